This design comes from an exercise in tuning for small area, a short achievable clock period and few clock cycles on the open sky130 flow, not from production work.
Where RTL was checked, it was by simulation tests only, not by an equivalence proof against the original.
The runs stand in the order in which they began. Some may have run side by side, so a run need not build on the results above it, and the first need not be the original design.
Not every run is shown, and edits may drop behaviour that the tests do not exercise.
For runs 1 to 9, 11, 13 and 14, only the layout was checked, not whether the RTL still works.
Power figures rest on the tool's default switching activity, not on a simulated workload.

$ cat config.mk
export PLATFORM = sky130hd
export DESIGN_NAME = lin_input_ctrl_top
export DESIGN_NICKNAME = lin_input_ctrl_top
export VERILOG_FILES = /design/flow/design.v
export SDC_FILE = /design/flow/constraint.sdc
export NUM_CORES = 4
export LEC_CHECK = 0
export CAP_MARGIN = 20
export CORE_MARGIN = 2
export CORE_UTILIZATION = 40
export SLEW_MARGIN = 20
$ cat constraint.sdc
create_clock -name core_clock -period 5.5 [get_ports {ACLK}]
set_input_delay 1.1000 -clock core_clock [delete_from_list [all_inputs] [get_ports {ACLK}]]
set_output_delay 1.1000 -clock core_clock [all_outputs]
set_load 0.01 [all_outputs]
$ cat design.v
`timescale 1ns/1ps
package lin_pkg;
    typedef logic [32-1:0] addr_t;
    typedef logic [32-1:0] data_t;
    typedef logic [4-1:0]   axi_id_t;
    typedef logic [16-1:0]  cnt_t;
    typedef logic [7:0]             burst_len_t;    
    typedef struct packed {
        addr_t addr;
        cnt_t  beats_left;     
        logic  is_bias;
    } rd_cmd_t;
    typedef struct packed {
        data_t data;
        logic  last;
    } fifo_word_t;
    typedef enum logic [3:0] {
        IDLE,
        READY,
        BIAS_CMD,
        BIAS_DATA,
        BIAS_ZERO,
        VEC_CMD,
        VEC_DATA,
        DONE
    } seq_state_t;
endpackage
`timescale 1ns/1ps
module lin_burst_issuer (
    input  logic                ACLK,
    input  logic                ARESETn,
    input  logic                linear_init,
    input  logic                start,         
    input  logic                has_bias,
    input  lin_pkg::addr_t      bias_address,
    input  lin_pkg::addr_t      input_address,
    input  lin_pkg::cnt_t       input_size,
    input  lin_pkg::cnt_t       input_num,
    input  lin_pkg::burst_len_t input_leng,
    input  logic                vec_pop,       
    input  logic                axi_arready,
    output lin_pkg::axi_id_t    axi_arid,
    output lin_pkg::addr_t      axi_araddr,
    output lin_pkg::burst_len_t axi_arlen,
    output logic [2:0]          axi_arsize,
    output logic [1:0]          axi_arburst,
    output logic                axi_arvalid
);
    localparam int CRED = 32;    
    logic                 c_valid;
    logic                 c_bias;
    logic [29:0]          c_vaddr;      
    lin_pkg::cnt_t        c_rm1;        
    logic [4:0]           c_len;        
    lin_pkg::cnt_t        c_line;       
    logic [5:0]           avail;        
    logic [4:0]           leng;
    lin_pkg::cnt_t        size_m1;
    logic [4:0]           len0;
    logic                 line_last;    
    logic                 job_last;     
    lin_pkg::cnt_t        rm1_next;
    logic [29:0]          baddr;
    logic                 ar_free;
    logic                 move;
    logic [4:0]           ar_len_q;
    logic [29:0]          ar_addr_q;
    assign leng      = input_leng[4:0];
    assign size_m1   = input_size - 1'b1;
    assign len0      = (size_m1 > 16'(leng)) ? leng : size_m1[4:0];
    assign line_last = (c_rm1 <= 16'(leng));
    assign job_last  = (c_line + 1'b1) == input_num;
    assign rm1_next  = c_rm1 - 16'(leng) - 1'b1;
    assign baddr     = bias_address[31:2] + 30'(c_line);
    assign ar_free = ~axi_arvalid | axi_arready;
    assign move    = ar_free & c_valid & (c_bias | (avail > {1'b0, c_len}));
    always_ff @(posedge ACLK or negedge ARESETn) begin
        if (!ARESETn) begin
            c_valid     <= 1'b0;
            c_bias      <= 1'b0;
            axi_arvalid <= 1'b0;
            axi_arid    <= 4'd1;
            avail       <= 6'(CRED);
        end else if (linear_init) begin
            c_valid     <= 1'b0;
            c_bias      <= 1'b0;
            axi_arvalid <= 1'b0;
            axi_arid    <= 4'd1;
            avail       <= 6'(CRED);
        end else begin
            if (axi_arvalid & axi_arready) axi_arid <= axi_arid + 1'b1;
            if (ar_free) axi_arvalid <= move;
            avail <= avail + 6'(vec_pop) - ((move & ~c_bias) ? 6'(c_len) + 6'd1 : 6'd0);
            if (start) begin
                c_valid <= 1'b1;
                c_bias  <= has_bias;
            end else if (move) begin
                if (c_bias) begin
                    c_bias <= 1'b0;
                end else if (line_last) begin
                    if (job_last) c_valid <= 1'b0;
                    c_bias <= has_bias;
                end
            end
        end
    end
    always_ff @(posedge ACLK) begin
        if (start) begin
            c_vaddr <= input_address[31:2];
            c_rm1   <= size_m1;
            c_len   <= len0;
            c_line  <= '0;
        end else if (move & ~c_bias) begin
            if (line_last) begin
                c_vaddr <= input_address[31:2];
                c_rm1   <= size_m1;
                c_len   <= len0;
                c_line  <= c_line + 1'b1;
            end else begin
                c_vaddr <= c_vaddr + 30'(leng) + 30'd1;
                c_rm1   <= rm1_next;
                c_len   <= (rm1_next > 16'(leng)) ? leng : rm1_next[4:0];
            end
        end
        if (move) begin
            ar_addr_q <= c_bias ? baddr : c_vaddr;
            ar_len_q  <= c_bias ? 5'd0 : c_len;
        end
    end
    assign axi_araddr  = {ar_addr_q, 2'b00};
    assign axi_arlen   = {3'b000, ar_len_q};
    assign axi_arsize  = 3'(2);
    assign axi_arburst = 2'b01;
endmodule
`timescale 1ns/1ps
module lin_fetch_seq (
    input  logic                ACLK,
    input  logic                ARESETn,
    input  logic                linear_init,
    input  logic                bias_go,
    input  logic                input_go,
    input  logic                has_bias,
    input  lin_pkg::cnt_t       output_size,
    input  lin_pkg::cnt_t       input_size,
    input  lin_pkg::cnt_t       input_num,
    input  lin_pkg::data_t      axi_rdata,
    input  logic                axi_rvalid,
    output logic                axi_rready,
    output logic                linear_ready,
    output logic                job_done,
    output logic                start,
    output logic                vec_wr_valid,
    output logic                vec_wr_last,
    input  logic                out_bias_ready,
    output logic                out_bias_valid,
    output lin_pkg::data_t      out_bias_data,
    output logic                out_bias_last
);
    logic          run;         
    logic          r_bias;      
    lin_pkg::cnt_t r_wcnt;      
    lin_pkg::cnt_t r_line;      
    lin_pkg::cnt_t zcnt;        
    logic          z_pend;
    logic          beat;
    logic          bias_beat;
    logic          line_end;
    logic          job_end;
    logic          b_free;
    logic          b_zero;
    logic          b_valid_n;
    logic          r_bias_n;
    logic          z_pend_n;
    assign start     = linear_ready & ~run & ~job_done & ~z_pend & bias_go & input_go;
    assign beat      = axi_rvalid & axi_rready & run;
    assign bias_beat = beat & r_bias;
    assign vec_wr_valid = beat & ~r_bias;
    assign line_end  = (r_wcnt == '0);
    assign vec_wr_last = line_end;
    assign job_end   = (r_line + 1'b1) == input_num;
    assign z_pend    = (zcnt != '0);
    assign b_free    = ~out_bias_valid | out_bias_ready;
    assign b_zero    = b_free & z_pend;
    assign b_valid_n = (out_bias_valid & ~out_bias_ready) | bias_beat | b_zero;
    assign z_pend_n  = start ? ~has_bias : (zcnt > 16'd1) | (z_pend & ~b_zero);
    always_comb begin
        r_bias_n = r_bias;
        if (start) r_bias_n = has_bias;
        else if (bias_beat) r_bias_n = 1'b0;
        else if (vec_wr_valid & line_end & ~job_end) r_bias_n = has_bias;
    end
    always_ff @(posedge ACLK or negedge ARESETn) begin
        if (!ARESETn) begin
            linear_ready   <= 1'b0;
            run            <= 1'b0;
            job_done       <= 1'b0;
            r_bias         <= 1'b0;
            zcnt           <= '0;
            out_bias_valid <= 1'b0;
            axi_rready     <= 1'b1;
        end else if (linear_init) begin
            linear_ready   <= 1'b0;
            run            <= 1'b0;
            job_done       <= 1'b0;
            r_bias         <= 1'b0;
            zcnt           <= '0;
            out_bias_valid <= 1'b0;
            axi_rready     <= 1'b1;
        end else begin
            linear_ready   <= 1'b1;
            r_bias         <= r_bias_n;
            out_bias_valid <= b_valid_n;
            axi_rready     <= ~r_bias_n | ~(b_valid_n | z_pend_n);
            if (start) begin
                run <= 1'b1;
            end else if (vec_wr_valid & line_end & job_end) begin
                run      <= 1'b0;
                job_done <= 1'b1;
            end else if (job_done & ~bias_go & ~input_go) begin
                job_done <= 1'b0;
            end
            if (start) zcnt <= has_bias ? '0 : input_num;    
            else if (b_zero) zcnt <= zcnt - 1'b1;
        end
    end
    always_ff @(posedge ACLK) begin
        if (start) begin
            r_wcnt <= input_size - 1'b1;
            r_line <= '0;
        end else if (vec_wr_valid) begin
            if (line_end) begin
                r_wcnt <= input_size - 1'b1;
                r_line <= r_line + 1'b1;
            end else begin
                r_wcnt <= r_wcnt - 1'b1;
            end
        end
        if (bias_beat) begin
            out_bias_data <= axi_rdata;
            out_bias_last <= (r_line + 1'b1) == output_size;
        end else if (b_zero) begin
            out_bias_data <= '0;
            out_bias_last <= 1'b0;
        end
    end
endmodule
`timescale 1ns/1ps
module lin_sync_fifo #(
    parameter int WIDTH = 33,
    parameter int DEPTH = 31,
    parameter int PW    = 5
) (
    input  logic             ACLK,
    input  logic             ARESETn,
    input  logic             clr,
    input  logic             wr_valid,     
    input  logic [WIDTH-1:0] wr_data,
    output logic             rd_valid,
    output logic [WIDTH-1:0] rd_data,
    input  logic             rd_ready,
    output logic             pop
);
    logic [WIDTH-1:0] mem [DEPTH];
    logic [PW-1:0]    wr_ptr;
    logic [PW-1:0]    rd_ptr;
    logic             wr_lap;
    logic             rd_lap;
    logic             arr_empty;
    logic             take;         
    logic [PW-1:0]    wr_inc;
    logic [PW-1:0]    rd_inc;
    logic             wr_wrap;
    logic             rd_wrap;
    assign arr_empty = (wr_ptr == rd_ptr) & (wr_lap == rd_lap);
    assign pop       = rd_valid & rd_ready;
    assign take      = ~rd_valid | rd_ready;
    assign wr_wrap   = (wr_ptr == PW'(DEPTH - 1));
    assign rd_wrap   = (rd_ptr == PW'(DEPTH - 1));
    assign wr_inc    = wr_wrap ? '0 : wr_ptr + 1'b1;
    assign rd_inc    = rd_wrap ? '0 : rd_ptr + 1'b1;
    always_ff @(posedge ACLK or negedge ARESETn) begin
        if (!ARESETn) begin
            wr_ptr   <= '0;
            rd_ptr   <= '0;
            wr_lap   <= 1'b0;
            rd_lap   <= 1'b0;
            rd_valid <= 1'b0;
        end else if (clr) begin
            wr_ptr   <= '0;
            rd_ptr   <= '0;
            wr_lap   <= 1'b0;
            rd_lap   <= 1'b0;
            rd_valid <= 1'b0;
        end else begin
            if (wr_valid) begin
                wr_ptr <= wr_inc;
                wr_lap <= wr_lap ^ wr_wrap;
            end
            if (take) begin
                rd_valid <= ~arr_empty | wr_valid;
                if (~arr_empty | wr_valid) begin
                    rd_ptr <= rd_inc;
                    rd_lap <= rd_lap ^ rd_wrap;
                end
            end
        end
    end
    always_ff @(posedge ACLK) begin
        if (wr_valid) mem[wr_ptr] <= wr_data;
    end
    always_ff @(posedge ACLK) begin
        if (take) rd_data <= arr_empty ? wr_data : mem[rd_ptr];
    end
endmodule
`timescale 1ns/1ps
module lin_input_ctrl_top (
    input  logic                ACLK,
    input  logic                ARESETn,
    output lin_pkg::axi_id_t    axi_arid,
    output lin_pkg::addr_t      axi_araddr,
    output lin_pkg::burst_len_t axi_arlen,
    output logic [2:0]          axi_arsize,
    output logic [1:0]          axi_arburst,
    output logic                axi_arvalid,
    input  logic                axi_arready,
    input  lin_pkg::data_t      axi_rdata,
    input  logic                axi_rlast,
    input  logic                axi_rvalid,
    output logic                axi_rready,
    input  logic                out_bias_ready,
    output logic                out_bias_valid,
    output lin_pkg::data_t      out_bias_data,
    output logic                out_bias_last,
    input  logic                out_ready,
    output logic                out_valid,
    output lin_pkg::data_t      out_data,
    output logic                out_last,     
    input  logic                linear_init,
    output logic                linear_ready,
    input  logic                bias_go,
    output logic                bias_done,
    input  lin_pkg::addr_t      bias_address,
    input  lin_pkg::cnt_t       bias_size,
    input  lin_pkg::cnt_t       output_size,
    input  logic                input_go,
    output logic                input_done,
    input  lin_pkg::addr_t      input_address,
    input  lin_pkg::cnt_t       input_size,
    input  lin_pkg::cnt_t       input_num,
    input  lin_pkg::burst_len_t input_leng
);
    logic                has_bias;
    logic                start;
    logic                job_done;
    logic                vec_wr_valid;
    logic                vec_wr_last;
    logic                vec_pop;
    assign has_bias   = (bias_size != '0);
    assign bias_done  = job_done;
    assign input_done = job_done;
    lin_burst_issuer u_issuer (
        .ACLK          (ACLK),
        .ARESETn       (ARESETn),
        .linear_init   (linear_init),
        .start         (start),
        .has_bias      (has_bias),
        .bias_address  (bias_address),
        .input_address (input_address),
        .input_size    (input_size),
        .input_num     (input_num),
        .input_leng    (input_leng),
        .vec_pop       (vec_pop),
        .axi_arready   (axi_arready),
        .axi_arid      (axi_arid),
        .axi_araddr    (axi_araddr),
        .axi_arlen     (axi_arlen),
        .axi_arsize    (axi_arsize),
        .axi_arburst   (axi_arburst),
        .axi_arvalid   (axi_arvalid)
    );
    lin_fetch_seq u_seq (
        .ACLK           (ACLK),
        .ARESETn        (ARESETn),
        .linear_init    (linear_init),
        .bias_go        (bias_go),
        .input_go       (input_go),
        .has_bias       (has_bias),
        .output_size    (output_size),
        .input_size     (input_size),
        .input_num      (input_num),
        .axi_rdata      (axi_rdata),
        .axi_rvalid     (axi_rvalid),
        .axi_rready     (axi_rready),
        .linear_ready   (linear_ready),
        .job_done       (job_done),
        .start          (start),
        .vec_wr_valid   (vec_wr_valid),
        .vec_wr_last    (vec_wr_last),
        .out_bias_ready (out_bias_ready),
        .out_bias_valid (out_bias_valid),
        .out_bias_data  (out_bias_data),
        .out_bias_last  (out_bias_last)
    );
    lin_sync_fifo #(.WIDTH(32 + 1), .DEPTH(31), .PW(5)) u_vec_fifo (
        .ACLK     (ACLK),
        .ARESETn  (ARESETn),
        .clr      (linear_init),
        .wr_valid (vec_wr_valid),
        .wr_data  ({vec_wr_last, axi_rdata}),
        .rd_valid (out_valid),
        .rd_data  ({out_last, out_data}),
        .rd_ready (out_ready),
        .pop      (vec_pop)
    );
endmodule
$ cat run.sh
#!/bin/bash
# synth_recipe.tcl (not shown) runs the flow's synth.tcl, then flattens the netlist and writes it again
# the make line also repeats each setting of config.mk as NAME=value (left out here)
make -C /OpenROAD-flow-scripts/flow DESIGN_CONFIG=/design/flow/config.mk WORK_HOME=/design/flow/orfs CLKGATE_MAP_FILE= SYNTH_SCRIPT=/design/flow/synth_recipe.tcl finish
==> results of run 1 <==
stage by stage:
step                total power [mW]    util  area (um2)
global placement               14.88  0.4431       59800
floorplan                      13.43       -       54180
CTS                            23.78  0.4750       64110
global route                   24.43  0.4744       64030
detailed placement             14.91  0.4431       59800
finish                         23.53  0.4744       64030
final cells by class:
cell class | count | area, um2
Clock buffer | 171 | 3598
Clock inverter | 79 | 704.4
Fill cell | 11373 | 70930
Inverter | 53 | 198.9
Multi-Input combinational cell | 1716 | 15970
Sequential cell | 1271 | 37630
Tap cell | 1781 | 2228
Timing Repair Buffer | 359 | 3696
critical path, delay by kind of cell:
kind / cells / cell delay (ps)
AO/OA/AOI/OAI: 3 / 740
XOR/XNOR: 1 / 220
adder cells (fa/ha/maj): 2 / 700
buffers and inverters: 2 / 710
AND/OR/NAND/NOR: 4 / 1250
kinds of logic (layout without fill, tap and decap cells):
family                   count (synthesis)  after routing  synth area share
XOR/XNOR                               193            193           0.03122
other                                    2             10         0.0001387
buffers and inverters                  217            662           0.01615
multiplexers                           383            383            0.1397
flip-flops                            1271           1271            0.6945
AO/OA/AOI/OAI                          376            376           0.04078
adder cells (fa/ha/maj)                 69             69           0.01650
AND/OR/NAND/NOR                        685            685           0.06100
registers in the layout, indices dropped and copies added, names as in the netlist, 4 cells and up:
signal,count
u_vec_fifo.mem,1023
u_vec_fifo.rd_data,33
u_seq.out_bias_data,32
u_issuer.ar_addr_q,30
u_issuer.c_vaddr,30
u_issuer.c_line,16
u_issuer.c_rm1,16
u_seq.r_line,16
u_seq.r_wcnt,16
u_seq.zcnt,16
u_issuer.avail,6
u_issuer.ar_len_q,5
u_issuer.c_len,5
u_vec_fifo.rd_ptr,5
u_vec_fifo.wr_ptr,5
u_issuer.axi_arid,4
Yosys cell counts, types with 7 or more instances:
master       n
dfrtp_1     45
nand4_1     24
and2_1      42
ha_1        65
a31oi_1     11
xor2_1      90
buf_1       27
nand2b_1    15
nand2_1    209
nor4_1      16
nor3b_1      7
mux4_2     297
dfxtp_1     32
mux2i_1     74
buf_4       11
nor3_1      45
nand3b_1     7
o21a_1      11
buf_2       15
and3_1      24
a21o_1      15
a21oi_1    107
clkbuf_1   111
xnor2_1    103
mux2_2      12
nor2_1     179
or3_1       22
a211oi_1     9
inv_1       53
edfxtp_1  1191
o211ai_1    11
nor2b_1     16
and4_1       9
nand3_1     45
o21ai_0    156
power breakdown:
part / switching [mW] / internal (mW) / leakage (nW)
registers: 0.272 / 11.0 / 11.7
logic: 1.75 / 1.63 / 6.42
clock network: 3.84 / 5.02 / 2.09
metal layers:
layer,share of wire,up-vias,routed length [um]
met1,0.43,15540,60660
met3,0.070,214,9824
met5,0.00034,-,48
met2,0.47,1033,66000
met4,0.022,10,3010
li1,-,13263,-
worst min path at each step:
stage / from / end / slack, ps / cells past startpoint
finish: ARESETn / u_seq.linear_ready / 460 / 2
floorplan: u_seq.r_line[15] / u_seq.r_line[15] / 470 / 2
detailed placement: u_seq.r_line[1] / u_seq.r_line[1] / 500 / 2
global route: ARESETn / u_seq.linear_ready / 500 / 2
CTS: ARESETn / u_seq.linear_ready / 440 / 2
global placement: u_seq.r_line[15] / u_seq.r_line[15] / 500 / 2
==> out/metrics.yaml, run 1 <==
status: "timing/DRC/antenna clean"
root_buffer: "clkbuf_16"
wl_per_cell_um: 25.70
synth_edf_count: 1191
slew_headroom: 0.2929
synth_largest_area_cell: "edfxtp_1"
grt_pass1_vias: 29890
grt_busiest_layer: "met2"
irDropWorstVdd_v: 0.0002829
fin_crit_sh: 0.7533
cts_repair_resize_count: 0
startpoint_type: "input port"
max_stage_delay_ps: 580
drt_pass1_iterations: 5
end_kind: "register"
p_per_area_nw_per_um2: 367.5
cpMostUsedCell: "a211oi_1"
arrival_ps: 4730
hold_buffers: 0
cts_tree: "built"
dp_hpwl_um: 84170
synth_flop_cell: "edfxtp_1"
antenna_found_initial: 8
place_ws_ps: 626.4
clock_latency_ps: 770
io_pins: 300
path_clk_slew_ps: 60
min_period_ps: 4143
ys_ff_latch: 1271
drv_cap: 0
criticalPathCategory: "input port to register"
synthArstFlopShare: 0.03777
wirelength_um: 139500
cts_num_sinks: 1271
worstPathCellList: "clkdlybuf4s50_1 -> inv_1 -> ha_1 -> fa_1 -> a211oi_1 -> o21ai_1 -> nor4b_1 -> xnor2_1 -> nand4b_1 -> or3_1 -> and3_1 -> a211oi_1"
layout-drive-gt1-share: 0.1809
hold_viol: 0
areaGrowthSynthToFinish_pct: 18.24
die_area_um2: 138300
critPathLaunch: "input_leng[0]"
regToRegEndpoint: "u_seq.r_line[12]"
reg2reg_from: "u_seq.r_wcnt[7]"
r2r.worst_path.cells: 8
critPathRequiredTime_ps: 6090
fp-row-count: 135
initial_utilization: 0.4012
netlist_area_um2: 54150
antenna_cells: 0
tns_ps: 0
cts-htree-levels: 4
coreArea_um2: 135000
met3_usage: 0.04138
setup_ws_ps: 1357
critical_path_peak_fanout: 7
grt_max_degree: 114
ys_top_cells_by_area: "edfxtp_1 66%, mux4_2 12%, dfrtp_1 2.1%, xnor2_1 1.7%, ha_1 1.5%"
layout.nets: 3786
rsz0062_at_grt: "false"
cts_buffers: 138
post_cts_buffers: 0
grt_use_total: 0.2020
ant_nets: 0
drc: 0
routabilityCongestion: 0.8643
dp_cells: 5180
reg2reg_setup_slack_ps: 1880
yosys_warnings: 3
die_h_um: 371.9
grt_use_met1: 0.2832
ys_types: 75
port_buffers: 281
seq_area_frac_synth: 0.6945
hp-class: "input port to asynchronous set/reset pin"
instances_no_fill: 5430
setup.worst_path.end: "u_issuer.c_len[0]"
mostFrequentLayoutCells: "1,191 x edfxtp_1, 297 x mux4_2, 263 x clkdlybuf4s50_1"
groute.layer.met2.usage: 0.3222
fin_skew_ps: 41.36
clockBufferDepth: 3
syn_inst: 3196
avgSynthCellArea_um2: 16.94
first_iter_violations: 3072
crit_slowest_cell: "clkdlybuf4s50_1"
clock.fmax_mhz: 241.4
die_w_um: 371.9
worst_pin_slew_ps: 1057
routed_via_density: 5.536
grt_pass1_wl_um: 203300
layout_commonest_cell: "edfxtp_1"
hold-worst-slack_ps: 462.8
overflow: 0
slew_violations: 0
setup_viol: 0
power_leakage_nw: 20.18
yosys.area.top_type_share: 0.6604
vias: 30060
==> run 2, diff against run 1 <==
--- a/design.v
+++ b/design.v
@@ -39,4 +39,6 @@
     input  lin_pkg::burst_len_t input_leng,
     input  logic                vec_pop,       
+    input  logic                bias_free,     
+    output logic                zero_push,     
     input  logic                axi_arready,
     output lin_pkg::axi_id_t    axi_arid,
@@ -49,5 +51,6 @@
     localparam int CRED = 32;    
     logic                 c_valid;
-    logic                 c_bias;
+    logic                 c_bias;       
+    logic                 c_first;      
     logic [29:0]          c_vaddr;      
     lin_pkg::cnt_t        c_rm1;        
@@ -64,4 +67,5 @@
     logic                 ar_free;
     logic                 move;
+    logic                 cred_ok;
     logic [4:0]           ar_len_q;
     logic [29:0]          ar_addr_q;
@@ -73,10 +77,14 @@
     assign rm1_next  = c_rm1 - 16'(leng) - 1'b1;
     assign baddr     = bias_address[31:2] + 30'(c_line);
+    assign cred_ok = (avail > {1'b0, c_len}) | (vec_pop & (avail == {1'b0, c_len}));
     assign ar_free = ~axi_arvalid | axi_arready;
-    assign move    = ar_free & c_valid & (c_bias | (avail > {1'b0, c_len}));
+    assign move    = ar_free & c_valid &
+                     (c_bias | (cred_ok & (has_bias | ~c_first | bias_free)));
+    assign zero_push = move & ~c_bias & c_first & ~has_bias;
     always_ff @(posedge ACLK or negedge ARESETn) begin
         if (!ARESETn) begin
             c_valid     <= 1'b0;
             c_bias      <= 1'b0;
+            c_first     <= 1'b0;
             axi_arvalid <= 1'b0;
             axi_arid    <= 4'd1;
@@ -85,4 +93,5 @@
             c_valid     <= 1'b0;
             c_bias      <= 1'b0;
+            c_first     <= 1'b0;
             axi_arvalid <= 1'b0;
             axi_arid    <= 4'd1;
@@ -90,15 +99,20 @@
         end else begin
             if (axi_arvalid & axi_arready) axi_arid <= axi_arid + 1'b1;
-            if (ar_free) axi_arvalid <= move;
+            if (start) axi_arvalid <= has_bias;    
+            else if (ar_free) axi_arvalid <= move;
             avail <= avail + 6'(vec_pop) - ((move & ~c_bias) ? 6'(c_len) + 6'd1 : 6'd0);
             if (start) begin
                 c_valid <= 1'b1;
-                c_bias  <= has_bias;
+                c_bias  <= 1'b0;
+                c_first <= 1'b1;
             end else if (move) begin
+                c_first <= 1'b0;
                 if (c_bias) begin
-                    c_bias <= 1'b0;
+                    c_bias  <= 1'b0;
+                    c_first <= 1'b1;
                 end else if (line_last) begin
                     if (job_last) c_valid <= 1'b0;
-                    c_bias <= has_bias;
+                    c_bias  <= has_bias;
+                    c_first <= 1'b1;
                 end
             end
@@ -123,5 +137,8 @@
             end
         end
-        if (move) begin
+        if (start) begin
+            ar_addr_q <= bias_address[31:2];
+            ar_len_q  <= 5'd0;
+        end else if (move) begin
             ar_addr_q <= c_bias ? baddr : c_vaddr;
             ar_len_q  <= c_bias ? 5'd0 : c_len;
@@ -152,4 +169,6 @@
     output logic                vec_wr_valid,
     output logic                vec_wr_last,
+    input  logic                zero_push,
+    output logic                bias_free,
     input  logic                out_bias_ready,
     output logic                out_bias_valid,
@@ -161,16 +180,11 @@
     lin_pkg::cnt_t r_wcnt;      
     lin_pkg::cnt_t r_line;      
-    lin_pkg::cnt_t zcnt;        
-    logic          z_pend;
     logic          beat;
     logic          bias_beat;
     logic          line_end;
     logic          job_end;
-    logic          b_free;
-    logic          b_zero;
     logic          b_valid_n;
     logic          r_bias_n;
-    logic          z_pend_n;
-    assign start     = linear_ready & ~run & ~job_done & ~z_pend & bias_go & input_go;
+    assign start     = linear_ready & ~run & ~job_done & bias_go & input_go;
     assign beat      = axi_rvalid & axi_rready & run;
     assign bias_beat = beat & r_bias;
@@ -179,9 +193,6 @@
     assign vec_wr_last = line_end;
     assign job_end   = (r_line + 1'b1) == input_num;
-    assign z_pend    = (zcnt != '0);
-    assign b_free    = ~out_bias_valid | out_bias_ready;
-    assign b_zero    = b_free & z_pend;
-    assign b_valid_n = (out_bias_valid & ~out_bias_ready) | bias_beat | b_zero;
-    assign z_pend_n  = start ? ~has_bias : (zcnt > 16'd1) | (z_pend & ~b_zero);
+    assign bias_free = ~out_bias_valid | out_bias_ready;
+    assign b_valid_n = (out_bias_valid & ~out_bias_ready) | bias_beat | zero_push;
     always_comb begin
         r_bias_n = r_bias;
@@ -196,5 +207,4 @@
             job_done       <= 1'b0;
             r_bias         <= 1'b0;
-            zcnt           <= '0;
             out_bias_valid <= 1'b0;
             axi_rready     <= 1'b1;
@@ -204,5 +214,4 @@
             job_done       <= 1'b0;
             r_bias         <= 1'b0;
-            zcnt           <= '0;
             out_bias_valid <= 1'b0;
             axi_rready     <= 1'b1;
@@ -211,5 +220,5 @@
             r_bias         <= r_bias_n;
             out_bias_valid <= b_valid_n;
-            axi_rready     <= ~r_bias_n | ~(b_valid_n | z_pend_n);
+            axi_rready     <= ~r_bias_n | ~b_valid_n;
             if (start) begin
                 run <= 1'b1;
@@ -220,6 +229,4 @@
                 job_done <= 1'b0;
             end
-            if (start) zcnt <= has_bias ? '0 : input_num;    
-            else if (b_zero) zcnt <= zcnt - 1'b1;
         end
     end
@@ -239,5 +246,5 @@
             out_bias_data <= axi_rdata;
             out_bias_last <= (r_line + 1'b1) == output_size;
-        end else if (b_zero) begin
+        end else if (zero_push) begin
             out_bias_data <= '0;
             out_bias_last <= 1'b0;
@@ -262,4 +269,6 @@
 );
     logic [WIDTH-1:0] mem [DEPTH];
+    logic [DEPTH-1:0] rd_sel;       
+    logic [WIDTH-1:0] head;
     logic [PW-1:0]    wr_ptr;
     logic [PW-1:0]    rd_ptr;
@@ -309,6 +318,13 @@
         if (wr_valid) mem[wr_ptr] <= wr_data;
     end
+    always_comb begin
+        head = '0;
+        for (int i = 0; i < DEPTH; i++) begin
+            rd_sel[i] = (rd_ptr == PW'(i));
+            head = head | (mem[i] & {WIDTH{rd_sel[i]}});
+        end
+    end
     always_ff @(posedge ACLK) begin
-        if (take) rd_data <= arr_empty ? wr_data : mem[rd_ptr];
+        if (take) rd_data <= arr_empty ? wr_data : head;
     end
 endmodule
@@ -356,4 +372,6 @@
     logic                vec_wr_last;
     logic                vec_pop;
+    logic                zero_push;
+    logic                bias_free;
     assign has_bias   = (bias_size != '0);
     assign bias_done  = job_done;
@@ -371,4 +389,6 @@
         .input_leng    (input_leng),
         .vec_pop       (vec_pop),
+        .bias_free     (bias_free),
+        .zero_push     (zero_push),
         .axi_arready   (axi_arready),
         .axi_arid      (axi_arid),
@@ -397,4 +417,6 @@
         .vec_wr_valid   (vec_wr_valid),
         .vec_wr_last    (vec_wr_last),
+        .zero_push      (zero_push),
+        .bias_free      (bias_free),
         .out_bias_ready (out_bias_ready),
         .out_bias_valid (out_bias_valid),
--- a/config.mk
+++ b/config.mk
@@ -9,3 +9,4 @@
 export CORE_MARGIN = 2
 export CORE_UTILIZATION = 40
+export SETUP_SLACK_MARGIN = 3.0
 export SLEW_MARGIN = 20
==> out/metrics.yaml, run 2 <==
reg.largest.list: "u_vec_fifo.mem (1023), u_vec_fifo.rd_data (33), u_seq.out_bias_data (32)"
clock.fmax_mhz: 316.0
place_ws_ps: 674.9
io_pins: 300
synth-compound-area-share: 0.1193
layout-drive-gt1-share: 0.2938
vias: 36380
cts-htree-levels: 4
critPathRequiredTime_ps: 6000
grt_pass1_vias: 34508
port_buffers: 281
critical_path_peak_fanout: 5
hold_buffers: 0
wirelength_um: 186600
synthTopCellsByCount: "1,186 x edfxtp_1, 259 x a22oi_1, 252 x nor2_1"
fillerInstances: 10274
die_area_um2: 131200
slew_headroom: 0.2559
cts_tree: "built"
initial_utilization: 0.4026
hp-class: "input port to asynchronous set/reset pin"
top_register: "u_vec_fifo.mem"
grt_pass1_wl_um: 254700
layout.nets: 4350
slew_violations: 0
criticalPathCategory: "input port to register"
ys_types: 92
dp_hpwl_um: 95890
rsz0062_at_grt: "true"
hold_viol: 0
groute.layer.met2.usage: 0.4493
tns_ps: 0
startpoint_type: "input port"
cts_num_sinks: 1256
yosys_warnings: 3
avgSynthCellArea_um2: 15.07
synth_xor_area_frac: 0.03115
coreArea_um2: 127500
min_period_ps: 3164
wl_per_cell_um: 31.84
reg2reg_setup_slack_ps: 2350
multiInputGateArea_um2: 16540
p_per_area_nw_per_um2: 332.2
antenna_found_initial: 12
met3_usage: 0.05782
grt_max_degree: 46
routed_via_density: 6.207
syn_inst: 3406
synthMostInstantiatedCell: "edfxtp_1"
synthArstFlopShare: 0.02627
max_stage_delay_ps: 540
root_buffer: "clkbuf_16"
drv_cap: 0
synthAdderAreaFrac: 0.01789
layout_commonest_cell: "edfxtp_1"
first_iter_violations: 5035
fp-row-count: 131
synth-simple-area-share: 0.08064
end_kind: "register"
setup_ws_ps: 2336
synth_comb_area_leader: "compound AO/OA/AOI/OAI gates"
clockBufferDepth: 3
overflow: 0
synth_flop_cell: "edfxtp_1"
synth_edf_count: 1186
clock_latency_ps: 760
drt_pass1_iterations: 8
ys_ff_latch: 1256
ys_top_cells_by_area: "edfxtp_1 69%, a22oi_1 3.8%, a22o_1 1.9%, a221oi_1 1.8%, nor2_1 1.8%"
status: "timing/DRC/antenna clean"
power_leakage_nw: 22.62
grt_busiest_layer: "met2"
place_area_um2: 57760
worstPathCellList: "clkdlybuf4s50_1 -> nor4_1 -> nand4_1 -> xor2_2 -> nor4bb_1 -> o2111a_2 -> a21oi_2 -> a221o_1"
regArea_um2: 37240
cts_buffers: 135
die_w_um: 362.3
synth_largest_area_cell: "edfxtp_1"
fin_skew_ps: 25.62
mostFrequentLayoutCells: "1,186 x edfxtp_1, 255 x buf_4, 249 x a22oi_1"
largest_reg_flops: 1023
muxShareOfSynthArea: 0.008164
worst_pin_slew_ps: 1113
seq_area_frac_synth: 0.7243
crit_slowest_cell: "clkdlybuf4s50_1"
fin_crit_sh: 0.5754
arrival_ps: 3660
irDropWorstVdd_v: 0.0002401
yosys.area.top_type_share: 0.6937
drc: 0
ant_nets: 0
path_clk_slew_ps: 60
routabilityCongestion: 0.8067
areaGrowthSynthToFinish_pct: 31.80
die_h_um: 362.3
setup_viol: 0
design_area_um2: 67660
grt_use_met1: 0.3565
netlist_area_um2: 51340
grt_use_total: 0.2726
==> run 2: where the power goes <==
part	internal, mW	switching [mW]
Combinational	1.30	1.76
Clock	4.73	3.79
Sequential	10.8	0.134
==> run 2: path summary, 6_finish.rpt <==
path | startpoint | to | cells after the start
setup / recovery | input_size[11] | u_issuer.c_len[3] | 8
hold / removal | ARESETn | u_issuer.axi_arid[2] | 1
setup reg to reg | u_issuer.c_len[3] | u_issuer.avail[5] | 17
hold reg to reg | u_issuer.ar_len_q[1] | u_issuer.ar_len_q[1] | 1
max in group asynchronous | ARESETn | u_vec_fifo.rd_ptr[1] | 1
min in group core_clock | u_issuer.ar_len_q[1] | u_issuer.ar_len_q[1] | 1
==> run 2: per-stage QoR <==
stage	instances	hold WS, ps	power [mW]	utilization
5_1_grt	5860	488.4	23.16	0.5306
2_1_floorplan	3414	466.9	12.34	-
3_3_place_gp	5281	480.3	13.49	0.4530
4_1_cts	5760	454.4	22.34	0.5163
6_report	5861	436.3	22.48	0.5306
3_5_place_dp	5281	478.1	13.51	0.4530
==> run 2: worst max-delay path, delay by kind of cell <==
family	cells	cell delay, ps
AND/OR/NAND/NOR	3	980
AO/OA/AOI/OAI	3	730
buffers and inverters	1	540
XOR/XNOR	1	300
==> run 2: repair_timing <==
action                     in CTS  in global routing
gates resized for setup       837                286
setup buffers                 230                 89
setup endpoints to repair    1422                989
pin swaps                     169                178
cloned                         16                 10
==> run 2: cell type report <==
cell class / instances / area share
antenna: 2 / 0.00007397
timing repair buffer: 724 / 0.1100
timing repair inverter: 2 / 0.0005363
sequential: 1256 / 0.5504
multi-input combinational: 1928 / 0.2445
clock buffer: 176 / 0.05252
inverter: 54 / 0.003957
clock inverter: 57 / 0.007267
tap: 1662 / 0.03073
==> run 2: kinds of logic after synthesis <==
| logic type | Yosys count |
|---|---|
| flip-flops | 1256 |
| AO/OA/AOI/OAI | 812 |
| AND/OR/NAND/NOR | 807 |
| other | 2 |
| multiplexers | 41 |
| buffers and inverters | 236 |
| XOR/XNOR | 181 |
| adder cells (fa/ha/maj) | 71 |
==> run 2: metal layers <==
| layer | vias up | share of wire |
|---|---|---|
| met2 | 2327 | 0.47 |
| met5 | - | 0.00039 |
| met4 | 12 | 0.040 |
| li1 | 15066 | - |
| met3 | 398 | 0.11 |
| met1 | 18577 | 0.37 |
==> run 3, diff against run 2 <==
--- a/design.v
+++ b/design.v
@@ -68,4 +68,5 @@
     logic                 move;
     logic                 cred_ok;
+    logic [6:0]           avail_d;
     logic [4:0]           ar_len_q;
     logic [29:0]          ar_addr_q;
@@ -77,5 +78,6 @@
     assign rm1_next  = c_rm1 - 16'(leng) - 1'b1;
     assign baddr     = bias_address[31:2] + 30'(c_line);
-    assign cred_ok = (avail > {1'b0, c_len}) | (vec_pop & (avail == {1'b0, c_len}));
+    assign avail_d = {1'b0, avail} - {2'b00, c_len} - 7'd1;    
+    assign cred_ok = ~avail_d[6] | (vec_pop & (avail_d == 7'h7f));
     assign ar_free = ~axi_arvalid | axi_arready;
     assign move    = ar_free & c_valid &
@@ -101,5 +103,5 @@
             if (start) axi_arvalid <= has_bias;    
             else if (ar_free) axi_arvalid <= move;
-            avail <= avail + 6'(vec_pop) - ((move & ~c_bias) ? 6'(c_len) + 6'd1 : 6'd0);
+            avail <= ((move & ~c_bias) ? avail_d[5:0] : avail) + 6'(vec_pop);
             if (start) begin
                 c_valid <= 1'b1;
@@ -179,8 +181,8 @@
     logic          r_bias;      
     lin_pkg::cnt_t r_wcnt;      
+    logic          line_end;    
     lin_pkg::cnt_t r_line;      
     logic          beat;
     logic          bias_beat;
-    logic          line_end;
     logic          job_end;
     logic          b_valid_n;
@@ -190,5 +192,4 @@
     assign bias_beat = beat & r_bias;
     assign vec_wr_valid = beat & ~r_bias;
-    assign line_end  = (r_wcnt == '0);
     assign vec_wr_last = line_end;
     assign job_end   = (r_line + 1'b1) == input_num;
@@ -233,12 +234,15 @@
     always_ff @(posedge ACLK) begin
         if (start) begin
-            r_wcnt <= input_size - 1'b1;
-            r_line <= '0;
+            r_wcnt   <= input_size - 1'b1;
+            line_end <= (input_size == 16'd1);
+            r_line   <= '0;
         end else if (vec_wr_valid) begin
             if (line_end) begin
-                r_wcnt <= input_size - 1'b1;
-                r_line <= r_line + 1'b1;
+                r_wcnt   <= input_size - 1'b1;
+                line_end <= (input_size == 16'd1);
+                r_line   <= r_line + 1'b1;
             end else begin
-                r_wcnt <= r_wcnt - 1'b1;
+                r_wcnt   <= r_wcnt - 1'b1;
+                line_end <= (r_wcnt == 16'd1);
             end
         end
==> flow/run.sh (new file) <==
#!/bin/bash
# Standard layout, except that the port buffers are buf_2 cells instead of
# the default clkdlybuf4s50_1. The make output goes to flow_make.log here;
# ORFS keeps each step's own log under orfs/logs/.
set -euo pipefail
export BUFFER_PORTS_ARGS="-buffer_cell sky130_fd_sc_hd__buf_2"
bash standard.sh > flow_make.log 2>&1
==> standard.sh (new file) <==
#!/bin/bash
# synth_recipe.tcl (not shown) runs the flow's synth.tcl, then flattens the netlist and writes it again
# the make line also repeats each setting of config.mk as NAME=value (left out here)
make -C /OpenROAD-flow-scripts/flow DESIGN_CONFIG=/design/flow/config.mk WORK_HOME=/design/flow/orfs CLKGATE_MAP_FILE= SYNTH_SCRIPT=/design/flow/synth_recipe.tcl "${@:-finish}"
removed: run.sh
==> out/metrics.yaml, run 3 <==
ys_ff_latch: 1257
synth_xor_area_frac: 0.03103
overflow: 0
slew_violations: 0
synth_comb_area_leader: "compound AO/OA/AOI/OAI gates"
grt_max_degree: 61
multiInputGateArea_um2: 16040
wl_per_cell_um: 31.82
p_seq_frac: 0.486
io_pins: 300
ys_types: 82
cts-htree-levels: 4
wl_met2_um: 85900
yosys_warnings: 3
tns_ps: 0
drv_cap: 0
synthArstFlopShare: 0.02625
avgSynthCellArea_um2: 15.01
layout-drive-gt1-share: 0.3339
first_iter_violations: 5293
p_total_mw: 22.30
pwr-share-clk: 0.398
layout.nets: 4385
fin_crit_sh: 0.6221
ant_nets: 0
grt_pass1_vias: 33721
switchingPower_mw: 5.589
synth_edf_count: 1187
clock.fmax_mhz: 292.2
grt_pass1_wl_um: 249800
reg.largest.list: "u_vec_fifo.mem (1023), u_vec_fifo.rd_data (33), u_seq.out_bias_data (32)"
die_h_um: 361.4
initial_utilization: 0.4016
worst_pin_slew_ps: 970.4
cts_tree: "built"
seq_area_frac_synth: 0.7285
hp-class: "input port to asynchronous set/reset pin"
vias: 36415
synth_largest_area_cell: "edfxtp_1"
power_leakage_nw: 22.84
root_buffer: "clkbuf_16"
muxShareOfSynthArea: 0.006809
design_area_um2: 66620
routabilityCongestion: 0.8488
startpoint_type: "register"
dp_hpwl_um: 96350
mostFrequentLayoutCells: "1,187 x edfxtp_1, 300 x buf_4, 273 x buf_2"
synthMostInstantiatedCell: "edfxtp_1"
top_layer_used: "met5"
hold_viol: 0
grt_use_total: 0.2684
rsz0062_at_grt: "true"
fillerInstances: 10293
wirelength_um: 188000
criticalPathCategory: "register to register"
place_area_um2: 55860
layout_commonest_cell: "edfxtp_1"
port_buffers: 281
irDropWorstVdd_v: 0.0003561
p_per_area_nw_per_um2: 334.8
largest_reg_flops: 1023
drt_pass1_iterations: 9
coreArea_um2: 127200
clock_latency_ps: 790
cts_buffers: 133
min_period_ps: 3422
critPathRequiredTime_ps: 6190
hold_buffers: 0
p_sw_frac: 0.2506
synth-simple-area-share: 0.08002
routed_via_density: 6.162
fin_skew_ps: 33.49
synth-compound-area-share: 0.1185
combPwrFrac: 0.116
place_ws_ps: 1115
setup_ws_ps: 2078
fp-row-count: 131
regArea_um2: 37270
path_clk_slew_ps: 60
synthAdderAreaFrac: 0.01602
cts_num_sinks: 1257
critical_path_peak_fanout: 3
netlist_area_um2: 51090
slew_headroom: 0.3531
clockBufferDepth: 3
ys_top_cells_by_area: "edfxtp_1 70%, a22oi_1 3.9%, a22o_1 1.9%, a221oi_1 1.8%, nor2_1 1.7%"
wl_met3_um: 22240
yosys.area.top_type_share: 0.6977
setup_viol: 0
synth_flop_cell: "edfxtp_1"
die_w_um: 361.4
areaGrowthSynthToFinish_pct: 30.41
die_area_um2: 130600
status: "timing/DRC/antenna clean"
syn_inst: 3403
drc: 0
top_register: "u_vec_fifo.mem"
end_kind: "register"
p_int_mw: 16.72
wl_met1_um: 70390
antenna_found_initial: 16
synthTopCellsByCount: "1,187 x edfxtp_1, 262 x a22oi_1, 238 x nor2_1"
arrival_ps: 4110
## run 3: cell types whose count changed after synthesis, sizes merged, moves of 6 or more
cell and delta:
a21oi +7, xnor2 -11, ha -8, mux2i -6, o21ai +32, a31oi -7, xor2 +12, and2 -9
and3 -7, a2111oi -7, nor2 -14, nor4 +7, nand2 +31
## run 3: power groups by stage
stage,Clock (mW),Combinational (mW),Sequential (mW)
after floorplan,0,0.908,11.1
after global placement,0,1.84,11.0
after detailed placement,0,1.86,11.1
after CTS,8.95,2.31,10.8
after global routing,9.31,2.72,10.9
final,8.87,2.59,10.8
## run 3: cells by family (layout without fill, tap and decap cells)
family                     count (synthesis)  in the layout
AOI/OAI and AO/OA                        820            820
xor gates and xnor gates                 181            181
adders and majority gates                 63             63
DFF                                     1257           1257
other                                      2             14
muxes                                     34             34
buffers and inverters                    238           1055
and+or+nand+nor                          808            824
## run 3: worst paths after layout
check	start	to	slack [ps]	cells past startpoint
max	u_issuer.c_len[0]	u_issuer.avail[5]	2080	16
min	ARESETn	u_issuer.avail[0]	470	1
max reg2reg	u_issuer.c_len[0]	u_issuer.avail[5]	2080	16
min reg2reg	u_issuer.ar_len_q[1]	u_issuer.ar_len_q[1]	480	1
max in group asynchronous	ARESETn	u_vec_fifo.rd_ptr[4]	4390	1
min in group core_clock	u_issuer.ar_len_q[1]	u_issuer.ar_len_q[1]	480	1
## run 3: metal layers
layer	vias to the layer above	global-route usage
met5	-	0
met3	535	0.06654
met4	20	0.1085
li1	15132	-
met2	2443	0.4212
met1	18285	0.3580
## run 3: repair_timing
item                                    in CTS  in global routing
pin swaps                                  160                171
cloned                                      17                 23
setup buffers                              226                138
endpoints found under the setup margin    1128                540
resized for setup                          333                221
## run 3: cell type report
type | count | share of cell area
repair inverters | 1 | 0.0001127
diodes | 4 | 0.0001503
clock buffers | 169 | 0.05325
clock inverters | 66 | 0.01052
repair buffers | 762 | 0.1009
multi-input cells | 1932 | 0.2407
well taps | 1662 | 0.03121
flip-flops and latches | 1257 | 0.5594
inverters | 57 | 0.003738
## run 3: stage by stage
stage | hold slack, ps | util | std cells
after CTS | 435.0 | 0.5032 | 5745
final | 472.1 | 0.5238 | 5910
after global placement | 458.6 | 0.4392 | 5267
after floorplan | 460.9 | - | 3411
after detailed placement | 460.1 | 0.4392 | 5267
after global routing | 505.3 | 0.5237 | 5908
## run 3: worst max-delay path, cell delays in order (launching register included)
cell	delay (ps)
edfxtp_1	460
inv_1	100
ha_2	190
fa_2	440
and4_1	160
o211a_1	140
a221oi_2	250
nand3b_1	190
mux2_4	330
ha_4	170
nand3_4	70
nor3_4	40
a311o_1	280
a22oi_2	120
o21ai_1	80
o21a_1	180
mux2i_1	150
==> run 4, diff against run 3 <==
--- a/design.v
+++ b/design.v
@@ -57,5 +57,5 @@
     logic [4:0]           c_len;        
     lin_pkg::cnt_t        c_line;       
-    logic [5:0]           avail;        
+    logic [6:0]           spare;        
     logic [4:0]           leng;
     lin_pkg::cnt_t        size_m1;
@@ -68,5 +68,5 @@
     logic                 move;
     logic                 cred_ok;
-    logic [6:0]           avail_d;
+    logic [4:0]           len_nxt;      
     logic [4:0]           ar_len_q;
     logic [29:0]          ar_addr_q;
@@ -78,6 +78,8 @@
     assign rm1_next  = c_rm1 - 16'(leng) - 1'b1;
     assign baddr     = bias_address[31:2] + 30'(c_line);
-    assign avail_d = {1'b0, avail} - {2'b00, c_len} - 7'd1;    
-    assign cred_ok = ~avail_d[6] | (vec_pop & (avail_d == 7'h7f));
+    assign c_vaddr   = c_first ? input_address[31:2] : ar_addr_q + 30'(ar_len_q) + 30'd1;
+    assign cred_ok = ~spare[6] | (vec_pop & (spare == 7'h7f));
+    assign len_nxt = line_last ? len0 :
+                     (rm1_next > 16'(leng)) ? leng : rm1_next[4:0];
     assign ar_free = ~axi_arvalid | axi_arready;
     assign move    = ar_free & c_valid &
@@ -91,5 +93,6 @@
             axi_arvalid <= 1'b0;
             axi_arid    <= 4'd1;
-            avail       <= 6'(CRED);
+            spare       <= 7'(CRED - 1);
+            c_len       <= '0;
         end else if (linear_init) begin
             c_valid     <= 1'b0;
@@ -98,10 +101,19 @@
             axi_arvalid <= 1'b0;
             axi_arid    <= 4'd1;
-            avail       <= 6'(CRED);
+            spare       <= 7'(CRED - 1);
+            c_len       <= '0;
         end else begin
             if (axi_arvalid & axi_arready) axi_arid <= axi_arid + 1'b1;
             if (start) axi_arvalid <= has_bias;    
             else if (ar_free) axi_arvalid <= move;
-            avail <= ((move & ~c_bias) ? avail_d[5:0] : avail) + 6'(vec_pop);
+            if (start) begin
+                spare <= spare + 7'(vec_pop) + 7'(c_len) - 7'(len0);
+                c_len <= len0;
+            end else if (move & ~c_bias) begin
+                spare <= spare + 7'(vec_pop) - 7'(len_nxt) - 7'd1;
+                c_len <= len_nxt;
+            end else begin
+                spare <= spare + 7'(vec_pop);
+            end
             if (start) begin
                 c_valid <= 1'b1;
@@ -123,18 +135,12 @@
     always_ff @(posedge ACLK) begin
         if (start) begin
-            c_vaddr <= input_address[31:2];
             c_rm1   <= size_m1;
-            c_len   <= len0;
             c_line  <= '0;
         end else if (move & ~c_bias) begin
             if (line_last) begin
-                c_vaddr <= input_address[31:2];
                 c_rm1   <= size_m1;
-                c_len   <= len0;
                 c_line  <= c_line + 1'b1;
             end else begin
-                c_vaddr <= c_vaddr + 30'(leng) + 30'd1;
                 c_rm1   <= rm1_next;
-                c_len   <= (rm1_next > 16'(leng)) ? leng : rm1_next[4:0];
             end
         end
--- a/config.mk
+++ b/config.mk
@@ -9,4 +9,5 @@
 export CORE_MARGIN = 2
 export CORE_UTILIZATION = 40
+export CTS_BUF_LIST = sky130_fd_sc_hd__clkbuf_4 sky130_fd_sc_hd__clkbuf_8
 export SETUP_SLACK_MARGIN = 3.0
 export SLEW_MARGIN = 20
==> out/metrics.yaml, run 4 <==
avgSynthCellArea_um2: 14.64
design_area_um2: 66000
drv_cap: 0
cts_num_sinks: 1228
grt_max_degree: 68
areaGrowthSynthToFinish_pct: 29.90
cts-htree-levels: 4
wirelength_um: 187100
layout-drive-gt1-share: 0.3561
synthMostInstantiatedCell: "edfxtp_1"
die_w_um: 360.4
drt_pass1_iterations: 8
antenna_found_initial: 8
synth_largest_area_cell: "edfxtp_1"
seq_area_frac_synth: 0.7148
io_pins: 300
largest_reg_flops: 1023
top_register: "u_vec_fifo.mem"
path_clk_slew_ps: 60
clockBufferDepth: 3
cts_buffers: 198
synth_edf_count: 1152
slew_headroom: 0.3448
arrival_ps: 5370
hold-worst-slack_ps: 247.3
regArea_um2: 36400
yosys_warnings: 3
coreArea_um2: 125900
die_area_um2: 129900
multiInputGateArea_um2: 16520
reg.largest.list: "u_vec_fifo.mem (1023), u_vec_fifo.rd_data (33), u_seq.out_bias_data (32)"
port_buffers: 281
ant_nets: 0
rsz0062_at_grt: "true"
worst_pin_slew_ps: 982.9
grt_pass1_vias: 35264
wl_per_cell_um: 30.78
vias: 36852
startpoint_type: "input port"
layout_commonest_cell: "edfxtp_1"
fillerInstances: 10332
routed_via_density: 6.062
p_total_mw: 21.23
hp-class: "input port to asynchronous set/reset pin"
min_period_ps: 4549
irDropWorstVdd_v: 0.0002619
initial_utilization: 0.4036
grt_use_total: 0.2746
p_per_area_nw_per_um2: 321.7
root_buffer: "clkbuf_8"
critical_path_peak_fanout: 7
criticalPathCategory: "input port to register"
fp-row-count: 130
reg2reg_setup_slack_ps: 1000
fin_skew_ps: 37.83
post-route-util: 0.5242
place_ws_ps: -26.50
end_kind: "register"
grt_pass1_wl_um: 255700
first_iter_violations: 5205
place_area_um2: 55780
synthTopCellsByCount: "1,152 x edfxtp_1, 275 x a22oi_1, 222 x nor2_1"
netlist_area_um2: 50810
ys_ff_latch: 1228
power_leakage_nw: 22.51
routabilityCongestion: 0.8670
critPathRequiredTime_ps: 6320
layout.nets: 4522
die_h_um: 360.4
yosys.area.top_type_share: 0.6809
synth_flop_cell: "edfxtp_1"
dp_hpwl_um: 98310
drc: 0
status: "timing/DRC/antenna clean"
cts_tree: "built"
synthArstFlopShare: 0.03176
setup_ws_ps: 950.8
ys_top_cells_by_area: "edfxtp_1 68%, a22oi_1 4.1%, a22o_1 1.8%, a221oi_1 1.7%, nor2_1 1.6%"
ys_types: 82
clock_latency_ps: 900
mostFrequentLayoutCells: "1,152 x edfxtp_1, 314 x buf_4, 260 x a22oi_1"
hold_buffers: 0
fin_crit_sh: 0.8271
slew_violations: 0
setup_viol: 0
syn_inst: 3470
overflow: 0
clock.fmax_mhz: 219.8
hold_viol: 0
run 4: changes by cell type after synthesis, moves of 17 or more:
| cell | delta |
|---|---|
| edfxtp_1 | -35 |
| o21ai_0 | +28 |
| and3_1 | -17 |
| inv_1 | +21 |
run 4: power by group:
part           switching (mW)  internal (mW)
clock                    3.74           4.13
combinational            1.66           1.13
sequential              0.103           10.5
total                    5.50           15.7
run 4: logic make-up after synthesis:
kind of cell    Yosys count  synth area share
flops                  1228            0.7148
simple gates            829           0.08393
xor+xnor                172           0.03019
fa+ha+maj                75           0.01980
compound gates          887            0.1269
other cells               2         0.0001478
mux                      18          0.003694
buf+inv                 259           0.02049
run 4: path summary, 6_finish.rpt:
kind | start | cells past startpoint | to
min in group core_clock | axi_arready | 3 | u_issuer.axi_arid[1]
worst min-delay path | ARESETn | 2 | u_issuer.axi_arid[3]
max in group asynchronous | ARESETn | 2 | u_vec_fifo.rd_ptr[3]
worst max register to register | u_issuer.c_rm1[0] | 24 | u_issuer.spare[6]
worst min register to register | u_issuer.ar_len_q[0] | 2 | u_issuer.ar_len_q[0]
worst max-delay path | input_size[3] | 21 | u_issuer.spare[6]
run 4: critical path, stage by stage:
cell and delay, ps:
buf_2 140, or4_4 570, nand2_4 130, ha_4 210, nand4b_1 90, o211a_1 170
o211ai_2 110, nor4_4 180, nand2_2 180, buf_4 220, mux2_2 310, fa_1 480
inv_1 40, ha_1 280, o21ai_1 110, a21boi_1 110, o21ai_1 160, nor3b_2 180
nor3_1 70, or3_1 370, a21oi_2 150
run 4: metal layers:
layer  up-vias  routed length [um]  track usage  share of wire
met2      2492               87010       0.4470           0.47
met3       473               22240      0.06428           0.12
met1     18389               69490       0.3609           0.37
met5         -                 119            0        0.00064
li1      15492                   -            -              -
met4         6                8227      0.09550          0.044
run 4: layout make-up:
type / instances / area share
Antenna cell: 3 / 0.0001138
Clock buffer: 270 / 0.04996
Timing Repair Buffer: 763 / 0.1030
Tap cell: 1650 / 0.03128
Timing Repair inverter: 2 / 0.0001896
Multi-Input combinational cell: 1999 / 0.2504
Sequential cell: 1228 / 0.5515
Clock inverter: 87 / 0.008778
Inverter: 77 / 0.004834
run 4: through the flow:
step                std cells  setup TNS, ps
finish                   6079              0
CTS                      5954              0
global route             6077              0
global placement         5351              0
floorplan                3478              0
detailed placement       5351         -26.50
run 4: repair_timing:
action / CTS / global route
setup endpoints to repair: 1252 / 423
pin swaps: 167 / 187
gates resized for setup: 398 / 245
hold endpoints to repair: 0 / 0
setup buffers: 230 / 113
cloned: 16 / 9
==> run 5, diff against run 4 <==
--- a/design.v
+++ b/design.v
@@ -53,37 +53,52 @@
     logic                 c_bias;       
     logic                 c_first;      
-    logic [29:0]          c_vaddr;      
-    lin_pkg::cnt_t        c_rm1;        
-    logic [4:0]           c_len;        
+    logic                 c_last;
+    logic [4:0]           c_len;
     lin_pkg::cnt_t        c_line;       
+    lin_pkg::cnt_t        n_rm1;        
+    logic [4:0]           n_len;
+    logic                 n_last;
+    logic [5:0]           avail;        
     logic [6:0]           spare;        
     logic [4:0]           leng;
     lin_pkg::cnt_t        size_m1;
-    logic [4:0]           len0;
-    logic                 line_last;    
+    logic [4:0]           len0;         
+    logic                 last0;
+    lin_pkg::cnt_t        rm1_1;        
+    logic [4:0]           len1;
+    logic                 last1;
+    lin_pkg::cnt_t        rm1_adv;      
+    logic [4:0]           len_adv;
+    logic                 last_adv;
+    logic [4:0]           cl_new;       
     logic                 job_last;     
-    lin_pkg::cnt_t        rm1_next;
     logic [29:0]          baddr;
+    logic [29:0]          c_vaddr;
     logic                 ar_free;
     logic                 move;
+    logic                 vmove;
     logic                 cred_ok;
-    logic [4:0]           len_nxt;      
     logic [4:0]           ar_len_q;
     logic [29:0]          ar_addr_q;
-    assign leng      = input_leng[4:0];
-    assign size_m1   = input_size - 1'b1;
-    assign len0      = (size_m1 > 16'(leng)) ? leng : size_m1[4:0];
-    assign line_last = (c_rm1 <= 16'(leng));
-    assign job_last  = (c_line + 1'b1) == input_num;
-    assign rm1_next  = c_rm1 - 16'(leng) - 1'b1;
-    assign baddr     = bias_address[31:2] + 30'(c_line);
-    assign c_vaddr   = c_first ? input_address[31:2] : ar_addr_q + 30'(ar_len_q) + 30'd1;
-    assign cred_ok = ~spare[6] | (vec_pop & (spare == 7'h7f));
-    assign len_nxt = line_last ? len0 :
-                     (rm1_next > 16'(leng)) ? leng : rm1_next[4:0];
-    assign ar_free = ~axi_arvalid | axi_arready;
-    assign move    = ar_free & c_valid &
-                     (c_bias | (cred_ok & (has_bias | ~c_first | bias_free)));
-    assign zero_push = move & ~c_bias & c_first & ~has_bias;
+    assign leng     = input_leng[4:0];
+    assign size_m1  = input_size - 1'b1;
+    assign last0    = (size_m1 <= 16'(leng));
+    assign len0     = last0 ? size_m1[4:0] : leng;
+    assign rm1_1    = size_m1 - 16'(leng) - 1'b1;
+    assign last1    = (rm1_1 <= 16'(leng));
+    assign len1     = last1 ? rm1_1[4:0] : leng;
+    assign rm1_adv  = n_rm1 - 16'(leng) - 1'b1;
+    assign last_adv = (rm1_adv <= 16'(leng));
+    assign len_adv  = last_adv ? rm1_adv[4:0] : leng;
+    assign cl_new   = c_last ? len0 : n_len;
+    assign job_last = (c_line + 1'b1) == input_num;
+    assign baddr    = bias_address[31:2] + 30'(c_line);
+    assign c_vaddr  = c_first ? input_address[31:2] : ar_addr_q + 30'(ar_len_q) + 30'd1;
+    assign cred_ok   = ~spare[6] | (vec_pop & (spare == 7'h7f));
+    assign ar_free   = ~axi_arvalid | axi_arready;
+    assign move      = ar_free & c_valid &
+                       (c_bias | (cred_ok & (has_bias | ~c_first | bias_free)));
+    assign vmove     = move & ~c_bias;
+    assign zero_push = vmove & c_first & ~has_bias;
     always_ff @(posedge ACLK or negedge ARESETn) begin
         if (!ARESETn) begin
@@ -93,4 +108,5 @@
             axi_arvalid <= 1'b0;
             axi_arid    <= 4'd1;
+            avail       <= 6'(CRED);
             spare       <= 7'(CRED - 1);
             c_len       <= '0;
@@ -101,4 +117,5 @@
             axi_arvalid <= 1'b0;
             axi_arid    <= 4'd1;
+            avail       <= 6'(CRED);
             spare       <= 7'(CRED - 1);
             c_len       <= '0;
@@ -108,10 +125,13 @@
             else if (ar_free) axi_arvalid <= move;
             if (start) begin
-                spare <= spare + 7'(vec_pop) + 7'(c_len) - 7'(len0);
+                avail <= avail + 6'(vec_pop);
+                spare <= {1'b0, avail} + 7'(vec_pop) - 7'(len0) - 7'd1;
                 c_len <= len0;
-            end else if (move & ~c_bias) begin
-                spare <= spare + 7'(vec_pop) - 7'(len_nxt) - 7'd1;
-                c_len <= len_nxt;
+            end else if (vmove) begin
+                avail <= spare[5:0] + 6'(vec_pop);
+                spare <= spare + 7'(vec_pop) - 7'(cl_new) - 7'd1;
+                c_len <= cl_new;
             end else begin
+                avail <= avail + 6'(vec_pop);
                 spare <= spare + 7'(vec_pop);
             end
@@ -125,5 +145,5 @@
                     c_bias  <= 1'b0;
                     c_first <= 1'b1;
-                end else if (line_last) begin
+                end else if (c_last) begin
                     if (job_last) c_valid <= 1'b0;
                     c_bias  <= has_bias;
@@ -134,15 +154,17 @@
     end
     always_ff @(posedge ACLK) begin
-        if (start) begin
-            c_rm1   <= size_m1;
-            c_line  <= '0;
-        end else if (move & ~c_bias) begin
-            if (line_last) begin
-                c_rm1   <= size_m1;
-                c_line  <= c_line + 1'b1;
-            end else begin
-                c_rm1   <= rm1_next;
-            end
+        if (start | (vmove & c_last)) begin
+            c_last <= last0;
+            n_rm1  <= rm1_1;
+            n_len  <= len1;
+            n_last <= last1;
+        end else if (vmove) begin
+            c_last <= n_last;
+            n_rm1  <= rm1_adv;
+            n_len  <= len_adv;
+            n_last <= last_adv;
         end
+        if (start) c_line <= '0;
+        else if (vmove & c_last) c_line <= c_line + 1'b1;
         if (start) begin
             ar_addr_q <= bias_address[31:2];
--- a/config.mk
+++ b/config.mk
@@ -9,5 +9,4 @@
 export CORE_MARGIN = 2
 export CORE_UTILIZATION = 40
-export CTS_BUF_LIST = sky130_fd_sc_hd__clkbuf_4 sky130_fd_sc_hd__clkbuf_8
 export SETUP_SLACK_MARGIN = 3.0
 export SLEW_MARGIN = 20
==> out/metrics.yaml, run 5 <==
status: "timing/DRC/antenna clean"
synth_edf_count: 1159
synthArstFlopShare: 0.03626
hold-worst-slack_ps: 421.8
synthTopCellsByCount: "1,159 x edfxtp_1, 250 x a22oi_1, 236 x nor2_1"
clock.fmax_mhz: 243.7
dp_hpwl_um: 99920
regToRegEndpoint: "u_issuer.n_len[2]"
root_buffer: "clkbuf_16"
seq_area_frac_synth: 0.7121
ant_nets: 0
dp_cells: 5420
die_area_um2: 131700
arrival_ps: 4710
r2r.worst_path.cells: 14
cts_tree: "built"
drt_pass1_iterations: 8
synthMostInstantiatedCell: "edfxtp_1"
reg.largest.list: "u_vec_fifo.mem (1023), u_vec_fifo.rd_data (33), u_seq.out_bias_data (32)"
mostFrequentLayoutCells: "1,159 x edfxtp_1, 319 x buf_4, 251 x buf_2"
min_period_ps: 4104
overflow: 0
first_iter_violations: 5271
irDropWorstVdd_v: 0.0003041
netlist_area_um2: 51510
instances_no_fill: 6070
ys_types: 80
grt_max_degree: 76
layout-drive-gt1-share: 0.3369
synth_largest_area_cell: "edfxtp_1"
worstPathCellList: "buf_12 -> or4_4 -> nand2_4 -> ha_4 -> buf_4 -> nand3_2 -> o211ai_1 -> or4_4 -> or4_4 -> a21bo_1 -> or4_4 -> o32a_4 -> a211oi_2"
p_per_area_nw_per_um2: 333.6
fp-row-count: 131
drc: 0
top_register: "u_vec_fifo.mem"
syn_inst: 3538
slew_headroom: 0.3415
largest_reg_flops: 1023
cp_num_cells: 13
crit_slowest_cell: "or4_4"
drv_cap: 0
critPathLaunch: "input_size[1]"
grt_pass1_vias: 34903
areaGrowthSynthToFinish_pct: 31.53
avgSynthCellArea_um2: 14.56
die_h_um: 362.9
coreArea_um2: 127700
synth_flop_cell: "edfxtp_1"
die_w_um: 362.9
io_pins: 300
tns_ps: 0
reg2reg_from: "u_issuer.n_rm1[0]"
antenna_found_initial: 10
criticalPathCategory: "input port to register"
clockBufferDepth: 3
critical_path_peak_fanout: 6
initial_utilization: 0.4034
fin_crit_sh: 0.7461
wirelength_um: 188400
cts_buffers: 133
slew_violations: 0
worst_pin_slew_ps: 980.7
critPathRequiredTime_ps: 6110
rsz0062_at_grt: "true"
hp-class: "input port to asynchronous set/reset pin"
yosys_warnings: 3
grt_pass1_wl_um: 257300
path_buf_inv: 2
layout.nets: 4555
yosys.area.top_type_share: 0.6757
clock_latency_ps: 790
ys_ff_latch: 1241
crit_family: "simple AND/OR/NAND/NOR gates"
max_stage_delay_ps: 550
grt_use_total: 0.2750
power_leakage_nw: 23.05
fin_skew_ps: 36.92
ys_top_cells_by_area: "edfxtp_1 68%, a22oi_1 3.6%, xnor2_1 2.0%, a221oi_1 1.9%, a22o_1 1.9%"
port_buffers: 281
routed_via_density: 6.171
vias: 37455
cts-htree-levels: 4
startpoint_type: "input port"
path_clk_slew_ps: 60
hold_viol: 0
layout_commonest_cell: "edfxtp_1"
routabilityCongestion: 0.8603
cts_num_sinks: 1241
reg2reg_setup_slack_ps: 2040
setup_viol: 0
end_kind: "register"
cpMostUsedCell: "or4_4"
wl_per_cell_um: 31.04
==> run 5: changes by cell type in the layout (fill, tap and decap cells not counted), sizes merged, moves of 11 or more <==
cell,delta
a22oi,-25
buf,+32
inv,-19
clkinv,-19
nor3,+11
a221oi,+11
nand3,+13
o21ai,-22
a21oi,-12
clkbuf,-104
nand2,+29
xnor2,+26
and3,+12
==> run 5: worst max-delay path by stage <==
stage	end	slack, ps
floorplan	u_issuer.spare[6]	770
global placement	u_issuer.spare[6]	210
detailed placement	u_issuer.spare[6]	200
CTS	u_issuer.spare[6]	1580
global route	u_issuer.spare[6]	1360
finish	u_issuer.n_len[2]	1400
==> run 5: cell families (layout without fill, tap and decap cells) <==
group                    count (synthesis)  in the layout  synth area share
AO/OA/AOI/OAI                          861            862            0.1235
XOR/XNOR                               202            202           0.03490
adder cells (fa/ha/maj)                 77             77           0.01972
buffers and inverters                  238           1092           0.01817
flip-flops                            1241           1241            0.7121
multiplexers                            25             25          0.004931
other                                    2             13         0.0001458
AND/OR/NAND/NOR                        892            896           0.08652
==> run 5: metrics by stage <==
stage                     power [mW]    util  cell area (um2)  worst slack (ps)
after floorplan                12.11       -            52470             773.9
after global placement         13.09  0.4412            56340             207.1
after detailed placement       13.10  0.4414            56360             196.9
after CTS                      22.31  0.5106            65200              1581
after global routing           23.21  0.5305            67740              1358
final                          22.60  0.5306            67750              1396
==> run 5: cell type report <==
cell class / instances / area (um2)
Antenna cell: 3 / 7.507
Clock buffer: 168 / 3512
Clock inverter: 72 / 739.5
Fill cell: 10196 / 59930
Inverter: 55 / 234.0
Multi-Input combinational cell: 2072 / 17160
Sequential cell: 1241 / 36720
Tap cell: 1662 / 2079
Timing Repair Buffer: 795 / 7287
Timing Repair inverter: 2 / 12.51
==> run 5: routing by layer <==
metal / part of all wire / GRT usage / wire length [um] / vias up
li1: - / - / - / 15705
met1: 0.38 / 0.3637 / 71040 / 18807
met2: 0.46 / 0.4285 / 85820 / 2434
met3: 0.12 / 0.07534 / 22220 / 501
met4: 0.049 / 0.1115 / 9295 / 8
met5: 0.00029 / 0 / 55 / -
==> run 5: worst register-to-register path: stages, from the launching register on <==
cell       delay, ps
edfxtp_1         360
ha_1             190
inv_1             60
fa_1             440
nor2b_1          140
o21a_1           160
o21a_1           220
nor2_1           110
ha_1             300
nand4_1           80
o22ai_1          160
o21a_1           130
o2111ai_1        300
o32a_4           360
a211oi_2         260
==> run 5: what timing repair did <==
action                                  4_1_cts  5_1_grt
endpoints found under the setup margin     1131      343
hold buffers                                  0        0
pin swaps                                   173      209
setup buffers                               283      105
cloned                                       13        6
resized for setup                           400      305
==> run 5: where the power goes <==
| group | switching, mW | total, mW | internal, mW |
|---|---|---|---|
| Combinational | 1.81 | 2.99 | 1.18 |
| Clock | 3.89 | 8.90 | 5.01 |
| Sequential | 0.116 | 10.7 | 10.6 |
==> run 6, diff against run 5 <==
--- a/design.v
+++ b/design.v
@@ -86,9 +86,9 @@
     assign len0     = last0 ? size_m1[4:0] : leng;
     assign rm1_1    = size_m1 - 16'(leng) - 1'b1;
-    assign last1    = (rm1_1 <= 16'(leng));
+    assign last1    = (size_m1 <= 16'({leng, 1'b1}));
     assign len1     = last1 ? rm1_1[4:0] : leng;
     assign rm1_adv  = n_rm1 - 16'(leng) - 1'b1;
-    assign last_adv = (rm1_adv <= 16'(leng));
-    assign len_adv  = last_adv ? rm1_adv[4:0] : leng;
+    assign last_adv = (n_rm1 <= 16'({leng, 1'b1}));
+    assign len_adv  = last_adv ? (n_rm1[4:0] - leng - 1'b1) : leng;
     assign cl_new   = c_last ? len0 : n_len;
     assign job_last = (c_line + 1'b1) == input_num;
==> out/metrics.yaml, run 6 <==
status: "timing/DRC/antenna clean"
ys_ff_latch: 1241
ys_top_cells_by_area: "edfxtp_1 67%, a22oi_1 3.8%, a221oi_1 1.9%, nor2_1 1.9%, a22o_1 1.8%"
wirelength_um: 190200
tns_ps: 0
seq_area_frac_synth: 0.7091
reg2reg_from: "u_issuer.n_rm1[6]"
regToRegEndpoint: "u_issuer.n_len[1]"
synth_largest_area_cell: "edfxtp_1"
initial_utilization: 0.4041
drc: 0
layout.nets: 4536
synthMostInstantiatedCell: "edfxtp_1"
clock_latency_ps: 780
fin_crit_sh: 0.8244
post-route-util: 0.5259
die_w_um: 363.6
setup_ws_ps: 965.6
largest_reg_flops: 1023
clock.fmax_mhz: 220.5
grt_pass1_vias: 35255
io_pins: 300
layout-drive-gt1-share: 0.3247
hold_viol: 0
groute.layer.met2.usage: 0.4387
first_iter_violations: 4961
instances_no_fill: 6113
die_area_um2: 132200
routed_via_density: 6.118
fp-row-count: 131
drv_cap: 0
grt_use_met1: 0.3693
areaGrowthSynthToFinish_pct: 30.15
cts_num_sinks: 1241
p_per_area_nw_per_um2: 340.0
grt_use_total: 0.2773
grt_busiest_layer: "met2"
synthTopCellsByCount: "1,159 x edfxtp_1, 263 x nor2_1, 261 x a22oi_1"
min_period_ps: 4534
critical_path_peak_fanout: 3
wl_per_cell_um: 31.11
syn_inst: 3569
drt_pass1_iterations: 6
antenna_found_initial: 14
critPathRequiredTime_ps: 6110
layout_commonest_cell: "edfxtp_1"
slew_headroom: 0.3743
routabilityCongestion: 0.8704
setup_viol: 0
irDropWorstVdd_v: 0.0002495
path_clk_slew_ps: 60
slew_violations: 0
hold_buffers: 0
startpoint_type: "input port"
grt_pass1_wl_um: 260600
yosys_warnings: 3
cts_tree: "built"
overflow: 0
synth_flop_cell: "edfxtp_1"
root_buffer: "clkbuf_16"
arrival_ps: 5140
power_leakage_nw: 22.84
worst_pin_slew_ps: 938.6
clockBufferDepth: 3
grt_max_degree: 69
ys_types: 82
hp-class: "input port to asynchronous set/reset pin"
end_kind: "register"
fin_skew_ps: 31.61
cts-htree-levels: 4
ant_nets: 0
yosys.area.top_type_share: 0.6728
rsz0062_at_grt: "true"
reg.largest.list: "u_vec_fifo.mem (1023), u_vec_fifo.rd_data (33), u_seq.out_bias_data (32)"
netlist_area_um2: 51730
synthArstFlopShare: 0.03626
port_buffers: 281
criticalPathCategory: "input port to register"
hold-worst-slack_ps: 438.8
reg2reg_setup_slack_ps: 2460
dp_cells: 5528
coreArea_um2: 128000
cts_buffers: 135
synth_edf_count: 1159
r2r.worst_path.cells: 6
dp_hpwl_um: 99490
vias: 37402
mostFrequentLayoutCells: "1,159 x edfxtp_1, 313 x buf_4, 264 x buf_2"
die_h_um: 363.6
avgSynthCellArea_um2: 14.49
top_register: "u_vec_fifo.mem"
place_ws_ps: -90.72
met3_usage: 0.06991
run 6: cell types whose count changed in the layout (fill, tap and decap cells not counted), sizes merged, moves of 12 or more:
cell	delta
buf	-32
nand2	-15
nand2b	+12
nor2	+27
xnor2	-15
run 6: layout make-up:
type	instances	area [um2]
repair inverters	1	7.507
flip-flops and latches	1241	36760
repair buffers	757	6614
multi-input cells	2088	17160
clock inverters	63	755.7
clock buffers	170	3616
fillers	10354	60690
inverters	57	229.0
diodes	7	17.52
well taps	1729	2163
run 6: repair_timing:
| item | 4_1_cts | 5_1_grt |
|---|---|---|
| gates resized for setup | 310 | 231 |
| endpoints found under the setup margin | 1092 | 327 |
| gates cloned | 14 | 2 |
| pin swaps | 119 | 174 |
| setup buffers | 220 | 109 |
run 6: per-layer routing:
metal,routed length [um],share of wire
met3,23040,0.12
met2,87960,0.46
met1,71950,0.38
met5,90,0.00047
met4,7146,0.038
run 6: where the power goes:
group          internal [mW]  switching, mW  leakage [nW]  total (mW)
sequential              10.6          0.123          11.3        10.7
combinational           1.28           1.82          9.41        3.11
clock                   5.25           3.82          2.11        9.06
total                   17.1           5.76          22.8        22.9
run 6: how the worst max path moves through the flow:
| stage | from | endpoint | slack (ps) | cells past startpoint |
|---|---|---|---|---|
| after CTS | input_size[0] | u_issuer.spare[5] | 970 | 17 |
| after detailed placement | input_size[0] | u_issuer.spare[5] | -90 | 17 |
| after global placement | input_size[0] | u_issuer.spare[5] | -40 | 17 |
| after global routing | input_size[0] | u_issuer.spare[5] | 830 | 17 |
| final | input_size[0] | u_issuer.spare[5] | 970 | 17 |
| after floorplan | input_size[0] | u_issuer.spare[5] | 290 | 17 |
run 6: per-stage QoR:
step                      area, um2  total power, mW
after floorplan               52930            12.13
after global placement        57090            13.11
after detailed placement      57090            13.14
after CTS                     65130            22.64
after global routing          67310            23.57
final                         67320            22.89
run 6: cell families (layout without fill, tap and decap cells):
logic type               Yosys count  count (layout)  share of synthesized area
flip-flops                      1241            1241                     0.7091
AO/OA/AOI/OAI                    874             875                     0.1254
other                              2              17                  0.0001452
AND/OR/NAND/NOR                  893             898                    0.08555
buffers and inverters            254            1048                    0.01933
multiplexers                      36              36                   0.008030
XOR/XNOR                         192             192                    0.03280
adder cells (fa/ha/maj)           77              77                    0.01964
run 6: critical path, cell delays in order:
cell	delay (ps)
buf_6	90
or4_4	550
or4b_4	510
a2111oi_4	370
o21ai_2	90
or4_4	580
buf_6	160
mux2i_4	190
a21o_1	220
ha_1	280
a21o_1	170
a21oi_2	140
o21bai_1	90
a211oi_2	210
xor2_1	110
a211oi_2	210
nor2_1	60
==> run 7, diff against run 6 <==
--- a/design.v
+++ b/design.v
@@ -41,4 +41,5 @@
     input  logic                bias_free,     
     output logic                zero_push,     
+    output logic                vec_idle,      
     input  logic                axi_arready,
     output lin_pkg::axi_id_t    axi_arid,
@@ -62,5 +63,7 @@
     logic [6:0]           spare;        
     logic [4:0]           leng;
+    logic [6:0]           lim0;
     lin_pkg::cnt_t        size_m1;
+    logic [6:0]           lim1;
     logic [4:0]           len0;         
     logic                 last0;
@@ -71,5 +74,4 @@
     logic [4:0]           len_adv;
     logic                 last_adv;
-    logic [4:0]           cl_new;       
     logic                 job_last;     
     logic [29:0]          baddr;
@@ -82,14 +84,15 @@
     logic [29:0]          ar_addr_q;
     assign leng     = input_leng[4:0];
-    assign size_m1  = input_size - 1'b1;
-    assign last0    = (size_m1 <= 16'(leng));
-    assign len0     = last0 ? size_m1[4:0] : leng;
-    assign rm1_1    = size_m1 - 16'(leng) - 1'b1;
-    assign last1    = (size_m1 <= 16'({leng, 1'b1}));
-    assign len1     = last1 ? rm1_1[4:0] : leng;
-    assign rm1_adv  = n_rm1 - 16'(leng) - 1'b1;
-    assign last_adv = (n_rm1 <= 16'({leng, 1'b1}));
-    assign len_adv  = last_adv ? (n_rm1[4:0] - leng - 1'b1) : leng;
-    assign cl_new   = c_last ? len0 : n_len;
+    assign lim0     = {2'b00, leng} + 7'd1;           
+    assign lim1     = {1'b0, leng, 1'b0} + 7'd2;      
+    assign last0    = (input_size[15:7] == '0) & (input_size[6:0] <= lim0);
+    assign last1    = (input_size[15:7] == '0) & (input_size[6:0] <= lim1);
+    assign len0     = last0 ? (input_size[4:0] - 5'd1) : leng;
+    assign len1     = last1 ? (input_size[4:0] - leng - 5'd2) : leng;
+    assign rm1_1    = input_size - 16'(leng) - 16'd2;
+    assign size_m1  = input_size - 16'd1;
+    assign last_adv = (n_rm1[15:7] == '0) & (n_rm1[6:0] < lim1);
+    assign len_adv  = last_adv ? (n_rm1[4:0] - leng - 5'd1) : leng;
+    assign rm1_adv  = n_rm1 - 16'(leng) - 16'd1;
     assign job_last = (c_line + 1'b1) == input_num;
     assign baddr    = bias_address[31:2] + 30'(c_line);
@@ -101,4 +104,5 @@
     assign vmove     = move & ~c_bias;
     assign zero_push = vmove & c_first & ~has_bias;
+    assign vec_idle  = avail[5];
     always_ff @(posedge ACLK or negedge ARESETn) begin
         if (!ARESETn) begin
@@ -125,11 +129,10 @@
             else if (ar_free) axi_arvalid <= move;
             if (start) begin
-                avail <= avail + 6'(vec_pop);
-                spare <= {1'b0, avail} + 7'(vec_pop) - 7'(len0) - 7'd1;
+                spare <= {2'b00, ~len0};
                 c_len <= len0;
             end else if (vmove) begin
                 avail <= spare[5:0] + 6'(vec_pop);
-                spare <= spare + 7'(vec_pop) - 7'(cl_new) - 7'd1;
-                c_len <= cl_new;
+                spare <= spare + 7'(vec_pop) - 7'(n_len) - 7'd1;
+                c_len <= n_len;
             end else begin
                 avail <= avail + 6'(vec_pop);
@@ -154,14 +157,26 @@
     end
     always_ff @(posedge ACLK) begin
-        if (start | (vmove & c_last)) begin
+        if (start) begin
             c_last <= last0;
-            n_rm1  <= rm1_1;
-            n_len  <= len1;
-            n_last <= last1;
+            if (last0) begin
+                n_rm1  <= size_m1;
+                n_len  <= len0;
+                n_last <= 1'b1;
+            end else begin
+                n_rm1  <= rm1_1;
+                n_len  <= len1;
+                n_last <= last1;
+            end
         end else if (vmove) begin
             c_last <= n_last;
-            n_rm1  <= rm1_adv;
-            n_len  <= len_adv;
-            n_last <= last_adv;
+            if (n_last) begin
+                n_rm1  <= size_m1;
+                n_len  <= len0;
+                n_last <= last0;
+            end else begin
+                n_rm1  <= rm1_adv;
+                n_len  <= len_adv;
+                n_last <= last_adv;
+            end
         end
         if (start) c_line <= '0;
@@ -200,4 +215,5 @@
     output logic                vec_wr_last,
     input  logic                zero_push,
+    input  logic                vec_idle,
     output logic                bias_free,
     input  logic                out_bias_ready,
@@ -216,5 +232,5 @@
     logic          b_valid_n;
     logic          r_bias_n;
-    assign start     = linear_ready & ~run & ~job_done & bias_go & input_go;
+    assign start     = linear_ready & ~run & ~job_done & vec_idle & bias_go & input_go;
     assign beat      = axi_rvalid & axi_rready & run;
     assign bias_beat = beat & r_bias;
@@ -406,4 +422,5 @@
     logic                zero_push;
     logic                bias_free;
+    logic                vec_idle;
     assign has_bias   = (bias_size != '0);
     assign bias_done  = job_done;
@@ -423,4 +440,5 @@
         .bias_free     (bias_free),
         .zero_push     (zero_push),
+        .vec_idle      (vec_idle),
         .axi_arready   (axi_arready),
         .axi_arid      (axi_arid),
@@ -450,4 +468,5 @@
         .vec_wr_last    (vec_wr_last),
         .zero_push      (zero_push),
+        .vec_idle       (vec_idle),
         .bias_free      (bias_free),
         .out_bias_ready (out_bias_ready),
==> out/metrics.yaml, run 7 <==
largest_reg_flops: 1023
synth_flop_cell: "edfxtp_1"
drc: 0
pwr-share-clk: 0.406
rsz0062_at_grt: "true"
fp-row-count: 131
status: "timing/DRC/antenna clean"
wl_per_cell_um: 31.88
irDropWorstVdd_v: 0.0003529
slew_violations: 0
ys_top_cells_by_area: "edfxtp_1 67%, a22oi_1 3.8%, xnor2_1 2.1%, ha_1 1.9%, a221oi_1 1.8%"
startpoint_type: "input port"
worstPathCellList: "buf_6 -> ha_4 -> inv_2 -> fa_2 -> nand2b_4 -> a21oi_4 -> o21ai_2 -> o211ai_1 -> a41oi_2 -> buf_6 -> or2_4 -> mux2_2 -> a221o_1"
hold-worst-slack_ps: 428.7
critPathRequiredTime_ps: 6020
grt_max_degree: 51
die_area_um2: 132000
reg.largest.list: "u_vec_fifo.mem (1023), u_vec_fifo.rd_data (33), u_seq.out_bias_data (32)"
crit_slowest_cell: "fa_2"
grt_use_total: 0.2818
fin_skew_ps: 27.34
end_kind: "register"
mostFrequentLayoutCells: "1,159 x edfxtp_1, 360 x buf_4, 254 x a22oi_1"
slew_headroom: 0.3772
p_sw_frac: 0.2502
synthTopCellsByCount: "1,159 x edfxtp_1, 263 x a22oi_1, 250 x nor2_1"
hold_buffers: 0
ant_nets: 0
critical_path_peak_fanout: 3
root_buffer: "clkbuf_16"
avgSynthCellArea_um2: 14.52
fin_crit_sh: 0.5428
cts_tree: "built"
wirelength_um: 195100
cts-htree-levels: 4
place_ws_ps: 1248
routabilityCongestion: 0.8611
min_period_ps: 2985
io_pins: 300
dp_hpwl_um: 102700
ys_ff_latch: 1241
cts_buffers: 135
grt_pass1_vias: 35923
design_area_um2: 68240
hold_viol: 0
drt_pass1_iterations: 7
ys_types: 80
synthMostInstantiatedCell: "edfxtp_1"
hp-class: "input port to asynchronous set/reset pin"
p_total_mw: 22.72
max_stage_delay_ps: 330
initial_utilization: 0.4040
cts_num_sinks: 1241
path_buf_inv: 3
antenna_found_initial: 15
yosys_warnings: 3
p_seq_frac: 0.472
worst_pin_slew_ps: 934.1
routed_via_density: 6.257
clock_latency_ps: 770
first_iter_violations: 5690
p_per_area_nw_per_um2: 333.0
setup_ws_ps: 2515
overflow: 0
layout.nets: 4610
grt_pass1_wl_um: 264700
arrival_ps: 3510
netlist_area_um2: 51650
layout_commonest_cell: "edfxtp_1"
path_clk_slew_ps: 60
combPwrFrac: 0.122
areaGrowthSynthToFinish_pct: 32.13
vias: 38299
power_leakage_nw: 23.54
die_w_um: 363.3
synthArstFlopShare: 0.03626
synth_edf_count: 1159
clock.fmax_mhz: 335.0
drv_cap: 0
criticalPathCategory: "input port to register"
cpMostUsedCell: "buf_6"
coreArea_um2: 127800
syn_inst: 3556
port_buffers: 281
setup_viol: 0
crit_family: "compound AO/OA/AOI/OAI gates"
yosys.area.top_type_share: 0.6739
seq_area_frac_synth: 0.7102
clockBufferDepth: 3
place_area_um2: 56400
synth_largest_area_cell: "edfxtp_1"
switchingPower_mw: 5.685
tns_ps: 0
top_register: "u_vec_fifo.mem"
p_int_mw: 17.04
die_h_um: 363.3
layout-drive-gt1-share: 0.3535
## run 7: power by group through the flow
stage / logic, mW / registers (mW) / clock network [mW]
after floorplan: 1.06 / 11.0 / 0
after global placement: 2.00 / 10.9 / 0
after detailed placement: 2.02 / 10.9 / 0
after CTS: 2.45 / 10.7 / 9.30
after global routing: 2.95 / 10.7 / 9.68
final: 2.77 / 10.7 / 9.23
## run 7: per-stage QoR
step                      cells  utilization
after floorplan            3564            -
after global routing       6118       0.5337
after detailed placement   5425       0.4411
after global placement     5422       0.4406
final                      6121       0.5338
after CTS                  5986       0.5134
## run 7: timing repair
item / CTS / global route
gates resized for setup: 437 / 313
setup endpoints to repair: 1160 / 283
setup buffers: 300 / 123
pin swaps: 181 / 199
gates cloned: 16 / 9
## run 7: worst paths after layout
check	to	depth (start not counted)	slack, ps	startpoint
worst max-delay path	u_issuer.ar_addr_q[22]	13	2510	bias_address[2]
min in group core_clock	u_issuer.ar_len_q[0]	2	510	u_issuer.c_len[0]
worst min register to register	u_issuer.ar_len_q[0]	2	510	u_issuer.c_len[0]
worst min-delay path	u_issuer.c_len[4]	2	430	ARESETn
max in group asynchronous	u_vec_fifo.rd_ptr[0]	2	4580	ARESETn
worst max register to register	u_issuer.ar_addr_q[22]	12	2550	u_issuer.c_line[0]
## run 7: cells by family after synthesis
family / count (synthesis) / synth area share
XOR/XNOR: 191 / 0.03268
AO/OA/AOI/OAI: 896 / 0.1281
buffers and inverters: 255 / 0.01957
AND/OR/NAND/NOR: 851 / 0.08104
flip-flops: 1241 / 0.7102
other: 2 / 0.0001454
adder cells (fa/ha/maj): 84 / 0.02108
multiplexers: 36 / 0.007195
## run 7: final cells by class
class / count / area [um2]
clock buffer: 165 / 3596
clock inverter: 80 / 860.8
inverter: 65 / 271.5
antenna: 3 / 7.507
timing repair inverter: 1 / 7.507
fill: 10270 / 59600
timing repair buffer: 825 / 7321
sequential: 1241 / 36760
tap: 1662 / 2079
multi-input combinational: 2079 / 17340
## run 7: per-layer routing
layer / track usage / routed length [um] / share of wire / up-vias
met5: 0 / 98 / 0.00050 / -
li1: - / - / - / 15795
met2: 0.4442 / 89790 / 0.46 / 2729
met1: 0.3785 / 73450 / 0.38 / 19272
met3: 0.07004 / 23780 / 0.12 / 489
met4: 0.1019 / 8015 / 0.041 / 14
==> run 8, diff against run 7 <==
--- a/design.v
+++ b/design.v
@@ -56,24 +56,24 @@
     logic                 c_last;
     logic [4:0]           c_len;
-    lin_pkg::cnt_t        c_line;       
-    lin_pkg::cnt_t        n_rm1;        
+    lin_pkg::cnt_t        c_left;       
+    logic [16:0]          n_j;
     logic [4:0]           n_len;
     logic                 n_last;
+    logic [29:0]          b_addr;       
     logic [5:0]           avail;        
     logic [6:0]           spare;        
     logic [4:0]           leng;
     logic [6:0]           lim0;
-    lin_pkg::cnt_t        size_m1;
     logic [6:0]           lim1;
+    logic [6:0]           lim2;
     logic [4:0]           len0;         
     logic                 last0;
-    lin_pkg::cnt_t        rm1_1;        
-    logic [4:0]           len1;
+    logic [16:0]          j0;
+    logic [4:0]           len1;         
     logic                 last1;
-    lin_pkg::cnt_t        rm1_adv;      
+    logic [16:0]          j_adv;        
     logic [4:0]           len_adv;
     logic                 last_adv;
     logic                 job_last;     
-    logic [29:0]          baddr;
     logic [29:0]          c_vaddr;
     logic                 ar_free;
@@ -84,17 +84,16 @@
     logic [29:0]          ar_addr_q;
     assign leng     = input_leng[4:0];
-    assign lim0     = {2'b00, leng} + 7'd1;           
-    assign lim1     = {1'b0, leng, 1'b0} + 7'd2;      
+    assign lim0     = {2'b00, leng} + 7'd1;                     
+    assign lim1     = {1'b0, leng, 1'b0} + 7'd2;                
+    assign lim2     = {1'b0, leng, 1'b0} + {2'b00, leng} + 7'd3;   
     assign last0    = (input_size[15:7] == '0) & (input_size[6:0] <= lim0);
-    assign last1    = (input_size[15:7] == '0) & (input_size[6:0] <= lim1);
     assign len0     = last0 ? (input_size[4:0] - 5'd1) : leng;
+    assign j0       = {1'b0, input_size} + 17'(leng) + 17'd1;
+    assign last1    = (input_size[15:7] == '0) & (input_size[6:0] <= lim1);
     assign len1     = last1 ? (input_size[4:0] - leng - 5'd2) : leng;
-    assign rm1_1    = input_size - 16'(leng) - 16'd2;
-    assign size_m1  = input_size - 16'd1;
-    assign last_adv = (n_rm1[15:7] == '0) & (n_rm1[6:0] < lim1);
-    assign len_adv  = last_adv ? (n_rm1[4:0] - leng - 5'd1) : leng;
-    assign rm1_adv  = n_rm1 - 16'(leng) - 16'd1;
-    assign job_last = (c_line + 1'b1) == input_num;
-    assign baddr    = bias_address[31:2] + 30'(c_line);
+    assign j_adv    = n_j - 17'(leng) - 17'd1;
+    assign last_adv = (n_j[16:7] == '0) & (n_j[6:0] <= lim2);
+    assign len_adv  = last_adv ? (n_j[4:0] - {leng, 1'b0} - 5'd3) : leng;
+    assign job_last = (c_left == '0);
     assign c_vaddr  = c_first ? input_address[31:2] : ar_addr_q + 30'(ar_len_q) + 30'd1;
     assign cred_ok   = ~spare[6] | (vec_pop & (spare == 7'h7f));
@@ -160,9 +159,9 @@
             c_last <= last0;
             if (last0) begin
-                n_rm1  <= size_m1;
+                n_j    <= j0;
                 n_len  <= len0;
                 n_last <= 1'b1;
             end else begin
-                n_rm1  <= rm1_1;
+                n_j    <= {1'b0, input_size};
                 n_len  <= len1;
                 n_last <= last1;
@@ -171,20 +170,22 @@
             c_last <= n_last;
             if (n_last) begin
-                n_rm1  <= size_m1;
+                n_j    <= j0;
                 n_len  <= len0;
                 n_last <= last0;
             end else begin
-                n_rm1  <= rm1_adv;
+                n_j    <= j_adv;
                 n_len  <= len_adv;
                 n_last <= last_adv;
             end
         end
-        if (start) c_line <= '0;
-        else if (vmove & c_last) c_line <= c_line + 1'b1;
+        if (start) c_left <= input_num - 1'b1;
+        else if (vmove & c_last) c_left <= c_left - 1'b1;
+        if (start) b_addr <= bias_address[31:2] + 30'd1;
+        else if (move & c_bias) b_addr <= b_addr + 30'd1;
         if (start) begin
             ar_addr_q <= bias_address[31:2];
             ar_len_q  <= 5'd0;
         end else if (move) begin
-            ar_addr_q <= c_bias ? baddr : c_vaddr;
+            ar_addr_q <= c_bias ? b_addr : c_vaddr;
             ar_len_q  <= c_bias ? 5'd0 : c_len;
         end
==> out/metrics.yaml, run 8 <==
status: "timing/DRC/antenna clean"
top_register: "u_vec_fifo.mem"
reg.largest.list: "u_vec_fifo.mem (1023), u_vec_fifo.rd_data (33), u_seq.out_bias_data (32)"
met3_usage: 0.06977
io_pins: 300
worstPathCellList: "buf_12 -> clkinvlp_4 -> ha_4 -> inv_2 -> ha_4 -> a21o_1 -> a21oi_2 -> xor2_1 -> ha_1 -> o21ai_2 -> nand2b_1 -> a21oi_2 -> a211oi_4 -> or2_4 -> o311a_1 -> a32o_1"
fin_skew_ps: 49.38
critPathRequiredTime_ps: 6020
syn_inst: 3705
muxShareOfSynthArea: 0.009758
startpoint_type: "input port"
cts_num_sinks: 1272
grt_use_total: 0.2779
netlist_area_um2: 53600
synth_largest_area_cell: "edfxtp_1"
dp_hpwl_um: 102300
irDropWorstVdd_v: 0.0002758
reg2reg_setup_slack_ps: 2740
cts-htree-levels: 4
crit_slowest_cell: "o311a_1"
routed_via_density: 6.219
ys_types: 82
max_stage_delay_ps: 290
layout-drive-gt1-share: 0.3417
setup_ws_ps: 2346
yosys_warnings: 3
wirelength_um: 200700
avgSynthCellArea_um2: 14.47
mostFrequentLayoutCells: "1,206 x edfxtp_1, 310 x buf_4, 259 x buf_2"
ys_ff_latch: 1272
drv_cap: 0
fin_crit_sh: 0.5734
groute.layer.met2.usage: 0.4378
synthMostInstantiatedCell: "edfxtp_1"
overflow: 0
grt_pass1_wl_um: 271800
root_buffer: "clkbuf_16"
r2r.worst_path.cells: 8
p_per_area_nw_per_um2: 325.0
critPathLaunch: "input_leng[1]"
synth-simple-area-share: 0.08478
routabilityCongestion: 0.8463
clock.fmax_mhz: 317.1
path_clk_slew_ps: 50
slew_violations: 0
setup_viol: 0
place_ws_ps: 1161
grt_use_met1: 0.3659
cts_buffers: 136
clock_latency_ps: 800
die_w_um: 370.1
port_buffers: 281
grt_pass1_vias: 36853
wl_per_cell_um: 31.48
power_leakage_nw: 24.12
synth_flop_cell: "edfxtp_1"
synthTopCellsByCount: "1,206 x edfxtp_1, 265 x a22oi_1, 216 x nor2_1"
post-route-util: 0.5346
synth_comb_area_leader: "compound AO/OA/AOI/OAI gates"
initial_utilization: 0.4021
ys_top_cells_by_area: "edfxtp_1 68%, a22oi_1 3.7%, xnor2_1 1.9%, ha_1 1.9%, a221oi_1 1.8%"
synth-compound-area-share: 0.1246
critical_path_peak_fanout: 4
areaGrowthSynthToFinish_pct: 32.95
synthAdderAreaFrac: 0.02138
hp-class: "input port to asynchronous set/reset pin"
die_area_um2: 136900
fp-row-count: 134
hold_viol: 0
seq_area_frac_synth: 0.7047
layout_commonest_cell: "edfxtp_1"
regToRegEndpoint: "u_issuer.c_left[15]"
layout.nets: 4766
reg2reg_from: "u_issuer.avail[5]"
yosys.area.top_type_share: 0.6757
drt_pass1_iterations: 8
coreArea_um2: 133300
rsz0062_at_grt: "true"
criticalPathCategory: "input port to register"
end_kind: "register"
worst_pin_slew_ps: 980.2
synth_edf_count: 1206
ant_nets: 0
synth_xor_area_frac: 0.03359
clockBufferDepth: 3
first_iter_violations: 5658
arrival_ps: 3670
vias: 39657
largest_reg_flops: 1023
slew_headroom: 0.3441
drc: 0
tns_ps: 0
min_period_ps: 3154
die_h_um: 370.1
synthArstFlopShare: 0.03538
hold_buffers: 0
antenna_found_initial: 9
cts_tree: "built"
grt_max_degree: 59
grt_busiest_layer: "met2"
run 8: worst max-delay path by stage:
stage,slack [ps],cells after the start,end
CTS,2370,16,u_issuer.n_len[0]
finish,2350,16,u_issuer.n_len[0]
global route,2240,15,u_issuer.n_len[0]
global placement,1130,15,u_issuer.n_len[0]
floorplan,1730,16,u_issuer.n_len[0]
detailed placement,1160,12,u_issuer.n_j[9]
run 8: critical path, delay by kind of cell:
kind                     cells  cell delay, ps
XOR/XNOR                     1             170
adder cells (fa/ha/maj)      3             630
AND/OR/NAND/NOR              2             330
buffers and inverters        3             250
AO/OA/AOI/OAI                7            1180
run 8: routing by layer:
metal  vias up  wire length, um
met1     19872            73050
li1      16408                -
met3       609            25400
met5         -              153
met4         8            11140
met2      2760            90990
run 8: where the power goes:
part           switching (mW)  internal, mW
Sequential              0.134          10.9
Combinational            1.85          1.23
Clock                    4.02          5.04
run 8: cell families after synthesis:
group | after synthesis
AOI/OAI and AO/OA | 907
DFF | 1272
muxes | 51
adders and majority gates | 88
buffers and inverters | 284
and+or+nand+nor | 897
xor gates and xnor gates | 204
other | 2
run 8: through the flow:
stage	power, mW	instances	hold WS, ps	instance area, um2
after floorplan	12.48	3713	443.9	54980
after global routing	23.80	6375	391.1	71250
after global placement	13.41	5651	479.5	58670
after CTS	22.94	6213	349.4	68370
final	23.16	6377	377.5	71260
after detailed placement	13.45	5653	482.5	58730
run 8: repair_timing:
item / 4_1_cts / 5_1_grt
pin swaps: 209 / 240
resized for setup: 454 / 270
setup buffers: 294 / 150
setup endpoints to repair: 1303 / 604
cloned: 22 / 11
hold endpoints to repair: 0 / 0
run 8: layout make-up:
cell class              instances  area [um2]
clock inverters                75       753.2
fillers                     10645       62030
diodes                          3       7.507
clock buffers                 169        3590
repair buffers                850        8228
multi-input cells            2169       18350
well taps                    1768        2212
flip-flops and latches       1272       37810
inverters                      71       310.3
==> run 9, diff against run 8 <==
--- a/design.v
+++ b/design.v
@@ -305,5 +305,5 @@
     parameter int WIDTH = 33,
     parameter int DEPTH = 31,
-    parameter int PW    = 5
+    parameter int CW    = 5      
 ) (
     input  logic             ACLK,
@@ -318,57 +318,41 @@
 );
     logic [WIDTH-1:0] mem [DEPTH];
+    logic [DEPTH-1:0] wr_sel;       
     logic [DEPTH-1:0] rd_sel;       
-    logic [WIDTH-1:0] head;
-    logic [PW-1:0]    wr_ptr;
-    logic [PW-1:0]    rd_ptr;
-    logic             wr_lap;
-    logic             rd_lap;
+    logic [CW-1:0]    arr_cnt;      
     logic             arr_empty;
     logic             take;         
-    logic [PW-1:0]    wr_inc;
-    logic [PW-1:0]    rd_inc;
-    logic             wr_wrap;
-    logic             rd_wrap;
-    assign arr_empty = (wr_ptr == rd_ptr) & (wr_lap == rd_lap);
+    logic             adv;          
+    logic [WIDTH-1:0] head;
+    assign arr_empty = (arr_cnt == '0);
     assign pop       = rd_valid & rd_ready;
     assign take      = ~rd_valid | rd_ready;
-    assign wr_wrap   = (wr_ptr == PW'(DEPTH - 1));
-    assign rd_wrap   = (rd_ptr == PW'(DEPTH - 1));
-    assign wr_inc    = wr_wrap ? '0 : wr_ptr + 1'b1;
-    assign rd_inc    = rd_wrap ? '0 : rd_ptr + 1'b1;
+    assign adv       = take & (~arr_empty | wr_valid);
     always_ff @(posedge ACLK or negedge ARESETn) begin
         if (!ARESETn) begin
-            wr_ptr   <= '0;
-            rd_ptr   <= '0;
-            wr_lap   <= 1'b0;
-            rd_lap   <= 1'b0;
+            wr_sel   <= DEPTH'(1);
+            rd_sel   <= DEPTH'(1);
+            arr_cnt  <= '0;
             rd_valid <= 1'b0;
         end else if (clr) begin
-            wr_ptr   <= '0;
-            rd_ptr   <= '0;
-            wr_lap   <= 1'b0;
-            rd_lap   <= 1'b0;
+            wr_sel   <= DEPTH'(1);
+            rd_sel   <= DEPTH'(1);
+            arr_cnt  <= '0;
             rd_valid <= 1'b0;
         end else begin
-            if (wr_valid) begin
-                wr_ptr <= wr_inc;
-                wr_lap <= wr_lap ^ wr_wrap;
-            end
-            if (take) begin
-                rd_valid <= ~arr_empty | wr_valid;
-                if (~arr_empty | wr_valid) begin
-                    rd_ptr <= rd_inc;
-                    rd_lap <= rd_lap ^ rd_wrap;
-                end
-            end
+            if (wr_valid) wr_sel <= {wr_sel[DEPTH-2:0], wr_sel[DEPTH-1]};
+            if (adv) rd_sel <= {rd_sel[DEPTH-2:0], rd_sel[DEPTH-1]};
+            arr_cnt <= arr_cnt + CW'(wr_valid) - CW'(adv);
+            if (take) rd_valid <= ~arr_empty | wr_valid;
         end
     end
     always_ff @(posedge ACLK) begin
-        if (wr_valid) mem[wr_ptr] <= wr_data;
+        for (int i = 0; i < DEPTH; i++) begin
+            if (wr_valid & wr_sel[i]) mem[i] <= wr_data;
+        end
     end
     always_comb begin
         head = '0;
         for (int i = 0; i < DEPTH; i++) begin
-            rd_sel[i] = (rd_ptr == PW'(i));
             head = head | (mem[i] & {WIDTH{rd_sel[i]}});
         end
@@ -476,5 +460,5 @@
         .out_bias_last  (out_bias_last)
     );
-    lin_sync_fifo #(.WIDTH(32 + 1), .DEPTH(31), .PW(5)) u_vec_fifo (
+    lin_sync_fifo #(.WIDTH(32 + 1), .DEPTH(31), .CW(5)) u_vec_fifo (
         .ACLK     (ACLK),
         .ARESETn  (ARESETn),
==> out/metrics.yaml, run 9 <==
p_total_mw: 24.05
synth_flop_cell: "edfxtp_1"
vias: 39589
min_period_ps: 3260
syn_inst: 3906
clock_latency_ps: 820
ys_top_cells_by_area: "edfxtp_1 65%, dfrtp_1 4.1%, a22oi_1 2.7%, a221oi_1 2.3%, a22o_1 2.2%"
grt_max_degree: 68
die_h_um: 376.7
die_area_um2: 141900
tns_ps: 0
path_clk_slew_ps: 60
fin_skew_ps: 44.65
hp-class: "input port to asynchronous set/reset pin"
grt_pass1_vias: 37197
drv_cap: 0
yosys_warnings: 4
top_register: "u_vec_fifo.mem"
io_pins: 300
fp-row-count: 136
grt_use_total: 0.2773
avgSynthCellArea_um2: 14.22
drt_pass1_iterations: 7
routabilityCongestion: 0.8637
synthArstFlopShare: 0.07536
yosys.area.top_type_share: 0.6518
arrival_ps: 3800
wl_met2_um: 93980
critical_path_peak_fanout: 5
clock.fmax_mhz: 306.7
top_layer_used: "met5"
cts_buffers: 141
fillerInstances: 11584
slew_violations: 0
criticalPathCategory: "input port to register"
p_per_area_nw_per_um2: 348.9
slew_headroom: 0.2012
wl_met1_um: 76820
largest_reg_flops: 1023
routed_via_density: 6.195
synth_edf_count: 1206
mostFrequentLayoutCells: "1,206 x edfxtp_1, 259 x buf_2, 247 x buf_4"
ys_ff_latch: 1327
dp_hpwl_um: 103500
drc: 0
ant_nets: 0
hold_buffers: 0
fin_crit_sh: 0.5928
irDropWorstVdd_v: 0.0003291
cts_tree: "built"
die_w_um: 376.7
post-route-util: 0.5008
port_buffers: 281
wl_per_cell_um: 31.73
startpoint_type: "input port"
coreArea_um2: 137700
wirelength_um: 202800
clockBufferDepth: 3
initial_utilization: 0.4036
rsz0062_at_grt: "true"
layout-drive-gt1-share: 0.2722
layout_commonest_cell: "edfxtp_1"
synth_largest_area_cell: "edfxtp_1"
first_iter_violations: 5710
layout.nets: 4729
hold-worst-slack_ps: 415.6
overflow: 0
critPathRequiredTime_ps: 6040
synthTopCellsByCount: "1,206 x edfxtp_1, 270 x nand2_1, 206 x clkbuf_1"
grt_pass1_wl_um: 278600
worst_pin_slew_ps: 1192
seq_area_frac_synth: 0.7047
wl_met3_um: 22060
synthMostInstantiatedCell: "edfxtp_1"
cts_num_sinks: 1327
antenna_found_initial: 19
ys_types: 87
hold_viol: 0
reg.largest.list: "u_vec_fifo.mem (1023), u_vec_fifo.rd_data (33), u_seq.out_bias_data (32)"
power_leakage_nw: 23.79
status: "timing/DRC/antenna clean"
setup_viol: 0
cts-htree-levels: 4
areaGrowthSynthToFinish_pct: 24.08
root_buffer: "clkbuf_16"
end_kind: "register"
netlist_area_um2: 55560
## run 9: cell count changes after synthesis, sizes merged, moves of 28 or more
cell | before | now
inv | 71 | 112
clkbuf | 173 | 206
a21oi | 129 | 188
a22o | 109 | 140
nand2 | 179 | 270
nand3 | 67 | 106
a22oi | 265 | 202
nor2 | 217 | 183
nand4 | 126 | 98
a221oi | 113 | 149
dfrtp | 37 | 90
## run 9: where the power goes
part           switching (mW)  internal, mW
Clock                    4.17          5.22
Sequential              0.187          11.4
Combinational            1.94          1.18
Total                    6.30          17.8
## run 9: final timing paths
path	from	endpoint	slack, ps	cells past startpoint
worst max register to register	u_issuer.n_j[0]	u_issuer.n_j[12]	2790	9
worst max-delay path	input_leng[2]	u_issuer.n_len[0]	2240	15
min in group core_clock	u_vec_fifo.rd_sel[0]	u_vec_fifo.rd_sel[0]	480	2
max in group asynchronous	ARESETn	u_vec_fifo.rd_sel[28]	3880	2
worst min-delay path	ARESETn	u_issuer.axi_arid[2]	420	1
worst min register to register	u_vec_fifo.rd_sel[0]	u_vec_fifo.rd_sel[0]	480	2
## run 9: repair_timing
item                        CTS  global route
pin swaps                    57           108
setup endpoints to repair  1130           340
gates cloned                 32             1
setup buffers               155           104
gates resized for setup     216           210
## run 9: through the flow
stage	setup WS, ps	std cells	cell area [um2]
2_1_floorplan	1696	3914	57020
3_3_place_gp	1029	5823	60080
3_5_place_dp	1064	5824	60100
4_1_cts	2289	6270	67020
5_1_grt	2129	6388	68930
6_report	2240	6390	68940
## run 9: critical path, stage by stage
cell      delay, ps
buf_12          110
ha_4            230
ha_4            260
inv_2            30
o21bai_1        170
a21oi_2          80
xor2_1          160
ha_1            290
a21o_1          170
a21oi_2         170
inv_2            60
o31ai_4         270
nand2_2         100
o311a_1         350
a32o_1          220
## run 9: area by class of cell
type                       count  area, um2  area share
multi-input combinational   2234      17160      0.2489
timing repair buffer         627       4930     0.07151
inverter                     113      605.6    0.008785
clock inverter                82      823.3     0.01194
clock buffer                 177       3695     0.05360
tap                         1794       2245     0.03256
sequential                  1327      39280      0.5698
antenna                       15      37.54   0.0005445
timing repair inverter        21      160.2    0.002323
## run 9: kinds of logic (layout without fill, tap and decap cells)
family | count (synthesis) | count (layout) | synth area share
simple gates | 916 | 921 | 0.08046
xor+xnor | 203 | 203 | 0.03274
other cells | 2 | 25 | 0.0001352
fa+ha+maj | 86 | 86 | 0.02031
buf+inv | 361 | 1020 | 0.02540
flops | 1327 | 1327 | 0.7047
mux | 53 | 53 | 0.009683
compound gates | 958 | 961 | 0.1266
## run 9: per-layer routing
layer,global-route usage,vias up
met1,0.3724,20197
li1,-,16492
met3,0.05525,477
met5,0,-
met4,0.1202,4
met2,0.4380,2419
==> run 10, diff against run 9 <==
--- a/design.v
+++ b/design.v
@@ -61,4 +61,7 @@
     logic                 n_last;
     logic [29:0]          b_addr;       
+    logic [6:0]           k_lim2;       
+    logic [4:0]           k_adv;        
+    logic [5:0]           k_step;       
     logic [5:0]           avail;        
     logic [6:0]           spare;        
@@ -77,4 +80,6 @@
     logic                 job_last;     
     logic [29:0]          c_vaddr;
+    logic [5:0]           vlo;
+    logic [24:0]          vhi;
     logic                 ar_free;
     logic                 move;
@@ -92,9 +97,11 @@
     assign last1    = (input_size[15:7] == '0) & (input_size[6:0] <= lim1);
     assign len1     = last1 ? (input_size[4:0] - leng - 5'd2) : leng;
-    assign j_adv    = n_j - 17'(leng) - 17'd1;
-    assign last_adv = (n_j[16:7] == '0) & (n_j[6:0] <= lim2);
-    assign len_adv  = last_adv ? (n_j[4:0] - {leng, 1'b0} - 5'd3) : leng;
-    assign job_last = (c_left == '0);
-    assign c_vaddr  = c_first ? input_address[31:2] : ar_addr_q + 30'(ar_len_q) + 30'd1;
+    assign j_adv    = n_j - 17'(k_step);
+    assign last_adv = (n_j[16:7] == '0) & (n_j[6:0] <= k_lim2);
+    assign len_adv  = last_adv ? (n_j[4:0] + k_adv) : leng;
+    assign job_last = (c_left == 16'd1);
+    assign vlo      = {1'b0, ar_addr_q[4:0]} + {1'b0, ar_len_q} + 6'd1;
+    assign vhi      = ar_addr_q[29:5] + 25'(vlo[5]);
+    assign c_vaddr  = c_first ? input_address[31:2] : {vhi, vlo[4:0]};
     assign cred_ok   = ~spare[6] | (vec_pop & (spare == 7'h7f));
     assign ar_free   = ~axi_arvalid | axi_arready;
@@ -179,7 +186,10 @@
             end
         end
-        if (start) c_left <= input_num - 1'b1;
+        k_lim2 <= lim2;
+        k_adv  <= 5'd0 - {leng[3:0], 1'b0} - 5'd3;
+        k_step <= {1'b0, leng} + 6'd1;
+        if (start) c_left <= input_num;
         else if (vmove & c_last) c_left <= c_left - 1'b1;
-        if (start) b_addr <= bias_address[31:2] + 30'd1;
+        if (start) b_addr <= bias_address[31:2];
         else if (move & c_bias) b_addr <= b_addr + 30'd1;
         if (start) begin
@@ -187,5 +197,5 @@
             ar_len_q  <= 5'd0;
         end else if (move) begin
-            ar_addr_q <= c_bias ? b_addr : c_vaddr;
+            ar_addr_q <= c_bias ? b_addr + 30'd1 : c_vaddr;
             ar_len_q  <= c_bias ? 5'd0 : c_len;
         end
@@ -305,5 +315,5 @@
     parameter int WIDTH = 33,
     parameter int DEPTH = 31,
-    parameter int CW    = 5      
+    parameter int PW    = 5
 ) (
     input  logic             ACLK,
@@ -318,41 +328,57 @@
 );
     logic [WIDTH-1:0] mem [DEPTH];
-    logic [DEPTH-1:0] wr_sel;       
     logic [DEPTH-1:0] rd_sel;       
-    logic [CW-1:0]    arr_cnt;      
+    logic [WIDTH-1:0] head;
+    logic [PW-1:0]    wr_ptr;
+    logic [PW-1:0]    rd_ptr;
+    logic             wr_lap;
+    logic             rd_lap;
     logic             arr_empty;
     logic             take;         
-    logic             adv;          
-    logic [WIDTH-1:0] head;
-    assign arr_empty = (arr_cnt == '0);
+    logic [PW-1:0]    wr_inc;
+    logic [PW-1:0]    rd_inc;
+    logic             wr_wrap;
+    logic             rd_wrap;
+    assign arr_empty = (wr_ptr == rd_ptr) & (wr_lap == rd_lap);
     assign pop       = rd_valid & rd_ready;
     assign take      = ~rd_valid | rd_ready;
-    assign adv       = take & (~arr_empty | wr_valid);
+    assign wr_wrap   = (wr_ptr == PW'(DEPTH - 1));
+    assign rd_wrap   = (rd_ptr == PW'(DEPTH - 1));
+    assign wr_inc    = wr_wrap ? '0 : wr_ptr + 1'b1;
+    assign rd_inc    = rd_wrap ? '0 : rd_ptr + 1'b1;
     always_ff @(posedge ACLK or negedge ARESETn) begin
         if (!ARESETn) begin
-            wr_sel   <= DEPTH'(1);
-            rd_sel   <= DEPTH'(1);
-            arr_cnt  <= '0;
+            wr_ptr   <= '0;
+            rd_ptr   <= '0;
+            wr_lap   <= 1'b0;
+            rd_lap   <= 1'b0;
             rd_valid <= 1'b0;
         end else if (clr) begin
-            wr_sel   <= DEPTH'(1);
-            rd_sel   <= DEPTH'(1);
-            arr_cnt  <= '0;
+            wr_ptr   <= '0;
+            rd_ptr   <= '0;
+            wr_lap   <= 1'b0;
+            rd_lap   <= 1'b0;
             rd_valid <= 1'b0;
         end else begin
-            if (wr_valid) wr_sel <= {wr_sel[DEPTH-2:0], wr_sel[DEPTH-1]};
-            if (adv) rd_sel <= {rd_sel[DEPTH-2:0], rd_sel[DEPTH-1]};
-            arr_cnt <= arr_cnt + CW'(wr_valid) - CW'(adv);
-            if (take) rd_valid <= ~arr_empty | wr_valid;
+            if (wr_valid) begin
+                wr_ptr <= wr_inc;
+                wr_lap <= wr_lap ^ wr_wrap;
+            end
+            if (take) begin
+                rd_valid <= ~arr_empty | wr_valid;
+                if (~arr_empty | wr_valid) begin
+                    rd_ptr <= rd_inc;
+                    rd_lap <= rd_lap ^ rd_wrap;
+                end
+            end
         end
     end
     always_ff @(posedge ACLK) begin
-        for (int i = 0; i < DEPTH; i++) begin
-            if (wr_valid & wr_sel[i]) mem[i] <= wr_data;
-        end
+        if (wr_valid) mem[wr_ptr] <= wr_data;
     end
     always_comb begin
         head = '0;
         for (int i = 0; i < DEPTH; i++) begin
+            rd_sel[i] = (rd_ptr == PW'(i));
             head = head | (mem[i] & {WIDTH{rd_sel[i]}});
         end
@@ -460,5 +486,5 @@
         .out_bias_last  (out_bias_last)
     );
-    lin_sync_fifo #(.WIDTH(32 + 1), .DEPTH(31), .CW(5)) u_vec_fifo (
+    lin_sync_fifo #(.WIDTH(32 + 1), .DEPTH(31), .PW(5)) u_vec_fifo (
         .ACLK     (ACLK),
         .ARESETn  (ARESETn),
==> out/metrics.yaml, run 10 <==
status: "timing/DRC/antenna clean"
combPwrFrac: 0.130
synth-simple-area-share: 0.08237
mostFrequentLayoutCells: "1,206 x edfxtp_1, 301 x buf_4, 263 x buf_2"
overflow: 0
arrival_ps: 3380
syn_inst: 3642
muxShareOfSynthArea: 0.003967
io_pins: 300
worst_pin_slew_ps: 1222
path_clk_slew_ps: 60
synth_edf_count: 1206
cts-htree-levels: 4
first_iter_violations: 6019
ant_nets: 0
ys_top_cells_by_area: "edfxtp_1 68%, a22oi_1 3.5%, xnor2_1 2.1%, ha_1 1.9%, a22o_1 1.8%"
worstPathCellList: "buf_6 -> clkinvlp_4 -> ha_4 -> nand2_4 -> nor2_4 -> buf_4 -> a221oi_1 -> nand4_1 -> nor3_2 -> a21oi_4"
fin_skew_ps: 52.44
switchingPower_mw: 5.926
synth-compound-area-share: 0.1232
startpoint_type: "register"
wl_per_cell_um: 31.43
yosys_warnings: 3
dp_hpwl_um: 102900
rsz0062_at_grt: "true"
grt_use_total: 0.2738
setup_viol: 0
fp-row-count: 133
p_int_mw: 17.23
initial_utilization: 0.4044
place_ws_ps: 1377
end_kind: "register"
coreArea_um2: 131800
critical_path_peak_fanout: 7
cts_tree: "built"
die_area_um2: 136200
hp-class: "input port to asynchronous set/reset pin"
synthAdderAreaFrac: 0.02127
path_buf_inv: 3
slew_violations: 0
synth_xor_area_frac: 0.03240
grt_max_degree: 69
min_period_ps: 2863
netlist_area_um2: 53300
drt_pass1_iterations: 6
cts_buffers: 139
seq_area_frac_synth: 0.7147
yosys.area.top_type_share: 0.6795
die_h_um: 369.0
max_stage_delay_ps: 460
fin_crit_sh: 0.5205
wirelength_um: 197000
p_per_area_nw_per_um2: 332.5
largest_reg_flops: 1023
irDropWorstVdd_v: 0.0002802
fillerInstances: 10675
grt_pass1_vias: 35811
avgSynthCellArea_um2: 14.63
p_total_mw: 23.16
ys_ff_latch: 1288
antenna_found_initial: 18
crit_slowest_cell: "a221oi_1"
synth_flop_cell: "edfxtp_1"
synth_comb_area_leader: "compound AO/OA/AOI/OAI gates"
ys_types: 96
layout-drive-gt1-share: 0.3299
p_seq_frac: 0.482
routed_via_density: 6.183
crit_family: "simple AND/OR/NAND/NOR gates"
routabilityCongestion: 0.8561
setup_ws_ps: 2637
port_buffers: 281
power_leakage_nw: 23.60
clock.fmax_mhz: 349.3
reg.largest.list: "u_vec_fifo.mem (1023), u_vec_fifo.rd_data (33), u_seq.out_bias_data (32)"
die_w_um: 369.0
criticalPathCategory: "register to register"
tns_ps: 0
clockBufferDepth: 3
layout.nets: 4666
pwr-share-clk: 0.388
clock_latency_ps: 790
synthMostInstantiatedCell: "edfxtp_1"
layout_commonest_cell: "edfxtp_1"
p_sw_frac: 0.2559
drv_cap: 0
areaGrowthSynthToFinish_pct: 30.64
grt_pass1_wl_um: 266100
synth_largest_area_cell: "edfxtp_1"
slew_headroom: 0.1842
root_buffer: "clkbuf_16"
hold_buffers: 0
drc: 0
vias: 38750
cts_num_sinks: 1288
hold_viol: 0
top_register: "u_vec_fifo.mem"
synthTopCellsByCount: "1,206 x edfxtp_1, 252 x a22oi_1, 242 x nor2_1"
critPathRequiredTime_ps: 6010
synthArstFlopShare: 0.03494
[run 10: metrics by stage]
step	area, um2	std cells	util	hold slack (ps)
2_1_floorplan	54170	3650	-	435.4
3_3_place_gp	57940	5585	0.4396	486.0
3_5_place_dp	57980	5587	0.4400	487.1
4_1_cts	67320	6153	0.5108	410.9
5_1_grt	69630	6266	0.5283	467.7
6_report	69630	6267	0.5283	429.0
[run 10: cell families after synthesis]
family	count (synthesis)
other cells	2
flops	1288
simple gates	880
xor+xnor	194
buf+inv	273
fa+ha+maj	87
mux	21
compound gates	897
[run 10: power by group through the flow]
stage / combinational, mW / clock (mW) / sequential [mW]
detailed placement: 2.14 / 0 / 11.4
global placement: 2.12 / 0 / 11.4
floorplan: 1.13 / 0 / 11.4
finish: 3.02 / 8.98 / 11.2
global route: 3.19 / 9.42 / 11.2
CTS: 2.71 / 9.03 / 11.2
[run 10: final timing paths]
path	start	endpoint	slack (ps)	cells past startpoint
worst max register to register	u_vec_fifo.rd_ptr[1]	u_vec_fifo.rd_data[2]	2640	10
worst min-delay path	ARESETn	u_issuer.avail[4]	430	2
max in group asynchronous	ARESETn	u_vec_fifo.rd_ptr[0]	4580	2
min in group core_clock	u_issuer.c_len[4]	u_issuer.ar_len_q[4]	500	1
worst min register to register	u_issuer.c_len[4]	u_issuer.ar_len_q[4]	500	1
worst max-delay path	u_vec_fifo.rd_ptr[1]	u_vec_fifo.rd_data[2]	2640	10
[run 10: routing by layer]
metal	share of wire	GRT usage
met5	0.00064	0
met4	0.049	0.1016
met3	0.12	0.07112
met2	0.46	0.4343
met1	0.37	0.3616
[run 10: area by class of cell]
class	instances	area, um2	share of cell area
clock buffer	177	3704	0.05319
multi-input combinational	2100	17280	0.2482
sequential	1288	38120	0.5474
inverter	78	334.1	0.004798
clock inverter	73	604.3	0.008679
antenna	2	5.005	0.00007188
timing repair buffer	794	7390	0.1061
tap	1755	2196	0.03154
[run 10: repair_timing]
item                                    4_1_cts  5_1_grt
endpoints found under the setup margin     1281      353
pin swaps                                   202      222
gates cloned                                 21        7
setup buffers                               295      105
gates resized for setup                     403      240
Testbench counts for the RTL of run 10, summed over its fixed seeds: cycles 25,720.
==> run 11, diff against run 10 <==
--- a/design.v
+++ b/design.v
@@ -80,6 +80,5 @@
     logic                 job_last;     
     logic [29:0]          c_vaddr;
-    logic [5:0]           vlo;
-    logic [24:0]          vhi;
+    logic [29:0]          v_next;       
     logic                 ar_free;
     logic                 move;
@@ -101,7 +100,5 @@
     assign len_adv  = last_adv ? (n_j[4:0] + k_adv) : leng;
     assign job_last = (c_left == 16'd1);
-    assign vlo      = {1'b0, ar_addr_q[4:0]} + {1'b0, ar_len_q} + 6'd1;
-    assign vhi      = ar_addr_q[29:5] + 25'(vlo[5]);
-    assign c_vaddr  = c_first ? input_address[31:2] : {vhi, vlo[4:0]};
+    assign c_vaddr  = c_first ? input_address[31:2] : v_next;
     assign cred_ok   = ~spare[6] | (vec_pop & (spare == 7'h7f));
     assign ar_free   = ~axi_arvalid | axi_arready;
@@ -191,4 +188,5 @@
         if (start) c_left <= input_num;
         else if (vmove & c_last) c_left <= c_left - 1'b1;
+        if (vmove) v_next <= c_vaddr + 30'(c_len) + 30'd1;
         if (start) b_addr <= bias_address[31:2];
         else if (move & c_bias) b_addr <= b_addr + 30'd1;
@@ -238,13 +236,15 @@
     logic          line_end;    
     lin_pkg::cnt_t r_line;      
-    logic          beat;
     logic          bias_beat;
     logic          job_end;
     logic          b_valid_n;
     logic          r_bias_n;
+    logic          run_n;
+    logic          rready_n;
+    logic          vexp;        
+    logic          bexp;        
     assign start     = linear_ready & ~run & ~job_done & vec_idle & bias_go & input_go;
-    assign beat      = axi_rvalid & axi_rready & run;
-    assign bias_beat = beat & r_bias;
-    assign vec_wr_valid = beat & ~r_bias;
+    assign bias_beat = axi_rvalid & bexp;
+    assign vec_wr_valid = axi_rvalid & vexp;
     assign vec_wr_last = line_end;
     assign job_end   = (r_line + 1'b1) == input_num;
@@ -257,4 +257,6 @@
         else if (vec_wr_valid & line_end & ~job_end) r_bias_n = has_bias;
     end
+    assign run_n    = start | (run & ~(vec_wr_valid & line_end & job_end));
+    assign rready_n = ~r_bias_n | ~b_valid_n;
     always_ff @(posedge ACLK or negedge ARESETn) begin
         if (!ARESETn) begin
@@ -265,4 +267,6 @@
             out_bias_valid <= 1'b0;
             axi_rready     <= 1'b1;
+            vexp           <= 1'b0;
+            bexp           <= 1'b0;
         end else if (linear_init) begin
             linear_ready   <= 1'b0;
@@ -272,9 +276,13 @@
             out_bias_valid <= 1'b0;
             axi_rready     <= 1'b1;
+            vexp           <= 1'b0;
+            bexp           <= 1'b0;
         end else begin
+            vexp           <= run_n & ~r_bias_n;
+            bexp           <= run_n & r_bias_n & rready_n;
             linear_ready   <= 1'b1;
             r_bias         <= r_bias_n;
             out_bias_valid <= b_valid_n;
-            axi_rready     <= ~r_bias_n | ~b_valid_n;
+            axi_rready     <= rready_n;
             if (start) begin
                 run <= 1'b1;
--- a/config.mk
+++ b/config.mk
@@ -11,2 +11,3 @@
 export SETUP_SLACK_MARGIN = 3.0
 export SLEW_MARGIN = 20
+export TNS_END_PERCENT = 10
==> out/metrics.yaml, run 11 <==
synth_edf_count: 1236
ys_ff_latch: 1320
layout_commonest_cell: "edfxtp_1"
dp_hpwl_um: 104600
end_kind: "register"
p_total_mw: 23.65
netlist_area_um2: 54120
hold_buffers: 0
fillerInstances: 11084
regToRegEndpoint: "u_issuer.v_next[29]"
hp-class: "input port to asynchronous set/reset pin"
initial_utilization: 0.4045
syn_inst: 3643
cts_tree: "built"
drv_cap: 0
coreArea_um2: 133800
grt_pass1_wl_um: 267700
ys_types: 86
synth_flop_cell: "edfxtp_1"
synthTopCellsByCount: "1,236 x edfxtp_1, 273 x a22oi_1, 223 x nor2_1"
cts_num_sinks: 1320
critical_path_peak_fanout: 41
ys_top_cells_by_area: "edfxtp_1 69%, a22oi_1 3.8%, xnor2_1 1.9%, ha_1 1.8%, dfrtp_1 1.8%"
port_buffers: 281
switchingPower_mw: 6.120
p_seq_frac: 0.484
reg2reg_setup_slack_ps: 2160
grt_use_total: 0.2750
largest_reg_flops: 1023
grt_max_degree: 91
status: "timing/DRC/antenna clean"
fin_skew_ps: 28.51
layout-drive-gt1-share: 0.2914
synthArstFlopShare: 0.03561
tns_ps: 0
top_register: "u_vec_fifo.mem"
clockBufferDepth: 3
ant_nets: 0
areaGrowthSynthToFinish_pct: 25.75
startpoint_type: "register"
p_int_mw: 17.53
clock_latency_ps: 790
p_per_area_nw_per_um2: 347.4
wl_per_cell_um: 31.43
path_clk_slew_ps: 60
io_pins: 300
power_leakage_nw: 23.23
routed_via_density: 6.174
min_period_ps: 3343
vias: 38039
combPwrFrac: 0.132
r2r.worst_path.cells: 11
slew_violations: 0
seq_area_frac_synth: 0.7214
die_area_um2: 138300
irDropWorstVdd_v: 0.0002338
first_iter_violations: 5202
routabilityCongestion: 0.8561
yosys.area.top_type_share: 0.6858
die_w_um: 371.8
die_h_um: 371.8
overflow: 0
wirelength_um: 193700
root_buffer: "clkbuf_16"
antenna_found_initial: 16
criticalPathCategory: "register to register"
fin_crit_sh: 0.6078
worst_pin_slew_ps: 1154
layout.nets: 4546
cts_buffers: 140
drc: 0
fp-row-count: 134
multiInputGateArea_um2: 16380
rsz0062_at_grt: "true"
grt_pass1_vias: 35993
slew_headroom: 0.2289
p_sw_frac: 0.2588
clock.fmax_mhz: 299.1
yosys_warnings: 3
setup_viol: 0
critPathRequiredTime_ps: 6010
mostFrequentLayoutCells: "1,236 x edfxtp_1, 273 x buf_2, 272 x a22oi_1"
synthMostInstantiatedCell: "edfxtp_1"
cts-htree-levels: 4
regArea_um2: 39080
avgSynthCellArea_um2: 14.86
pwr-share-clk: 0.384
reg.largest.list: "u_vec_fifo.mem (1023), u_vec_fifo.rd_data (33), u_seq.out_bias_data (32)"
arrival_ps: 3860
drt_pass1_iterations: 6
reg2reg_from: "u_issuer.c_first"
synth_largest_area_cell: "edfxtp_1"
hold_viol: 0
run 11: cell families (layout without fill, tap and decap cells):
group                    after synthesis  in the layout  share of synthesized area
AND/OR/NAND/NOR                      823            832                    0.07664
XOR/XNOR                             190            190                    0.03126
multiplexers                          58             58                    0.01140
AO/OA/AOI/OAI                        885            885                     0.1175
adder cells (fa/ha/maj)               86             86                    0.02071
flip-flops                          1320           1320                     0.7214
other                                  2             17                  0.0001388
buffers and inverters                279           1005                    0.02095
run 11: per-layer routing:
layer  GRT usage  up-vias  routed length, um
li1            -    15778                  -
met1      0.3736    19357              73420
met2      0.4264     2440              88900
met3     0.06826      452              23100
met4      0.1049       12               8107
met5           0        -                131
run 11: critical path, stage by stage, from the launching register on:
cell     delay, ps
dfrtp_2        470
buf_4          180
buf_12         170
nor2b_4        150
a32oi_2         80
or2_4          280
or4_4          570
nor2_2         110
nand2_2        100
or3_4          400
nor4_4         420
xnor2_1        100
run 11: power groups by stage:
| stage | clock network, mW | logic, mW | registers (mW) |
|---|---|---|---|
| floorplan | 0 | 1.26 | 11.7 |
| global placement | 0 | 2.40 | 11.7 |
| detailed placement | 0 | 2.43 | 11.7 |
| CTS | 9.16 | 2.99 | 11.4 |
| global route | 9.54 | 3.29 | 11.5 |
| finish | 9.09 | 3.12 | 11.4 |
run 11: timing repair:
| action | CTS | global route |
|---|---|---|
| setup buffers | 262 | 28 |
| pin swaps | 177 | 42 |
| resized for setup | 404 | 79 |
| gates cloned | 15 | 0 |
| setup endpoints to repair | 1323 | 926 |
run 11: through the flow:
| stage | worst slack (ps) | util | hold slack, ps | cells | instance area (um2) |
|---|---|---|---|---|---|
| after global placement | 1166 | 0.4393 | 463.9 | 5602 | 58780 |
| after CTS | 2092 | 0.5046 | 409.6 | 6126 | 67510 |
| after floorplan | 1848 | - | 478.8 | 3651 | 54630 |
| after global routing | 2078 | 0.5086 | 460.1 | 6156 | 68050 |
| final | 2157 | 0.5087 | 428.7 | 6161 | 68060 |
| after detailed placement | 1188 | 0.4395 | 464.1 | 5603 | 58800 |
run 11: worst max path at each step:
stage	endpoint	cells past startpoint	slack, ps	from
4_1_cts	u_issuer.v_next[29]	11	2090	u_issuer.c_first
5_1_grt	u_issuer.v_next[23]	12	2080	u_issuer.c_first
3_5_place_dp	u_issuer.n_len[0]	13	1190	input_leng[0]
2_1_floorplan	u_issuer.v_next[25]	12	1850	input_address[3]
6_report	u_issuer.v_next[29]	11	2160	u_issuer.c_first
3_3_place_gp	u_issuer.n_len[0]	13	1170	input_leng[0]
run 11: final cells by class:
cell class	instances	area share
clock buffer	184	0.05482
antenna	7	0.0002574
clock inverter	62	0.008530
inverter	79	0.005148
timing repair inverter	1	0.0002390
sequential	1320	0.5742
multi-input combinational	2061	0.2407
tap	1768	0.03250
timing repair buffer	679	0.08359
==> run 12, diff against run 11 <==
==> design.v: back to that of run 10 <==
==> out/metrics.yaml, run 12 <==
status: "timing/DRC/antenna clean"
coreArea_um2: 131800
irDropWorstVdd_v: 0.0004118
antenna_found_initial: 9
cts_num_sinks: 1288
layout.nets: 4460
clockBufferDepth: 3
cts-htree-levels: 4
synth_edf_count: 1206
tns_ps: 0
overflow: 0
critPathRequiredTime_ps: 5910
synth_flop_cell: "edfxtp_1"
grt_use_total: 0.2636
root_buffer: "clkbuf_16"
met3_usage: 0.05638
ys_types: 96
cts_tree: "built"
hold_buffers: 0
routed_via_density: 6.119
layout-drive-gt1-share: 0.2610
clock.fmax_mhz: 347.6
criticalPathCategory: "register to register"
crit_family: "simple AND/OR/NAND/NOR gates"
largest_reg_flops: 1023
die_area_um2: 136200
mostFrequentLayoutCells: "1,206 x edfxtp_1, 272 x buf_2, 251 x a22oi_1"
ys_ff_latch: 1288
path_clk_slew_ps: 60
drc: 0
wirelength_um: 184500
die_h_um: 369.0
critical_path_peak_fanout: 14
first_iter_violations: 4854
dp_hpwl_um: 102100
drt_pass1_iterations: 6
setup_viol: 0
power_leakage_nw: 22.02
netlist_area_um2: 53300
routabilityCongestion: 0.8451
yosys.area.top_type_share: 0.6795
fp-row-count: 133
fin_crit_sh: 0.5230
worstPathCellList: "nand3_4 -> nor2_4 -> buf_4 -> nand2_8 -> nor2_4 -> buf_4"
syn_inst: 3642
synthTopCellsByCount: "1,206 x edfxtp_1, 252 x a22oi_1, 242 x nor2_1"
io_pins: 300
grt_max_degree: 48
design_area_um2: 65840
clock_latency_ps: 790
reg.largest.list: "u_vec_fifo.mem (1023), u_vec_fifo.rd_data (33), u_seq.out_bias_data (32)"
ant_nets: 0
hold_viol: 0
max_stage_delay_ps: 690
cts_buffers: 137
fin_skew_ps: 52.30
reg2reg_from: "u_seq.axi_rready"
grt_use_met1: 0.3552
yosys_warnings: 3
slew_violations: 0
worst_pin_slew_ps: 1024
crit_slowest_cell: "nor2_4"
wl_per_cell_um: 30.44
hp-class: "input port to asynchronous set/reset pin"
seq_area_frac_synth: 0.7147
ys_top_cells_by_area: "edfxtp_1 68%, a22oi_1 3.5%, xnor2_1 2.1%, ha_1 1.9%, a22o_1 1.8%"
end_kind: "register"
slew_headroom: 0.3159
vias: 37084
grt_busiest_layer: "met2"
grt_pass1_wl_um: 257200
path_buf_inv: 2
areaGrowthSynthToFinish_pct: 23.53
drv_cap: 0
min_period_ps: 2877
initial_utilization: 0.4044
synthArstFlopShare: 0.03494
synth_largest_area_cell: "edfxtp_1"
synthMostInstantiatedCell: "edfxtp_1"
critPathLaunch: "u_seq.axi_rready"
startpoint_type: "register"
fillerInstances: 11125
p_per_area_nw_per_um2: 344.6
grt_pass1_vias: 35201
arrival_ps: 3280
place_area_um2: 57890
die_w_um: 369.0
avgSynthCellArea_um2: 14.63
top_register: "u_vec_fifo.mem"
layout_commonest_cell: "edfxtp_1"
rsz0062_at_grt: "true"
port_buffers: 281
groute.layer.met2.usage: 0.4202
p_total_mw: 22.69
==> run 12: cell types whose count changed after synthesis, moves of 15 or more <==
cell / previous run / this run
a21oi_1: 179 / 138
a22oi_1: 273 / 252
and2_1: 7 / 43
and3_1: 44 / 15
buf_2: 12 / 43
clkbuf_1: 153 / 115
edfxtp_1: 1236 / 1206
mux2_2: 29 / 1
nand2_1: 161 / 181
nor2_1: 223 / 242
o21ai_0: 82 / 97
==> run 12: metrics by stage <==
step	util	hold slack [ps]	worst slack, ps	std cells
after floorplan	-	435.4	2251	3650
after global placement	0.4389	487.5	1406	5596
after detailed placement	0.4393	473.6	1371	5598
after CTS	0.4926	394.2	2456	6003
after global routing	0.4995	449.0	2536	6058
final	0.4996	423.5	2623	6060
==> run 12: logic make-up after synthesis <==
logic type                 count (synthesis)  share of synthesized area
DFF                                     1288                     0.7147
AOI/OAI and AO/OA                        897                     0.1232
and+or+nand+nor                          880                    0.08237
buffers and inverters                    273                    0.02195
xor gates and xnor gates                 194                    0.03240
adders and majority gates                 87                    0.02127
muxes                                     21                   0.003967
other                                      2                  0.0001409
==> run 12: cell type report <==
class | instances | area [um2] | area share
flip-flops and latches | 1288 | 38110 | 0.5787
well taps | 1755 | 2196 | 0.03335
clock buffers | 170 | 3583 | 0.05442
multi-input cells | 2094 | 16180 | 0.2457
clock inverters | 76 | 714.4 | 0.01085
diodes | 3 | 7.507 | 0.0001140
inverters | 78 | 321.6 | 0.004884
repair buffers | 596 | 4736 | 0.07193
==> run 12: path summary, 6_finish.rpt <==
| kind | to | slack (ps) | cells past startpoint |
|---|---|---|---|
| setup / recovery | u_vec_fifo.mem[2][11] | 2620 | 6 |
| hold / removal | u_issuer.avail[4] | 420 | 2 |
| setup reg to reg | u_vec_fifo.mem[2][11] | 2620 | 6 |
| hold reg to reg | u_issuer.ar_len_q[4] | 500 | 1 |
| max in group asynchronous | u_vec_fifo.rd_ptr[4] | 4580 | 2 |
| min in group core_clock | u_issuer.ar_len_q[4] | 500 | 1 |
==> run 12: repair_timing <==
action,4_1_cts,5_1_grt
pin swaps,119,62
gates cloned,6,1
resized for setup,273,112
endpoints found under the setup margin,1108,1024
setup buffers,153,53
==> run 12: power breakdown <==
| part | leakage (nW) | internal [mW] | switching (mW) |
|---|---|---|---|
| Clock | 2.07 | 4.93 | 3.99 |
| Combinational | 8.21 | 0.960 | 1.61 |
| Sequential | 11.7 | 11.0 | 0.158 |
==> run 12: per-layer routing <==
metal  vias up  wire, um
met3       404     20460
met2      2339     86330
met4         6      7094
li1      15567         -
met1     18768     70550
met5         -        41
Testbench counts for the RTL of run 12, summed over its fixed seeds: cycles 25,720.
==> run 13, diff against run 12 <==
--- a/design.v
+++ b/design.v
@@ -64,4 +64,10 @@
     logic [4:0]           k_adv;        
     logic [5:0]           k_step;       
+    logic [4:0]           k_len0;
+    logic                 k_last0;
+    logic [16:0]          k_j0;
+    logic [4:0]           k_len1;
+    logic                 k_last1;
+    logic                 c_init;       
     logic [5:0]           avail;        
     logic [6:0]           spare;        
@@ -80,6 +86,9 @@
     logic                 job_last;     
     logic [29:0]          c_vaddr;
-    logic [5:0]           vlo;
-    logic [24:0]          vhi;
+    logic [29:0]          v_next;       
+    logic [6:0]           v_lo;
+    logic [6:0]           j_lo;
+    logic [10:0]          j_hi1;
+    logic [23:0]          v_hi1;
     logic                 ar_free;
     logic                 move;
@@ -97,14 +106,16 @@
     assign last1    = (input_size[15:7] == '0) & (input_size[6:0] <= lim1);
     assign len1     = last1 ? (input_size[4:0] - leng - 5'd2) : leng;
-    assign j_adv    = n_j - 17'(k_step);
+    assign j_lo     = {1'b0, n_j[5:0]} - {1'b0, k_step};
+    assign j_hi1    = n_j[16:6] - 11'd1;
+    assign j_adv    = {j_lo[6] ? j_hi1 : n_j[16:6], j_lo[5:0]};
     assign last_adv = (n_j[16:7] == '0) & (n_j[6:0] <= k_lim2);
     assign len_adv  = last_adv ? (n_j[4:0] + k_adv) : leng;
     assign job_last = (c_left == 16'd1);
-    assign vlo      = {1'b0, ar_addr_q[4:0]} + {1'b0, ar_len_q} + 6'd1;
-    assign vhi      = ar_addr_q[29:5] + 25'(vlo[5]);
-    assign c_vaddr  = c_first ? input_address[31:2] : {vhi, vlo[4:0]};
+    assign c_vaddr  = c_first ? input_address[31:2] : v_next;
+    assign v_lo     = {1'b0, c_vaddr[5:0]} + {1'b0, k_step};
+    assign v_hi1    = c_vaddr[29:6] + 24'd1;
     assign cred_ok   = ~spare[6] | (vec_pop & (spare == 7'h7f));
     assign ar_free   = ~axi_arvalid | axi_arready;
-    assign move      = ar_free & c_valid &
+    assign move      = ar_free & c_valid & ~c_init &
                        (c_bias | (cred_ok & (has_bias | ~c_first | bias_free)));
     assign vmove     = move & ~c_bias;
@@ -116,4 +127,5 @@
             c_bias      <= 1'b0;
             c_first     <= 1'b0;
+            c_init      <= 1'b0;
             axi_arvalid <= 1'b0;
             axi_arid    <= 4'd1;
@@ -125,4 +137,5 @@
             c_bias      <= 1'b0;
             c_first     <= 1'b0;
+            c_init      <= 1'b0;
             axi_arvalid <= 1'b0;
             axi_arid    <= 4'd1;
@@ -134,7 +147,8 @@
             if (start) axi_arvalid <= has_bias;    
             else if (ar_free) axi_arvalid <= move;
-            if (start) begin
-                spare <= {2'b00, ~len0};
-                c_len <= len0;
+            c_init <= start;
+            if (c_init) begin
+                spare <= {2'b00, ~k_len0};
+                c_len <= k_len0;
             end else if (vmove) begin
                 avail <= spare[5:0] + 6'(vec_pop);
@@ -163,21 +177,21 @@
     end
     always_ff @(posedge ACLK) begin
-        if (start) begin
-            c_last <= last0;
-            if (last0) begin
-                n_j    <= j0;
-                n_len  <= len0;
+        if (c_init) begin
+            c_last <= k_last0;
+            if (k_last0) begin
+                n_j    <= k_j0;
+                n_len  <= k_len0;
                 n_last <= 1'b1;
             end else begin
                 n_j    <= {1'b0, input_size};
-                n_len  <= len1;
-                n_last <= last1;
+                n_len  <= k_len1;
+                n_last <= k_last1;
             end
         end else if (vmove) begin
             c_last <= n_last;
             if (n_last) begin
-                n_j    <= j0;
-                n_len  <= len0;
-                n_last <= last0;
+                n_j    <= k_j0;
+                n_len  <= k_len0;
+                n_last <= k_last0;
             end else begin
                 n_j    <= j_adv;
@@ -189,6 +203,12 @@
         k_adv  <= 5'd0 - {leng[3:0], 1'b0} - 5'd3;
         k_step <= {1'b0, leng} + 6'd1;
+        k_len0 <= len0;
+        k_last0 <= last0;
+        k_j0   <= j0;
+        k_len1 <= len1;
+        k_last1 <= last1;
         if (start) c_left <= input_num;
         else if (vmove & c_last) c_left <= c_left - 1'b1;
+        if (vmove) v_next <= {v_lo[6] ? v_hi1 : c_vaddr[29:6], v_lo[5:0]};
         if (start) b_addr <= bias_address[31:2];
         else if (move & c_bias) b_addr <= b_addr + 30'd1;
@@ -238,13 +258,15 @@
     logic          line_end;    
     lin_pkg::cnt_t r_line;      
-    logic          beat;
     logic          bias_beat;
     logic          job_end;
     logic          b_valid_n;
     logic          r_bias_n;
+    logic          run_n;
+    logic          rready_n;
+    logic          vexp;        
+    logic          bexp;        
     assign start     = linear_ready & ~run & ~job_done & vec_idle & bias_go & input_go;
-    assign beat      = axi_rvalid & axi_rready & run;
-    assign bias_beat = beat & r_bias;
-    assign vec_wr_valid = beat & ~r_bias;
+    assign bias_beat = axi_rvalid & bexp;
+    assign vec_wr_valid = axi_rvalid & vexp;
     assign vec_wr_last = line_end;
     assign job_end   = (r_line + 1'b1) == input_num;
@@ -257,4 +279,6 @@
         else if (vec_wr_valid & line_end & ~job_end) r_bias_n = has_bias;
     end
+    assign run_n    = start | (run & ~(vec_wr_valid & line_end & job_end));
+    assign rready_n = ~r_bias_n | ~b_valid_n;
     always_ff @(posedge ACLK or negedge ARESETn) begin
         if (!ARESETn) begin
@@ -265,4 +289,6 @@
             out_bias_valid <= 1'b0;
             axi_rready     <= 1'b1;
+            vexp           <= 1'b0;
+            bexp           <= 1'b0;
         end else if (linear_init) begin
             linear_ready   <= 1'b0;
@@ -272,9 +298,13 @@
             out_bias_valid <= 1'b0;
             axi_rready     <= 1'b1;
+            vexp           <= 1'b0;
+            bexp           <= 1'b0;
         end else begin
+            vexp           <= run_n & ~r_bias_n;
+            bexp           <= run_n & r_bias_n & rready_n;
             linear_ready   <= 1'b1;
             r_bias         <= r_bias_n;
             out_bias_valid <= b_valid_n;
-            axi_rready     <= ~r_bias_n | ~b_valid_n;
+            axi_rready     <= rready_n;
             if (start) begin
                 run <= 1'b1;
@@ -335,4 +365,5 @@
     logic             rd_lap;
     logic             arr_empty;
+    logic             arr_full;
     logic             take;         
     logic [PW-1:0]    wr_inc;
@@ -341,4 +372,5 @@
     logic             rd_wrap;
     assign arr_empty = (wr_ptr == rd_ptr) & (wr_lap == rd_lap);
+    assign arr_full  = (wr_ptr == rd_ptr) & (wr_lap != rd_lap);
     assign pop       = rd_valid & rd_ready;
     assign take      = ~rd_valid | rd_ready;
@@ -375,5 +407,5 @@
     end
     always_ff @(posedge ACLK) begin
-        if (wr_valid) mem[wr_ptr] <= wr_data;
+        if (~arr_full) mem[wr_ptr] <= wr_data;
     end
     always_comb begin
==> out/metrics.yaml, run 13 <==
muxShareOfSynthArea: 0.01691
synthMostInstantiatedCell: "edfxtp_1"
synthTopCellsByCount: "1,236 x edfxtp_1, 264 x a22oi_1, 264 x nor2_1"
syn_inst: 3733
ant_nets: 2
synthArstFlopShare: 0.03556
synth-compound-area-share: 0.1107
areaGrowthSynthToFinish_pct: 20.97
synth_comb_area_leader: "compound AO/OA/AOI/OAI gates"
fin_skew_ps: 50.99
p_per_area_nw_per_um2: 348.2
cts_buffers: 140
netlist_area_um2: 55060
startpoint_type: "register"
vias: 37324
slew_headroom: 0.3142
root_buffer: "clkbuf_16"
setup_ws_ps: 2582
fin_crit_sh: 0.5306
grt_use_total: 0.2570
ys_types: 76
overflow: 0
place_ws_ps: 1492
layout-drive-gt1-share: 0.2416
synth_edf_count: 1236
routabilityCongestion: 0.8779
max_stage_delay_ps: 480
ys_top_cells_by_area: "edfxtp_1 67%, a22oi_1 3.6%, dfxtp_1 2.4%, xnor2_1 2.1%, ha_1 1.9%"
rsz0062_at_grt: "true"
synthAdderAreaFrac: 0.02127
power_leakage_nw: 22.68
io_pins: 300
synth_largest_area_cell: "edfxtp_1"
failed_checks: "antenna rules"
die_area_um2: 140600
end_kind: "register"
cts_tree: "built"
die_h_um: 375.0
clock_latency_ps: 790
critical_path_peak_fanout: 6
cts-htree-levels: 4
criticalPathCategory: "register to register"
worstPathCellList: "mux2_4 -> ha_4 -> inv_2 -> fa_2 -> nor2b_2 -> o21ai_2 -> a21boi_2 -> o21ai_4 -> buf_4 -> buf_4 -> a21oi_4 -> nand3_4 -> nor2_1 -> xnor2_1"
wirelength_um: 185400
drc: 0
seq_area_frac_synth: 0.7201
cpMostUsedCell: "buf_4"
initial_utilization: 0.4020
status: "complete, but fails checks"
worst_pin_slew_ps: 1025
largest_reg_flops: 1023
path_clk_slew_ps: 60
drv_cap: 0
hold_viol: 0
irDropWorstVdd_v: 0.0002917
top_register: "u_vec_fifo.mem"
crit_slowest_cell: "dfrtp_2"
hp-class: "input port to asynchronous set/reset pin"
avgSynthCellArea_um2: 14.75
arrival_ps: 3420
crit_family: "compound AO/OA/AOI/OAI gates"
yosys.area.top_type_share: 0.6741
wl_per_cell_um: 30.04
ys_ff_latch: 1350
clockBufferDepth: 3
grt_pass1_wl_um: 258500
mostFrequentLayoutCells: "1,236 x edfxtp_1, 276 x buf_2, 264 x a22oi_1"
grt_max_degree: 90
port_buffers: 281
setup_viol: 0
grt_pass1_vias: 35190
critPathRequiredTime_ps: 6000
yosys_warnings: 3
drt_pass1_iterations: 6
synth-simple-area-share: 0.07863
min_period_ps: 2918
routed_via_density: 6.048
slew_violations: 0
cts_num_sinks: 1350
synth_xor_area_frac: 0.03181
synth_flop_cell: "edfxtp_1"
layout.nets: 4525
antenna_found_initial: 12
die_w_um: 375.0
dp_hpwl_um: 104200
first_iter_violations: 5200
layout_commonest_cell: "edfxtp_1"
tns_ps: 0
coreArea_um2: 137000
reg.largest.list: "u_vec_fifo.mem (1023), u_vec_fifo.rd_data (33), u_seq.out_bias_data (32)"
clock.fmax_mhz: 342.7
path_buf_inv: 3
fp-row-count: 136
run 13: changes by cell type in the layout (fill, tap and decap cells not counted), moves of 27 or more:
cell      delta
and2_1      -32
nand4_1     -40
mux2i_1     +27
edfxtp_1    +30
and3_1      +37
a221oi_2    -31
mux2_2      +34
run 13: cell type report:
cell class	instances	area, um2
fill	11630	70370
sequential	1350	39700
multi-input combinational	2116	15940
timing repair buffer	563	4049
clock buffer	182	3734
tap	1794	2245
clock inverter	70	586.8
inverter	86	334.1
antenna	10	25.02
run 13: worst paths after layout:
kind                       cells after the start              endpoint            startpoint  slack [ps]
max                                           14   u_issuer.v_next[25]      u_issuer.c_first        2580
min                                            2  u_issuer.axi_arid[2]               ARESETn         480
max reg2reg                                   14   u_issuer.v_next[25]      u_issuer.c_first        2580
min reg2reg                                    1  u_issuer.ar_len_q[0]  u_issuer.ar_len_q[0]         480
max in group asynchronous                      2  u_vec_fifo.wr_ptr[3]               ARESETn        4450
min in group core_clock                        1  u_issuer.ar_len_q[0]  u_issuer.ar_len_q[0]         480
run 13: report_power, final:
part / leakage [nW] / internal [mW] / switching [mW]
clock network: 2.10 / 4.95 / 4.11
logic: 8.12 / 0.880 / 1.57
registers: 12.5 / 11.5 / 0.136
run 13: worst reg2reg max path, stage by stage, from the launching register on:
cell and delay [ps]:
dfrtp_2 480, mux2_4 250, ha_4 130, inv_2 30, fa_2 370, nor2b_2 130, o21ai_2 70, a21boi_2 210
o21ai_4 100, buf_4 150, buf_4 130, a21oi_4 170, nand3_4 160, nor2_1 170, xnor2_1 90
run 13: repair_timing:
item	4_1_cts	5_1_grt
setup buffers	151	37
hold buffers	0	0
gates cloned	12	0
gates resized for setup	172	107
pin swaps	91	27
setup endpoints to repair	1362	1325
run 13: stage by stage:
step / power [mW] / instances / hold WS (ps) / cell area (um2) / util
finish: 23.19 / 6171 / 476.6 / 66610 / 0.4863
global route: 23.89 / 6163 / 496.4 / 66590 / 0.4861
CTS: 23.23 / 6124 / 458.0 / 65780 / 0.4802
detailed placement: 14.09 / 5709 / 465.6 / 59320 / 0.4330
global placement: 14.06 / 5709 / 464.2 / 59320 / 0.4330
floorplan: 13.08 / 3741 / 458.1 / 55290 / -
run 13: logic make-up (layout without fill, tap and decap cells):
kind of cell / Yosys count / count (layout)
adder cells (fa/ha/maj): 90 / 90
AND/OR/NAND/NOR: 873 / 883
buffers and inverters: 286 / 901
AO/OA/AOI/OAI: 844 / 845
other: 2 / 20
multiplexers: 88 / 88
XOR/XNOR: 200 / 200
flip-flops: 1350 / 1350
run 13: metal layers:
metal	part of all wire	wire, um	global-route usage	vias to the layer above
met5	0.00037	68	0	-
met4	0.038	7053	0.09099	12
met3	0.11	21110	0.05884	404
met2	0.45	83850	0.3952	2255
met1	0.40	73310	0.3580	18927
li1	-	-	-	15726
==> run 14, diff against run 13 <==
--- a/design.v
+++ b/design.v
@@ -86,9 +86,7 @@
     logic                 job_last;     
     logic [29:0]          c_vaddr;
-    logic [29:0]          v_next;       
-    logic [6:0]           v_lo;
+    lin_pkg::cnt_t        c_off;        
     logic [6:0]           j_lo;
     logic [10:0]          j_hi1;
-    logic [23:0]          v_hi1;
     logic                 ar_free;
     logic                 move;
@@ -112,7 +110,5 @@
     assign len_adv  = last_adv ? (n_j[4:0] + k_adv) : leng;
     assign job_last = (c_left == 16'd1);
-    assign c_vaddr  = c_first ? input_address[31:2] : v_next;
-    assign v_lo     = {1'b0, c_vaddr[5:0]} + {1'b0, k_step};
-    assign v_hi1    = c_vaddr[29:6] + 24'd1;
+    assign c_vaddr  = input_address[31:2] + 30'(c_off);
     assign cred_ok   = ~spare[6] | (vec_pop & (spare == 7'h7f));
     assign ar_free   = ~axi_arvalid | axi_arready;
@@ -210,5 +206,6 @@
         if (start) c_left <= input_num;
         else if (vmove & c_last) c_left <= c_left - 1'b1;
-        if (vmove) v_next <= {v_lo[6] ? v_hi1 : c_vaddr[29:6], v_lo[5:0]};
+        if (c_init | (vmove & c_last)) c_off <= '0;
+        else if (vmove) c_off <= c_off + 16'(k_step);
         if (start) b_addr <= bias_address[31:2];
         else if (move & c_bias) b_addr <= b_addr + 30'd1;
@@ -259,5 +256,5 @@
     lin_pkg::cnt_t r_line;      
     logic          bias_beat;
-    logic          job_end;
+    logic          job_end;     
     logic          b_valid_n;
     logic          r_bias_n;
@@ -270,5 +267,4 @@
     assign vec_wr_valid = axi_rvalid & vexp;
     assign vec_wr_last = line_end;
-    assign job_end   = (r_line + 1'b1) == input_num;
     assign bias_free = ~out_bias_valid | out_bias_ready;
     assign b_valid_n = (out_bias_valid & ~out_bias_ready) | bias_beat | zero_push;
@@ -322,4 +318,5 @@
             line_end <= (input_size == 16'd1);
             r_line   <= '0;
+            job_end  <= (input_num == 16'd1);
         end else if (vec_wr_valid) begin
             if (line_end) begin
@@ -327,4 +324,5 @@
                 line_end <= (input_size == 16'd1);
                 r_line   <= r_line + 1'b1;
+                job_end  <= (r_line + 16'd2) == input_num;
             end else begin
                 r_wcnt   <= r_wcnt - 1'b1;
==> out/metrics.yaml, run 14 <==
root_buffer: "clkbuf_16"
io_pins: 300
p_per_area_nw_per_um2: 342.6
fin_crit_sh: 0.5078
synth_largest_area_cell: "edfxtp_1"
critPathLaunch: "input_address[2]"
layout.nets: 4977
die_w_um: 377.7
irDropWorstVdd_v: 0.0003046
drv_cap: 0
p_seq_frac: 0.474
largest_reg_flops: 1023
layout-drive-gt1-share: 0.2920
clockBufferDepth: 3
slew_headroom: 0.4105
critPathRequiredTime_ps: 6020
clock_latency_ps: 810
routed_via_density: 6.190
ys_ff_latch: 1337
grt_max_degree: 80
syn_inst: 3967
wirelength_um: 210900
arrival_ps: 3310
overflow: 0
mostFrequentLayoutCells: "1,207 x edfxtp_1, 342 x buf_4, 271 x buf_2"
port_buffers: 281
drc: 0
worstPathCellList: "buf_4 -> ha_4 -> inv_2 -> fa_2 -> nor2b_4 -> o2111ai_4 -> a21oi_2 -> nor3_2 -> o31a_1 -> buf_4 -> nor3_2 -> xnor2_1 -> o221ai_1"
switchingPower_mw: 6.426
die_h_um: 377.7
routabilityCongestion: 0.8871
wl_per_cell_um: 31.50
top_register: "u_vec_fifo.mem"
max_stage_delay_ps: 370
cts_num_sinks: 1337
p_sw_frac: 0.2618
power_leakage_nw: 24.61
slew_violations: 0
areaGrowthSynthToFinish_pct: 28.24
startpoint_type: "input port"
layout_commonest_cell: "edfxtp_1"
grt_pass1_wl_um: 286200
synth_edf_count: 1207
hp-class: "input port to asynchronous set/reset pin"
antenna_found_initial: 26
combPwrFrac: 0.127
post-route-util: 0.5154
coreArea_um2: 139000
synthMostInstantiatedCell: "edfxtp_1"
p_int_mw: 18.12
vias: 41444
ant_nets: 0
cts-htree-levels: 4
path_clk_slew_ps: 60
synthTopCellsByCount: "1,207 x edfxtp_1, 327 x nor2_1, 236 x a22oi_1"
initial_utilization: 0.4019
grt_pass1_vias: 37865
pwr-share-clk: 0.399
rsz0062_at_grt: "true"
crit_slowest_cell: "fa_2"
status: "timing/DRC/antenna clean"
die_area_um2: 142700
hold_buffers: 0
tns_ps: 0
dp_hpwl_um: 117600
seq_area_frac_synth: 0.6997
critical_path_peak_fanout: 5
ys_top_cells_by_area: "edfxtp_1 65%, a22oi_1 3.2%, dfxtp_1 2.9%, nor2_1 2.2%, ha_1 2.2%"
end_kind: "register"
synthArstFlopShare: 0.03590
reg2reg_from: "u_vec_fifo.rd_ptr[0]"
yosys.area.top_type_share: 0.6487
hold_viol: 0
setup_viol: 0
criticalPathCategory: "input port to register"
reg.largest.list: "u_vec_fifo.mem (1023), u_vec_fifo.rd_data (33), u_seq.out_bias_data (32)"
ys_types: 91
cts_buffers: 144
netlist_area_um2: 55870
avgSynthCellArea_um2: 14.08
min_period_ps: 2793
grt_use_total: 0.2848
first_iter_violations: 6252
yosys_warnings: 3
drt_pass1_iterations: 7
synth_flop_cell: "edfxtp_1"
cts_tree: "built"
worst_pin_slew_ps: 884.3
fin_skew_ps: 71.67
fp-row-count: 137
clock.fmax_mhz: 358.0
-- run 14: changes by cell type after synthesis, moves of 14 or more --
cell,before,now
a21oi_1,132,188
dfxtp_1,66,82
a22oi_1,264,236
nor3_1,74,90
edfxtp_1,1236,1207
ha_1,84,98
o22ai_1,1,17
a22o_1,106,82
nand2_1,162,224
a221oi_1,104,90
nor2_1,264,327
xor2_1,71,85
o21ai_0,95,110
-- run 14: path summary, 6_finish.rpt --
check / endpoint / slack (ps) / cells past startpoint
max: u_issuer.ar_addr_q[22] / 2710 / 13
min: u_issuer.axi_arid[3] / 400 / 2
max reg2reg: u_vec_fifo.rd_data[1] / 2710 / 12
min reg2reg: u_issuer.c_off[5] / 480 / 2
max in group asynchronous: u_vec_fifo.rd_ptr[2] / 4540 / 2
min in group core_clock: u_issuer.k_adv[1] / 450 / 1
-- run 14: kinds of logic after synthesis --
kind of cell               share of synthesized area
adders and majority gates                    0.02445
DFF                                           0.6997
muxes                                        0.01518
buffers and inverters                        0.02280
xor gates and xnor gates                     0.03292
and+or+nand+nor                              0.08758
other                                      0.0001344
AOI/OAI and AO/OA                             0.1172
-- run 14: worst max-delay path, delay by kind of cell --
family | cells | cell delay, ps
and+or+nand+nor | 3 | 370
buffers and inverters | 3 | 300
xor gates and xnor gates | 1 | 140
AOI/OAI and AO/OA | 4 | 890
adders and majority gates | 2 | 490
-- run 14: per-stage QoR --
step / instance area (um2) / std cells / hold WS (ps) / setup slack, ps / power, mW
final: 71650 / 6695 / 403.1 / 2707 / 24.55
after global routing: 71640 / 6690 / 418.7 / 2636 / 25.23
after CTS: 69760 / 6558 / 407.1 / 2690 / 24.42
after detailed placement: 60730 / 6060 / 475.7 / 1481 / 14.27
after global placement: 60710 / 6059 / 470.0 / 1490 / 14.24
after floorplan: 56330 / 3975 / 452.9 / 2268 / 13.14
-- run 14: power groups by stage --
| stage | registers (mW) | clock network [mW] | logic [mW] |
|---|---|---|---|
| after global routing | 11.7 | 10.3 | 3.30 |
| after global placement | 11.9 | 0 | 2.38 |
| final | 11.6 | 9.80 | 3.12 |
| after floorplan | 11.9 | 0 | 1.28 |
| after CTS | 11.7 | 9.87 | 2.89 |
| after detailed placement | 11.9 | 0 | 2.41 |
-- run 14: timing repair --
item / in CTS / in global routing
setup buffers: 228 / 112
cloned: 13 / 11
endpoints found under the hold margin: 0 / 0
pin swaps: 146 / 81
resized for setup: 380 / 180
setup endpoints to repair: 1258 / 1267
-- run 14: final cells by class --
class / count / area (um2)
fillers: 11438 / 67370
flip-flops and latches: 1337 / 39150
multi-input cells: 2352 / 18200
repair buffers: 778 / 6825
clock buffers: 170 / 3731
well taps: 1876 / 2347
clock inverters: 87 / 1021
inverters: 80 / 336.6
diodes: 14 / 35.03
repair inverters: 1 / 7.507
-- run 14: routing by layer --
metal / vias to the layer above / wire length [um] / track usage
met5: - / 183 / 0.004460
met4: 16 / 11380 / 0.1265
met3: 646 / 27350 / 0.07963
met2: 3024 / 93280 / 0.4327
met1: 20806 / 78670 / 0.3800
li1: 16952 / - / -
==> run 15, diff against run 14 <==
--- a/design.v
+++ b/design.v
@@ -64,10 +64,4 @@
     logic [4:0]           k_adv;        
     logic [5:0]           k_step;       
-    logic [4:0]           k_len0;
-    logic                 k_last0;
-    logic [16:0]          k_j0;
-    logic [4:0]           k_len1;
-    logic                 k_last1;
-    logic                 c_init;       
     logic [5:0]           avail;        
     logic [6:0]           spare;        
@@ -86,7 +80,6 @@
     logic                 job_last;     
     logic [29:0]          c_vaddr;
-    lin_pkg::cnt_t        c_off;        
-    logic [6:0]           j_lo;
-    logic [10:0]          j_hi1;
+    logic [5:0]           vlo;
+    logic [24:0]          vhi;
     logic                 ar_free;
     logic                 move;
@@ -104,14 +97,14 @@
     assign last1    = (input_size[15:7] == '0) & (input_size[6:0] <= lim1);
     assign len1     = last1 ? (input_size[4:0] - leng - 5'd2) : leng;
-    assign j_lo     = {1'b0, n_j[5:0]} - {1'b0, k_step};
-    assign j_hi1    = n_j[16:6] - 11'd1;
-    assign j_adv    = {j_lo[6] ? j_hi1 : n_j[16:6], j_lo[5:0]};
+    assign j_adv    = n_j - 17'(k_step);
     assign last_adv = (n_j[16:7] == '0) & (n_j[6:0] <= k_lim2);
     assign len_adv  = last_adv ? (n_j[4:0] + k_adv) : leng;
     assign job_last = (c_left == 16'd1);
-    assign c_vaddr  = input_address[31:2] + 30'(c_off);
+    assign vlo      = {1'b0, ar_addr_q[4:0]} + {1'b0, ar_len_q} + 6'd1;
+    assign vhi      = ar_addr_q[29:5] + 25'(vlo[5]);
+    assign c_vaddr  = c_first ? input_address[31:2] : {vhi, vlo[4:0]};
     assign cred_ok   = ~spare[6] | (vec_pop & (spare == 7'h7f));
     assign ar_free   = ~axi_arvalid | axi_arready;
-    assign move      = ar_free & c_valid & ~c_init &
+    assign move      = ar_free & c_valid &
                        (c_bias | (cred_ok & (has_bias | ~c_first | bias_free)));
     assign vmove     = move & ~c_bias;
@@ -123,5 +116,4 @@
             c_bias      <= 1'b0;
             c_first     <= 1'b0;
-            c_init      <= 1'b0;
             axi_arvalid <= 1'b0;
             axi_arid    <= 4'd1;
@@ -133,5 +125,4 @@
             c_bias      <= 1'b0;
             c_first     <= 1'b0;
-            c_init      <= 1'b0;
             axi_arvalid <= 1'b0;
             axi_arid    <= 4'd1;
@@ -143,8 +134,7 @@
             if (start) axi_arvalid <= has_bias;    
             else if (ar_free) axi_arvalid <= move;
-            c_init <= start;
-            if (c_init) begin
-                spare <= {2'b00, ~k_len0};
-                c_len <= k_len0;
+            if (start) begin
+                spare <= {2'b00, ~len0};
+                c_len <= len0;
             end else if (vmove) begin
                 avail <= spare[5:0] + 6'(vec_pop);
@@ -173,21 +163,21 @@
     end
     always_ff @(posedge ACLK) begin
-        if (c_init) begin
-            c_last <= k_last0;
-            if (k_last0) begin
-                n_j    <= k_j0;
-                n_len  <= k_len0;
+        if (start) begin
+            c_last <= last0;
+            if (last0) begin
+                n_j    <= j0;
+                n_len  <= len0;
                 n_last <= 1'b1;
             end else begin
                 n_j    <= {1'b0, input_size};
-                n_len  <= k_len1;
-                n_last <= k_last1;
+                n_len  <= len1;
+                n_last <= last1;
             end
         end else if (vmove) begin
             c_last <= n_last;
             if (n_last) begin
-                n_j    <= k_j0;
-                n_len  <= k_len0;
-                n_last <= k_last0;
+                n_j    <= j0;
+                n_len  <= len0;
+                n_last <= last0;
             end else begin
                 n_j    <= j_adv;
@@ -199,13 +189,6 @@
         k_adv  <= 5'd0 - {leng[3:0], 1'b0} - 5'd3;
         k_step <= {1'b0, leng} + 6'd1;
-        k_len0 <= len0;
-        k_last0 <= last0;
-        k_j0   <= j0;
-        k_len1 <= len1;
-        k_last1 <= last1;
         if (start) c_left <= input_num;
         else if (vmove & c_last) c_left <= c_left - 1'b1;
-        if (c_init | (vmove & c_last)) c_off <= '0;
-        else if (vmove) c_off <= c_off + 16'(k_step);
         if (start) b_addr <= bias_address[31:2];
         else if (move & c_bias) b_addr <= b_addr + 30'd1;
@@ -255,16 +238,15 @@
     logic          line_end;    
     lin_pkg::cnt_t r_line;      
+    logic          beat;
     logic          bias_beat;
-    logic          job_end;     
+    logic          job_end;
     logic          b_valid_n;
     logic          r_bias_n;
-    logic          run_n;
-    logic          rready_n;
-    logic          vexp;        
-    logic          bexp;        
     assign start     = linear_ready & ~run & ~job_done & vec_idle & bias_go & input_go;
-    assign bias_beat = axi_rvalid & bexp;
-    assign vec_wr_valid = axi_rvalid & vexp;
+    assign beat      = axi_rvalid & axi_rready & run;
+    assign bias_beat = beat & r_bias;
+    assign vec_wr_valid = beat & ~r_bias;
     assign vec_wr_last = line_end;
+    assign job_end   = (r_line + 1'b1) == input_num;
     assign bias_free = ~out_bias_valid | out_bias_ready;
     assign b_valid_n = (out_bias_valid & ~out_bias_ready) | bias_beat | zero_push;
@@ -275,6 +257,4 @@
         else if (vec_wr_valid & line_end & ~job_end) r_bias_n = has_bias;
     end
-    assign run_n    = start | (run & ~(vec_wr_valid & line_end & job_end));
-    assign rready_n = ~r_bias_n | ~b_valid_n;
     always_ff @(posedge ACLK or negedge ARESETn) begin
         if (!ARESETn) begin
@@ -285,6 +265,4 @@
             out_bias_valid <= 1'b0;
             axi_rready     <= 1'b1;
-            vexp           <= 1'b0;
-            bexp           <= 1'b0;
         end else if (linear_init) begin
             linear_ready   <= 1'b0;
@@ -294,13 +272,9 @@
             out_bias_valid <= 1'b0;
             axi_rready     <= 1'b1;
-            vexp           <= 1'b0;
-            bexp           <= 1'b0;
         end else begin
-            vexp           <= run_n & ~r_bias_n;
-            bexp           <= run_n & r_bias_n & rready_n;
             linear_ready   <= 1'b1;
             r_bias         <= r_bias_n;
             out_bias_valid <= b_valid_n;
-            axi_rready     <= rready_n;
+            axi_rready     <= ~r_bias_n | ~b_valid_n;
             if (start) begin
                 run <= 1'b1;
@@ -318,5 +292,4 @@
             line_end <= (input_size == 16'd1);
             r_line   <= '0;
-            job_end  <= (input_num == 16'd1);
         end else if (vec_wr_valid) begin
             if (line_end) begin
@@ -324,5 +297,4 @@
                 line_end <= (input_size == 16'd1);
                 r_line   <= r_line + 1'b1;
-                job_end  <= (r_line + 16'd2) == input_num;
             end else begin
                 r_wcnt   <= r_wcnt - 1'b1;
@@ -362,6 +334,11 @@
     logic             wr_lap;
     logic             rd_lap;
-    logic             arr_empty;
+    logic             arr_empty;    
     logic             arr_full;
+    logic             adv;          
+    logic [PW-1:0]    wr_ptr_n;
+    logic [PW-1:0]    rd_ptr_n;
+    logic             wr_lap_n;
+    logic             rd_lap_n;
     logic             take;         
     logic [PW-1:0]    wr_inc;
@@ -369,6 +346,9 @@
     logic             wr_wrap;
     logic             rd_wrap;
-    assign arr_empty = (wr_ptr == rd_ptr) & (wr_lap == rd_lap);
-    assign arr_full  = (wr_ptr == rd_ptr) & (wr_lap != rd_lap);
+    assign adv       = take & (~arr_empty | wr_valid);
+    assign wr_ptr_n  = wr_valid ? wr_inc : wr_ptr;
+    assign wr_lap_n  = wr_lap ^ (wr_valid & wr_wrap);
+    assign rd_ptr_n  = adv ? rd_inc : rd_ptr;
+    assign rd_lap_n  = rd_lap ^ (adv & rd_wrap);
     assign pop       = rd_valid & rd_ready;
     assign take      = ~rd_valid | rd_ready;
@@ -384,4 +364,6 @@
             rd_lap   <= 1'b0;
             rd_valid <= 1'b0;
+            arr_empty <= 1'b1;
+            arr_full  <= 1'b0;
         end else if (clr) begin
             wr_ptr   <= '0;
@@ -390,16 +372,14 @@
             rd_lap   <= 1'b0;
             rd_valid <= 1'b0;
+            arr_empty <= 1'b1;
+            arr_full  <= 1'b0;
         end else begin
-            if (wr_valid) begin
-                wr_ptr <= wr_inc;
-                wr_lap <= wr_lap ^ wr_wrap;
-            end
-            if (take) begin
-                rd_valid <= ~arr_empty | wr_valid;
-                if (~arr_empty | wr_valid) begin
-                    rd_ptr <= rd_inc;
-                    rd_lap <= rd_lap ^ rd_wrap;
-                end
-            end
+            wr_ptr    <= wr_ptr_n;
+            wr_lap    <= wr_lap_n;
+            rd_ptr    <= rd_ptr_n;
+            rd_lap    <= rd_lap_n;
+            arr_empty <= (wr_ptr_n == rd_ptr_n) & (wr_lap_n == rd_lap_n);
+            arr_full  <= (wr_ptr_n == rd_ptr_n) & (wr_lap_n != rd_lap_n);
+            if (take) rd_valid <= ~arr_empty | wr_valid;
         end
     end
==> out/metrics.yaml, run 15 <==
status: "timing/DRC/antenna clean"
mostFrequentLayoutCells: "1,206 x edfxtp_1, 277 x buf_2, 275 x a22oi_1"
ys_ff_latch: 1290
avgSynthCellArea_um2: 14.53
routed_via_density: 6.151
yosys_warnings: 3
setup_viol: 0
first_iter_violations: 5038
fin_crit_sh: 0.5755
io_pins: 300
grt_pass1_vias: 35725
path_clk_slew_ps: 60
die_w_um: 369.6
port_buffers: 281
fp-row-count: 134
layout.nets: 4514
top_register: "u_vec_fifo.mem"
clockBufferDepth: 3
cts_buffers: 138
die_area_um2: 136600
antenna_found_initial: 9
p_total_mw: 22.97
p_per_area_nw_per_um2: 349.2
critPathLaunch: "u_vec_fifo.wr_ptr[0]"
end_kind: "register"
crit_family: "simple AND/OR/NAND/NOR gates"
startpoint_type: "register"
wl_met2_um: 86630
vias: 37700
min_period_ps: 3165
dp_hpwl_um: 99790
instances_no_fill: 6129
irDropWorstVdd_v: 0.0003053
overflow: 0
root_buffer: "clkbuf_16"
cts_num_sinks: 1290
synth_largest_area_cell: "edfxtp_1"
largest_reg_flops: 1023
drt_pass1_iterations: 6
reg.largest.list: "u_vec_fifo.mem (1023), u_vec_fifo.rd_data (33), u_seq.out_bias_data (32)"
hp-class: "input port to asynchronous set/reset pin"
post-route-util: 0.4940
syn_inst: 3679
crit_slowest_cell: "nor2_4"
clock.fmax_mhz: 315.9
drc: 0
clock_latency_ps: 800
ys_types: 96
layout-drive-gt1-share: 0.2468
setup_ws_ps: 2335
wirelength_um: 189900
synthMostInstantiatedCell: "edfxtp_1"
top_layer_used: "met5"
drv_cap: 0
max_stage_delay_ps: 940
cts_tree: "built"
power_leakage_nw: 22.14
layout_commonest_cell: "edfxtp_1"
hold-worst-slack_ps: 428.7
arrival_ps: 3570
yosys.area.top_type_share: 0.6775
slew_violations: 0
areaGrowthSynthToFinish_pct: 23.03
wl_met3_um: 22450
worst_pin_slew_ps: 1456
path_buf_inv: 2
tns_ps: 0
fin_skew_ps: 32.81
grt_use_total: 0.2713
synth_edf_count: 1206
reg2reg_from: "u_vec_fifo.wr_ptr[0]"
wl_met1_um: 72160
worstPathCellList: "inv_1 -> ha_1 -> nand2b_1 -> nor2_4 -> buf_4"
slew_headroom: 0.02850
hold_viol: 0
seq_area_frac_synth: 0.7136
ys_top_cells_by_area: "edfxtp_1 68%, a22oi_1 3.9%, ha_1 1.9%, a221oi_1 1.8%, xnor2_1 1.8%"
routabilityCongestion: 0.8933
dp_cells: 5621
initial_utilization: 0.4015
synth_flop_cell: "edfxtp_1"
place_ws_ps: 1127
rsz0062_at_grt: "true"
grt_max_degree: 74
criticalPathCategory: "register to register"
netlist_area_um2: 53450
grt_pass1_wl_um: 263400
ant_nets: 0
critical_path_peak_fanout: 20
die_h_um: 369.6
cts-htree-levels: 4
coreArea_um2: 133100
design_area_um2: 65760
synthArstFlopShare: 0.03643
wl_per_cell_um: 30.98
critPathRequiredTime_ps: 5900
synthTopCellsByCount: "1,206 x edfxtp_1, 278 x a22oi_1, 235 x nor2_1"
place_area_um2: 57480
==> run 15: cell count changes in the layout (fill, tap and decap cells not counted), sizes merged, moves of 23 or more <==
cell | before | now
nand4 | 79 | 128
nand2 | 225 | 173
dfxtp | 82 | 37
and3 | 57 | 23
mux2 | 28 | 5
inv | 80 | 108
nor2 | 328 | 244
mux2i | 51 | 22
buf | 767 | 610
a22oi | 236 | 278
a21oi | 189 | 145
a221oi | 90 | 113
==> run 15: layout make-up <==
class,instances,area [um2]
timing repair buffer,612,4855
antenna,5,12.51
sequential,1290,38160
clock inverter,72,698.2
tap,1768,2212
clock buffer,175,3602
multi-input combinational,2100,15810
timing repair inverter,1,7.507
fill,11306,67360
inverter,106,410.4
==> run 15: kinds of logic (layout without fill, tap and decap cells) <==
group,count (synthesis),in the layout,synth area share
flops,1290,1290,0.7136
compound gates,897,897,0.1215
simple gates,874,886,0.08312
buf+inv,309,966,0.02338
xor+xnor,193,193,0.03188
fa+ha+maj,87,87,0.02121
mux,27,27,0.005173
other cells,2,15,0.0001405
==> run 15: timing repair <==
action                      CTS  global route
resized for setup           326            28
hold buffers                  0             0
cloned                       22             2
pin swaps                   127            24
setup buffers               197            34
setup endpoints to repair  1258          1146
==> run 15: final timing paths <==
path	endpoint	slack [ps]	depth (start not counted)
setup / recovery	u_vec_fifo.mem[20][2]	2330	5
hold / removal	u_issuer.axi_arid[1]	430	2
setup reg to reg	u_vec_fifo.mem[20][2]	2330	5
hold reg to reg	u_issuer.ar_len_q[0]	510	2
max in group asynchronous	u_issuer.c_first	4550	2
min in group core_clock	u_issuer.ar_len_q[0]	510	2
==> run 15: routing by layer <==
metal  track usage  vias up
met4        0.1159       10
met3       0.06758      480
met1        0.3594    18981
met2        0.4247     2471
met5             0        -
li1              -    15758
==> run 15: where the power goes <==
group	switching [mW]	total (mW)	internal (mW)
sequential	0.217	11.3	11.1
combinational	1.69	2.71	1.02
clock	3.92	8.97	5.05
Testbench counts for the RTL of run 15, summed over its fixed seeds: cycles 25,720.
==> run 16, diff against run 15 <==
--- a/config.mk
+++ b/config.mk
@@ -9,4 +9,5 @@
 export CORE_MARGIN = 2
 export CORE_UTILIZATION = 40
+export CTS_BUF_LIST = sky130_fd_sc_hd__clkbuf_8 sky130_fd_sc_hd__clkbuf_16
 export SETUP_SLACK_MARGIN = 3.0
 export SLEW_MARGIN = 20
==> out/metrics.yaml, run 16 <==
min_period_ps: 3150
synth_comb_area_leader: "compound AO/OA/AOI/OAI gates"
regArea_um2: 38160
synthAdderAreaFrac: 0.02121
die_h_um: 369.6
place_area_um2: 57480
die_area_um2: 136600
muxShareOfSynthArea: 0.005173
worst_pin_slew_ps: 1414
routabilityCongestion: 0.8933
p_seq_frac: 0.493
drv_cap: 0
switchingPower_mw: 5.846
criticalPathCategory: "register to register"
hold-worst-slack_ps: 423.2
top_register: "u_vec_fifo.mem"
ys_top_cells_by_area: "edfxtp_1 68%, a22oi_1 3.9%, ha_1 1.9%, a221oi_1 1.8%, xnor2_1 1.8%"
antenna_found_initial: 9
tns_ps: 0
initial_utilization: 0.4015
power_leakage_nw: 22.19
synth-compound-area-share: 0.1215
clock_latency_ps: 800
coreArea_um2: 133100
largest_reg_flops: 1023
vias: 37665
wirelength_um: 189400
yosys_warnings: 3
fp-row-count: 134
grt_pass1_wl_um: 263300
port_buffers: 281
ant_nets: 0
root_buffer: "clkbuf_16"
avgSynthCellArea_um2: 14.53
clock.fmax_mhz: 317.5
irDropWorstVdd_v: 0.0003426
synth_flop_cell: "edfxtp_1"
setup_viol: 0
synth_largest_area_cell: "edfxtp_1"
drt_pass1_iterations: 8
netlist_area_um2: 53450
path_clk_slew_ps: 60
wl_met2_um: 87850
end_kind: "register"
fin_skew_ps: 37.89
seq_area_frac_synth: 0.7136
grt_max_degree: 74
p_per_area_nw_per_um2: 349.9
synth-simple-area-share: 0.08312
layout.nets: 4492
io_pins: 300
layout_commonest_cell: "edfxtp_1"
design_area_um2: 65500
slew_violations: 0
rsz0062_at_grt: "true"
yosys.area.top_type_share: 0.6775
mostFrequentLayoutCells: "1,206 x edfxtp_1, 277 x a22oi_1, 277 x buf_2"
status: "timing/DRC/antenna clean"
fin_crit_sh: 0.5727
cts-htree-levels: 4
fillerInstances: 11320
hold_buffers: 0
overflow: 0
routed_via_density: 6.169
wl_met1_um: 72190
synthMostInstantiatedCell: "edfxtp_1"
arrival_ps: 3580
hp-class: "input port to asynchronous set/reset pin"
syn_inst: 3679
critPathRequiredTime_ps: 5930
multiInputGateArea_um2: 15750
grt_pass1_vias: 35625
critical_path_peak_fanout: 20
first_iter_violations: 5126
dp_hpwl_um: 99790
p_sw_frac: 0.2551
ys_ff_latch: 1290
clockBufferDepth: 3
pwr-share-clk: 0.389
cts_buffers: 138
grt_use_total: 0.2708
slew_headroom: 0.05623
wl_met3_um: 21930
synth_xor_area_frac: 0.03188
synthArstFlopShare: 0.03643
top_layer_used: "met5"
startpoint_type: "register"
areaGrowthSynthToFinish_pct: 22.55
reg.largest.list: "u_vec_fifo.mem (1023), u_vec_fifo.rd_data (33), u_seq.out_bias_data (32)"
p_int_mw: 17.08
drc: 0
synthTopCellsByCount: "1,206 x edfxtp_1, 278 x a22oi_1, 235 x nor2_1"
cts_num_sinks: 1290
p_total_mw: 22.92
post-route-util: 0.4921
synth_edf_count: 1206
layout-drive-gt1-share: 0.2411
die_w_um: 369.6
ys_types: 96
hold_viol: 0
combPwrFrac: 0.118
wl_per_cell_um: 31.01
cts_tree: "built"
## run 16: cell counts after synthesis
No cell type changed its count.
## run 16: stage by stage
stage,setup WS [ps],cells
CTS,2285,6068
global route,2302,6105
global placement,1216,5621
finish,2350,6106
detailed placement,1127,5621
floorplan,1948,3687
## run 16: cell families after synthesis
kind of cell,count (synthesis)
compound gates,897
mux,27
xor+xnor,193
flops,1290
fa+ha+maj,87
other cells,2
simple gates,874
buf+inv,309
## run 16: layout make-up
class                           instances  share of cell area
Sequential cell                      1290              0.5825
Multi-Input combinational cell       2098              0.2404
Timing Repair Buffer                  592             0.07111
Clock buffer                          139             0.05293
Tap cell                             1768             0.03377
Clock inverter                        108             0.01272
Inverter                              106            0.006265
Antenna cell                            4           0.0001528
Timing Repair inverter                  1           0.0001146
## run 16: what timing repair did
item,4_1_cts,5_1_grt
setup buffers,178,32
cloned,22,1
hold endpoints to repair,0,0
gates resized for setup,307,24
endpoints found under the setup margin,1258,1150
pin swaps,120,23
## run 16: worst max-delay path: stages (launching register included)
cell and delay, ps:
dfrtp_1 430, inv_1 110, ha_1 160, nand2b_1 440
nor2_4 1070, buf_4 520
## run 16: per-layer routing
layer,track usage,vias to the layer above
met4,0.1051,10
met5,0,-
met2,0.4307,2443
li1,-,15710
met1,0.3585,19086
met3,0.06521,416
## run 16: power by group through the flow
stage	clock [mW]	sequential, mW	combinational (mW)
floorplan	0	11.5	1.25
global placement	0	11.5	2.27
detailed placement	0	11.5	2.29
CTS	9.00	11.3	2.67
global route	9.38	11.3	2.90
finish	8.92	11.3	2.72
## run 16: final timing paths
check | start | endpoint | slack (ps) | depth (start not counted)
max | u_vec_fifo.wr_ptr[0] | u_vec_fifo.mem[0][6] | 2350 | 5
min | ARESETn | u_issuer.axi_arid[1] | 420 | 2
max reg2reg | u_vec_fifo.wr_ptr[0] | u_vec_fifo.mem[0][6] | 2350 | 5
min reg2reg | u_issuer.ar_len_q[0] | u_issuer.ar_len_q[0] | 500 | 2
max in group asynchronous | ARESETn | u_issuer.c_first | 4560 | 2
min in group core_clock | u_issuer.ar_len_q[0] | u_issuer.ar_len_q[0] | 500 | 2
==> run 17, diff against run 16 <==
--- a/design.v
+++ b/design.v
@@ -238,13 +238,15 @@
     logic          line_end;    
     lin_pkg::cnt_t r_line;      
-    logic          beat;
     logic          bias_beat;
     logic          job_end;
     logic          b_valid_n;
     logic          r_bias_n;
+    logic          run_n;
+    logic          rready_n;
+    logic          vexp;        
+    logic          bexp;        
     assign start     = linear_ready & ~run & ~job_done & vec_idle & bias_go & input_go;
-    assign beat      = axi_rvalid & axi_rready & run;
-    assign bias_beat = beat & r_bias;
-    assign vec_wr_valid = beat & ~r_bias;
+    assign bias_beat = axi_rvalid & bexp;
+    assign vec_wr_valid = axi_rvalid & vexp;
     assign vec_wr_last = line_end;
     assign job_end   = (r_line + 1'b1) == input_num;
@@ -257,4 +259,6 @@
         else if (vec_wr_valid & line_end & ~job_end) r_bias_n = has_bias;
     end
+    assign run_n    = start | (run & ~(vec_wr_valid & line_end & job_end));
+    assign rready_n = ~r_bias_n | ~b_valid_n;
     always_ff @(posedge ACLK or negedge ARESETn) begin
         if (!ARESETn) begin
@@ -265,4 +269,6 @@
             out_bias_valid <= 1'b0;
             axi_rready     <= 1'b1;
+            vexp           <= 1'b0;
+            bexp           <= 1'b0;
         end else if (linear_init) begin
             linear_ready   <= 1'b0;
@@ -272,9 +278,13 @@
             out_bias_valid <= 1'b0;
             axi_rready     <= 1'b1;
+            vexp           <= 1'b0;
+            bexp           <= 1'b0;
         end else begin
+            vexp           <= run_n & ~r_bias_n;
+            bexp           <= run_n & r_bias_n & rready_n;
             linear_ready   <= 1'b1;
             r_bias         <= r_bias_n;
             out_bias_valid <= b_valid_n;
-            axi_rready     <= ~r_bias_n | ~b_valid_n;
+            axi_rready     <= rready_n;
             if (start) begin
                 run <= 1'b1;
@@ -334,11 +344,5 @@
     logic             wr_lap;
     logic             rd_lap;
-    logic             arr_empty;    
-    logic             arr_full;
-    logic             adv;          
-    logic [PW-1:0]    wr_ptr_n;
-    logic [PW-1:0]    rd_ptr_n;
-    logic             wr_lap_n;
-    logic             rd_lap_n;
+    logic             arr_empty;
     logic             take;         
     logic [PW-1:0]    wr_inc;
@@ -346,9 +350,5 @@
     logic             wr_wrap;
     logic             rd_wrap;
-    assign adv       = take & (~arr_empty | wr_valid);
-    assign wr_ptr_n  = wr_valid ? wr_inc : wr_ptr;
-    assign wr_lap_n  = wr_lap ^ (wr_valid & wr_wrap);
-    assign rd_ptr_n  = adv ? rd_inc : rd_ptr;
-    assign rd_lap_n  = rd_lap ^ (adv & rd_wrap);
+    assign arr_empty = (wr_ptr == rd_ptr) & (wr_lap == rd_lap);
     assign pop       = rd_valid & rd_ready;
     assign take      = ~rd_valid | rd_ready;
@@ -364,6 +364,4 @@
             rd_lap   <= 1'b0;
             rd_valid <= 1'b0;
-            arr_empty <= 1'b1;
-            arr_full  <= 1'b0;
         end else if (clr) begin
             wr_ptr   <= '0;
@@ -372,18 +370,20 @@
             rd_lap   <= 1'b0;
             rd_valid <= 1'b0;
-            arr_empty <= 1'b1;
-            arr_full  <= 1'b0;
         end else begin
-            wr_ptr    <= wr_ptr_n;
-            wr_lap    <= wr_lap_n;
-            rd_ptr    <= rd_ptr_n;
-            rd_lap    <= rd_lap_n;
-            arr_empty <= (wr_ptr_n == rd_ptr_n) & (wr_lap_n == rd_lap_n);
-            arr_full  <= (wr_ptr_n == rd_ptr_n) & (wr_lap_n != rd_lap_n);
-            if (take) rd_valid <= ~arr_empty | wr_valid;
+            if (wr_valid) begin
+                wr_ptr <= wr_inc;
+                wr_lap <= wr_lap ^ wr_wrap;
+            end
+            if (take) begin
+                rd_valid <= ~arr_empty | wr_valid;
+                if (~arr_empty | wr_valid) begin
+                    rd_ptr <= rd_inc;
+                    rd_lap <= rd_lap ^ rd_wrap;
+                end
+            end
         end
     end
     always_ff @(posedge ACLK) begin
-        if (~arr_full) mem[wr_ptr] <= wr_data;
+        if (wr_valid) mem[wr_ptr] <= wr_data;
     end
     always_comb begin
--- a/config.mk
+++ b/config.mk
@@ -9,5 +9,4 @@
 export CORE_MARGIN = 2
 export CORE_UTILIZATION = 40
-export CTS_BUF_LIST = sky130_fd_sc_hd__clkbuf_8 sky130_fd_sc_hd__clkbuf_16
 export SETUP_SLACK_MARGIN = 3.0
 export SLEW_MARGIN = 20
==> out/metrics.yaml, run 17 <==
regArea_um2: 38180
root_buffer: "clkbuf_16"
cts_num_sinks: 1290
yosys_warnings: 3
fin_crit_sh: 0.5358
yosys.area.top_type_share: 0.6807
die_h_um: 368.7
drc: 0
fin_skew_ps: 29.29
clock.fmax_mhz: 339.3
hold-worst-slack_ps: 431.1
synth_edf_count: 1206
layout_commonest_cell: "edfxtp_1"
instances_no_fill: 6119
fillerInstances: 11065
ys_ff_latch: 1290
reg.largest.list: "u_vec_fifo.mem (1023), u_vec_fifo.rd_data (33), u_seq.out_bias_data (32)"
antenna_found_initial: 14
multiInputGateArea_um2: 16110
netlist_area_um2: 53200
ys_top_cells_by_area: "edfxtp_1 68%, a22oi_1 3.6%, ha_1 1.9%, dfrtp_1 1.8%, xnor2_1 1.8%"
seq_area_frac_synth: 0.7169
cpMostUsedCell: "ha_4"
synth_flop_cell: "edfxtp_1"
die_w_um: 368.7
p_per_area_nw_per_um2: 346.9
dp_cells: 5604
design_area_um2: 66110
r2r.worst_path.cells: 15
layout.nets: 4523
hold_viol: 0
avgSynthCellArea_um2: 14.56
grt_pass1_wl_um: 260300
largest_reg_flops: 1023
synthArstFlopShare: 0.03643
grt_use_total: 0.2680
port_buffers: 281
layout-drive-gt1-share: 0.2691
cp_num_cells: 13
areaGrowthSynthToFinish_pct: 24.26
critical_path_peak_fanout: 5
crit_slowest_cell: "or4_4"
synth_largest_area_cell: "edfxtp_1"
cts-htree-levels: 4
path_buf_inv: 4
wl_per_cell_um: 30.40
crit_family: "simple AND/OR/NAND/NOR gates"
clockBufferDepth: 3
routed_via_density: 6.139
end_kind: "register"
io_pins: 300
overflow: 0
vias: 37565
max_stage_delay_ps: 490
reg2reg_setup_slack_ps: 2560
worstPathCellList: "buf_12 -> ha_4 -> buf_6 -> xor2_2 -> inv_2 -> ha_4 -> nand2_1 -> or4_4 -> a21oi_4 -> buf_4 -> mux2i_1 -> a211o_1 -> o21ai_1"
combPwrFrac: 0.126
routabilityCongestion: 0.8422
drv_cap: 0
status: "timing/DRC/antenna clean"
post-route-util: 0.5016
switchingPower_mw: 5.868
tns_ps: 0
synthMostInstantiatedCell: "edfxtp_1"
startpoint_type: "input port"
top_register: "u_vec_fifo.mem"
dp_hpwl_um: 100600
mostFrequentLayoutCells: "1,206 x edfxtp_1, 271 x buf_2, 262 x buf_4"
first_iter_violations: 5291
path_clk_slew_ps: 60
grt_max_degree: 63
p_sw_frac: 0.2559
slew_violations: 0
setup.worst_path.end: "u_issuer.n_len[2]"
criticalPathCategory: "input port to register"
setup_viol: 0
cts_buffers: 138
ys_types: 76
cts_tree: "built"
critPathRequiredTime_ps: 6000
syn_inst: 3655
slew_headroom: 0.2901
arrival_ps: 3440
worst_pin_slew_ps: 1062
power_leakage_nw: 22.41
coreArea_um2: 131800
drt_pass1_iterations: 6
fp-row-count: 133
die_area_um2: 135900
ant_nets: 0
reg2reg_from: "u_issuer.ar_addr_q[1]"
p_seq_frac: 0.488
min_period_ps: 2947
wirelength_um: 186000
clock_latency_ps: 790
critPathLaunch: "input_leng[1]"
synthTopCellsByCount: "1,206 x edfxtp_1, 257 x a22oi_1, 249 x nor2_1"
p_int_mw: 17.06
hp-class: "input port to asynchronous set/reset pin"
pwr-share-clk: 0.386
initial_utilization: 0.4037
place_area_um2: 57700
grt_pass1_vias: 35561
regToRegEndpoint: "u_issuer.ar_addr_q[15]"
irDropWorstVdd_v: 0.0002874
rsz0062_at_grt: "true"
[run 17: cell count changes in the layout (fill, tap and decap cells not counted), sizes merged, moves of 19 or more]
cell / delta
inv: -67
clkbuf: +36
a22oi: -21
mux2i: +19
buf: +55
a22o: +26
and3: +31
[run 17: cell type report]
| type | count | area share |
|---|---|---|
| tap | 1755 | 0.03322 |
| timing repair inverter | 1 | 0.0001136 |
| multi-input combinational | 2107 | 0.2437 |
| inverter | 78 | 0.004788 |
| timing repair buffer | 642 | 0.07656 |
| antenna | 5 | 0.0001893 |
| clock buffer | 174 | 0.05460 |
| clock inverter | 67 | 0.009387 |
| sequential | 1290 | 0.5775 |
[run 17: power by group through the flow]
stage / Clock, mW / Sequential (mW) / Combinational (mW)
floorplan: 0 / 11.5 / 1.24
global placement: 0 / 11.4 / 2.33
detailed placement: 0 / 11.4 / 2.36
CTS: 8.92 / 11.2 / 2.78
global route: 9.31 / 11.2 / 3.08
finish: 8.85 / 11.2 / 2.89
[run 17: worst reg2reg max path, cell delays in order (launching register included)]
cell      delay, ps
edfxtp_1        390
ha_1            280
a21o_1          170
a21o_1          190
a21o_1          180
a21o_1          190
ha_4            190
ha_4            160
nand2_4          70
nor2_4           60
buf_6           150
and3_4          190
xnor2_2         140
nor2_1           60
a21oi_1         160
a31oi_1          90
[run 17: cells by family (layout without fill, tap and decap cells)]
| family | after synthesis | count (layout) | share of synthesized area |
|---|---|---|---|
| compound gates | 869 | 869 | 0.1176 |
| simple gates | 890 | 906 | 0.08271 |
| flops | 1290 | 1290 | 0.7169 |
| fa+ha+maj | 87 | 87 | 0.02131 |
| buf+inv | 282 | 962 | 0.02112 |
| mux | 48 | 48 | 0.009430 |
| other cells | 2 | 15 | 0.0001412 |
| xor+xnor | 187 | 187 | 0.03078 |
[run 17: through the flow]
stage | total power, mW | setup WS (ps)
5_1_grt | 23.61 | 2411
4_1_cts | 22.90 | 2545
6_report | 22.93 | 2553
3_3_place_gp | 13.73 | 1210
3_5_place_dp | 13.77 | 1239
2_1_floorplan | 12.69 | 1983
[run 17: worst min path at each step]
stage	start	slack [ps]	cells past startpoint	end
2_1_floorplan	u_issuer.c_len[0]	450	2	u_issuer.ar_len_q[0]
3_3_place_gp	u_issuer.ar_len_q[0]	460	2	u_issuer.ar_len_q[0]
3_5_place_dp	u_issuer.ar_len_q[0]	470	2	u_issuer.ar_len_q[0]
4_1_cts	ARESETn	420	2	u_issuer.avail[3]
5_1_grt	ARESETn	470	2	u_issuer.avail[3]
6_report	ARESETn	430	2	u_issuer.c_len[0]
[run 17: what timing repair did]
item | CTS | global route
hold buffers | 0 | 0
setup buffers | 210 | 41
pin swaps | 140 | 44
cloned | 18 | 0
gates resized for setup | 322 | 86
setup endpoints to repair | 992 | 948
[run 17: routing by layer]
layer  share of wire  track usage
met1            0.39       0.3681
met2            0.46       0.4179
met3            0.12      0.06499
met4           0.036      0.08956
met5         0.00043            0
Testbench counts for the RTL of run 17, summed over its fixed seeds: cycles 25,720.
==> run 18, diff against run 17 <==
--- a/config.mk
+++ b/config.mk
@@ -9,5 +9,5 @@
 export CORE_MARGIN = 2
 export CORE_UTILIZATION = 40
-export SETUP_SLACK_MARGIN = 3.0
+export SETUP_SLACK_MARGIN = 3.3
 export SLEW_MARGIN = 20
 export TNS_END_PERCENT = 10
==> out/metrics.yaml, run 18 <==
status: "timing/DRC/antenna clean"
wirelength_um: 190100
synth_largest_area_cell: "edfxtp_1"
first_iter_violations: 5402
io_pins: 300
crit_family: "compound AO/OA/AOI/OAI gates"
slew_violations: 0
top_register: "u_vec_fifo.mem"
synthArstFlopShare: 0.03643
layout.nets: 4586
multiInputGateArea_um2: 16410
reg.largest.list: "u_vec_fifo.mem (1023), u_vec_fifo.rd_data (33), u_seq.out_bias_data (32)"
path_clk_slew_ps: 60
vias: 37858
grt_use_total: 0.2732
fillerInstances: 10873
irDropWorstVdd_v: 0.0002591
netlist_area_um2: 53200
grt_pass1_wl_um: 264900
max_stage_delay_ps: 420
grt_max_degree: 64
grt_pass1_vias: 36005
switchingPower_mw: 6.038
startpoint_type: "register"
path_buf_inv: 0
synth_edf_count: 1206
crit_slowest_cell: "or4_1"
arrival_ps: 3540
seq_area_frac_synth: 0.7169
critical_path_peak_fanout: 4
layout-drive-gt1-share: 0.2898
power_leakage_nw: 23.21
criticalPathCategory: "register to register"
ys_ff_latch: 1290
rsz0062_at_grt: "true"
fin_skew_ps: 43.14
initial_utilization: 0.4037
hp-class: "input port to asynchronous set/reset pin"
worstPathCellList: "ha_1 -> a21o_1 -> a21o_1 -> a21o_1 -> a21o_1 -> ha_4 -> ha_4 -> nand2_4 -> nor2_4 -> nand3_4 -> or4_1 -> a31oi_1 -> o21ba_2 -> a21oi_1"
yosys.area.top_type_share: 0.6807
pwr-share-clk: 0.397
place_ws_ps: 1225
overflow: 0
yosys_warnings: 3
clock_latency_ps: 800
regArea_um2: 38190
worst_pin_slew_ps: 1097
antenna_found_initial: 11
areaGrowthSynthToFinish_pct: 27.92
p_per_area_nw_per_um2: 348.3
tns_ps: 0
p_sw_frac: 0.2547
min_period_ps: 2930
coreArea_um2: 131800
p_seq_frac: 0.472
fin_crit_sh: 0.5328
ys_types: 76
die_h_um: 368.7
routabilityCongestion: 0.8453
p_int_mw: 17.67
synthMostInstantiatedCell: "edfxtp_1"
root_buffer: "clkbuf_16"
wl_per_cell_um: 30.73
critPathRequiredTime_ps: 6110
port_buffers: 281
mostFrequentLayoutCells: "1,206 x edfxtp_1, 268 x buf_2, 264 x buf_4"
ys_top_cells_by_area: "edfxtp_1 68%, a22oi_1 3.6%, ha_1 1.9%, dfrtp_1 1.8%, xnor2_1 1.8%"
avgSynthCellArea_um2: 14.56
routed_via_density: 6.119
hold-worst-slack_ps: 434.6
hold_buffers: 0
end_kind: "register"
setup_ws_ps: 2570
syn_inst: 3655
setup_viol: 0
cts_num_sinks: 1290
synthTopCellsByCount: "1,206 x edfxtp_1, 257 x a22oi_1, 249 x nor2_1"
drt_pass1_iterations: 8
cts_tree: "built"
drv_cap: 0
combPwrFrac: 0.131
largest_reg_flops: 1023
hold_viol: 0
slew_headroom: 0.2672
die_area_um2: 135900
dp_hpwl_um: 101100
layout_commonest_cell: "edfxtp_1"
cpMostUsedCell: "a21o_1"
synth_flop_cell: "edfxtp_1"
cts_buffers: 139
clock.fmax_mhz: 341.3
drc: 0
ant_nets: 0
fp-row-count: 133
cts-htree-levels: 4
clockBufferDepth: 3
die_w_um: 368.7
[run 18: cell counts after synthesis]
Identical to the previous run, type by type.
[run 18: worst paths after layout]
| kind | slack (ps) | cells after the start | to | from |
|---|---|---|---|---|
| worst max register to register | 2570 | 14 | u_issuer.ar_addr_q[27] | u_issuer.ar_addr_q[1] |
| min in group core_clock | 480 | 1 | u_issuer.ar_len_q[1] | u_issuer.c_len[1] |
| worst min-delay path | 430 | 2 | u_issuer.c_len[3] | ARESETn |
| max in group asynchronous | 4550 | 2 | u_vec_fifo.rd_ptr[3] | ARESETn |
| worst min register to register | 480 | 1 | u_issuer.ar_len_q[1] | u_issuer.c_len[1] |
| worst max-delay path | 2570 | 14 | u_issuer.ar_addr_q[27] | u_issuer.ar_addr_q[1] |
[run 18: routing by layer]
layer,vias to the layer above,GRT usage,wire [um]
met5,-,0,65
met4,10,0.09537,8099
met3,455,0.06955,21720
met2,2355,0.4312,87620
met1,19219,0.3667,72620
li1,15819,-,-
[run 18: logic make-up (layout without fill, tap and decap cells)]
kind of cell,count (synthesis),count (layout),synth area share
xor+xnor,187,187,0.03078
flops,1290,1290,0.7169
fa+ha+maj,87,87,0.02131
compound gates,869,869,0.1176
buf+inv,282,1038,0.02112
other cells,2,12,0.0001412
mux,48,48,0.009430
simple gates,890,901,0.08271
[run 18: power groups by stage]
stage               clock network [mW]  logic (mW)  registers (mW)
CTS                               9.48        2.99            11.2
global placement                     0        2.38            11.4
global route                      9.85        3.30            11.2
floorplan                            0        1.24            11.5
detailed placement                   0        2.40            11.4
finish                            9.41        3.11            11.2
[run 18: cell type report]
| type | count | area share |
|---|---|---|
| tap | 1755 | 0.03226 |
| clock buffer | 177 | 0.05396 |
| inverter | 78 | 0.004688 |
| antenna | 2 | 0.00007354 |
| timing repair inverter | 1 | 0.0001103 |
| multi-input combinational | 2102 | 0.2411 |
| clock inverter | 73 | 0.01278 |
| timing repair buffer | 709 | 0.09391 |
| sequential | 1290 | 0.5612 |
[run 18: timing repair]
action	in CTS	in global routing
setup endpoints to repair	1373	1357
resized for setup	485	92
setup buffers	261	42
cloned	27	0
pin swaps	215	62
[run 18: stage by stage]
step / util / total power, mW / area, um2 / std cells
final: 0.5164 / 23.71 / 68060 / 6187
after global routing: 0.5164 / 24.36 / 68060 / 6186
after CTS: 0.5106 / 23.66 / 67300 / 6143
after detailed placement: 0.4376 / 13.80 / 57680 / 5605
after global placement: 0.4372 / 13.78 / 57620 / 5603
after floorplan: - / 12.70 / 53590 / 3663

## separate check: timing with driven ports
Ports are ideal in the flow. The routed layouts listed here were re-timed in OpenROAD. Step 1 (the two cells are an assumption about what drives the block):
set clk [get_ports {ACLK}]
set_driving_cell -lib_cell sky130_fd_sc_hd__clkbuf_16 $clk
set_driving_cell -lib_cell sky130_fd_sc_hd__buf_2 [delete_from_list [all_inputs] $clk]
Step 2 adds t to the input delays and takes it off the output delays; t is the mean of the earliest and latest rising clock arrival at the registers after step 1. Input paths then give back, and output paths get back, about the clock's delay inside the block. Three values: no drivers, after step 1, after step 2; two values: the first two.
run | t (ns) | setup slack, ns | latest minus earliest clock arrival (ns) | worst slew at a driven data input, ns | cell pins on the clock port's net
run 1 | 0.833 | 1.357 / 1.409 / 0.576 | 0.041 / 0.042 | 0.18 | 1
run 2 | 0.822 | 2.336 / 2.320 / 1.498 | 0.029 / 0.028 | 0.14 | 1
run 3 | 0.838 | 2.078 / 2.078 / 1.327 | 0.044 / 0.044 | 0.17 | 1
run 4 | 0.959 | 0.951 / 1.000 / 0.048 | 0.047 / 0.046 | 0.10 | 1
run 5 | 0.852 | 1.396 / 1.423 / 0.571 | 0.038 / 0.038 | 0.11 | 1
run 6 | 0.841 | 0.966 / 1.014 / 0.173 | 0.032 / 0.032 | 0.11 | 1
run 7 | 0.833 | 2.515 / 2.548 / 1.717 | 0.031 / 0.030 | 0.15 | 1
run 8 | 0.857 | 2.346 / 2.358 / 1.501 | 0.064 / 0.063 | 0.14 | 1
run 9 | 0.875 | 2.240 / 2.273 / 1.399 | 0.045 / 0.045 | 0.12 | 1
run 10 | 0.847 | 2.637 / 2.637 / 1.970 | 0.059 / 0.058 | 0.14 | 1
run 11 | 0.855 | 2.157 / 2.157 / 1.477 | 0.039 / 0.040 | 0.14 | 1
run 12 | 0.843 | 2.623 / 2.623 / 1.953 | 0.055 / 0.056 | 0.14 | 1
run 13 | 0.830 | 2.582 / 2.582 / 1.916 | 0.052 / 0.053 | 0.16 | 1
run 14 | 0.863 | 2.707 / 2.711 / 1.891 | 0.090 / 0.091 | 0.17 | 1
run 15 | 0.850 | 2.335 / 2.335 / 1.727 | 0.041 / 0.040 | 0.13 | 1
run 16 | 0.854 | 2.350 / 2.350 / 1.715 | 0.046 / 0.046 | 0.14 | 1
run 17 | 0.859 | 2.553 / 2.560 / 1.734 | 0.047 / 0.047 | 0.11 | 1
run 18 | 0.856 | 2.570 / 2.570 / 1.744 | 0.052 / 0.052 | 0.17 | 1
For run 4, which loses most, drivers alone change the setup slack by +0.049 ns; drivers and shift together by -0.903 ns.
